What follows belongs to an exercise in optimizing a design on an open flow for small area and a short achievable clock period; a production flow would make more cautious choices.
At most, simulation tests tie the RTL to the original design; equivalence was not proved.
Order is by start time. A run may have started before the one above it ended, and the first run may already hold edits.
Not every run is shown, and edits may drop behaviour that the tests do not exercise.
Only the layout flow was run in runs 2 to 7, 10 to 12 and 16; the RTL was not checked for function there.
Power and IR drop assume default switching activity.

===== flow/config.mk =====
export PLATFORM = sky130hd
export DESIGN_NAME = mask_alu_top
export DESIGN_NICKNAME = mask_alu_top
export VERILOG_FILES = /design/flow/design.v
export SDC_FILE = /design/flow/constraint.sdc
export NUM_CORES = 4
export LEC_CHECK = 0
export CAP_MARGIN = 20
export CORE_MARGIN = 2
export CORE_UTILIZATION = 25
export SETUP_SLACK_MARGIN = 0.2
export SLEW_MARGIN = 20

===== flow/constraint.sdc =====
create_clock -name core_clock -period 8.0 [get_ports {clk}]
set_input_delay 1.6000 -clock core_clock [delete_from_list [all_inputs] [get_ports {clk}]]
set_output_delay 1.6000 -clock core_clock [all_outputs]
set_load 0.01 [all_outputs]

===== flow/design.v =====
package mask_alu_pkg;
  localparam int VLEN         = 128;
  localparam int VL_WIDTH     = 8;
  localparam int VSTART_WIDTH = 7;
  localparam int TAG_WIDTH    = 4;
  localparam logic [2:0] FUNCT3_OPMVV = 3'b010;
  localparam logic [5:0] FUNCT6_VMANDN = 6'b011000;
  localparam logic [5:0] FUNCT6_VMAND  = 6'b011001;
  localparam logic [5:0] FUNCT6_VMOR   = 6'b011010;
  localparam logic [5:0] FUNCT6_VMXOR  = 6'b011011;
  localparam logic [5:0] FUNCT6_VMORN  = 6'b011100;
  localparam logic [5:0] FUNCT6_VMNAND = 6'b011101;
  localparam logic [5:0] FUNCT6_VMNOR  = 6'b011110;
  localparam logic [5:0] FUNCT6_VMXNOR = 6'b011111;
  localparam logic [5:0] FUNCT6_VWXUNARY0 = 6'b010000;
  localparam logic [5:0] FUNCT6_VMUNARY0  = 6'b010100;
  localparam logic [4:0] VS1_VFIRST = 5'b10001;
  localparam logic [4:0] VS1_VMSBF  = 5'b00001;
  localparam logic [4:0] VS1_VMSOF  = 5'b00010;
  localparam logic [4:0] VS1_VMSIF  = 5'b00011;
  typedef logic [VLEN-1:0]         vreg_t;
  typedef logic [VL_WIDTH-1:0]     vl_t;
  typedef logic [VSTART_WIDTH-1:0] vstart_t;
  typedef logic [TAG_WIDTH-1:0]    tag_t;
  typedef enum logic [3:0] {
    OP_NONE,
    OP_ANDN,
    OP_AND,
    OP_OR,
    OP_XOR,
    OP_ORN,
    OP_NAND,
    OP_NOR,
    OP_XNOR,
    OP_MSBF,
    OP_MSIF,
    OP_MSOF,
    OP_FIRST
  } mask_op_e;
endpackage
module mask_uop_decode (
  input  logic                  uop_valid,
  input  logic [2:0]            funct3,
  input  logic [5:0]            funct6,
  input  logic [4:0]            vs1_op,
  input  logic                  vm,
  input  mask_alu_pkg::vl_t     vl,
  input  mask_alu_pkg::vstart_t vstart,
  input  mask_alu_pkg::tag_t    tag,
  input  mask_alu_pkg::vreg_t   vs1_data,
  input  logic                  vs1_valid,
  input  mask_alu_pkg::vreg_t   vs2_data,
  input  logic                  vs2_valid,
  input  mask_alu_pkg::vreg_t   v0_data,
  input  logic                  v0_valid,
  input  mask_alu_pkg::vreg_t   vd_data,
  input  logic                  vd_valid,
  output logic                  op_valid,
  output mask_alu_pkg::mask_op_e op_op,
  output mask_alu_pkg::vreg_t   op_src2,
  output mask_alu_pkg::vreg_t   op_src1,
  output mask_alu_pkg::vreg_t   op_v0,
  output mask_alu_pkg::vreg_t   op_vd,
  output mask_alu_pkg::vstart_t op_vstart,
  output logic                  op_vm,
  output mask_alu_pkg::tag_t    op_tag
);
  mask_alu_pkg::mask_op_e op;
  mask_alu_pkg::vreg_t    tail_mask;
  mask_alu_pkg::vreg_t    src2;
  mask_alu_pkg::vreg_t    src1;
  logic                   ready;
  always_comb begin
    op = mask_alu_pkg::OP_NONE;
    if (funct3 == mask_alu_pkg::FUNCT3_OPMVV) begin
      case (funct6)
        mask_alu_pkg::FUNCT6_VMANDN: op = mask_alu_pkg::OP_ANDN;
        mask_alu_pkg::FUNCT6_VMAND:  op = mask_alu_pkg::OP_AND;
        mask_alu_pkg::FUNCT6_VMOR:   op = mask_alu_pkg::OP_OR;
        mask_alu_pkg::FUNCT6_VMXOR:  op = mask_alu_pkg::OP_XOR;
        mask_alu_pkg::FUNCT6_VMORN:  op = mask_alu_pkg::OP_ORN;
        mask_alu_pkg::FUNCT6_VMNAND: op = mask_alu_pkg::OP_NAND;
        mask_alu_pkg::FUNCT6_VMNOR:  op = mask_alu_pkg::OP_NOR;
        mask_alu_pkg::FUNCT6_VMXNOR: op = mask_alu_pkg::OP_XNOR;
        mask_alu_pkg::FUNCT6_VWXUNARY0: begin
          if (vs1_op == mask_alu_pkg::VS1_VFIRST)
            op = mask_alu_pkg::OP_FIRST;
        end
        mask_alu_pkg::FUNCT6_VMUNARY0: begin
          case (vs1_op)
            mask_alu_pkg::VS1_VMSBF: op = mask_alu_pkg::OP_MSBF;
            mask_alu_pkg::VS1_VMSIF: op = mask_alu_pkg::OP_MSIF;
            mask_alu_pkg::VS1_VMSOF: op = mask_alu_pkg::OP_MSOF;
            default: ;
          endcase
        end
        default: ;
      endcase
    end
  end
  always_comb begin
    for (int i = 0; i < mask_alu_pkg::VLEN; i++) begin
      tail_mask[i] = (i < vl);
    end
  end
  always_comb begin
    ready = 1'b0;
    src2  = '0;
    src1  = '0;
    case (op)
      mask_alu_pkg::OP_ANDN, mask_alu_pkg::OP_AND, mask_alu_pkg::OP_OR,
      mask_alu_pkg::OP_XOR, mask_alu_pkg::OP_ORN, mask_alu_pkg::OP_NAND,
      mask_alu_pkg::OP_NOR, mask_alu_pkg::OP_XNOR: begin
        ready = vs1_valid & vs2_valid & vd_valid & vm;
        src2  = vs2_data;
        src1  = vs1_data;
      end
      mask_alu_pkg::OP_FIRST: begin
        ready = !vs1_valid && vs2_valid && (vm || v0_valid);
        src2  = vm ? (vs2_data & tail_mask) : (vs2_data & tail_mask & v0_data);
      end
      mask_alu_pkg::OP_MSBF, mask_alu_pkg::OP_MSIF, mask_alu_pkg::OP_MSOF: begin
        ready = !vs1_valid && vs2_valid && (vm || (vd_valid && v0_valid));
        src2  = vm ? vs2_data : (vs2_data & v0_data);
      end
      default: ;
    endcase
  end
  assign op_valid  = uop_valid & ready;
  assign op_op     = op;
  assign op_src2   = src2;
  assign op_src1   = src1;
  assign op_v0     = v0_data;
  assign op_vd     = vd_data;
  assign op_vstart = vstart;
  assign op_vm     = vm;
  assign op_tag    = tag;
endmodule
module mask_logic_unit (
  input  mask_alu_pkg::mask_op_e op_op,
  input  mask_alu_pkg::vreg_t    op_src2,
  input  mask_alu_pkg::vreg_t    op_src1,
  output mask_alu_pkg::vreg_t logic_result
);
  mask_alu_pkg::vreg_t src2;
  mask_alu_pkg::vreg_t src1;
  mask_alu_pkg::vreg_t src1_n;
  assign src2   = op_src2;
  assign src1   = op_src1;
  assign src1_n = ~op_src1;
  always_comb begin
    case (op_op)
      mask_alu_pkg::OP_ANDN: logic_result = src2 & src1_n;
      mask_alu_pkg::OP_AND:  logic_result = src2 & src1;
      mask_alu_pkg::OP_OR:   logic_result = src2 | src1;
      mask_alu_pkg::OP_XOR:  logic_result = src2 ^ src1;
      mask_alu_pkg::OP_ORN:  logic_result = src2 | src1_n;
      mask_alu_pkg::OP_NAND: logic_result = ~(src2 & src1);
      mask_alu_pkg::OP_NOR:  logic_result = ~(src2 | src1);
      mask_alu_pkg::OP_XNOR: logic_result = ~(src2 ^ src1);
      default:               logic_result = '0;
    endcase
  end
endmodule
module mask_scan_unit (
  input  mask_alu_pkg::mask_op_e op_op,
  input  mask_alu_pkg::vreg_t    op_src2,
  input  mask_alu_pkg::vreg_t    op_src1,
  output mask_alu_pkg::vreg_t scan_result
);
  mask_alu_pkg::vreg_t                     src2;
  mask_alu_pkg::vreg_t                     src2_sub1;
  mask_alu_pkg::vreg_t                     first_only;
  mask_alu_pkg::vreg_t                     upto_first;
  logic                                    src_zero;
  logic [$clog2(mask_alu_pkg::VLEN)-1:0]   first_idx;
  assign src2       = op_src2;
  assign src2_sub1  = src2 - 1'b1;
  assign src_zero   = (src2 == '0);
  assign first_only = src2 & ~src2_sub1;
  assign upto_first = src2 ^ src2_sub1;
  always_comb begin
    first_idx = '0;
    for (int i = 0; i < mask_alu_pkg::VLEN; i++) begin
      if (first_only[i])
        first_idx = $bits(first_idx)'(i);
    end
  end
  always_comb begin
    scan_result = '0;
    case (op_op)
      mask_alu_pkg::OP_MSBF: scan_result = src_zero ? '1 : (upto_first >> 1);
      mask_alu_pkg::OP_MSIF: scan_result = upto_first;
      mask_alu_pkg::OP_MSOF: scan_result = first_only;
      mask_alu_pkg::OP_FIRST: begin
        if (src_zero)
          scan_result = '1;
        else
          scan_result[$bits(first_idx)-1:0] = first_idx;
      end
      default: ;
    endcase
  end
endmodule
module mask_result_merge (
  input  logic                clk,
  input  logic                reset,
  input  logic                  op_valid,
  input  mask_alu_pkg::mask_op_e op_op,
  input  mask_alu_pkg::vreg_t    op_v0,
  input  mask_alu_pkg::vreg_t    op_vd,
  input  mask_alu_pkg::vstart_t  op_vstart,
  input  logic                   op_vm,
  input  mask_alu_pkg::tag_t     op_tag,
  input  mask_alu_pkg::vreg_t logic_result,
  input  mask_alu_pkg::vreg_t scan_result,
  output logic                result_valid,
  output mask_alu_pkg::tag_t  result_tag,
  output mask_alu_pkg::vreg_t result_data
);
  logic                is_logic;
  mask_alu_pkg::vreg_t prestart;
  mask_alu_pkg::vreg_t merged;
  always_comb begin
    case (op_op)
      mask_alu_pkg::OP_ANDN, mask_alu_pkg::OP_AND, mask_alu_pkg::OP_OR,
      mask_alu_pkg::OP_XOR, mask_alu_pkg::OP_ORN, mask_alu_pkg::OP_NAND,
      mask_alu_pkg::OP_NOR, mask_alu_pkg::OP_XNOR: is_logic = 1'b1;
      default:                                     is_logic = 1'b0;
    endcase
  end
  always_comb begin
    for (int i = 0; i < mask_alu_pkg::VLEN; i++) begin
      prestart[i] = (i < op_vstart);
    end
  end
  always_comb begin
    if (is_logic)
      merged = (op_vd & prestart) | (logic_result & ~prestart);
    else if (op_vm || op_op == mask_alu_pkg::OP_FIRST)
      merged = scan_result;
    else
      merged = (scan_result & op_v0) | (op_vd & ~op_v0);
  end
  always_ff @(posedge clk) begin
    if (reset) begin
      result_valid <= 1'b0;
    end else begin
      result_valid <= op_valid;
    end
  end
  always_ff @(posedge clk) begin
    result_tag  <= op_tag;
    result_data <= merged;
  end
endmodule
module mask_alu_top (
  input  logic                  clk,
  input  logic                  reset,
  input  logic                  uop_valid,
  input  logic [2:0]            funct3,
  input  logic [5:0]            funct6,
  input  logic [4:0]            vs1_op,
  input  logic                  vm,
  input  mask_alu_pkg::vl_t     vl,
  input  mask_alu_pkg::vstart_t vstart,
  input  mask_alu_pkg::tag_t    tag,
  input  mask_alu_pkg::vreg_t   vs1_data,
  input  logic                  vs1_valid,
  input  mask_alu_pkg::vreg_t   vs2_data,
  input  logic                  vs2_valid,
  input  mask_alu_pkg::vreg_t   v0_data,
  input  logic                  v0_valid,
  input  mask_alu_pkg::vreg_t   vd_data,
  input  logic                  vd_valid,
  output logic                  result_valid,
  output mask_alu_pkg::tag_t    result_tag,
  output mask_alu_pkg::vreg_t   result_data
);
  mask_alu_pkg::vreg_t logic_result;
  mask_alu_pkg::vreg_t scan_result;
  logic                   op_valid;
  mask_alu_pkg::mask_op_e op_op;
  mask_alu_pkg::vreg_t    op_src2;
  mask_alu_pkg::vreg_t    op_src1;
  mask_alu_pkg::vreg_t    op_v0;
  mask_alu_pkg::vreg_t    op_vd;
  mask_alu_pkg::vstart_t  op_vstart;
  logic                   op_vm;
  mask_alu_pkg::tag_t     op_tag;
  mask_uop_decode u_decode (
    .uop_valid (uop_valid),
    .funct3    (funct3),
    .funct6    (funct6),
    .vs1_op    (vs1_op),
    .vm        (vm),
    .vl        (vl),
    .vstart    (vstart),
    .tag       (tag),
    .vs1_data  (vs1_data),
    .vs1_valid (vs1_valid),
    .vs2_data  (vs2_data),
    .vs2_valid (vs2_valid),
    .v0_data   (v0_data),
    .v0_valid  (v0_valid),
    .vd_data   (vd_data),
    .vd_valid  (vd_valid),
    .op_valid  (op_valid),
    .op_op     (op_op),
    .op_src2   (op_src2),
    .op_src1   (op_src1),
    .op_v0     (op_v0),
    .op_vd     (op_vd),
    .op_vstart (op_vstart),
    .op_vm     (op_vm),
    .op_tag    (op_tag)
  );
  mask_logic_unit u_logic (
    .op_op        (op_op),
    .op_src2      (op_src2),
    .op_src1      (op_src1),
    .logic_result (logic_result)
  );
  mask_scan_unit u_scan (
    .op_op       (op_op),
    .op_src2     (op_src2),
    .op_src1     (op_src1),
    .scan_result (scan_result)
  );
  mask_result_merge u_merge (
    .clk          (clk),
    .reset        (reset),
    .op_valid     (op_valid),
    .op_op        (op_op),
    .op_v0        (op_v0),
    .op_vd        (op_vd),
    .op_vstart    (op_vstart),
    .op_vm        (op_vm),
    .op_tag       (op_tag),
    .logic_result (logic_result),
    .scan_result  (scan_result),
    .result_valid (result_valid),
    .result_tag   (result_tag),
    .result_data  (result_data)
  );
endmodule

===== flow/run.sh =====
#!/bin/bash
# synth_recipe.tcl (not shown) runs the flow's synth.tcl, then flattens the netlist and writes it again
# the make line also repeats each setting of config.mk as NAME=value (left out here)
make -C /OpenROAD-flow-scripts/flow DESIGN_CONFIG=/design/flow/config.mk WORK_HOME=/design/flow/orfs CLKGATE_MAP_FILE= SYNTH_SCRIPT=/design/flow/synth_recipe.tcl finish

==> results.cfg, run 1 <==
[route]
routed_wirelength_um = 299100
firstDrtPassIters = 7
num_vias = 48200
drtIter0Drc = 7152
ant_nets = 0
wl_per_cell_um = 39.42
viasPerCell = 6.354
drc_errors = 0

[critical_path]
endpoint_kind = flip-flop
required_ns = 8.42
arrival_ns = 8.21
critical_path_class = primary input to flip-flop
critPathLaunch = funct6[2]
cp_max_fo = 9
worst_setup_path_start_kind = primary input

[pwr]
total_power_w = 0.003053
comb_power_share_pct = 45.4
p_switching_w = 0.001332
p_sw_share_pct = 43.63
seqPwrFrac_pct = 23.8
internal_power_w = 0.001721
power.share.clock_pct = 30.8
powerDensity_nw_per_um2 = 66.52
p_leak_nw = 20.35
vdd_drop_max_uv = 218.9

[clock_network]
tritoncts = done
ctsResizeCount = 0
htreeDepth = 4
clockRootBuffer = clkbuf_16
cts_hold_buffers = 0
clock_sink_count = 133
cts_buffers = 17
post-cts-setup-buffer-count = 0
ctsLongestPathBuffers = 2
cts.clk_slew.worst_paths_ns = 0.09

[synthesis]
ys_types = 117
ys_top_cells_by_area = ha_1 (20%), o21ai_0 (8.6%), dfxtp_1 (8.4%)
netlist.area_leader.share_pct = 20.25
synth-edff-count = 0
ys_seq_area_share_pct = 8.417
ys_async_sr_fraction_pct = 0
synth_area_um2 = 31630
synth_ff_type = dfxtp_1
ys.warnings.count = 4
synth_seq_cells = 133
synth_cells = 4823
syn_nets = 5888
yosysTopAreaCell = ha_1
avgSynthCellArea_um2 = 6.558

[die]
io-pin-count = 686
dieHeight_um = 359.7
fp.dieW_um = 359.7
core_um2 = 125600
dieArea_um2 = 129400
rows = 130
initial_core_util_pct = 25.19

[placed_design]
place.gp.congestion = 1.096
place_inst = 7526
placement.io_buffers = 685
hpwl_um = 240800
dp_slack_ns = 0.01804

[global_route]
grt_antenna_before_repair = 46
grt_remaining_overflow = 0
grt_pass1_wl_um = 394300
grt_pass1_vias = 44980
track_usage_pct = 44.01
grt_max_degree = 108

[timing]
hold_violations = 0
max_freq_ghz = 0.1284
slew_violations = 0
fin_crit_ns = 7.787
timing.slew.headroom_pct = 11.38
fin_ws_ns = 0.2135
setup_viol = 0
rsz0062_at_grt = no
worst_pin_slew_ns = 1.324
fin_crit_sh_pct = 97.33

[worst_hold_path]
min_from = tag[3]
hold_end = u_merge.result_tag[3]
hold_path.class = primary input to flip-flop
worstHoldPathCells = 1

[outcome]
status = timing/DRC/antenna clean

[cells_and_area]
final_cell_mix = buf_4 (704), nand2_1 (683), clkdlybuf4s50_1 (683)
fin_cells = 7586
drive_gt1_share_pct = 15.60
finalNetCount = 6961
layout_commonest_cell = buf_4
area_growth_pct = 45.09

[run]
drv_cap = 0
[worst max-delay path by stage]
stage	to	cells after the start
after floorplan	u_merge.result_data[2]	23
after global placement	u_merge.result_data[0]	19
after detailed placement	u_merge.result_data[0]	22
after CTS	u_merge.result_data[0]	22
after global routing	u_merge.result_data[0]	22
final	u_merge.result_data[0]	19
[power groups by stage]
| stage | Combinational, W | Sequential, W | Clock, W |
|---|---|---|---|
| 6_report | 0.00139 | 0.000726 | 0.000941 |
| 5_1_grt | 0.00138 | 0.000727 | 0.000963 |
| 4_1_cts | 0.00132 | 0.000724 | 0.000952 |
| 3_5_place_dp | 0.00131 | 0.000739 | 0 |
| 3_3_place_gp | 0.00132 | 0.000740 | 0 |
| 2_1_floorplan | 0.000339 | 0.000741 | 0 |
[routing by layer]
metal	wire length, um	vias up	global-route usage [%]
met1	113200	23270	53.73
met5	141	-	0
met2	123600	4120	65.29
met3	37840	981	14.77
met4	24250	24	29.49
li1	-	19810	-
[cells by family after synthesis]
family | after synthesis | share of synthesized area, %
AOI/OAI and AO/OA | 1776 | 36.37
and+or+nand+nor | 1678 | 24.44
buffers and inverters | 638 | 7.935
adders and majority gates | 512 | 20.25
DFF | 133 | 8.417
muxes | 50 | 1.594
xor gates and xnor gates | 36 | 0.9968
[sequential cells by signal (all words and copies together) (netlist names)]
name	count
u_merge.result_tag	4
u_merge.result_valid	1
u_merge.result_data	128
[synthesized netlist by cell type, types with 67 or more instances]
cell type	n
clkbuf_1	291
a211oi_1	80
o211ai_1	78
a221oi_1	67
dfxtp_1	133
nor2_1	469
inv_1	251
a21oi_1	388
a31oi_1	109
nand2_1	685
o21ai_0	545
nand3_1	85
nor3_1	106
ha_1	512
[worst max-delay path, cell delays in order]
cell             delay, ns
clkdlybuf4s50_1       0.64
nor4b_2               0.57
a22oi_2               0.30
a211o_1               0.45
buf_4                 0.23
nor4_1                0.94
o31a_1                0.28
a211oi_1              0.07
and4_1                0.24
and2_1                0.17
nand3_1               0.15
buf_4                 0.16
buf_4                 0.11
or2_1                 0.30
a31oi_1               0.16
buf_4                 0.22
a2111oi_1             0.99
and4_1                0.40
a31oi_1               0.19
[layout make-up]
class | count | area, um^2
diodes | 27 | 67.56
clock buffers | 18 | 429.2
repair buffers | 1422 | 12820
fillers | 13570 | 79680
multi-input cells | 4052 | 26690
well taps | 1650 | 2064
flip-flops and latches | 133 | 2663
inverters | 270 | 1013
clock inverters | 14 | 152.6
[stage by stage]
step | hold slack, ns | setup TNS (ns) | instance area, um^2 | utilization (%)
global placement | 2.048 | -0.3914 | 45200 | 36.00
detailed placement | 2.053 | 0 | 45220 | 36.02
finish | 1.464 | 0 | 45890 | 36.55
global route | 1.452 | 0 | 45840 | 36.51
CTS | 1.440 | 0 | 45810 | 36.48
floorplan | 1.628 | 0 | 31630 | -
==> inputs of run 2 (changes only) <==
==> flow/design.v (replaced) <==
package mask_alu_pkg;
  localparam int VLEN         = 128;
  localparam int VL_WIDTH     = 8;
  localparam int VSTART_WIDTH = 7;
  localparam int TAG_WIDTH    = 4;
  localparam logic [2:0] FUNCT3_OPMVV = 3'b010;
  localparam logic [5:0] FUNCT6_VMANDN = 6'b011000;
  localparam logic [5:0] FUNCT6_VMAND  = 6'b011001;
  localparam logic [5:0] FUNCT6_VMOR   = 6'b011010;
  localparam logic [5:0] FUNCT6_VMXOR  = 6'b011011;
  localparam logic [5:0] FUNCT6_VMORN  = 6'b011100;
  localparam logic [5:0] FUNCT6_VMNAND = 6'b011101;
  localparam logic [5:0] FUNCT6_VMNOR  = 6'b011110;
  localparam logic [5:0] FUNCT6_VMXNOR = 6'b011111;
  localparam logic [5:0] FUNCT6_VWXUNARY0 = 6'b010000;
  localparam logic [5:0] FUNCT6_VMUNARY0  = 6'b010100;
  localparam logic [4:0] VS1_VFIRST = 5'b10001;
  localparam logic [4:0] VS1_VMSBF  = 5'b00001;
  localparam logic [4:0] VS1_VMSOF  = 5'b00010;
  localparam logic [4:0] VS1_VMSIF  = 5'b00011;
  typedef logic [VLEN-1:0]         vreg_t;
  typedef logic [VL_WIDTH-1:0]     vl_t;
  typedef logic [VSTART_WIDTH-1:0] vstart_t;
  typedef logic [TAG_WIDTH-1:0]    tag_t;
  typedef enum logic [3:0] {
    OP_NONE,
    OP_ANDN,
    OP_AND,
    OP_OR,
    OP_XOR,
    OP_ORN,
    OP_NAND,
    OP_NOR,
    OP_XNOR,
    OP_MSBF,
    OP_MSIF,
    OP_MSOF,
    OP_FIRST
  } mask_op_e;
endpackage
module mask_alu_top (
  input  logic          clk,
  input  logic          reset,
  input  logic          uop_valid,
  input  logic [2:0]    funct3,
  input  logic [5:0]    funct6,
  input  logic [4:0]    vs1_op,
  input  logic          vm,
  input  logic [7:0]    vl,
  input  logic [6:0]    vstart,
  input  logic [3:0]    tag,
  input  logic [127:0]  vs1_data,
  input  logic          vs1_valid,
  input  logic [127:0]  vs2_data,
  input  logic          vs2_valid,
  input  logic [127:0]  v0_data,
  input  logic          v0_valid,
  input  logic [127:0]  vd_data,
  input  logic          vd_valid,
  output logic          result_valid,
  output logic [3:0]    result_tag,
  output logic [127:0]  result_data
);
  logic f3_ok, is_logic, is_unary, is_first, accept;
  assign f3_ok    = (funct3 == 3'b010);
  assign is_logic = f3_ok & (funct6[5:3] == 3'b011);
  assign is_unary = f3_ok & (funct6 == 6'b010100) & (vs1_op[4:2] == 3'b000) & (vs1_op[1:0] != 2'b00);
  assign is_first = f3_ok & (funct6 == 6'b010000) & (vs1_op == 5'b10001);
  assign accept   = uop_valid & (
      (is_logic & vs1_valid & vs2_valid & vd_valid & vm) |
      (is_unary & ~vs1_valid & vs2_valid & (vm | (vd_valid & v0_valid))) |
      (is_first & ~vs1_valid & vs2_valid & (vm | v0_valid)));
  logic sel_l, sel_u, sel_f;
  assign sel_l = funct6[3];
  assign sel_u = ~funct6[3] & funct6[2];
  assign sel_f = ~funct6[3] & ~funct6[2];
  logic [3:0] tt;
  always_comb begin
    case (funct6[2:0])
      3'b000:  tt = 4'b0100;  
      3'b001:  tt = 4'b1000;  
      3'b010:  tt = 4'b1110;  
      3'b011:  tt = 4'b0110;  
      3'b100:  tt = 4'b1101;  
      3'b101:  tt = 4'b0111;  
      3'b110:  tt = 4'b0001;  
      default: tt = 4'b1001;  
    endcase
  end
  logic k0, k1;
  assign k0 = vs1_op[0];   
  assign k1 = vs1_op[1];   
  logic [127:0] act, s;
  assign act = {128{vm}} | v0_data;
  assign s   = vs2_data & act;
  logic [31:0] grp;
  genvar g, i;
  generate
    for (g = 0; g < 32; g++) begin : g_grp
      assign grp[g] = |s[4*g +: 4];
    end
  endgenerate
  logic [31:0] gl [0:5];
  assign gl[0] = grp;
  generate
    for (g = 0; g < 5; g++) begin : g_gpref
      for (i = 0; i < 32; i++) begin : g_gb
        if ((i >> g) & 1)
          assign gl[g+1][i] = gl[g][i] | gl[g][((i >> g) << g) - 1];
        else
          assign gl[g+1][i] = gl[g][i];
      end
    end
  endgenerate
  logic [31:0] gp;
  assign gp = {gl[5][30:0], 1'b0};
  logic [127:0] p;
  generate
    for (g = 0; g < 32; g++) begin : g_p
      assign p[4*g]   = gp[g];
      assign p[4*g+1] = gp[g] | s[4*g];
      assign p[4*g+2] = gp[g] | s[4*g] | s[4*g+1];
      assign p[4*g+3] = gp[g] | s[4*g] | s[4*g+1] | s[4*g+2];
    end
  endgenerate
  logic [31:0] gfirst;
  assign gfirst = grp & ~gp;
  logic [1:0] lpos [0:31];
  generate
    for (g = 0; g < 32; g++) begin : g_lpos
      assign lpos[g][0] = ~s[4*g] & (s[4*g+1] | ~s[4*g+2]);
      assign lpos[g][1] = ~s[4*g] & ~s[4*g+1];
    end
  endgenerate
  logic [6:0] idx;
  always_comb begin
    idx = '0;
    for (int m = 0; m < 32; m++) begin
      idx[6:2] = idx[6:2] | ({5{gfirst[m]}} & 5'(m));
      idx[1:0] = idx[1:0] | ({2{gfirst[m]}} & lpos[m]);
    end
  end
  logic any_s, found;
  assign any_s = |grp;
  assign found = any_s & (vl[7] | (idx < vl[6:0]));
  logic [127:0] first_res;
  assign first_res = {{121{~found}}, idx | {7{~found}}};
  logic [127:0] pre;
  logic [127:0] tl [0:6];
  assign tl[0][0] = vstart[0];
  assign tl[0][1] = 1'b0;
  generate
    for (g = 1; g < 7; g++) begin : g_thr
      for (i = 0; i < (1 << (g+1)); i++) begin : g_tb
        if (i < (1 << g))
          assign tl[g][i] = vstart[g] | tl[g-1][i];
        else
          assign tl[g][i] = vstart[g] & tl[g-1][i - (1 << g)];
      end
    end
  endgenerate
  assign pre = tl[6];
  logic [127:0] merged;
  always_comb begin
    for (int k = 0; k < 128; k++) begin
      logic lv, uv;
      lv = tt[{vs2_data[k], vs1_data[k]}];
      uv = ~p[k] & (vs2_data[k] ? k1 : k0);
      if (sel_l)
        merged[k] = pre[k] ? vd_data[k] : lv;
      else if (sel_u)
        merged[k] = act[k] ? uv : vd_data[k];
      else
        merged[k] = first_res[k];
    end
  end
  always_ff @(posedge clk) begin
    if (reset) result_valid <= 1'b0;
    else       result_valid <= accept;
  end
  always_ff @(posedge clk) begin
    result_tag  <= tag;
    result_data <= merged;
  end
endmodule
==> run 2 against run 1 <==
  * Worst setup slack better by 0.47 ns
  * Critical endpoint is now result_data[56]
  * Count of clock-buffer cells in the layout did not move
  * Fmax up 6.4%
  * Largest cell class unchanged
  * Die area fell by 32%
  * Critical path depth unchanged
  * Core utilization decreased by 1.3 points
  * Via count down 37%
==> results.cfg, run 2 <==
[outcome]
status = timing/DRC/antenna clean

[timing]
slew_violations = 0
timing.slew.headroom_pct = 15.38
fin_crit_sh_pct = 91.47
setup_viol = 0
fin_crit_ns = 7.318
max_freq_ghz = 0.1367
worst_pin_slew_ns = 1.265
setup_tns_ns = 0
hold_violations = 0
rsz0062_at_grt = no

[worst_hold_path]
hold_path.class = primary input to flip-flop
worstHoldPathCells = 1

[cells_and_area]
seqCellArea_um2 = 2663
reg_top3 = result_data: 128 flops, result_tag: 4 flops, result_valid: 1 flops
largest_reg_flops = 128
finalNetCount = 4427
multi_input_area_um2 = 16960
layout_commonest_cell = clkdlybuf4s50_1
area_growth_pct = 38.91
top_register = result_data
fill_cells = 9007
drive_gt1_share_pct = 7.371
final_cell_mix = clkdlybuf4s50_1 (675), nor2_1 (595), a21oi_1 (437)

[critical_path]
path_delay_family = simple AND/OR/NAND/NOR gates
cp.depth = 19
crit_path_max_incr_delay_ns = 0.75
arrival_ns = 7.72
worst_setup_path_start_kind = primary input
required_ns = 8.41
cp_cell_sequence = clkdlybuf4s50_1, o21ai_0, nand4b_1, nor4_4, nand3_2, buf_4, nor3_1, a2111oi_0, buf_4, o2111ai_1, or2_1, ha_1, o21ai_0, a2111oi_1, inv_1, a31oi_1, a2111oi_4, buf_12, o221ai_2
cp_slowest_cell = nor4_4
critical_path_class = primary input to flip-flop
worst-path-buf-inv = 5
cp_max_fo = 53
endpoint_kind = flip-flop

[synthesis]
ys_async_sr_fraction_pct = 0
synth_cells = 3459
ys.warnings.count = 4
ys_seq_area_share_pct = 12.51
ys_top_cells_by_area = dfxtp_1 (13%), nor2_1 (11%), a21oi_1 (10%)
synth-edff-count = 0
netlist.area_leader.share_pct = 12.51
synth_ff_type = dfxtp_1
synth_seq_cells = 133
syn_nets = 4018
yosysTopAreaCell = dfxtp_1
synth_most_common_cell = nor2_1
synth_area_um2 = 21280
ys_top_cells_by_count = nor2_1 (597), a21oi_1 (437), o21ai_0 (395)
ys_types = 79
avgSynthCellArea_um2 = 6.152

[clock_network]
ctsResizeCount = 0
cts_hold_buffers = 0
post-cts-setup-buffer-count = 0
tritoncts = done
cts_buffers = 17
cts.clk_slew.worst_paths_ns = 0.08
ctsLongestPathBuffers = 2
clock_sink_count = 133
clockRootBuffer = clkbuf_16
htreeDepth = 4

[die]
fp.dieW_um = 295.8
io-pin-count = 686
rows = 106
dieHeight_um = 295.8
initial_core_util_pct = 25.35
dieArea_um2 = 87470
core_um2 = 83950

[route]
wl_per_cell_um = 28.74
ant_nets = 0
drtIter0Drc = 2920
drc_errors = 0
viasPerCell = 5.990
firstDrtPassIters = 6
routed_wirelength_um = 145700
num_vias = 30370

[global_route]
track_usage_pct = 31.60
grt_max_degree = 88
grt_pass1_wl_um = 201200
grt_antenna_before_repair = 79
grt_pass1_vias = 27260
grt_remaining_overflow = 0

[placed_design]
placement.io_buffers = 685
place.gp.congestion = 0.9468
hpwl_um = 109300

[pwr]
seqPwrFrac_pct = 22.8
power.share.clock_pct = 28.8
vdd_drop_max_uv = 175.4
p_leak_nw = 10.34
powerDensity_nw_per_um2 = 113.8
total_power_w = 0.003364
p_switching_w = 0.001389
internal_power_w = 0.001976
comb_power_share_pct = 48.4
p_sw_share_pct = 41.28

[run]
drv_cap = 0
==> run 2: cell count changes in the layout (fill, tap and decap cells not counted), moves of 65 or more <==
| cell | before | now |
|---|---|---|
| o21ai_0 | 542 | 394 |
| buf_4 | 704 | 81 |
| ha_1 | 512 | 6 |
| nand3_1 | 84 | 149 |
| nor2_1 | 461 | 595 |
| nand2_1 | 683 | 256 |
| inv_1 | 251 | 43 |
| a31oi_1 | 109 | 40 |
==> run 2: per-layer routing <==
metal,vias to the layer above,wire [um],GRT usage [%]
met5,-,302,0
met4,48,7662,16.59
met3,371,14320,7.480
met2,1846,65000,49.67
met1,14370,58440,39.98
li1,13740,-,-
==> run 2: logic make-up after synthesis <==
| logic type | Yosys count | share of synthesized area (%) |
|---|---|---|
| AOI/OAI and AO/OA | 1460 | 45.24 |
| xor gates and xnor gates | 1 | 0.04116 |
| adders and majority gates | 6 | 0.3528 |
| buffers and inverters | 423 | 8.155 |
| DFF | 133 | 12.51 |
| muxes | 126 | 6.038 |
| and+or+nand+nor | 1310 | 27.66 |
==> run 2: per-stage QoR <==
step	cells	setup slack, ns	area [um^2]	hold WS (ns)	util, %
finish	5070	0.6823	29560	1.532	35.21
global placement	4983	0.2477	28770	2.051	34.27
detailed placement	4983	0.1325	28780	2.057	34.28
floorplan	3459	1.893	21280	1.628	-
CTS	5014	0.6527	29420	1.501	35.04
global route	5056	0.3900	29530	1.521	35.17
==> run 2: area by class of cell <==
cell class                      instances  area share, %
Sequential cell                       133          9.007
Antenna cell                           56         0.4741
Multi-Input combinational cell       2903          57.38
Timing Repair Buffer                  770          25.61
Tap cell                             1134          4.800
Clock buffer                           18          1.486
Inverter                               43         0.5460
Clock inverter                         13         0.6942
==> run 2: worst paths after layout <==
| check | from | to | slack [ns] |
|---|---|---|---|
| max | vs2_data[5] | result_data[56] | 0.68 |
| min | tag[2] | result_tag[2] | 1.53 |
==> run 2: power by group through the flow <==
stage | registers [W] | clock network (W) | logic [W]
after global placement | 0.000785 | 0 | 0.00158
after CTS | 0.000766 | 0.000977 | 0.00160
after global routing | 0.000769 | 0.000995 | 0.00173
final | 0.000766 | 0.000970 | 0.00163
after floorplan | 0.000795 | 0 | 0.000758
after detailed placement | 0.000779 | 0 | 0.00159
==> inputs of run 3 (changes only) <==
--- a/flow/design.v
+++ b/flow/design.v
@@ -89,49 +89,29 @@
   end
-  logic k0, k1;
-  assign k0 = vs1_op[0];   
-  assign k1 = vs1_op[1];   
-  logic [127:0] act, s;
-  assign act = {128{vm}} | v0_data;
-  assign s   = vs2_data & act;
-  logic [31:0] grp;
-  genvar g, i;
-  generate
-    for (g = 0; g < 32; g++) begin : g_grp
-      assign grp[g] = |s[4*g +: 4];
+  logic [127:0] s;
+  assign s = vs2_data & ({128{vm}} | v0_data);
+  logic [31:0] g1;
+  logic [7:0]  g2;
+  logic [7:0]  sp;
+  logic [31:0] gp;
+  logic [127:0] p;
+  always_comb begin
+    for (int m = 0; m < 32; m++) g1[m] = |s[4*m +: 4];
+    for (int n = 0; n < 8; n++)  g2[n] = |g1[4*n +: 4];
+    for (int n = 0; n < 8; n++) begin
+      sp[n] = 1'b0;
+      for (int j = 0; j < n; j++) sp[n] = sp[n] | g2[j];
     end
-  endgenerate
-  logic [31:0] gl [0:5];
-  assign gl[0] = grp;
-  generate
-    for (g = 0; g < 5; g++) begin : g_gpref
-      for (i = 0; i < 32; i++) begin : g_gb
-        if ((i >> g) & 1)
-          assign gl[g+1][i] = gl[g][i] | gl[g][((i >> g) << g) - 1];
-        else
-          assign gl[g+1][i] = gl[g][i];
-      end
+    for (int m = 0; m < 32; m++) begin
+      gp[m] = sp[m/4];
+      for (int j = 4*(m/4); j < m; j++) gp[m] = gp[m] | g1[j];
     end
-  endgenerate
-  logic [31:0] gp;
-  assign gp = {gl[5][30:0], 1'b0};
-  logic [127:0] p;
-  generate
-    for (g = 0; g < 32; g++) begin : g_p
-      assign p[4*g]   = gp[g];
-      assign p[4*g+1] = gp[g] | s[4*g];
-      assign p[4*g+2] = gp[g] | s[4*g] | s[4*g+1];
-      assign p[4*g+3] = gp[g] | s[4*g] | s[4*g+1] | s[4*g+2];
+    for (int k = 0; k < 128; k++) begin
+      p[k] = gp[k/4];
+      for (int j = 4*(k/4); j < k; j++) p[k] = p[k] | s[j];
     end
-  endgenerate
+  end
   logic [31:0] gfirst;
-  assign gfirst = grp & ~gp;
-  logic [1:0] lpos [0:31];
-  generate
-    for (g = 0; g < 32; g++) begin : g_lpos
-      assign lpos[g][0] = ~s[4*g] & (s[4*g+1] | ~s[4*g+2]);
-      assign lpos[g][1] = ~s[4*g] & ~s[4*g+1];
-    end
-  endgenerate
-  logic [6:0] idx;
+  logic [6:0]  idx;
   always_comb begin
+    gfirst = g1 & ~gp;
     idx = '0;
@@ -139,25 +119,29 @@
       idx[6:2] = idx[6:2] | ({5{gfirst[m]}} & 5'(m));
-      idx[1:0] = idx[1:0] | ({2{gfirst[m]}} & lpos[m]);
+      idx[1]   = idx[1] | (gfirst[m] & ~s[4*m] & ~s[4*m+1]);
+      idx[0]   = idx[0] | (gfirst[m] & ~s[4*m] & (s[4*m+1] | ~s[4*m+2]));
     end
   end
-  logic any_s, found;
-  assign any_s = |grp;
-  assign found = any_s & (vl[7] | (idx < vl[6:0]));
-  logic [127:0] first_res;
-  assign first_res = {{121{~found}}, idx | {7{~found}}};
-  logic [127:0] pre;
-  logic [127:0] tl [0:6];
-  assign tl[0][0] = vstart[0];
-  assign tl[0][1] = 1'b0;
-  generate
-    for (g = 1; g < 7; g++) begin : g_thr
-      for (i = 0; i < (1 << (g+1)); i++) begin : g_tb
-        if (i < (1 << g))
-          assign tl[g][i] = vstart[g] | tl[g-1][i];
-        else
-          assign tl[g][i] = vstart[g] & tl[g-1][i - (1 << g)];
-      end
+  logic [7:0]   thr_in;
+  logic [127:0] thr;
+  logic [15:0]  hi_gt, hi_eq, lo_gt;
+  assign thr_in = sel_l ? {1'b0, vstart} : vl;
+  always_comb begin
+    for (int h = 0; h < 16; h++) begin
+      hi_gt[h] = (thr_in[7:4] > 4'(h));
+      hi_eq[h] = (thr_in[7:4] == 4'(h));
+      lo_gt[h] = (thr_in[3:0] > 4'(h));
     end
-  endgenerate
-  assign pre = tl[6];
+    for (int k = 0; k < 128; k++)
+      thr[k] = hi_gt[k/16] | (hi_eq[k/16] & lo_gt[k%16]);
+  end
+  logic found;
+  assign found = |(s & thr);
+  logic       gu;
+  logic [3:0] gt;
+  assign gu = sel_u & ~vm;
+  always_comb begin
+    if (sel_l)      gt = tt;
+    else if (sel_u) gt = {1'b0, vs1_op[1], 1'b0, vs1_op[0]};   
+    else            gt = {4{~found}};
+  end
   logic [127:0] merged;
@@ -165,11 +149,9 @@
     for (int k = 0; k < 128; k++) begin
-      logic lv, uv;
-      lv = tt[{vs2_data[k], vs1_data[k]}];
-      uv = ~p[k] & (vs2_data[k] ? k1 : k0);
-      if (sel_l)
-        merged[k] = pre[k] ? vd_data[k] : lv;
-      else if (sel_u)
-        merged[k] = act[k] ? uv : vd_data[k];
-      else
-        merged[k] = first_res[k];
+      logic x, y;
+      logic [3:0] g;
+      x = (sel_l & thr[k]) | (gu & ~v0_data[k]);
+      y = sel_l ? vs1_data[k] : p[k];
+      g = gt;
+      if (k < 7 && sel_f) g = {4{idx[k] | ~found}};
+      merged[k] = x ? vd_data[k] : g[{vs2_data[k], y}];
     end
--- a/flow/config.mk
+++ b/flow/config.mk
@@ -9,3 +9,3 @@
 export CORE_MARGIN = 2
-export CORE_UTILIZATION = 25
+export CORE_UTILIZATION = 50
 export SETUP_SLACK_MARGIN = 0.2
==> run 3 against run 2 <==
  * The run now fails in I/O pin placement
  * Synthesized area fell by 21%
  * Synthesized cell count decreased by 29%
==> results.cfg, run 3 <==
[outcome]
status = stopped before the end
haltStage = I/O pin placement
stop_error = [ERROR PPL-0024] Number of IO pins (686) exceeds maximum number of available positions (672). Increase the die perimeter from 750.92um to 932.96um.

[die]
initial_core_util_pct = 50.59
dieHeight_um = 187.7
fp.dieW_um = 187.7
rows = 67

[synthesis]
ys_types = 87
synth_seq_cells = 133
ys.warnings.count = 122
avgSynthCellArea_um2 = 6.903
synth_cells = 2445
synthSimpleGateAreaFrac_pct = 24.04
synth_most_common_cell = o21ai_0
syn_nets = 2998
synth_area_um2 = 16880
ys_top_cells_by_count = o21ai_0 (308), nor2_1 (252), nand2_1 (229)
synthXorXnorAreaFrac_pct = 0.1038
ys_top_cells_by_area = dfxtp_1 (16%), o21ai_0 (9.1%), mux4_2 (7.6%)
ys_async_sr_fraction_pct = 0
synth_fa_ha_area_share_pct = 0
synth_ff_type = dfxtp_1
muxShareOfSynthArea_pct = 10.41
synth_comb_area_leader = compound AO/OA/AOI/OAI gates
synth-edff-count = 0
ys_seq_area_share_pct = 15.77
synth_compound_area_share_pct = 44.23
yosysTopAreaCell = dfxtp_1
netlist.area_leader.share_pct = 15.77
==> run 3: changes by cell type after synthesis, moves of 41 or more <==
cell      change
o21a_1       +41
o211ai_1     -67
a21oi_1     -243
mux2i_1      -80
o21ai_0      -87
nand3_1      -72
o22a_1       +46
o22ai_1      +74
mux4_2       +57
clkbuf_1    -174
o211ai_2     -61
a31oi_1      +48
o221ai_2     -46
nor2_1      -345
==> run 3: kinds of logic after synthesis <==
kind of cell	Yosys count
muxes	102
DFF	133
and+or+nand+nor	834
xor gates and xnor gates	2
AOI/OAI and AO/OA	1154
buffers and inverters	220
==> inputs of run 4 (changes only) <==
--- a/flow/config.mk
+++ b/flow/config.mk
@@ -7,2 +7,3 @@
 export LEC_CHECK = 0
+export ABC_CLOCK_PERIOD_IN_PS = 3000
 export CAP_MARGIN = 20
@@ -10,3 +11,3 @@
 export CORE_UTILIZATION = 50
-export SETUP_SLACK_MARGIN = 0.2
+export SETUP_SLACK_MARGIN = 4.8
 export SLEW_MARGIN = 20
==> run 4 against run 3 <==
  * The flow again stops in I/O pin placement
  * Synthesized area is the same
  * Synthesized cell count is the same
==> results.cfg, run 4 <==
[outcome]
status = stopped before the end
stop_error = [ERROR PPL-0024] Number of IO pins (686) exceeds maximum number of available positions (672). Increase the die perimeter from 750.92um to 932.96um.
haltStage = I/O pin placement

[synthesis]
synth_most_common_cell = o21ai_0
synth-edff-count = 0
ys_top_cells_by_area = dfxtp_1 (16%), o21ai_0 (9.1%), mux4_2 (7.6%)
netlist.area_leader.share_pct = 15.77
ys_top_cells_by_count = o21ai_0 (308), nor2_1 (252), nand2_1 (229)
syn_nets = 2998
ys_seq_area_share_pct = 15.77
avgSynthCellArea_um2 = 6.903
synth_ff_type = dfxtp_1
synth_area_um2 = 16880
synth_seq_cells = 133
ys_types = 87
synth_cells = 2445
ys.warnings.count = 122
yosysTopAreaCell = dfxtp_1
ys_async_sr_fraction_pct = 0

[die]
initial_core_util_pct = 50.59
rows = 67
fp.dieW_um = 187.7
dieHeight_um = 187.7
==> run 4: cell counts after synthesis <==
No cell type changed its count.
==> run 4: kinds of logic after synthesis <==
kind of cell    count (synthesis)  share of synthesized area (%)
simple gates                  834                          24.04
flops                         133                          15.77
mux                           102                          10.41
buf+inv                       220                          5.448
compound gates               1154                          44.23
xor+xnor                        2                         0.1038
==> inputs of run 5 (changes only) <==
--- a/flow/config.mk
+++ b/flow/config.mk
@@ -7,7 +7,6 @@
 export LEC_CHECK = 0
-export ABC_CLOCK_PERIOD_IN_PS = 3000
 export CAP_MARGIN = 20
-export CORE_MARGIN = 2
-export CORE_UTILIZATION = 50
-export SETUP_SLACK_MARGIN = 4.8
+export CORE_AREA = 5 5 235 235
+export DIE_AREA = 0 0 240 240
+export SETUP_SLACK_MARGIN = 0.2
 export SLEW_MARGIN = 20
==> run 5 against run 4 <==
  * The run now finishes clean
  * Synthesized cell count stayed put
  * Synthesized area unchanged
==> results.cfg, run 5 <==
[cells_and_area]
largest_reg_flops = 128
layout_commonest_cell = clkdlybuf4s50_1
finalNetCount = 3593
stdcell_area_um2 = 25100
top_register = result_data
final_cell_mix = clkdlybuf4s50_1 (683), o21ai_0 (307), nor2_1 (251)
reg_top3 = result_data: 128 flops, result_tag: 4 flops, result_valid: 1 flops
drive_gt1_share_pct = 7.768
area_growth_pct = 48.72

[die]
initial_core_util_pct = 32.18
dieArea_um2 = 57600
core_um2 = 52450
dieHeight_um = 240
rows = 84
io-pin-count = 686
fp.dieW_um = 240

[placed_design]
placement.io_buffers = 685
dp_slack_ns = 0.8451
placed_cell_area_um2 = 24490
hpwl_um = 103300
place.gp.congestion = 1.020

[timing]
setup_viol = 0
setup_tns_ns = 0
fin_crit_ns = 6.839
hold_ws_ns = 1.546
fin_ws_ns = 1.161
hold_violations = 0
rsz0062_at_grt = no
fin_crit_sh_pct = 85.48
worst_pin_slew_ns = 1.156
slew_violations = 0
max_freq_ghz = 0.1462
timing.slew.headroom_pct = 22.10

[global_route]
grt_pass1_wl_um = 180500
grt_antenna_before_repair = 7
grt_pass1_vias = 24830
grt_max_degree = 108
track_usage_pct = 42.70
grt_remaining_overflow = 0

[critical_path]
critPathLaunch = vstart[3]
arrival_ns = 7.28
critical_path_class = primary input to flip-flop
endpoint_kind = flip-flop
cp_max_fo = 65
required_ns = 8.44
worst_setup_path_start_kind = primary input
critPathCapture = result_data[96]

[route]
num_vias = 26030
firstDrtPassIters = 8
dr_wl_met3_um = 15130
drtIter0Drc = 4275
routed_wirelength_um = 131200
maxUsedRoutingLayer = met5
drc_errors = 0
wl_met1_um = 48540
met2_length_um = 58730
wl_per_cell_um = 35.02
viasPerCell = 6.949
ant_nets = 0

[synthesis]
ys_types = 87
yosysTopAreaCell = dfxtp_1
synth-edff-count = 0
synth_cells = 2445
synth_most_common_cell = o21ai_0
ys_async_sr_fraction_pct = 0
synth_seq_cells = 133
ys.warnings.count = 122
syn_nets = 2998
synth_ff_type = dfxtp_1
netlist.area_leader.share_pct = 15.77
avgSynthCellArea_um2 = 6.903
synth_area_um2 = 16880
ys_top_cells_by_area = dfxtp_1 (16%), o21ai_0 (9.1%), mux4_2 (7.6%)
ys_top_cells_by_count = o21ai_0 (308), nor2_1 (252), nand2_1 (229)
ys_seq_area_share_pct = 15.77

[worst_hold_path]
worstHoldPathCells = 1
hold_path.class = primary input to flip-flop

[pwr]
vdd_drop_max_uv = 162.5
p_leak_nw = 8.799
total_power_w = 0.003321
powerDensity_nw_per_um2 = 132.3

[clock_network]
ctsLongestPathBuffers = 2
clock_sink_count = 133
tritoncts = done
clockRootBuffer = clkbuf_16
post-cts-setup-buffer-count = 0
cts_buffers = 17
cts_hold_buffers = 0
cts.clk_slew.worst_paths_ns = 0.07
ctsResizeCount = 0
htreeDepth = 4

[run]
drv_cap = 0

[outcome]
status = timing/DRC/antenna clean
-- run 5: per-stage QoR --
| stage | instances | util [%] |
|---|---|---|
| finish | 3746 | 47.86 |
| global route | 3742 | 47.84 |
| CTS | 3739 | 47.83 |
| detailed placement | 3709 | 46.69 |
| global placement | 3709 | 46.69 |
| floorplan | 2445 | - |
-- run 5: worst max-delay path, cell delays in order --
cell             delay, ns
clkdlybuf4s50_1       0.85
nor3b_2               1.05
o22ai_1               0.50
o211ai_1              0.55
o2111ai_1             0.22
nor4_1                0.31
o2111ai_1             0.22
nor4b_4               0.47
nand2_4               0.55
buf_4                 0.53
o311ai_0              0.16
mux2_2                0.21
-- run 5: power breakdown --
group          switching, W  internal, W  total, W  leakage (nW)
clock network      0.000388     0.000494  0.000883         0.284
logic              0.000922     0.000726   0.00165          7.40
registers         0.0000368     0.000753  0.000790          1.12
total               0.00135      0.00197   0.00332          8.80
-- run 5: worst min path at each step --
stage                      start       endpoint
after floorplan           tag[0]  result_tag[0]
after global placement    tag[0]  result_tag[0]
after detailed placement  tag[1]  result_tag[1]
after CTS                 tag[1]  result_tag[1]
after global routing      tag[1]  result_tag[1]
final                     tag[2]  result_tag[2]
-- run 5: kinds of logic after synthesis --
logic type                share of synthesized area [%]
AOI/OAI and AO/OA                                 44.23
and+or+nand+nor                                   24.04
buffers and inverters                             5.448
DFF                                               15.77
muxes                                             10.41
xor gates and xnor gates                         0.1038
-- run 5: final cells by class --
cell class	instances	area (um^2)
Clock inverter	12	157.7
Clock buffer	18	439.2
Inverter	30	115.1
Tap cell	688	860.8
Sequential cell	133	2663
Timing Repair Buffer	766	7476
Antenna cell	7	17.52
Fill cell	5221	27340
Multi-Input combinational cell	2092	13370
-- run 5: per-layer routing --
layer	vias up	GRT usage, %
li1	10800	-
met4	2	22.30
met3	525	11.09
met1	12400	52.76
met2	2298	68.60
met5	-	0
==> inputs of run 6 (changes only) <==
--- a/flow/config.mk
+++ b/flow/config.mk
@@ -7,2 +7,3 @@
 export LEC_CHECK = 0
+export ABC_CLOCK_PERIOD_IN_PS = 3000
 export CAP_MARGIN = 20
@@ -10,3 +11,3 @@
 export DIE_AREA = 0 0 240 240
-export SETUP_SLACK_MARGIN = 0.2
+export SETUP_SLACK_MARGIN = 4.8
 export SLEW_MARGIN = 20
==> run 6 against run 5 <==
  * Still clean on timing, DRC and antenna
  * Power is 9.1% higher
  * Synthesized cell count stayed put
  * Synthesized area stayed put
  * Final area is 25% higher
  * Worst setup slack better by 2.5 ns
  * Wire length is 12% higher
  * Non-clock buffer count is 284 higher
  * Sequential power hardly changed
  * Fmax is 58% higher
  * Via count is 9.7% higher
  * Critical path depth is 3 higher
  * Clock power is 5.8% lower
  * Critical endpoint is now result_data[106]
  * Largest power group unchanged
==> results.cfg, run 6 <==
[outcome]
status = timing/DRC/antenna clean

[global_route]
grt_antenna_before_repair = 19
grt_max_degree = 71
grt_pass1_wl_um = 201900
grt_pass1_vias = 27740
track_usage_pct = 47.87
grt_remaining_overflow = 0

[cells_and_area]
finalNetCount = 3879
final_cell_mix = clkdlybuf4s50_1 (501), buf_4 (257), nor2_1 (220)
area_growth_pct = 86.41
reg_top3 = result_data: 128 flops, result_tag: 4 flops, result_valid: 1 flops
drive_gt1_share_pct = 30.59
largest_reg_flops = 128
top_register = result_data
layout_commonest_cell = clkdlybuf4s50_1
fill_cells = 4701

[die]
fp.dieW_um = 240
dieHeight_um = 240
io-pin-count = 686
rows = 84
initial_core_util_pct = 32.18
core_um2 = 52450
dieArea_um2 = 57600

[timing]
worst_pin_slew_ns = 1.101
max_freq_ghz = 0.2307
setup_tns_ns = 0
slew_violations = 0
rsz0062_at_grt = yes
fin_crit_ns = 4.335
fin_crit_sh_pct = 54.19
hold_violations = 0
setup_viol = 0
timing.slew.headroom_pct = 26.58
hold_ws_ns = 1.517

[critical_path]
cp_cell_sequence = buf_2, nand4b_1, and3_1, buf_4, o21ai_1, nor4_2, a21oi_2, nor4b_4, buf_4, buf_4, buf_8, buf_6, a21oi_4, o21bai_1, a221o_1
cp_slowest_cell = a221o_1
critPathLaunch = vl[0]
critical_path_class = primary input to flip-flop
path_delay_family = compound AO/OA/AOI/OAI gates
cp_max_fo = 8
endpoint_kind = flip-flop
required_ns = 8.40
arrival_ns = 4.73
cp.depth = 15
critPathCapture = result_data[106]
worst-path-buf-inv = 6
worst_setup_path_start_kind = primary input
cp_common_cell = buf_4
crit_path_max_incr_delay_ns = 0.34

[placed_design]
hpwl_um = 102700
place.gp.congestion = 1.062
placement.io_buffers = 685

[synthesis]
netlist.area_leader.share_pct = 15.77
ys_types = 87
synth_area_um2 = 16880
ys_top_cells_by_count = o21ai_0 (308), nor2_1 (252), nand2_1 (229)
ys.warnings.count = 122
ys_seq_area_share_pct = 15.77
synth_ff_type = dfxtp_1
synth-edff-count = 0
ys_async_sr_fraction_pct = 0
synth_cells = 2445
synth_most_common_cell = o21ai_0
yosysTopAreaCell = dfxtp_1
ys_top_cells_by_area = dfxtp_1 (16%), o21ai_0 (9.1%), mux4_2 (7.6%)
syn_nets = 2998
avgSynthCellArea_um2 = 6.903
synth_seq_cells = 133

[route]
ant_nets = 0
wl_per_cell_um = 36.33
drtIter0Drc = 4001
routed_wirelength_um = 146800
drc_errors = 0
firstDrtPassIters = 8
num_vias = 28550
viasPerCell = 7.063

[pwr]
p_leak_nw = 11.72
powerDensity_nw_per_um2 = 115.1
vdd_drop_max_uv = 174.1

[run]
drv_cap = 0

[clock_network]
cts_buffers = 17
tritoncts = done
clockRootBuffer = clkbuf_16
cts_hold_buffers = 0
htreeDepth = 4
cts.clk_slew.worst_paths_ns = 0.07
clock_sink_count = 133
ctsLongestPathBuffers = 2

[worst_hold_path]
hold_path.class = primary input to flip-flop
==> run 6: cell count changes in the layout (fill, tap and decap cells not counted), moves of 47 or more <==
cell,before,now
a31oi_1,88,41
buf_2,0,48
buf_4,81,257
buf_6,1,58
clkdlybuf4s50_1,683,501
dlygate4sd2_1,0,74
o21ai_0,307,195
o21ai_2,0,49
==> run 6: worst min-delay path by stage <==
stage / startpoint / endpoint / slack, ns / cells past startpoint
floorplan: tag[0] / result_tag[0] / 1.63 / 0
global placement: tag[2] / result_tag[2] / 2.05 / 1
detailed placement: tag[3] / result_tag[3] / 2.06 / 1
CTS: vs2_data[9] / result_data[9] / 1.50 / 3
global route: tag[2] / result_tag[2] / 1.54 / 1
finish: v0_data[5] / result_data[5] / 1.52 / 3
==> run 6: cells by family after synthesis <==
group	count (synthesis)	share of synthesized area, %
flops	133	15.77
simple gates	834	24.04
buf+inv	220	5.448
compound gates	1154	44.23
mux	102	10.41
xor+xnor	2	0.1038
==> run 6: stage by stage <==
stage / util [%] / std cells / power (W) / area (um^2) / worst slack (ns)
after floorplan: - / 2445 / 0.001500 / 17340 / 3.595
after global placement: 47.08 / 3693 / 0.002396 / 24690 / 1.215
after detailed placement: 47.08 / 3693 / 0.002398 / 24690 / 1.284
after CTS: 57.84 / 3987 / 0.003481 / 30340 / 3.852
after global routing: 59.95 / 4032 / 0.003695 / 31440 / 3.686
final: 59.99 / 4042 / 0.003623 / 31460 / 3.665
==> run 6: layout make-up <==
type | count | area, um^2 | area share (%)
Tap cell | 688 | 860.8 | 2.736
Antenna cell | 16 | 40.04 | 0.1273
Multi-Input combinational cell | 2094 | 16640 | 52.90
Clock inverter | 10 | 97.59 | 0.3102
Sequential cell | 133 | 2665 | 8.470
Timing Repair Buffer | 1050 | 10570 | 33.60
Inverter | 30 | 115.1 | 0.3658
Clock buffer | 21 | 470.5 | 1.495
==> run 6: metal layers <==
metal	vias up	share of wire, %	global-route usage (%)
met2	2674	42	72.89
met5	-	0.048	0
met4	10	9.8	33.61
li1	11440	-	-
met1	13570	34	56.99
met3	857	13	15.58
==> run 6: power by group <==
group | leakage [nW] | total (W) | switching (W) | internal [W]
registers | 1.12 | 0.000792 | 0.0000386 | 0.000753
clock network | 0.272 | 0.000832 | 0.000381 | 0.000451
logic | 10.3 | 0.00200 | 0.00110 | 0.000896
==> run 6: worst min-delay path, cell delays in order <==
cell and delay (ns):
buf_2 0.14, o22ai_1 0.13, o221ai_2 0.13
==> run 6: what timing repair did <==
action / CTS / global route
gates cloned: 27 / 1
resized for setup: 1102 / 143
setup endpoints to repair: 130 / 128
pin swaps: 186 / 81
setup buffers: 236 / 38
==> inputs of run 7 (changes only) <==
==> flow/flow/run.sh (new file) <==
#!/bin/bash
# Standard ORFS layout, with plain buf_1 cells as the port buffers.
set -euo pipefail
export BUFFER_PORTS_ARGS="-buffer_cell sky130_fd_sc_hd__buf_1"
bash standard.sh > standard_flow.log 2>&1
==> flow/standard.sh (new file) <==
#!/bin/bash
# synth_recipe.tcl (not shown) runs the flow's synth.tcl, then flattens the netlist and writes it again
# the make line also repeats each setting of config.mk as NAME=value (left out here)
make -C /OpenROAD-flow-scripts/flow DESIGN_CONFIG=/design/flow/config.mk WORK_HOME=/design/flow/orfs CLKGATE_MAP_FILE= SYNTH_SCRIPT=/design/flow/synth_recipe.tcl "${@:-finish}"
removed: flow/run.sh
==> run 7 against run 6 <==
  * Sequential share of layout area is 1.5 points higher
  * Die area did not move
  * Via count fell by 3.0%
  * Worst hold slack got worse by 0.33 ns
  * Power fell by 8.7%
  * Sequential power fell by 0.8%
  * Critical path depth unchanged
  * Critical endpoint is now result_data[29]
  * Largest cell class unchanged
==> results.cfg, run 7 <==
[synthesis]
synth_area_um2 = 16880
ys_async_sr_fraction_pct = 0
ys_top_cells_by_area = dfxtp_1 (16%), o21ai_0 (9.1%), mux4_2 (7.6%)
synth-edff-count = 0
synth_seq_cells = 133
ys_types = 87
ys_top_cells_by_count = o21ai_0 (308), nor2_1 (252), nand2_1 (229)
netlist.area_leader.share_pct = 15.77
synthXorXnorAreaFrac_pct = 0.1038
synth_ff_type = dfxtp_1
ys_seq_area_share_pct = 15.77
ys.warnings.count = 122
synth_cells = 2445
avgSynthCellArea_um2 = 6.903
synthSimpleGateAreaFrac_pct = 24.04
synth_fa_ha_area_share_pct = 0
muxShareOfSynthArea_pct = 10.41
synth_comb_area_leader = compound AO/OA/AOI/OAI gates
yosysTopAreaCell = dfxtp_1
synth_most_common_cell = o21ai_0
synth_compound_area_share_pct = 44.23
syn_nets = 2998

[timing]
fin_crit_sh_pct = 53.65
max_freq_ghz = 0.2330
rsz0062_at_grt = yes
fin_crit_ns = 4.292
worst_pin_slew_ns = 1.091
setup_viol = 0
timing.slew.headroom_pct = 27.03
slew_violations = 0
hold_violations = 0
setup_tns_ns = 0
fin_ws_ns = 3.708

[global_route]
grt_remaining_overflow = 0
track_usage_pct = 43.39
grt_max_degree = 78
grt_util_met3_pct = 12.81
met2_usage_pct = 68.20
use_met1_pct = 52.09
grt_pass1_wl_um = 182800
grt_pass1_vias = 25580
grt_antenna_before_repair = 13
top_usage_layer = met2

[route]
firstDrtPassIters = 8
drtIter0Drc = 4106
ant_nets = 0
drc_errors = 0
viasPerCell = 6.913
routed_wirelength_um = 136700
num_vias = 27680
wl_per_cell_um = 34.15

[cells_and_area]
top_register = result_data
layout_commonest_cell = buf_1
area_growth_pct = 58.16
final_cell_mix = buf_1 (650), nor2_1 (230), buf_4 (221)
finalNetCount = 3841
seqCellArea_um2 = 2663
drive_gt1_share_pct = 25.48
multi_input_area_um2 = 16120
reg_top3 = result_data: 128 flops, result_tag: 4 flops, result_valid: 1 flops
fill_cells = 5405
largest_reg_flops = 128

[die]
dieArea_um2 = 57600
io-pin-count = 686
rows = 84
fp.dieW_um = 240
dieHeight_um = 240
initial_core_util_pct = 32.18
core_um2 = 52450

[critical_path]
cp_max_fo = 16
endpoint_kind = flip-flop
cp_slowest_cell = or4_4
critical_path_class = primary input to flip-flop
required_ns = 8.42
worst_setup_path_start_kind = primary input
worst-path-buf-inv = 7
path_delay_family = simple AND/OR/NAND/NOR gates
cp_common_cell = buf_6
crit_path_max_incr_delay_ns = 0.57
cp_cell_sequence = buf_1, buf_6, nor2_4, o221a_2, o221ai_1, or4_4, a211oi_4, nor4b_4, buf_6, buf_4, buf_6, buf_12, buf_12, nand2_8, a31oi_1
arrival_ns = 4.71

[pwr]
vdd_drop_max_uv = 191.9
internal_power_w = 0.001874
p_sw_share_pct = 43.36
power.share.clock_pct = 26.4
p_switching_w = 0.001435
seqPwrFrac_pct = 23.8
comb_power_share_pct = 49.9
powerDensity_nw_per_um2 = 123.9
total_power_w = 0.003309
p_leak_nw = 9.390

[run]
drv_cap = 0

[clock_network]
clock_sink_count = 133
clockRootBuffer = clkbuf_16
cts.clk_slew.worst_paths_ns = 0.06
cts_buffers = 17
htreeDepth = 4
ctsLongestPathBuffers = 2
tritoncts = done

[placed_design]
place.gp.congestion = 1.085
hpwl_um = 97480
dp_slack_ns = 1.589
placement.io_buffers = 685

[outcome]
status = timing/DRC/antenna clean

[worst_hold_path]
hold_path.class = primary input to flip-flop
run 7: cell counts after synthesis:
No cell type changed its count.
run 7: layout make-up:
type                    count  share of cell area [%]
diodes                     15                  0.1406
clock buffers              20                   1.711
clock inverters            12                  0.5765
inverters                  30                  0.4499
multi-input cells        2100                   60.37
flip-flops and latches    133                   9.974
well taps                 688                   3.225
repair buffers           1006                   23.55
run 7: cell families after synthesis:
group	count (synthesis)
AOI/OAI and AO/OA	1154
and+or+nand+nor	834
buffers and inverters	220
DFF	133
muxes	102
xor gates and xnor gates	2
run 7: worst paths after layout:
check	start	to	slack, ns	cells past startpoint
setup / recovery	vstart[1]	result_data[29]	3.71	15
hold / removal	tag[1]	result_tag[1]	1.18	1
run 7: what timing repair did:
item | CTS | global route
pin swaps | 77 | 88
cloned | 27 | 14
setup buffers | 159 | 64
resized for setup | 364 | 304
hold buffers | 0 | 0
endpoints found under the setup margin | 128 | 128
run 7: metrics by stage:
stage | hold WS, ns | cell area, um^2 | cells | util, %
after floorplan | 1.628 | 17340 | 2445 | -
after global placement | 1.696 | 20430 | 3693 | 38.96
after detailed placement | 1.697 | 20430 | 3693 | 38.96
after CTS | 1.163 | 24410 | 3911 | 46.54
after global routing | 1.178 | 26670 | 3993 | 50.85
final | 1.185 | 26700 | 4004 | 50.90
run 7: power groups by stage:
stage / Clock (W) / Sequential [W] / Combinational (W)
finish: 0.000873 / 0.000786 / 0.00165
global route: 0.000903 / 0.000792 / 0.00170
CTS: 0.000887 / 0.000787 / 0.00145
detailed placement: 0 / 0.000800 / 0.00128
global placement: 0 / 0.000803 / 0.00128
floorplan: 0 / 0.000838 / 0.000662
run 7: per-layer routing:
layer | up-vias | part of all wire (%)
met5 | - | 0.041
met4 | 8 | 8.5
met3 | 720 | 14
met2 | 2507 | 44
met1 | 13080 | 34
li1 | 11360 | -
==> inputs of run 8 (changes only) <==
--- a/flow/design.v
+++ b/flow/design.v
@@ -136,4 +136,11 @@
   end
+  logic [7:0] blk_any, blk_part;
   logic found;
-  assign found = |(s & thr);
+  always_comb begin
+    for (int h = 0; h < 8; h++) begin
+      blk_any[h]  = |s[16*h +: 16];
+      blk_part[h] = |(s[16*h +: 16] & lo_gt);
+    end
+    found = |((hi_gt[7:0] & blk_any) | (hi_eq[7:0] & blk_part)) | (thr_in[7] & |blk_any);
+  end
   logic       gu;
==> run 8 against run 7 <==
  * Via count fell by 8.4%
  * Wire length fell by 5.9%
  * Clock power rose by 7.7%
  * Worst setup slack improved by 0.032 ns
  * Synthesized area fell by 4.3%
  * Critical path depth fell by 3
  * Highest routed layer unchanged
  * Worst hold slack got worse by 0.0072 ns
  * Die area did not move
  * Final area fell by 11%
==> results.cfg, run 8 <==
[outcome]
status = timing/DRC/antenna clean

[placed_design]
hpwl_um = 92070
place_inst = 3533
placed_cell_area_um2 = 19360
dp_slack_ns = 1.592
placement.io_buffers = 685
place.gp.congestion = 1.039

[synthesis]
syn_nets = 2836
ys_types = 96
synth_fa_ha_area_share_pct = 0
ys_top_cells_by_count = nor2_1 (304), o21ai_0 (270), nand2_1 (213)
ys_top_cells_by_area = dfxtp_1 (16%), mux4_2 (8.8%), o21ai_0 (8.4%)
netlist.area_leader.share_pct = 16.49
synthSimpleGateAreaFrac_pct = 23.62
avgSynthCellArea_um2 = 7.073
synth_comb_area_leader = compound AO/OA/AOI/OAI gates
synth-edff-count = 0
synth_cells = 2283
synth_most_common_cell = nor2_1
synth_compound_area_share_pct = 42.04
synthXorXnorAreaFrac_pct = 0.1472
synth_ff_type = dfxtp_1
muxShareOfSynthArea_pct = 12.30
synth_area_um2 = 16150
yosysTopAreaCell = dfxtp_1
ys.warnings.count = 122
synth_seq_cells = 133
ys_seq_area_share_pct = 16.49
ys_async_sr_fraction_pct = 0

[die]
fp.dieW_um = 240
io-pin-count = 686
dieHeight_um = 240
rows = 84
initial_core_util_pct = 30.79
dieArea_um2 = 57600
core_um2 = 52450

[cells_and_area]
fin_cells = 3749
fill_cells = 5571
drive_gt1_share_pct = 20.05
reg_top3 = result_data: 128 flops, result_tag: 4 flops, result_valid: 1 flops
finalNetCount = 3578
area_growth_pct = 46.69
stdcell_area_um2 = 23690
largest_reg_flops = 128
layout_commonest_cell = buf_1
final_cell_mix = buf_1 (659), nor2_1 (290), o21ai_0 (235)
final_util_pct = 45.17
top_register = result_data

[route]
drc_errors = 0
num_vias = 25360
viasPerCell = 6.766
firstDrtPassIters = 8
routed_wirelength_um = 128700
drtIter0Drc = 3309
wl_per_cell_um = 34.33
ant_nets = 0

[critical_path]
cp_max_fo = 7
endpoint_kind = flip-flop
worst-path-buf-inv = 3
cp_cell_sequence = buf_16, buf_4, mux2i_1, buf_4, nor3_1, a211oi_1, nand4_1, a221oi_2, nand4b_1, nand3b_1, nand4_1, a221o_1
worst_setup_path_start_kind = primary input
required_ns = 8.44
path_delay_family = simple AND/OR/NAND/NOR gates
critical_path_class = primary input to flip-flop
arrival_ns = 4.70
crit_path_max_incr_delay_ns = 0.46
cp_slowest_cell = mux2i_1

[timing]
setup_viol = 0
slew_violations = 0
setup_tns_ns = 0
rsz0062_at_grt = yes
fin_crit_sh_pct = 53.25
fin_ws_ns = 3.740
hold_violations = 0
worst_pin_slew_ns = 1.131
max_freq_ghz = 0.2347
fin_crit_ns = 4.260
timing.slew.headroom_pct = 24.32

[pwr]
seqPwrFrac_pct = 24.6
p_leak_nw = 8.373
powerDensity_nw_per_um2 = 135.0
p_switching_w = 0.001326
internal_power_w = 0.001873
power.share.clock_pct = 29.4
p_sw_share_pct = 41.45
comb_power_share_pct = 46.0
vdd_drop_max_uv = 196.8

[run]
drv_cap = 0

[clock_network]
clockRootBuffer = clkbuf_16
tritoncts = done
cts_buffers = 17
htreeDepth = 4
ctsLongestPathBuffers = 2
clock_sink_count = 133
cts.clk_slew.worst_paths_ns = 0.06

[global_route]
grt_pass1_wl_um = 176500
grt_pass1_vias = 24460
use_met1_pct = 49.90
met2_usage_pct = 66.33
grt_util_met3_pct = 14.19
top_usage_layer = met2
grt_remaining_overflow = 0
track_usage_pct = 42.10
grt_antenna_before_repair = 32
grt_max_degree = 67

[worst_hold_path]
hold_path.class = primary input to flip-flop
run 8: cell types whose count changed after synthesis, moves of 16 or more:
cell	before	now
a21oi_1	194	139
a31oi_1	88	108
clkbuf_1	141	123
nand2_1	229	213
nand3_1	78	54
nor2_1	252	304
nor3_1	55	32
o21ai_0	308	270
o22ai_1	74	44
run 8: logic make-up after synthesis:
| family | Yosys count |
|---|---|
| buffers and inverters | 205 |
| xor gates and xnor gates | 1 |
| DFF | 133 |
| muxes | 116 |
| AOI/OAI and AO/OA | 1031 |
| and+or+nand+nor | 797 |
run 8: area by class of cell:
type / instances / area [um^2] / share of cell area (%)
Timing Repair Buffer: 888 / 5071 / 21.41
Clock buffer: 22 / 474.2 / 2.002
Clock inverter: 9 / 173.9 / 0.7342
Sequential cell: 133 / 2663 / 11.24
Antenna cell: 24 / 60.06 / 0.2535
Tap cell: 688 / 860.8 / 3.634
Multi-Input combinational cell: 1950 / 14240 / 60.10
Inverter: 35 / 147.6 / 0.6233
run 8: metal layers:
metal	vias up	part of all wire [%]	routed length, um
li1	10490	-	-
met1	12150	35	45630
met2	2171	44	57150
met3	537	13	16630
met4	18	7.1	9162
met5	-	0.11	137
run 8: worst paths after layout:
path	start	endpoint	slack, ns	cells after the start
setup / recovery	vstart[2]	result_data[5]	3.74	12
hold / removal	tag[1]	result_tag[1]	1.18	1
run 8: through the flow:
step / power (W) / hold WS, ns
floorplan: 0.001452 / 1.628
global placement: 0.002012 / 1.694
detailed placement: 0.002007 / 1.696
CTS: 0.003119 / 1.147
global route: 0.003288 / 1.172
finish: 0.003199 / 1.178
run 8: what timing repair did:
action                                  4_1_cts  5_1_grt
pin swaps                                    80       36
hold buffers                                  0        0
gates resized for setup                     345       72
endpoints found under the setup margin      128      128
cloned                                       28        1
setup buffers                               113       19
run 8: power by group through the flow:
stage / Combinational (W) / Clock [W] / Sequential, W
2_1_floorplan: 0.000612 / 0 / 0.000840
3_3_place_gp: 0.00121 / 0 / 0.000805
3_5_place_dp: 0.00120 / 0 / 0.000802
4_1_cts: 0.00138 / 0.000954 / 0.000789
5_1_grt: 0.00152 / 0.000968 / 0.000795
6_report: 0.00147 / 0.000940 / 0.000788
==> inputs of run 9 (changes only) <==
==> flow/flow/run.sh (replaced) <==
#!/bin/bash
# Standard ORFS layout (standard.sh), with plain buf_1 cells as the port
# buffers and cell resizing not restricted to the same footprint.
set -euo pipefail
export BUFFER_PORTS_ARGS="-buffer_cell sky130_fd_sc_hd__buf_1"
sed 's/CLKGATE_MAP_FILE= /CLKGATE_MAP_FILE= MATCH_CELL_FOOTPRINT=0 /' standard.sh > standard_mod.sh
grep -q 'MATCH_CELL_FOOTPRINT=0' standard_mod.sh
bash standard_mod.sh > standard_flow.log 2>&1
--- a/flow/config.mk
+++ b/flow/config.mk
@@ -7,3 +7,2 @@
 export LEC_CHECK = 0
-export ABC_CLOCK_PERIOD_IN_PS = 3000
 export CAP_MARGIN = 20
@@ -11,3 +10,3 @@
 export DIE_AREA = 0 0 240 240
-export SETUP_SLACK_MARGIN = 4.8
+export SETUP_SLACK_MARGIN = 5
 export SLEW_MARGIN = 20
==> run 9 against run 8 <==
  * Worst setup slack gained 0.12 ns
  * Cell count shrank 0.48%
  * Die area is the same
  * Critical path depth grew 2
  * Sequential power is essentially flat
  * First-iteration DRC count grew 8.0%
  * Fmax grew 2.8%
  * Global-route usage shrank 1.3 points
==> results.cfg, run 9 <==
[synthesis]
synth_most_common_cell = nor2_1
ys.warnings.count = 122
synth-edff-count = 0
syn_nets = 2836
ys_async_sr_fraction_pct = 0
synth_ff_type = dfxtp_1
synth_fa_ha_area_share_pct = 0
synth_compound_area_share_pct = 42.04
ys_top_cells_by_area = dfxtp_1 (16%), mux4_2 (8.8%), o21ai_0 (8.4%)
synth_seq_cells = 133
ys_seq_area_share_pct = 16.49
ys_top_cells_by_count = nor2_1 (304), o21ai_0 (270), nand2_1 (213)
synthXorXnorAreaFrac_pct = 0.1472
yosysTopAreaCell = dfxtp_1
netlist.area_leader.share_pct = 16.49
ys_types = 96
synth_area_um2 = 16150
synth_cells = 2283
avgSynthCellArea_um2 = 7.073
synth_comb_area_leader = compound AO/OA/AOI/OAI gates
muxShareOfSynthArea_pct = 12.30
synthSimpleGateAreaFrac_pct = 23.62

[route]
viasPerCell = 6.696
drtIter0Drc = 3574
drc_errors = 0
ant_nets = 0
num_vias = 24980
routed_wirelength_um = 126000
wl_per_cell_um = 33.76
firstDrtPassIters = 10

[pwr]
total_power_w = 0.003126
vdd_drop_max_uv = 169.0
p_leak_nw = 8.024
seqPwrFrac_pct = 25.2
powerDensity_nw_per_um2 = 136.1
p_switching_w = 0.001323
comb_power_share_pct = 45.3
p_sw_share_pct = 42.31
power.share.clock_pct = 29.5
internal_power_w = 0.001803

[clock_network]
ctsLongestPathBuffers = 2
cts_buffers = 17
cts.clk_slew.worst_paths_ns = 0.07
clock_sink_count = 133
cts_hold_buffers = 0
clockRootBuffer = clkbuf_16
tritoncts = done
htreeDepth = 4

[die]
dieArea_um2 = 57600
core_um2 = 52450
rows = 84
fp.dieW_um = 240
initial_core_util_pct = 30.79
dieHeight_um = 240
io-pin-count = 686

[cells_and_area]
finalNetCount = 3563
reg_top3 = result_data: 128 flops, result_tag: 4 flops, result_valid: 1 flops
area_growth_pct = 42.26
final_cell_mix = buf_1 (664), nor2_1 (290), o21ai_0 (244)
seqCellArea_um2 = 2663
layout_commonest_cell = buf_1
largest_reg_flops = 128
drive_gt1_share_pct = 18.59
fill_cells = 5605
top_register = result_data
multi_input_area_um2 = 13960

[timing]
worst_pin_slew_ns = 1.189
hold_ws_ns = 1.191
timing.slew.headroom_pct = 20.47
hold_violations = 0
slew_violations = 0
setup_tns_ns = 0
fin_crit_sh_pct = 51.79
fin_crit_ns = 4.143
rsz0062_at_grt = yes
setup_viol = 0
max_freq_ghz = 0.2414

[placed_design]
placement.io_buffers = 685
place.gp.congestion = 1.019
hpwl_um = 89970

[critical_path]
worst_setup_path_start_kind = primary input
cp_max_fo = 8
critical_path_class = primary input to flip-flop
endpoint_kind = flip-flop
critPathLaunch = vstart[0]
required_ns = 8.45
arrival_ns = 4.59

[global_route]
grt_max_degree = 80
track_usage_pct = 40.76
grt_antenna_before_repair = 25
grt_pass1_wl_um = 170600
grt_remaining_overflow = 0
grt_pass1_vias = 23190

[worst_hold_path]
min_from = tag[1]
hold_path.class = primary input to flip-flop

[outcome]
status = timing/DRC/antenna clean

[run]
drv_cap = 0
-- run 9: cell counts after synthesis --
No cell type changed its count.
-- run 9: cell families after synthesis --
logic type / count (synthesis)
xor+xnor: 1
flops: 133
simple gates: 797
buf+inv: 205
compound gates: 1031
mux: 116
-- run 9: final timing paths --
kind	to	depth (start not counted)
worst max-delay path	result_data[78]	14
worst min-delay path	result_tag[1]	1
-- run 9: area by class of cell --
| class | count | share of cell area, % |
|---|---|---|
| diodes | 20 | 0.2179 |
| clock buffers | 19 | 1.928 |
| clock inverters | 13 | 0.7898 |
| inverters | 35 | 0.6046 |
| multi-input cells | 1952 | 60.75 |
| flip-flops and latches | 133 | 11.59 |
| well taps | 688 | 3.747 |
| repair buffers | 871 | 20.37 |
-- run 9: per-stage QoR --
step | setup slack, ns | instance area (um^2) | utilization (%) | std cells
3_5_place_dp | 1.516 | 19350 | 36.90 | 3525
6_report | 3.857 | 22970 | 43.80 | 3731
5_1_grt | 3.831 | 22940 | 43.75 | 3720
2_1_floorplan | 3.770 | 16400 | - | 2283
4_1_cts | 4.020 | 22140 | 42.21 | 3675
3_3_place_gp | 1.547 | 19350 | 36.90 | 3525
-- run 9: worst max-delay path: stages --
cell       delay [ns]
clkbuf_2         0.22
and3_4           0.31
a32oi_1          0.16
buf_4            0.26
a21oi_1          0.14
a2111oi_4        0.35
nand4_1          0.18
a221oi_2         0.28
nand4b_1         0.24
nand2b_4         0.28
buf_12           0.17
clkbuf_16        0.17
a21oi_1          0.13
a21o_1           0.11
-- run 9: power by group through the flow --
stage               Clock (W)  Combinational [W]  Sequential (W)
global placement            0            0.00120        0.000802
global route         0.000950            0.00147        0.000794
floorplan                   0           0.000613        0.000840
CTS                  0.000934            0.00132        0.000787
detailed placement          0            0.00120        0.000800
finish               0.000921            0.00142        0.000787
-- run 9: layer usage --
layer,track usage [%],share of wire [%],vias up
met3,13.00,13,496
met1,49.12,35,11910
met5,0,0.098,-
met2,65.63,45,2125
met4,20.36,6.2,18
li1,-,-,10440
-- run 9: repair_timing --
action | in CTS | in global routing
endpoints found under the setup margin | 128 | 128
cloned | 18 | 3
pin swaps | 61 | 46
resized for setup | 256 | 73
setup buffers | 100 | 33
==> inputs of run 10 (changes only) <==
--- a/flow/design.v
+++ b/flow/design.v
@@ -123,23 +123,28 @@
   end
-  logic [7:0]   thr_in;
   logic [127:0] thr;
-  logic [15:0]  hi_gt, hi_eq, lo_gt;
-  assign thr_in = sel_l ? {1'b0, vstart} : vl;
-  always_comb begin
-    for (int h = 0; h < 16; h++) begin
-      hi_gt[h] = (thr_in[7:4] > 4'(h));
-      hi_eq[h] = (thr_in[7:4] == 4'(h));
-      lo_gt[h] = (thr_in[3:0] > 4'(h));
-    end
-    for (int k = 0; k < 128; k++)
-      thr[k] = hi_gt[k/16] | (hi_eq[k/16] & lo_gt[k%16]);
-  end
-  logic [7:0] blk_any, blk_part;
-  logic found;
+  logic [7:0]   st_gt, st_eq;
+  logic [15:0]  st_lo;
   always_comb begin
     for (int h = 0; h < 8; h++) begin
+      st_gt[h] = (vstart[6:4] > 3'(h));
+      st_eq[h] = (vstart[6:4] == 3'(h));
+    end
+    for (int l = 0; l < 16; l++) st_lo[l] = (vstart[3:0] > 4'(l));
+    for (int k = 0; k < 128; k++)
+      thr[k] = st_gt[k/16] | (st_eq[k/16] & st_lo[k%16]);
+  end
+  logic [7:0]  vl_gt, vl_eq, blk_any, blk_part;
+  logic [15:0] vl_lo;
+  logic        found;
+  always_comb begin
+    for (int h = 0; h < 8; h++) begin
+      vl_gt[h] = vl[7] | (vl[6:4] > 3'(h));
+      vl_eq[h] = ~vl[7] & (vl[6:4] == 3'(h));
+    end
+    for (int l = 0; l < 16; l++) vl_lo[l] = (vl[3:0] > 4'(l));
+    for (int h = 0; h < 8; h++) begin
       blk_any[h]  = |s[16*h +: 16];
-      blk_part[h] = |(s[16*h +: 16] & lo_gt);
+      blk_part[h] = |(s[16*h +: 16] & vl_lo);
     end
-    found = |((hi_gt[7:0] & blk_any) | (hi_eq[7:0] & blk_part)) | (thr_in[7] & |blk_any);
+    found = |((vl_gt & blk_any) | (vl_eq & blk_part));
   end
==> run 10 against run 9 <==
  * Still clean
  * Power grew 5.1%
  * Via count grew 25%
  * Synthesized area grew 19%
  * Fmax shrank 0.78%
  * Clock power shrank 13%
  * Critical path type unchanged
  * Die area is the same
  * Global-route usage grew 8.3 points
  * First-iteration DRC count grew 51%
  * Core utilization grew 7.5 points
==> results.cfg, run 10 <==
[outcome]
status = timing/DRC/antenna clean

[route]
drtIter0Drc = 5413
num_vias = 31320
ant_nets = 0
viasPerCell = 7.196
drc_errors = 0
routed_wirelength_um = 153200
firstDrtPassIters = 9
wl_per_cell_um = 35.20

[critical_path]
cp_max_fo = 7
worst_setup_path_start_kind = primary input
crit_path_max_incr_delay_ns = 0.62
required_ns = 8.43
cp_slowest_cell = or3_4
path_delay_family = compound AO/OA/AOI/OAI gates
arrival_ns = 4.61
worst-path-buf-inv = 4
critical_path_class = primary input to flip-flop
endpoint_kind = flip-flop
cp_cell_sequence = buf_16, buf_4, o21ai_4, o22ai_1, or4b_4, o211ai_1, o221ai_2, or3_4, buf_12, clkbuf_16, a31oi_4

[die]
dieHeight_um = 240
io-pin-count = 686
fp.dieW_um = 240
core_um2 = 52450
dieArea_um2 = 57600
rows = 84
initial_core_util_pct = 36.62

[synthesis]
ys_seq_area_share_pct = 13.86
syn_nets = 3490
ys_types = 91
synth_area_um2 = 19210
avgSynthCellArea_um2 = 6.540
synth_seq_cells = 133
synth_ff_type = dfxtp_1
yosysTopAreaCell = dfxtp_1
netlist.area_leader.share_pct = 13.86
ys_top_cells_by_count = o21ai_0 (371), nor2_1 (369), a21oi_1 (313)
ys_top_cells_by_area = dfxtp_1 (14%), o21ai_0 (9.7%), a21oi_1 (8.2%)
ys.warnings.count = 122
synth-edff-count = 0
synth_most_common_cell = o21ai_0
synth_cells = 2937
ys_async_sr_fraction_pct = 0

[cells_and_area]
stdcell_area_um2 = 26890
reg_top3 = result_data: 128 flops, result_tag: 4 flops, result_valid: 1 flops
finalNetCount = 4166
fill_cells = 5489
top_register = result_data
layout_commonest_cell = buf_1
area_growth_pct = 40.02
largest_reg_flops = 128
drive_gt1_share_pct = 18.59
final_cell_mix = buf_1 (649), nor2_1 (349), o21ai_0 (330)
final_util_pct = 51.28

[global_route]
grt_pass1_vias = 27870
grt_remaining_overflow = 0
grt_antenna_before_repair = 48
grt_pass1_wl_um = 205300
grt_max_degree = 75
track_usage_pct = 49.01

[placed_design]
hpwl_um = 106000
placement.io_buffers = 685
dp_slack_ns = 1.606
place.gp.congestion = 1.099
placed_cell_area_um2 = 22150

[pwr]
total_power_w = 0.003284
p_leak_nw = 9.048
vdd_drop_max_uv = 195.8
powerDensity_nw_per_um2 = 122.1

[clock_network]
clockRootBuffer = clkbuf_16
ctsLongestPathBuffers = 2
tritoncts = done
cts_hold_buffers = 0
clock_sink_count = 133
cts.clk_slew.worst_paths_ns = 0.06
htreeDepth = 4
cts_buffers = 17

[timing]
worst_pin_slew_ns = 1.147
timing.slew.headroom_pct = 23.52
setup_tns_ns = 0
hold_violations = 0
fin_crit_sh_pct = 52.20
setup_viol = 0
fin_ws_ns = 3.824
slew_violations = 0
max_freq_ghz = 0.2395
fin_crit_ns = 4.176
rsz0062_at_grt = yes

[worst_hold_path]
hold_path.class = primary input to flip-flop

[run]
drv_cap = 0
-- run 10: changes by cell type after synthesis, sizes merged, moves of 41 or more --
cell    before  now
nor2       307  370
o21ai      303  417
o22ai       45   86
nand2      216  278
a21oi      139  313
clkbuf     123  222
-- run 10: per-stage QoR --
stage | cells | hold WS (ns)
final | 4352 | 1.183
after CTS | 4267 | 1.165
after floorplan | 2937 | 1.628
after global placement | 4089 | 1.693
after global routing | 4337 | 1.179
after detailed placement | 4089 | 1.696
-- run 10: path summary, 6_finish.rpt --
path   start               to  slack [ns]  cells after the start
max    vl[1]  result_data[33]        3.82                     11
min   tag[0]    result_tag[0]        1.18                      1
-- run 10: logic make-up (layout without fill, tap and decap cells) --
| kind of cell | Yosys count | count (layout) | share of synthesized area [%] |
|---|---|---|---|
| AND/OR/NAND/NOR | 985 | 994 | 24.08 |
| AO/OA/AOI/OAI | 1396 | 1397 | 47.35 |
| multiplexers | 58 | 58 | 5.550 |
| flip-flops | 133 | 133 | 13.86 |
| buffers and inverters | 326 | 1005 | 7.172 |
| XOR/XNOR | 8 | 8 | 0.3648 |
| other | 0 | 38 | 0 |
| adder cells (fa/ha/maj) | 31 | 31 | 1.616 |
-- run 10: cell type report --
cell class	count	area, um^2	share of cell area (%)
Multi-Input combinational cell	2488	17000	63.19
Timing Repair Buffer	932	5573	20.72
Sequential cell	133	2663	9.900
Tap cell	688	860.8	3.201
Clock buffer	21	450.4	1.675
Inverter	41	177.7	0.6606
Antenna cell	38	95.09	0.3536
Clock inverter	11	78.83	0.2931
-- run 10: layer usage --
metal	track usage (%)	routed length, um	vias to the layer above
met1	56.73	50470	14390
li1	-	-	12730
met5	0	191	-
met4	38.03	17000	30
met2	70.72	61240	3109
met3	21.32	24280	1058
-- run 10: what timing repair did --
| item | 4_1_cts | 5_1_grt |
|---|---|---|
| endpoints found under the setup margin | 128 | 128 |
| gates cloned | 32 | 7 |
| pin swaps | 72 | 49 |
| gates resized for setup | 326 | 169 |
| setup buffers | 114 | 40 |
-- run 10: where the power goes --
| part | switching (W) | internal, W |
|---|---|---|
| sequential | 0.0000501 | 0.000749 |
| clock | 0.000400 | 0.000403 |
| combinational | 0.00109 | 0.000586 |
| total | 0.00155 | 0.00174 |
==> inputs of run 11 (changes only) <==
--- a/flow/design.v
+++ b/flow/design.v
@@ -161,9 +161,11 @@
     for (int k = 0; k < 128; k++) begin
-      logic x, y;
+      logic x, y, z, r0;
       logic [3:0] g;
-      x = (sel_l & thr[k]) | (gu & ~v0_data[k]);
-      y = sel_l ? vs1_data[k] : p[k];
-      g = gt;
+      x  = (sel_l & thr[k]) | (gu & ~v0_data[k]);
+      y  = sel_l & vs1_data[k];
+      z  = sel_u & (vm | v0_data[k]);
+      g  = gt;
       if (k < 7 && sel_f) g = {4{idx[k] | ~found}};
-      merged[k] = x ? vd_data[k] : g[{vs2_data[k], y}];
+      r0 = x ? vd_data[k] : g[{vs2_data[k], y}];
+      merged[k] = r0 & ~(p[k] & z);
     end
==> run 11 against run 10 <==
  * Core utilization shrank 3.9 points
  * Combinational power shrank 8%
  * Count of clock-buffer cells in the layout shrank 1
  * Clock power grew 16%
  * Sequential power shrank 0.9%
  * Wire length shrank 3.6%
  * First-iteration DRC count grew 11%
  * Die area is the same
  * Non-clock buffer count shrank 35
  * Power shrank 0.13%
  * Critical endpoint is now result_data[92]
  * Largest power group unchanged
  * Highest routed layer unchanged
==> results.cfg, run 11 <==
[die]
dieHeight_um = 240
dieArea_um2 = 57600
core_um2 = 52450
rows = 84
initial_core_util_pct = 33.53
fp.dieW_um = 240
io-pin-count = 686

[timing]
max_freq_ghz = 0.2053
hold_violations = 0
fin_crit_sh_pct = 60.88
rsz0062_at_grt = yes
fin_crit_ns = 4.871
fin_ws_ns = 3.129
setup_tns_ns = 0
setup_viol = 0
worst_pin_slew_ns = 1.206
hold_ws_ns = 1.173
timing.slew.headroom_pct = 19.58
slew_violations = 0

[route]
wl_per_cell_um = 34.92
num_vias = 30300
firstDrtPassIters = 10
routed_wirelength_um = 147700
drc_errors = 0
ant_nets = 0
viasPerCell = 7.163
drtIter0Drc = 5999

[worst_hold_path]
hold_path.class = primary input to flip-flop
worstHoldPathCells = 1
min_from = tag[1]
hold_end = result_tag[1]

[clock_network]
tritoncts = done
cts.clk_slew.worst_paths_ns = 0.07
cts_buffers = 17
ctsLongestPathBuffers = 2
clockRootBuffer = clkbuf_16
cts_hold_buffers = 0
htreeDepth = 4
clock_sink_count = 133

[synthesis]
netlist.area_leader.share_pct = 15.14
ys_top_cells_by_area = dfxtp_1 (15%), o21ai_0 (12%), nand2_1 (7.9%)
synth_ff_type = dfxtp_1
ys_types = 83
synth_area_um2 = 17580
ys_seq_area_share_pct = 15.14
synth_cells = 2813
ys_async_sr_fraction_pct = 0
avgSynthCellArea_um2 = 6.251
synth_most_common_cell = o21ai_0
syn_nets = 3366
synth_seq_cells = 133
synth-edff-count = 0
yosysTopAreaCell = dfxtp_1
ys_top_cells_by_count = o21ai_0 (414), nand2_1 (371), nor2_1 (296)
ys.warnings.count = 122

[cells_and_area]
top_register = result_data
fill_cells = 5639
drive_gt1_share_pct = 13.07
largest_reg_flops = 128
area_growth_pct = 41.29
reg_top3 = result_data: 128 flops, result_tag: 4 flops, result_valid: 1 flops
finalNetCount = 4059
stdcell_area_um2 = 24840
final_cell_mix = buf_1 (677), o21ai_0 (384), nand2_1 (355)
layout_commonest_cell = buf_1

[pwr]
p_leak_nw = 8.282
total_power_w = 0.003280
powerDensity_nw_per_um2 = 132.0
vdd_drop_max_uv = 162.2

[placed_design]
placed_cell_area_um2 = 21020
dp_slack_ns = 1.778
hpwl_um = 103000
place.gp.congestion = 1.077
placement.io_buffers = 685

[global_route]
grt_antenna_before_repair = 20
grt_remaining_overflow = 0
grt_pass1_wl_um = 198000
grt_max_degree = 70
grt_pass1_vias = 27590
track_usage_pct = 46.87

[run]
drv_cap = 0

[critical_path]
critical_path_class = primary input to flip-flop
worst_setup_path_start_kind = primary input
cp_max_fo = 8
required_ns = 8.42
arrival_ns = 5.29
endpoint_kind = flip-flop

[outcome]
status = timing/DRC/antenna clean
[run 11: cell types whose count changed after synthesis, moves of 33 or more]
cell | previous run | this run
a21oi_1 | 313 | 213
nand2_1 | 278 | 371
nor2_1 | 369 | 296
o211ai_1 | 31 | 100
clkbuf_1 | 222 | 176
a31oi_1 | 101 | 146
nor4b_1 | 2 | 45
o21ai_0 | 371 | 414
mux4_2 | 38 | 0
o21ai_1 | 39 | 6
[run 11: cell families after synthesis]
family,count (synthesis),synth area share [%]
simple gates,1063,28.86
xor+xnor,1,0.1352
flops,133,15.14
buf+inv,248,5.557
compound gates,1368,50.31
[run 11: repair_timing]
item	CTS	global route
pin swaps	96	71
endpoints found under the setup margin	129	129
setup buffers	59	32
gates cloned	26	10
gates resized for setup	251	112
[run 11: stage by stage]
| stage | utilization, % | instances |
|---|---|---|
| after floorplan | - | 2813 |
| after global placement | 40.06 | 4048 |
| after detailed placement | 40.08 | 4048 |
| after CTS | 45.13 | 4165 |
| after global routing | 47.32 | 4219 |
| final | 47.37 | 4230 |
[run 11: how the worst max path moves through the flow]
stage                   start          endpoint  slack (ns)  cells after the start
detailed placement         vm   result_data[29]        1.78                     11
CTS                        vm   result_data[74]        3.31                     13
global route               vm  result_data[102]        3.13                     14
global placement    funct6[3]    result_data[2]        1.47                     12
finish                     vm   result_data[92]        3.13                     14
floorplan                  vm  result_data[103]        3.09                     12
[run 11: routing by layer]
metal / vias up / track usage, % / wire, um
li1: 12420 / - / -
met1: 13980 / 55.84 / 50560
met2: 2947 / 68.08 / 58840
met3: 940 / 18.98 / 23770
met4: 10 / 33.58 / 14470
met5: - / 0 / 68
[run 11: critical path, stage by stage]
cell and delay (ns):
buf_16 0.13, o21a_4 0.21, or4b_4 0.54, or4_4 0.56
or4b_4 0.50, a221oi_2 0.27, buf_4 0.17, o21ai_4 0.09
nor4_4 0.22, buf_6 0.27, buf_12 0.16, buf_12 0.17
nor4b_1 0.07, nor4_1 0.30
[run 11: cell type report]
type,count,area [um^2],area share (%)
clock inverter,12,177.7,0.7152
sequential,133,2663,10.72
tap,688,860.8,3.465
inverter,23,90.09,0.3626
multi-input combinational,2434,15290,61.55
clock buffer,20,446.7,1.798
antenna,23,57.56,0.2317
timing repair buffer,897,5258,21.16
[run 11: where the power goes]
group          switching, W  internal [W]  leakage, nW
Combinational       0.00104      0.000511         6.86
Sequential        0.0000375      0.000756         1.12
Clock              0.000405      0.000529        0.304
Total               0.00148       0.00180         8.28
==> inputs of run 12 (changes only) <==
--- a/flow/design.v
+++ b/flow/design.v
@@ -161,11 +161,9 @@
     for (int k = 0; k < 128; k++) begin
-      logic x, y, z, r0;
+      logic x, y;
       logic [3:0] g;
-      x  = (sel_l & thr[k]) | (gu & ~v0_data[k]);
-      y  = sel_l & vs1_data[k];
-      z  = sel_u & (vm | v0_data[k]);
-      g  = gt;
+      x = (sel_l & thr[k]) | (gu & ~v0_data[k]);
+      y = sel_l ? vs1_data[k] : p[k];
+      g = gt;
       if (k < 7 && sel_f) g = {4{idx[k] | ~found}};
-      r0 = x ? vd_data[k] : g[{vs2_data[k], y}];
-      merged[k] = r0 & ~(p[k] & z);
+      merged[k] = x ? vd_data[k] : g[{vs2_data[k], y}];
     end
--- a/flow/config.mk
+++ b/flow/config.mk
@@ -7,2 +7,3 @@
 export LEC_CHECK = 0
+export ABC_AREA = 1
 export CAP_MARGIN = 20
==> run 12 against run 11 <==
  * Synthesized cell count rose by 22%
  * Highest routed layer unchanged
  * Global-route usage fell by 4.7 points
  * Combinational power barely moved
  * Non-clock buffer count rose by 26
  * Die area did not move
  * Still clean
==> results.cfg, run 12 <==
[outcome]
status = timing/DRC/antenna clean

[die]
dieArea_um2 = 57600
io-pin-count = 686
rows = 84
core_um2 = 52450
initial_core_util_pct = 32.96
fp.dieW_um = 240
dieHeight_um = 240

[clock_network]
cts.clk_slew.worst_paths_ns = 0.07
cts_hold_buffers = 0
htreeDepth = 4
tritoncts = done
clockRootBuffer = clkbuf_16
cts_buffers = 17
ctsLongestPathBuffers = 2
clock_sink_count = 133

[synthesis]
synth_ff_type = dfxtp_1
synth_seq_cells = 133
muxShareOfSynthArea_pct = 0
synth-edff-count = 0
synth_comb_area_leader = simple AND/OR/NAND/NOR gates
synth_compound_area_share_pct = 16.82
synth_cells = 3429
ys_types = 46
syn_nets = 3982
ys.warnings.count = 122
synth_area_um2 = 17280
avgSynthCellArea_um2 = 5.041
ys_seq_area_share_pct = 15.40
ys_async_sr_fraction_pct = 0
synth_fa_ha_area_share_pct = 0
ys_top_cells_by_area = nand2_1 (26%), dfxtp_1 (15%), inv_1 (11%)
synthSimpleGateAreaFrac_pct = 53.28
ys_top_cells_by_count = nand2_1 (1205), inv_1 (490), nor2_1 (444)
synth_most_common_cell = nand2_1
yosysTopAreaCell = nand2_1
netlist.area_leader.share_pct = 26.17
synthXorXnorAreaFrac_pct = 0

[placed_design]
place.gp.congestion = 1.000
hpwl_um = 88980
placement.io_buffers = 685

[global_route]
met2_usage_pct = 64.89
top_usage_layer = met2
grt_max_degree = 69
use_met1_pct = 51.29
grt_antenna_before_repair = 22
grt_remaining_overflow = 0
grt_pass1_wl_um = 177200
grt_pass1_vias = 26020
track_usage_pct = 42.13
grt_util_met3_pct = 13.40

[critical_path]
endpoint_kind = flip-flop
critical_path_class = primary input to flip-flop
worst_setup_path_start_kind = primary input
arrival_ns = 4.42
cp_max_fo = 7
required_ns = 8.46

[route]
drtIter0Drc = 3546
firstDrtPassIters = 9
drc_errors = 0
wl_per_cell_um = 26.21
viasPerCell = 5.713
ant_nets = 0
routed_wirelength_um = 130400
num_vias = 28430

[timing]
hold_violations = 0
fin_crit_ns = 3.957
max_freq_ghz = 0.2527
timing.slew.headroom_pct = 28.31
slew_violations = 0
rsz0062_at_grt = yes
fin_crit_sh_pct = 49.46
worst_pin_slew_ns = 1.074
setup_tns_ns = 0
setup_viol = 0

[pwr]
p_sw_share_pct = 44.20
power.share.clock_pct = 27.8
vdd_drop_max_uv = 191.1
p_switching_w = 0.001432
powerDensity_nw_per_um2 = 121.6
comb_power_share_pct = 47.9
internal_power_w = 0.001807
p_leak_nw = 12.93
seqPwrFrac_pct = 24.3

[cells_and_area]
finalNetCount = 4808
top_register = result_data
layout_commonest_cell = nand2_1
largest_reg_flops = 128
area_growth_pct = 54.08
final_util_pct = 50.78
final_cell_mix = nand2_1 (1060), buf_1 (676), inv_1 (471)
drive_gt1_share_pct = 18.91
reg_top3 = result_data: 128 flops, result_tag: 4 flops, result_valid: 1 flops

[worst_hold_path]
hold_path.class = primary input to flip-flop

[run]
drv_cap = 0
==> run 12: cell types whose count changed in the layout (fill, tap and decap cells not counted), moves of 59 or more <==
cell	previous run	this run
nand3_1	50	271
nor2_1	281	348
nand2_2	12	100
a21oi_1	200	53
nand2_1	355	1060
inv_1	22	471
o211ai_1	100	20
a22oi_1	64	5
a31oi_1	136	4
o21ai_0	384	126
==> run 12: path summary, 6_finish.rpt <==
path              slack (ns)              end  cells after the start    from
hold / removal          1.18    result_tag[2]                      1  tag[2]
setup / recovery        4.04  result_data[20]                     21      vm
==> run 12: layout make-up <==
class                      instances  area [um^2]
timing repair buffer             923         5659
timing repair inverter             5        58.81
antenna                           21        52.55
clock buffer                      20        446.7
tap                              688        860.8
sequential                       133         2663
fill                            5633        25810
multi-input combinational       2667        14690
clock inverter                    12        178.9
inverter                         508         2022
==> run 12: power groups by stage <==
stage / logic, W / registers (W) / clock network [W]
finish: 0.00155 / 0.000786 / 0.000901
global route: 0.00164 / 0.000790 / 0.000932
CTS: 0.00141 / 0.000786 / 0.000918
detailed placement: 0.00113 / 0.000798 / 0
global placement: 0.00112 / 0.000802 / 0
floorplan: 0.000607 / 0.000832 / 0
==> run 12: routing by layer <==
metal | vias to the layer above | share of wire (%)
met5 | - | 0.071
met4 | 12 | 8.3
met3 | 612 | 14
met2 | 2217 | 42
met1 | 12930 | 36
li1 | 12670 | -
==> run 12: timing repair <==
item / 4_1_cts / 5_1_grt
cloned: 51 / 6
setup buffers: 102 / 46
endpoints found under the setup margin: 128 / 128
pin swaps: 88 / 161
resized for setup: 507 / 270
==> run 12: logic make-up after synthesis <==
kind of cell,after synthesis
buffers and inverters,632
AOI/OAI and AO/OA,503
and+or+nand+nor,2161
DFF,133
==> run 12: worst max-delay path, stage by stage <==
cell,delay (ns)
buf_16,0.15
buf_16,0.17
o21ai_4,0.20
nand2_1,0.18
nor3_2,0.16
buf_4,0.16
nand2_1,0.10
nor2_4,0.17
o22ai_1,0.09
nor2_1,0.11
nand2_1,0.10
nor2_4,0.18
nand2_8,0.12
nand2_8,0.22
clkinv_16,0.13
clkbuf_16,0.21
nand2_2,0.06
nand3b_1,0.07
nand2_1,0.08
nand2_1,0.05
nand2_1,0.07
==> run 12: per-stage QoR <==
step | hold slack (ns) | cells | power [W] | cell area (um^2) | worst slack, ns
floorplan | 1.628 | 3429 | 0.001439 | 17440 | 4.017
global placement | 1.691 | 4718 | 0.001925 | 20620 | 1.563
detailed placement | 1.694 | 4718 | 0.001927 | 20620 | 1.590
CTS | 1.151 | 4903 | 0.003110 | 25090 | 4.193
global route | 1.174 | 4969 | 0.003362 | 26610 | 3.968
finish | 1.182 | 4977 | 0.003238 | 26630 | 4.043
==> inputs of run 13 (changes only) <==
--- a/flow/design.v
+++ b/flow/design.v
@@ -123,28 +123,23 @@
   end
+  logic [7:0]   thr_in;
   logic [127:0] thr;
-  logic [7:0]   st_gt, st_eq;
-  logic [15:0]  st_lo;
+  logic [15:0]  hi_gt, hi_eq, lo_gt;
+  assign thr_in = sel_l ? {1'b0, vstart} : vl;
+  always_comb begin
+    for (int h = 0; h < 16; h++) begin
+      hi_gt[h] = (thr_in[7:4] > 4'(h));
+      hi_eq[h] = (thr_in[7:4] == 4'(h));
+      lo_gt[h] = (thr_in[3:0] > 4'(h));
+    end
+    for (int k = 0; k < 128; k++)
+      thr[k] = hi_gt[k/16] | (hi_eq[k/16] & lo_gt[k%16]);
+  end
+  logic [7:0] blk_any, blk_part;
+  logic found;
   always_comb begin
     for (int h = 0; h < 8; h++) begin
-      st_gt[h] = (vstart[6:4] > 3'(h));
-      st_eq[h] = (vstart[6:4] == 3'(h));
+      blk_any[h]  = |s[16*h +: 16];
+      blk_part[h] = |(s[16*h +: 16] & lo_gt);
     end
-    for (int l = 0; l < 16; l++) st_lo[l] = (vstart[3:0] > 4'(l));
-    for (int k = 0; k < 128; k++)
-      thr[k] = st_gt[k/16] | (st_eq[k/16] & st_lo[k%16]);
-  end
-  logic [7:0]  vl_gt, vl_eq, blk_any, blk_part;
-  logic [15:0] vl_lo;
-  logic        found;
-  always_comb begin
-    for (int h = 0; h < 8; h++) begin
-      vl_gt[h] = vl[7] | (vl[6:4] > 3'(h));
-      vl_eq[h] = ~vl[7] & (vl[6:4] == 3'(h));
-    end
-    for (int l = 0; l < 16; l++) vl_lo[l] = (vl[3:0] > 4'(l));
-    for (int h = 0; h < 8; h++) begin
-      blk_any[h]  = |s[16*h +: 16];
-      blk_part[h] = |(s[16*h +: 16] & vl_lo);
-    end
-    found = |((vl_gt & blk_any) | (vl_eq & blk_part));
+    found = |((hi_gt[7:0] & blk_any) | (hi_eq[7:0] & blk_part)) | (thr_in[7] & |blk_any);
   end
==> run 13 against run 12 <==
  * Power shrank 3.5%
  * Worst setup slack lost 0.32 ns
  * Largest cell class unchanged
  * Critical endpoint is now result_data[9]
  * Fmax shrank 7.6%
  * Cell count shrank 2.8%
  * Final area shrank 3.5%
  * Critical path type unchanged
  * Count of clock-buffer cells in the layout grew 2
  * Combinational power is essentially flat
  * Core utilization shrank 1.8 points
  * Die area is the same
  * Synthesized cell count shrank 2.8%
  * Largest power group unchanged
==> results.cfg, run 13 <==
[clock_network]
ctsLongestPathBuffers = 2
cts_hold_buffers = 0
htreeDepth = 4
clockRootBuffer = clkbuf_16
cts_buffers = 17
tritoncts = done
cts.clk_slew.worst_paths_ns = 0.06
clock_sink_count = 133

[cells_and_area]
fin_cells = 4838
final_util_pct = 49.00
reg_top3 = result_data: 128 flops, result_tag: 4 flops, result_valid: 1 flops
area_growth_pct = 47.82
drive_gt1_share_pct = 14.67
multi_input_area_um2 = 13970
largest_reg_flops = 128
final_cell_mix = nand2_1 (903), buf_1 (683), inv_1 (490)
layout_commonest_cell = nand2_1
fill_cells = 5608
finalNetCount = 4672
seqCellArea_um2 = 2663
top_register = result_data

[global_route]
grt_max_degree = 92
grt_remaining_overflow = 0
grt_pass1_wl_um = 172100
track_usage_pct = 40.82
grt_antenna_before_repair = 25
grt_pass1_vias = 25250

[timing]
rsz0062_at_grt = yes
worst_pin_slew_ns = 1.231
hold_violations = 0
timing.slew.headroom_pct = 17.85
setup_tns_ns = 0
fin_crit_sh_pct = 53.52
setup_viol = 0
max_freq_ghz = 0.2336
slew_violations = 0
fin_crit_ns = 4.281

[route]
num_vias = 27650
firstDrtPassIters = 9
drtIter0Drc = 3696
viasPerCell = 5.714
ant_nets = 0
drc_errors = 0
wl_per_cell_um = 26.01
routed_wirelength_um = 125800

[die]
fp.dieW_um = 240
dieHeight_um = 240
core_um2 = 52450
initial_core_util_pct = 33.14
rows = 84
io-pin-count = 686
dieArea_um2 = 57600

[placed_design]
place.gp.congestion = 0.9528
hpwl_um = 81700
placement.io_buffers = 685
place_inst = 4594

[synthesis]
avgSynthCellArea_um2 = 5.215
ys_top_cells_by_count = nand2_1 (961), inv_1 (498), nand3_1 (423)
synth_area_um2 = 17380
ys.warnings.count = 122
ys_seq_area_share_pct = 15.32
synth_most_common_cell = nand2_1
netlist.area_leader.share_pct = 20.75
synth_seq_cells = 133
synth_ff_type = dfxtp_1
ys_async_sr_fraction_pct = 0
synth-edff-count = 0
syn_nets = 3886
synth_cells = 3333
ys_top_cells_by_area = nand2_1 (21%), dfxtp_1 (15%), nand3_1 (12%)
yosysTopAreaCell = nand2_1
ys_types = 50

[critical_path]
required_ns = 8.40
critPathCapture = result_data[9]
arrival_ns = 4.68
critical_path_class = primary input to flip-flop
cp_max_fo = 7
endpoint_kind = flip-flop
worst_setup_path_start_kind = primary input
critPathLaunch = funct6[3]

[pwr]
powerDensity_nw_per_um2 = 121.6
vdd_drop_max_uv = 162.2
p_leak_nw = 12.74

[run]
drv_cap = 0

[outcome]
status = timing/DRC/antenna clean

[worst_hold_path]
hold_path.class = primary input to flip-flop
-- run 13: cell types whose count changed after synthesis, moves of 54 or more --
| cell | previous run | this run |
|---|---|---|
| o21ai_0 | 172 | 234 |
| nand3_1 | 315 | 423 |
| nand2_1 | 1205 | 961 |
| nand3b_1 | 61 | 4 |
| nor2_1 | 444 | 292 |
| o21bai_1 | 3 | 92 |
| or2_1 | 0 | 54 |
-- run 13: layout make-up --
| cell class | count | share of cell area (%) |
|---|---|---|
| multi-input combinational | 2543 | 54.37 |
| antenna | 18 | 0.1753 |
| timing repair inverter | 2 | 0.06817 |
| sequential | 133 | 10.36 |
| clock inverter | 10 | 0.3214 |
| inverter | 517 | 7.703 |
| tap | 688 | 3.350 |
| timing repair buffer | 905 | 21.88 |
| clock buffer | 22 | 1.768 |
-- run 13: stage by stage --
step	setup WS, ns	total power, W	hold slack (ns)	instance area (um^2)
floorplan	4.093	0.001476	1.628	17570
global placement	0.9328	0.001952	1.692	20510
detailed placement	0.8287	0.001953	1.696	20510
CTS	3.895	0.003048	1.159	25160
global route	3.627	0.003250	1.182	25680
finish	3.719	0.003125	1.188	25700
-- run 13: worst min path at each step --
stage	cells after the start	slack (ns)	endpoint	startpoint
3_3_place_gp	1	1.69	result_tag[1]	tag[1]
2_1_floorplan	0	1.63	result_tag[0]	tag[0]
5_1_grt	1	1.18	result_tag[2]	tag[2]
4_1_cts	1	1.16	result_tag[0]	tag[0]
3_5_place_dp	1	1.70	result_tag[3]	tag[3]
6_report	1	1.19	result_tag[0]	tag[0]
-- run 13: cells by family (layout without fill, tap and decap cells) --
logic type             Yosys count  count (layout)  synth area share [%]
flip-flops                     133             133                 15.32
AO/OA/AOI/OAI                  646             646                 21.69
AND/OR/NAND/NOR               1884            1897                 47.23
other                            0              18                     0
buffers and inverters          670            1456                 15.76
-- run 13: power breakdown --
group	total (W)	internal, W	switching, W	leakage [nW]
Clock	0.000806	0.000430	0.000376	0.260
Sequential	0.000788	0.000754	0.0000339	1.12
Combinational	0.00153	0.000535	0.000995	11.4
-- run 13: timing repair --
action | 4_1_cts | 5_1_grt
pin swaps | 99 | 42
gates resized for setup | 505 | 52
setup buffers | 112 | 12
gates cloned | 64 | 6
setup endpoints to repair | 128 | 128
-- run 13: critical path: stages --
cell and delay (ns):
buf_16 0.13, buf_12 0.17, nand2_8 0.08, nand2_8 0.12
nand2_8 0.06, buf_6 0.14, inv_1 0.09, nand2_2 0.11
buf_12 0.18, o211ai_1 0.36, nor2_1 0.09, nand2_1 0.09
nand2_1 0.06, nand3_2 0.09, nor2_4 0.06, nand3_4 0.08
buf_12 0.16, buf_8 0.23, nand2_2 0.24, o21ai_1 0.22
clkinv_1 0.08, nand2_1 0.05, nand2_1 0.05, nand2_1 0.05
nand2_1 0.05
-- run 13: per-layer routing --
metal | wire length [um] | global-route usage, %
met5 | 176 | 0
met4 | 9495 | 23.28
met2 | 54210 | 63.83
met3 | 16580 | 11.93
met1 | 45370 | 50.15
==> inputs of run 14 (changes only) <==
--- a/flow/design.v
+++ b/flow/design.v
@@ -91,23 +91,22 @@
   assign s = vs2_data & ({128{vm}} | v0_data);
-  logic [31:0] g1;
-  logic [7:0]  g2;
-  logic [7:0]  sp;
-  logic [31:0] gp;
+  logic [127:0] lvl [0:7];
+  logic [31:0]  g1, gp;
   logic [127:0] p;
-  always_comb begin
-    for (int m = 0; m < 32; m++) g1[m] = |s[4*m +: 4];
-    for (int n = 0; n < 8; n++)  g2[n] = |g1[4*n +: 4];
-    for (int n = 0; n < 8; n++) begin
-      sp[n] = 1'b0;
-      for (int j = 0; j < n; j++) sp[n] = sp[n] | g2[j];
+  assign lvl[0] = s;
+  genvar g, i;
+  generate
+    for (g = 0; g < 7; g++) begin : g_pref
+      for (i = 0; i < 128; i++) begin : g_bit
+        if ((i >> g) & 1)
+          assign lvl[g+1][i] = lvl[g][i] | lvl[g][((i >> g) << g) - 1];
+        else
+          assign lvl[g+1][i] = lvl[g][i];
+      end
     end
-    for (int m = 0; m < 32; m++) begin
-      gp[m] = sp[m/4];
-      for (int j = 4*(m/4); j < m; j++) gp[m] = gp[m] | g1[j];
+    for (g = 0; g < 32; g++) begin : g_grp
+      assign g1[g] = lvl[2][4*g+3];
+      assign gp[g] = p[4*g];
     end
-    for (int k = 0; k < 128; k++) begin
-      p[k] = gp[k/4];
-      for (int j = 4*(k/4); j < k; j++) p[k] = p[k] | s[j];
-    end
-  end
+  endgenerate
+  assign p = {lvl[7][126:0], 1'b0};
   logic [31:0] gfirst;
@@ -123,23 +122,28 @@
   end
-  logic [7:0]   thr_in;
   logic [127:0] thr;
-  logic [15:0]  hi_gt, hi_eq, lo_gt;
-  assign thr_in = sel_l ? {1'b0, vstart} : vl;
-  always_comb begin
-    for (int h = 0; h < 16; h++) begin
-      hi_gt[h] = (thr_in[7:4] > 4'(h));
-      hi_eq[h] = (thr_in[7:4] == 4'(h));
-      lo_gt[h] = (thr_in[3:0] > 4'(h));
-    end
-    for (int k = 0; k < 128; k++)
-      thr[k] = hi_gt[k/16] | (hi_eq[k/16] & lo_gt[k%16]);
-  end
-  logic [7:0] blk_any, blk_part;
-  logic found;
+  logic [7:0]   st_gt, st_eq;
+  logic [15:0]  st_lo;
   always_comb begin
     for (int h = 0; h < 8; h++) begin
+      st_gt[h] = (vstart[6:4] > 3'(h));
+      st_eq[h] = (vstart[6:4] == 3'(h));
+    end
+    for (int l = 0; l < 16; l++) st_lo[l] = (vstart[3:0] > 4'(l));
+    for (int k = 0; k < 128; k++)
+      thr[k] = st_gt[k/16] | (st_eq[k/16] & st_lo[k%16]);
+  end
+  logic [7:0]  vl_gt, vl_eq, blk_any, blk_part;
+  logic [15:0] vl_lo;
+  logic        found;
+  always_comb begin
+    for (int h = 0; h < 8; h++) begin
+      vl_gt[h] = vl[7] | (vl[6:4] > 3'(h));
+      vl_eq[h] = ~vl[7] & (vl[6:4] == 3'(h));
+    end
+    for (int l = 0; l < 16; l++) vl_lo[l] = (vl[3:0] > 4'(l));
+    for (int h = 0; h < 8; h++) begin
       blk_any[h]  = |s[16*h +: 16];
-      blk_part[h] = |(s[16*h +: 16] & lo_gt);
+      blk_part[h] = |(s[16*h +: 16] & vl_lo);
     end
-    found = |((hi_gt[7:0] & blk_any) | (hi_eq[7:0] & blk_part)) | (thr_in[7] & |blk_any);
+    found = |((vl_gt & blk_any) | (vl_eq & blk_part));
   end
@@ -151,14 +155,15 @@
     else if (sel_u) gt = {1'b0, vs1_op[1], 1'b0, vs1_op[0]};   
-    else            gt = {4{~found}};
+    else            gt = 4'b0000;
   end
   logic [127:0] merged;
+  logic [127:0] fres;
+  assign fres = {{121{~found}}, idx | {7{~found}}};
   always_comb begin
     for (int k = 0; k < 128; k++) begin
-      logic x, y;
-      logic [3:0] g;
-      x = (sel_l & thr[k]) | (gu & ~v0_data[k]);
-      y = sel_l ? vs1_data[k] : p[k];
-      g = gt;
-      if (k < 7 && sel_f) g = {4{idx[k] | ~found}};
-      merged[k] = x ? vd_data[k] : g[{vs2_data[k], y}];
+      logic x, y, z, rr;
+      x  = (sel_l & thr[k]) | (gu & ~v0_data[k]);
+      y  = sel_l & vs1_data[k];
+      z  = sel_u & (vm | v0_data[k]);
+      rr = (x ? vd_data[k] : gt[{vs2_data[k], y}]) & ~(p[k] & z);
+      merged[k] = sel_f ? fres[k] : rr;
     end
--- a/flow/config.mk
+++ b/flow/config.mk
@@ -11,3 +11,3 @@
 export DIE_AREA = 0 0 240 240
-export SETUP_SLACK_MARGIN = 5
+export SETUP_SLACK_MARGIN = 4.0
 export SLEW_MARGIN = 20
==> run 14 against run 13 <==
  * Still clean
  * Die area is the same
  * Sequential power is 0.8% lower
  * Final area fell by 15%
  * First-iteration DRC count down 0.22%
  * Cell count fell by 6.3%
  * Synthesized area shrank 2.5%
  * Fmax up 2.0%
  * Synthesized cell count is 4.6% lower
  * Via count is essentially flat
  * Global-route usage increased by 1.7 points
  * Count of clock-buffer cells in the layout shrank 5
  * Worst setup slack gained 0.082 ns
  * Largest cell class unchanged
  * Largest power group unchanged
==> results.cfg, run 14 <==
[critical_path]
arrival_ns = 4.55
cp_max_fo = 15
endpoint_kind = flip-flop
required_ns = 8.35
worst_setup_path_start_kind = primary input
critical_path_class = primary input to flip-flop

[cells_and_area]
top_register = result_data
final_util_pct = 41.80
reg_top3 = result_data: 128 flops, result_tag: 4 flops, result_valid: 1 flops
fill_cells = 6123
layout_commonest_cell = nand2_1
area_growth_pct = 29.30
finalNetCount = 4369
drive_gt1_share_pct = 8.018
largest_reg_flops = 128
fin_cells = 4534
final_cell_mix = nand2_1 (844), buf_1 (681), o21ai_0 (396)

[route]
firstDrtPassIters = 6
routed_wirelength_um = 133800
viasPerCell = 6.103
drc_errors = 0
ant_nets = 0
num_vias = 27670
drtIter0Drc = 3688
wl_per_cell_um = 29.51

[die]
rows = 84
core_um2 = 52450
dieArea_um2 = 57600
dieHeight_um = 240
initial_core_util_pct = 32.33
fp.dieW_um = 240
io-pin-count = 686

[synthesis]
ys_top_cells_by_area = nand2_1 (19%), dfxtp_1 (16%), o21ai_0 (12%)
yosysTopAreaCell = nand2_1
ys.warnings.count = 2
netlist.area_leader.share_pct = 19.33
synth_cells = 3179
synth_area_um2 = 16950
synth_ff_type = dfxtp_1
synth_seq_cells = 133
ys_types = 52
synth_most_common_cell = nand2_1
ys_top_cells_by_count = nand2_1 (873), nor2_1 (423), o21ai_0 (416)
avgSynthCellArea_um2 = 5.333
syn_nets = 3732
ys_seq_area_share_pct = 15.70
synth-edff-count = 0
ys_async_sr_fraction_pct = 0

[pwr]
vdd_drop_max_uv = 187.5
p_sw_share_pct = 47.10
p_leak_nw = 9.263
seqPwrFrac_pct = 26.5
total_power_w = 0.002946
internal_power_w = 0.001559
p_switching_w = 0.001388
powerDensity_nw_per_um2 = 134.4
power.share.clock_pct = 29.2
comb_power_share_pct = 44.2

[clock_network]
clockRootBuffer = clkbuf_16
cts_hold_buffers = 0
ctsLongestPathBuffers = 2
cts.clk_slew.worst_paths_ns = 0.07
htreeDepth = 4
tritoncts = done
cts_buffers = 17
clock_sink_count = 133

[timing]
hold_violations = 0
fin_crit_ns = 4.199
fin_crit_sh_pct = 52.49
max_freq_ghz = 0.2381
setup_tns_ns = 0
setup_viol = 0
slew_violations = 0
timing.slew.headroom_pct = 26.25
worst_pin_slew_ns = 1.100
rsz0062_at_grt = yes

[run]
drv_cap = 0

[placed_design]
hpwl_um = 99230
place.gp.congestion = 1.101
placement.io_buffers = 685
place_inst = 4434

[global_route]
track_usage_pct = 42.51
grt_pass1_wl_um = 177900
grt_max_degree = 123
grt_antenna_before_repair = 19
grt_remaining_overflow = 0
grt_pass1_vias = 25160

[outcome]
status = timing/DRC/antenna clean

[worst_hold_path]
hold_path.class = primary input to flip-flop
-- run 14: cell types whose count changed after synthesis, moves of 35 or more --
cell / change
nand3_1: -264
inv_1: -221
o21ai_0: +182
nor2_1: +131
a21oi_1: +120
o22ai_1: -94
o21bai_1: -92
nand2_1: -88
or2_1: -54
or2_2: -47
clkbuf_1: +43
a221oi_1: +35
o31ai_1: +35
-- run 14: area by class of cell --
type,count,area [um^2],share of cell area (%)
antenna,17,42.54,0.1941
tap,688,860.8,3.927
sequential,133,2663,12.15
clock inverter,15,145.1,0.6621
clock buffer,17,425.4,1.941
inverter,289,1139,5.194
timing repair buffer,772,3477,15.86
multi-input combinational,2603,13170,60.07
-- run 14: timing repair --
action | CTS | global route
endpoints found under the hold margin | 0 | 0
cloned | 6 | 8
setup buffers | 21 | 16
setup endpoints to repair | 129 | 128
pin swaps | 9 | 15
resized for setup | 120 | 100
-- run 14: per-stage QoR --
stage,hold WS (ns),cell area (um^2),setup slack (ns)
6_report,1.167,21920,3.801
5_1_grt,1.182,21900,3.916
4_1_cts,1.156,21240,3.962
3_5_place_dp,1.694,20050,1.891
3_3_place_gp,1.695,20030,1.662
2_1_floorplan,1.628,16950,4.442
-- run 14: kinds of logic (layout without fill, tap and decap cells) --
| logic type | Yosys count | after routing | synth area share (%) |
|---|---|---|---|
| simple gates | 1606 | 1616 | 39.11 |
| compound gates | 984 | 984 | 33.99 |
| buf+inv | 453 | 1093 | 11.03 |
| flops | 133 | 133 | 15.70 |
| mux | 2 | 2 | 0.1181 |
| xor+xnor | 1 | 1 | 0.05167 |
| other cells | 0 | 17 | 0 |
-- run 14: metal layers --
metal | GRT usage (%) | up-vias | wire (um) | share of wire, %
met4 | 26.93 | 12 | 11060 | 8.3
met2 | 67.66 | 2126 | 58680 | 44
met3 | 12.27 | 576 | 16010 | 12
met5 | 0 | - | 129 | 0.096
li1 | - | 12200 | - | -
met1 | 50.27 | 12760 | 47900 | 36
-- run 14: final timing paths --
kind | startpoint | endpoint | slack [ns] | depth (start not counted)
setup / recovery | vstart[3] | result_data[6] | 3.80 | 11
hold / removal | tag[3] | result_tag[3] | 1.17 | 1
-- run 14: power groups by stage --
stage	sequential [W]	clock, W	combinational, W
2_1_floorplan	0.000828	0	0.000594
3_3_place_gp	0.000797	0	0.00118
3_5_place_dp	0.000795	0	0.00119
4_1_cts	0.000781	0.000863	0.00122
5_1_grt	0.000786	0.000886	0.00138
6_report	0.000782	0.000861	0.00130
-- run 14: worst max-delay path, stage by stage --
cell	delay, ns
buf_1	0.10
buf_4	0.36
nor2_1	0.18
buf_4	0.24
inv_1	0.07
buf_4	0.24
o21ai_0	0.14
inv_2	0.42
a221oi_1	0.18
o211ai_1	0.73
o211ai_1	0.24
==> inputs of run 15 (changes only) <==
--- a/flow/config.mk
+++ b/flow/config.mk
@@ -11,3 +11,3 @@
 export DIE_AREA = 0 0 240 240
-export SETUP_SLACK_MARGIN = 4.0
+export SETUP_SLACK_MARGIN = 3.5
 export SLEW_MARGIN = 20
==> run 15 against run 14 <==
  * Global-route usage shrank 0.30 points
  * Wire length is 3.3% lower
  * Largest power group unchanged
  * First-iteration DRC count is 2.5% lower
  * Clock power down 0.5%
  * Synthesized cell count did not move
  * Die area stayed put
  * Final area fell by 3.9%
  * Sequential share of layout area up 0.49 points
  * Sequential cell count unchanged
  * Power is 2.1% lower
  * Still clean
  * Fmax is 12% lower
  * Core utilization shrank 1.6 points
==> results.cfg, run 15 <==
[die]
dieArea_um2 = 57600
core_um2 = 52450
initial_core_util_pct = 32.33
rows = 84
io-pin-count = 686
dieHeight_um = 240
fp.dieW_um = 240

[clock_network]
cts.clk_slew.worst_paths_ns = 0.07
clock_sink_count = 133
cts_buffers = 17
htreeDepth = 4
tritoncts = done
clockRootBuffer = clkbuf_16
cts_hold_buffers = 0
ctsLongestPathBuffers = 2

[global_route]
grt_max_degree = 123
grt_remaining_overflow = 0
grt_pass1_vias = 24980
track_usage_pct = 42.21
grt_antenna_before_repair = 13
grt_pass1_wl_um = 176500

[timing]
setup_tns_ns = 0
hold_violations = 0
hold_ws_ns = 1.176
timing.slew.headroom_pct = 18.33
worst_pin_slew_ns = 1.225
setup_viol = 0
fin_ws_ns = 3.230
slew_violations = 0
max_freq_ghz = 0.2097
rsz0062_at_grt = yes
fin_crit_ns = 4.770
fin_crit_sh_pct = 59.62

[synthesis]
syn_nets = 3732
synthSimpleGateAreaFrac_pct = 39.11
ys_seq_area_share_pct = 15.70
synth_seq_cells = 133
synthXorXnorAreaFrac_pct = 0.05166
synth_ff_type = dfxtp_1
ys_top_cells_by_area = nand2_1 (19%), dfxtp_1 (16%), o21ai_0 (12%)
synth_area_um2 = 16950
avgSynthCellArea_um2 = 5.333
ys_types = 52
ys_top_cells_by_count = nand2_1 (873), nor2_1 (423), o21ai_0 (416)
muxShareOfSynthArea_pct = 0.1181
synth_cells = 3179
synth_fa_ha_area_share_pct = 0
ys_async_sr_fraction_pct = 0
synth-edff-count = 0
synth_most_common_cell = nand2_1
yosysTopAreaCell = nand2_1
synth_compound_area_share_pct = 33.99
ys.warnings.count = 2
netlist.area_leader.share_pct = 19.33
synth_comb_area_leader = simple AND/OR/NAND/NOR gates

[worst_hold_path]
hold_path.class = primary input to flip-flop
min_from = tag[3]
hold_end = result_tag[3]
worstHoldPathCells = 1

[cells_and_area]
layout_commonest_cell = nand2_1
seqCellArea_um2 = 2663
final_cell_mix = nand2_1 (861), buf_1 (683), o21ai_0 (410)
area_growth_pct = 24.24
largest_reg_flops = 128
top_register = result_data
multi_input_area_um2 = 12690
drive_gt1_share_pct = 5.346
fill_cells = 6195
reg_top3 = result_data: 128 flops, result_tag: 4 flops, result_valid: 1 flops
finalNetCount = 4337

[placed_design]
place.gp.congestion = 1.101
hpwl_um = 99230
dp_slack_ns = 1.891
placement.io_buffers = 685

[route]
num_vias = 27180
viasPerCell = 6.031
firstDrtPassIters = 9
routed_wirelength_um = 129400
ant_nets = 0
wl_per_cell_um = 28.72
drc_errors = 0
drtIter0Drc = 3595

[pwr]
seqPwrFrac_pct = 27.1
p_switching_w = 0.001348
power.share.clock_pct = 29.7
internal_power_w = 0.001537
vdd_drop_max_uv = 181.6
powerDensity_nw_per_um2 = 137.0
comb_power_share_pct = 43.2
total_power_w = 0.002886
p_sw_share_pct = 46.72
p_leak_nw = 9.004

[critical_path]
endpoint_kind = flip-flop
required_ns = 8.45
arrival_ns = 5.22
worst_setup_path_start_kind = primary input
cp_max_fo = 122
critical_path_class = primary input to flip-flop

[run]
drv_cap = 0

[outcome]
status = timing/DRC/antenna clean
[run 15: cell counts after synthesis]
Identical to the previous run, type by type.
[run 15: cell type report]
| cell class | instances | area share, % |
|---|---|---|
| clock buffer | 17 | 2.020 |
| sequential | 133 | 12.64 |
| multi-input combinational | 2598 | 60.27 |
| timing repair buffer | 745 | 14.78 |
| inverter | 289 | 5.251 |
| antenna | 22 | 0.2614 |
| tap | 688 | 4.087 |
| clock inverter | 15 | 0.6890 |
[run 15: critical path, stage by stage]
cell and delay (ns):
clkbuf_4 0.45, buf_4 0.70, o21ai_4 0.09, buf_12 0.21, inv_1 0.92, nand2_1 0.09, o21ai_0 0.11, a21oi_1 0.11
nand2_1 0.07, o2111ai_1 0.21, nand2_1 0.13
[run 15: through the flow]
step,cell area (um^2),utilization (%),instances
global placement,20030,38.18,4433
detailed placement,20050,38.23,4434
CTS,20850,39.75,4479
floorplan,16950,-,3179
finish,21060,40.16,4507
global route,21020,40.09,4491
[run 15: kinds of logic (layout without fill, tap and decap cells)]
group | count (synthesis) | count (layout)
and+or+nand+nor | 1606 | 1611
xor gates and xnor gates | 1 | 1
buffers and inverters | 453 | 1066
other | 0 | 22
DFF | 133 | 133
AOI/OAI and AO/OA | 984 | 984
muxes | 2 | 2
[run 15: layer usage]
metal	vias up	wire, um	global-route usage (%)
li1	12110	-	-
met1	12620	46990	50.20
met2	1968	57630	67.49
met3	482	15040	11.69
met4	2	9750	26.19
met5	-	13	0
[run 15: power groups by stage]
stage	Clock, W	Sequential (W)	Combinational [W]
detailed placement	0	0.000795	0.00119
global route	0.000885	0.000786	0.00133
finish	0.000857	0.000782	0.00125
CTS	0.000863	0.000781	0.00120
floorplan	0	0.000828	0.000594
global placement	0	0.000797	0.00118
[run 15: how the worst max path moves through the flow]
stage / from / slack, ns / cells after the start / endpoint
2_1_floorplan: vm / 4.44 / 19 / result_data[52]
3_3_place_gp: vl[3] / 1.66 / 17 / result_data[6]
3_5_place_dp: vl[3] / 1.89 / 17 / result_data[6]
4_1_cts: vl[3] / 3.54 / 17 / result_data[6]
5_1_grt: vm / 3.48 / 16 / result_data[6]
6_report: funct6[3] / 3.23 / 11 / result_data[4]
[run 15: what timing repair did]
action                     CTS  global route
resized for setup           30            38
gates cloned                 5             0
setup buffers                8             6
setup endpoints to repair  128           128
pin swaps                    4             4
==> inputs of run 16 (changes only) <==
--- a/flow/design.v
+++ b/flow/design.v
@@ -89,4 +89,5 @@
   end
-  logic [127:0] s;
-  assign s = vs2_data & ({128{vm}} | v0_data);
+  logic [127:0] act, s;
+  assign act = ({128{vm}} | v0_data) & {128{~sel_l}};
+  assign s   = vs2_data & act;
   logic [127:0] lvl [0:7];
@@ -162,7 +163,6 @@
     for (int k = 0; k < 128; k++) begin
-      logic x, y, z, rr;
+      logic x, y, rr;
       x  = (sel_l & thr[k]) | (gu & ~v0_data[k]);
       y  = sel_l & vs1_data[k];
-      z  = sel_u & (vm | v0_data[k]);
-      rr = (x ? vd_data[k] : gt[{vs2_data[k], y}]) & ~(p[k] & z);
+      rr = x ? vd_data[k] : (gt[{vs2_data[k], y}] & ~p[k]);
       merged[k] = sel_f ? fres[k] : rr;
--- a/flow/config.mk
+++ b/flow/config.mk
@@ -7,3 +7,2 @@
 export LEC_CHECK = 0
-export ABC_AREA = 1
 export CAP_MARGIN = 20
@@ -11,3 +10,3 @@
 export DIE_AREA = 0 0 240 240
-export SETUP_SLACK_MARGIN = 3.5
+export SETUP_SLACK_MARGIN = 5
 export SLEW_MARGIN = 20
==> run 16 against run 15 <==
  * Synthesized area down 10%
  * Sequential share of layout area down 0.91 points
  * Non-clock buffer count up 126
  * Combinational power up 7%
  * Fmax up 11%
  * Worst hold slack worse by 0.012 ns
  * Clock power up 3.9%
  * Via count down 4.0%
  * Critical endpoint is now result_data[26]
==> results.cfg, run 16 <==
[outcome]
status = timing/DRC/antenna clean

[clock_network]
cts_buffers = 17
htreeDepth = 4
ctsLongestPathBuffers = 2
tritoncts = done
clock_sink_count = 133
cts_hold_buffers = 0
cts.clk_slew.worst_paths_ns = 0.07
clockRootBuffer = clkbuf_16

[cells_and_area]
layout_commonest_cell = buf_1
drive_gt1_share_pct = 16.73
fin_cells = 3878
largest_reg_flops = 128
reg_top3 = result_data: 128 flops, result_tag: 4 flops, result_valid: 1 flops
top_register = result_data
final_cell_mix = buf_1 (675), nand2_1 (300), nor2_1 (277)
final_util_pct = 43.32
stdcell_area_um2 = 22720
area_growth_pct = 49.05
finalNetCount = 3690

[die]
core_um2 = 52450
fp.dieW_um = 240
dieArea_um2 = 57600
rows = 84
io-pin-count = 686
initial_core_util_pct = 29.06
dieHeight_um = 240

[placed_design]
placed_cell_area_um2 = 18890
place_inst = 3682
place.gp.congestion = 1.108
placement.io_buffers = 685
hpwl_um = 100900

[timing]
setup_tns_ns = 0
slew_violations = 0
max_freq_ghz = 0.2335
fin_crit_ns = 4.283
setup_viol = 0
hold_violations = 0
fin_crit_sh_pct = 53.54
worst_pin_slew_ns = 1.218
timing.slew.headroom_pct = 18.53
rsz0062_at_grt = yes

[critical_path]
cp_slowest_cell = a2111oi_2
required_ns = 8.43
critical_path_class = primary input to flip-flop
endpoint_kind = flip-flop
cp_cell_sequence = buf_1, inv_1, nor2_1, o21ai_0, o311ai_0, a2111oi_2, a31oi_1, nor3_4, buf_6, a21oi_4, buf_12, buf_12, a21oi_4
cp_max_fo = 6
crit_path_max_incr_delay_ns = 0.55
arrival_ns = 4.71
worst_setup_path_start_kind = primary input

[pwr]
vdd_drop_max_uv = 203.7
powerDensity_nw_per_um2 = 130.2
total_power_w = 0.002958
p_leak_nw = 7.702

[route]
drtIter0Drc = 4106
wl_per_cell_um = 35.26
routed_wirelength_um = 136700
ant_nets = 0
firstDrtPassIters = 7
drc_errors = 0
viasPerCell = 6.730
num_vias = 26100

[global_route]
grt_antenna_before_repair = 44
track_usage_pct = 43.88
grt_pass1_vias = 23750
grt_remaining_overflow = 0
grt_max_degree = 91
grt_pass1_wl_um = 181900

[synthesis]
synth-edff-count = 0
yosysTopAreaCell = dfxtp_1
ys_async_sr_fraction_pct = 0
ys.warnings.count = 2
netlist.area_leader.share_pct = 17.47
ys_top_cells_by_area = dfxtp_1 (17%), o21ai_0 (10%), a21oi_1 (9.0%)
synth_most_common_cell = nand2_1
ys_types = 88
ys_seq_area_share_pct = 17.47
syn_nets = 2989
synth_seq_cells = 133
synth_cells = 2436
synth_area_um2 = 15240
avgSynthCellArea_um2 = 6.257
ys_top_cells_by_count = nand2_1 (324), o21ai_0 (316), nor2_1 (295)
synth_ff_type = dfxtp_1

[worst_hold_path]
hold_path.class = primary input to flip-flop

[run]
drv_cap = 0
-- run 16: cell count changes in the layout (fill, tap and decap cells not counted), moves of 33 or more --
cell | previous run | this run
buf_4 | 51 | 114
or3_1 | 0 | 36
nand2_1 | 861 | 300
nand3_1 | 157 | 39
o21ai_2 | 8 | 41
a221oi_1 | 39 | 138
nor2_1 | 404 | 277
o21ai_0 | 410 | 257
inv_1 | 271 | 18
-- run 16: layout make-up --
| class | instances | area [um^2] |
|---|---|---|
| repair buffers | 871 | 4966 |
| fillers | 5718 | 29730 |
| inverters | 20 | 82.58 |
| diodes | 40 | 100.1 |
| flip-flops and latches | 133 | 2664 |
| clock inverters | 15 | 167.7 |
| well taps | 688 | 860.8 |
| multi-input cells | 2094 | 13450 |
| clock buffers | 17 | 425.4 |
-- run 16: logic make-up after synthesis --
kind of cell              count (synthesis)  share of synthesized area, %
AOI/OAI and AO/OA                      1108                         46.22
xor gates and xnor gates                  2                        0.1150
buffers and inverters                   211                         5.706
DFF                                     133                         17.47
muxes                                     1                       0.07388
and+or+nand+nor                         981                         30.42
-- run 16: what timing repair did --
action / CTS / global route
gates cloned: 22 / 9
pin swaps: 43 / 51
endpoints found under the hold margin: 0 / 0
setup buffers: 67 / 26
setup endpoints to repair: 128 / 129
resized for setup: 271 / 121
-- run 16: critical path: cells and delay by family --
| family | cells | cell delay (ns) |
|---|---|---|
| compound gates | 6 | 1.44 |
| buf+inv | 5 | 1.04 |
| simple gates | 2 | 0.58 |
-- run 16: metrics by stage --
| step | setup WS (ns) | hold slack, ns |
|---|---|---|
| after floorplan | 3.889 | 1.628 |
| after global placement | 1.749 | 1.693 |
| after detailed placement | 1.772 | 1.696 |
| after CTS | 3.946 | 1.156 |
| after global routing | 3.700 | 1.160 |
| final | 3.717 | 1.164 |
-- run 16: final timing paths --
| path | from | end | slack [ns] | cells past startpoint |
|---|---|---|---|---|
| hold / removal | tag[3] | result_tag[3] | 1.16 | 1 |
| setup / recovery | vl[0] | result_data[26] | 3.72 | 13 |
-- run 16: power by group --
group | total [W] | switching [W] | internal [W]
logic | 0.00134 | 0.000901 | 0.000435
clock network | 0.000890 | 0.000425 | 0.000465
registers | 0.000731 | 0.0000233 | 0.000708
total | 0.00296 | 0.00135 | 0.00161
-- run 16: per-layer routing --
layer  part of all wire [%]  global-route usage, %
met5                  0.064                      0
met4                    9.3                  31.72
met3                     14                  15.34
met2                     42                  65.01
met1                     35                  52.61
==> inputs of run 17 (changes only) <==
--- a/flow/design.v
+++ b/flow/design.v
@@ -89,5 +89,4 @@
   end
-  logic [127:0] act, s;
-  assign act = ({128{vm}} | v0_data) & {128{~sel_l}};
-  assign s   = vs2_data & act;
+  logic [127:0] s;
+  assign s = vs2_data & ({128{vm}} | v0_data);
   logic [127:0] lvl [0:7];
@@ -163,6 +162,7 @@
     for (int k = 0; k < 128; k++) begin
-      logic x, y, rr;
+      logic x, y, z, rr;
       x  = (sel_l & thr[k]) | (gu & ~v0_data[k]);
       y  = sel_l & vs1_data[k];
-      rr = x ? vd_data[k] : (gt[{vs2_data[k], y}] & ~p[k]);
+      z  = sel_u & (vm | v0_data[k]);
+      rr = (x ? vd_data[k] : gt[{vs2_data[k], y}]) & ~(p[k] & z);
       merged[k] = sel_f ? fres[k] : rr;
--- a/flow/config.mk
+++ b/flow/config.mk
@@ -7,2 +7,3 @@
 export LEC_CHECK = 0
+export ABC_AREA = 1
 export CAP_MARGIN = 20
@@ -10,2 +11,3 @@
 export DIE_AREA = 0 0 240 240
+export PLACE_DENSITY = 0.8
 export SETUP_SLACK_MARGIN = 5
==> run 17 against run 16 <==
  * Non-clock buffer count grew 13
  * Largest cell class unchanged
  * Global-route usage rose by 2.7 points
  * Combinational power grew about 10%
  * Critical path depth decreased by 4
  * Still clean
  * Critical path type unchanged
  * Count of clock-buffer cells in the layout rose by 2
  * Die area did not move
  * Cell count is 20% higher
  * Sequential cell count stayed put
  * Worst setup slack gained 0.57 ns
==> results.cfg, run 17 <==
[outcome]
status = timing/DRC/antenna clean

[cells_and_area]
top_register = result_data
layout_commonest_cell = nand2_1
final_cell_mix = nand2_1 (727), buf_1 (676), o21ai_0 (351)
reg_top3 = result_data: 128 flops, result_tag: 4 flops, result_valid: 1 flops
area_growth_pct = 46.58
finalNetCount = 4495
largest_reg_flops = 128
drive_gt1_share_pct = 17.85
fill_cells = 5641

[route]
drtIter0Drc = 4486
viasPerCell = 6.304
routed_wirelength_um = 145200
firstDrtPassIters = 7
num_vias = 29410
wl_per_cell_um = 31.11
ant_nets = 0
drc_errors = 0

[timing]
slew_violations = 0
fin_crit_sh_pct = 46.40
fin_crit_ns = 3.712
max_freq_ghz = 0.2694
fin_ws_ns = 4.288
setup_viol = 0
worst_pin_slew_ns = 0.9988
hold_violations = 0
rsz0062_at_grt = yes
timing.slew.headroom_pct = 32.57
setup_tns_ns = 0

[placed_design]
dp_slack_ns = 2.282
placement.io_buffers = 685
place.gp.congestion = 1.113
hpwl_um = 99980

[critical_path]
cp_max_fo = 12
critical_path_class = primary input to flip-flop
crit_path_max_incr_delay_ns = 0.48
arrival_ns = 4.17
required_ns = 8.46
cp_common_cell = o21ai_0
worst-path-buf-inv = 3
cp_cell_sequence = clkbuf_2, inv_1, nor3_1, inv_2, o21ai_0, o221ai_1, o21ai_0, o21ai_0, nand2_2
worst_setup_path_start_kind = primary input
path_delay_family = compound AO/OA/AOI/OAI gates
cp_slowest_cell = nor3_1
cp.depth = 9
endpoint_kind = flip-flop

[global_route]
grt_pass1_wl_um = 193100
grt_antenna_before_repair = 20
grt_remaining_overflow = 0
track_usage_pct = 46.62
grt_pass1_vias = 27150
grt_max_degree = 62

[synthesis]
ys.warnings.count = 2
synth_most_common_cell = nand2_1
synth_cells = 3179
synth_seq_cells = 133
avgSynthCellArea_um2 = 5.333
synth-edff-count = 0
yosysTopAreaCell = nand2_1
netlist.area_leader.share_pct = 19.33
ys_top_cells_by_area = nand2_1 (19%), dfxtp_1 (16%), o21ai_0 (12%)
synth_ff_type = dfxtp_1
syn_nets = 3732
ys_types = 52
ys_seq_area_share_pct = 15.70
ys_async_sr_fraction_pct = 0
ys_top_cells_by_count = nand2_1 (873), nor2_1 (423), o21ai_0 (416)
synth_area_um2 = 16950

[die]
core_um2 = 52450
dieArea_um2 = 57600
fp.dieW_um = 240
rows = 84
io-pin-count = 686
dieHeight_um = 240
initial_core_util_pct = 32.33

[clock_network]
ctsLongestPathBuffers = 2
clockRootBuffer = clkbuf_16
cts.clk_slew.worst_paths_ns = 0.07
tritoncts = done
cts_buffers = 17
htreeDepth = 4
clock_sink_count = 133
cts_hold_buffers = 0

[worst_hold_path]
hold_path.class = primary input to flip-flop
worstHoldPathCells = 1

[pwr]
powerDensity_nw_per_um2 = 123.6
p_leak_nw = 10.41
vdd_drop_max_uv = 161.6

[run]
drv_cap = 0
run 17: changes by cell type after synthesis, moves of 23 or more:
cell	change
or3_1	-42
nand2_1	+549
nor4_1	-23
o21ai_0	+100
nand4_1	+30
a221oi_1	-101
or4_1	-29
a21oi_1	-65
nor2_1	+128
nand2b_1	-24
nand3_1	+99
o2111ai_1	+25
inv_1	+257
nor3_1	-35
run 17: logic make-up (layout without fill, tap and decap cells):
group | after synthesis | after routing | synth area share (%)
AO/OA/AOI/OAI | 984 | 984 | 33.99
other | 0 | 23 | 0
AND/OR/NAND/NOR | 1606 | 1630 | 39.11
multiplexers | 2 | 2 | 0.1181
XOR/XNOR | 1 | 1 | 0.05167
buffers and inverters | 453 | 1205 | 11.03
flip-flops | 133 | 133 | 15.70
run 17: worst paths after layout:
path                  slack (ns)  startpoint              end
worst max-delay path        4.29   vstart[4]  result_data[88]
worst min-delay path        1.18      tag[0]    result_tag[0]
run 17: where the power goes:
group          internal [W]  switching (W)
logic              0.000457        0.00102
clock network      0.000398       0.000413
registers          0.000747      0.0000372
total               0.00160        0.00147
run 17: through the flow:
step	instances	hold WS [ns]	power [W]	utilization (%)	instance area [um^2]
floorplan	3179	1.628	0.001429	-	17150
global placement	4436	1.693	0.001978	38.58	20240
detailed placement	4436	1.698	0.001985	38.60	20240
CTS	4602	1.158	0.002936	45.06	23630
global route	4654	1.163	0.003167	47.33	24820
finish	4666	1.175	0.003072	47.38	24850
run 17: area by class of cell:
class / instances / area [um^2] / area share [%]
Multi-Input combinational cell: 2617 / 14850 / 59.77
Timing Repair Buffer: 884 / 4720 / 18.99
Sequential cell: 133 / 2663 / 10.71
Inverter: 289 / 1164 / 4.683
Tap cell: 688 / 860.8 / 3.464
Clock buffer: 19 / 432.9 / 1.742
Clock inverter: 13 / 101.3 / 0.4078
Antenna cell: 23 / 57.56 / 0.2316
run 17: per-layer routing:
metal | GRT usage (%) | vias up | share of wire [%]
met5 | 0.08418 | - | 0.022
met4 | 35.97 | 4 | 11
met3 | 15.21 | 859 | 14
met2 | 71.54 | 2714 | 42
met1 | 53.61 | 13360 | 33
li1 | - | 12470 | -
run 17: repair_timing:
action / 4_1_cts / 5_1_grt
setup buffers: 105 / 35
gates cloned: 29 / 6
gates resized for setup: 411 / 228
pin swaps: 84 / 96
setup endpoints to repair: 129 / 129
==> inputs of run 18 (changes only) <==
--- a/flow/config.mk
+++ b/flow/config.mk
@@ -11,4 +11,4 @@
 export DIE_AREA = 0 0 240 240
-export PLACE_DENSITY = 0.8
 export SETUP_SLACK_MARGIN = 5
 export SLEW_MARGIN = 20
+export TNS_END_PERCENT = 0
==> run 18 against run 17 <==
  * Core utilization decreased by 1.7 points
  * Count of clock-buffer cells in the layout down 2
  * Power barely moved
  * Combinational power shrank 5%
  * Synthesized area did not move
  * Fmax shrank 6.4%
==> results.cfg, run 18 <==
[outcome]
status = timing/DRC/antenna clean

[timing]
worst_pin_slew_ns = 1.101
hold_violations = 0
fin_crit_ns = 3.964
fin_crit_sh_pct = 49.55
max_freq_ghz = 0.2523
timing.slew.headroom_pct = 26.49
slew_violations = 0
setup_tns_ns = 0
rsz0062_at_grt = yes
fin_ws_ns = 4.036
setup_viol = 0

[pwr]
vdd_drop_max_uv = 180.1
p_leak_nw = 10.11
powerDensity_nw_per_um2 = 128.0

[route]
ant_nets = 0
viasPerCell = 6.212
wl_per_cell_um = 30.22
drc_errors = 0
firstDrtPassIters = 7
drtIter0Drc = 4131
num_vias = 28860
routed_wirelength_um = 140400

[clock_network]
tritoncts = done
htreeDepth = 4
cts_buffers = 17
cts.clk_slew.worst_paths_ns = 0.08
clock_sink_count = 133
clockRootBuffer = clkbuf_16
cts_hold_buffers = 0
ctsLongestPathBuffers = 2

[synthesis]
syn_nets = 3732
synth_seq_cells = 133
avgSynthCellArea_um2 = 5.333
synth_cells = 3179
ys.warnings.count = 2
yosysTopAreaCell = nand2_1
ys_types = 52
synth_ff_type = dfxtp_1
ys_top_cells_by_count = nand2_1 (873), nor2_1 (423), o21ai_0 (416)
netlist.area_leader.share_pct = 19.33
synth_area_um2 = 16950
ys_top_cells_by_area = nand2_1 (19%), dfxtp_1 (16%), o21ai_0 (12%)
ys_async_sr_fraction_pct = 0
synth_most_common_cell = nand2_1
synth-edff-count = 0
ys_seq_area_share_pct = 15.70

[critical_path]
cp_max_fo = 122
cp_slowest_cell = inv_1
worst_setup_path_start_kind = primary input
cp_common_cell = nand2_1
critical_path_class = primary input to flip-flop
required_ns = 8.40
crit_path_max_incr_delay_ns = 0.71
cp_cell_sequence = buf_8, o21ai_4, buf_12, inv_1, nand2_1, o21ai_0, a21oi_1, nand2_1, o2111ai_1, nand2_1
endpoint_kind = flip-flop
arrival_ns = 4.37

[die]
dieArea_um2 = 57600
io-pin-count = 686
fp.dieW_um = 240
dieHeight_um = 240
rows = 84
core_um2 = 52450
initial_core_util_pct = 32.33

[placed_design]
hpwl_um = 97530
place.gp.congestion = 1.113
dp_slack_ns = 1.925
placement.io_buffers = 685

[cells_and_area]
reg_top3 = result_data: 128 flops, result_tag: 4 flops, result_valid: 1 flops
final_cell_mix = nand2_1 (783), buf_1 (678), o21ai_0 (386)
fill_cells = 5885
area_growth_pct = 41.42
layout_commonest_cell = nand2_1
largest_reg_flops = 128
seqCellArea_um2 = 2663
drive_gt1_share_pct = 14.02
top_register = result_data
multi_input_area_um2 = 14150
finalNetCount = 4462
final_util_pct = 45.72

[global_route]
grt_remaining_overflow = 0
grt_pass1_vias = 26310
track_usage_pct = 45.44
grt_antenna_before_repair = 37
grt_max_degree = 123
grt_pass1_wl_um = 188800

[run]
drv_cap = 0

[worst_hold_path]
hold_path.class = primary input to flip-flop
-- run 18: cell counts after synthesis --
No cell type changed its count.
-- run 18: path summary, 6_finish.rpt --
check / start / endpoint / slack [ns] / cells past startpoint
setup / recovery: funct6[3] / result_data[4] / 4.04 / 10
hold / removal: tag[2] / result_tag[2] / 1.17 / 1
-- run 18: cell type report --
class	instances	area share, %
Antenna cell	36	0.3757
Clock buffer	17	1.774
Clock inverter	15	0.6367
Inverter	289	4.853
Multi-Input combinational cell	2612	59.02
Sequential cell	133	11.11
Tap cell	688	3.590
Timing Repair Buffer	856	18.64
-- run 18: what timing repair did --
item / 4_1_cts / 5_1_grt
gates cloned: 28 / 1
resized for setup: 353 / 87
endpoints found under the setup margin: 129 / 129
setup buffers: 84 / 34
pin swaps: 78 / 54
-- run 18: power breakdown --
group	switching, W	total, W	internal, W
combinational	0.000978	0.00140	0.000425
sequential	0.0000408	0.000788	0.000747
clock	0.000419	0.000878	0.000459
total	0.00144	0.00307	0.00163
-- run 18: layer usage --
| layer | global-route usage (%) | wire length [um] | part of all wire [%] |
|---|---|---|---|
| met2 | 70.24 | 60760 | 43 |
| met1 | 52.00 | 47890 | 34 |
| met4 | 33.22 | 12580 | 9.0 |
| met3 | 15.78 | 19090 | 14 |
| met5 | 0 | 87 | 0.062 |
-- run 18: logic make-up after synthesis --
logic type,count (synthesis),synth area share (%)
AOI/OAI and AO/OA,984,33.99
DFF,133,15.70
and+or+nand+nor,1606,39.11
buffers and inverters,453,11.03
xor gates and xnor gates,1,0.05167
muxes,2,0.1181
-- run 18: stage by stage --
| stage | hold WS [ns] | area (um^2) | total power [W] | cells |
|---|---|---|---|---|
| after global placement | 1.693 | 20170 | 0.001978 | 4431 |
| final | 1.174 | 23980 | 0.003069 | 4646 |
| after detailed placement | 1.695 | 20170 | 0.001977 | 4431 |
| after CTS | 1.161 | 23250 | 0.002980 | 4575 |
| after global routing | 1.178 | 23940 | 0.003159 | 4630 |
| after floorplan | 1.628 | 17130 | 0.001429 | 3179 |
-- run 18: critical path: cells and delay by family --
kind	cells	cell delay, ns
buffers and inverters	3	1.28
AOI/OAI and AO/OA	4	0.70
and+or+nand+nor	3	0.34
==> inputs of run 19 (changes only) <==
--- a/flow/config.mk
+++ b/flow/config.mk
@@ -11,4 +11,3 @@
 export DIE_AREA = 0 0 240 240
-export SETUP_SLACK_MARGIN = 5
+export SETUP_SLACK_MARGIN = 4.5
 export SLEW_MARGIN = 20
-export TNS_END_PERCENT = 0
==> run 19 against run 18 <==
  * Final area is 8.0% higher
  * Die area stayed put
  * Count of clock-buffer cells in the layout is 3 higher
  * Critical path depth is 10 higher
  * Sequential cell count stayed put
  * Wire length is 5.7% higher
  * Worst hold slack better by 0.0090 ns
  * Power is 4.6% higher
  * Largest power group unchanged
  * Core utilization is 3.6 points higher
  * Synthesized cell count stayed put
  * Via count is 2.4% higher
==> results.cfg, run 19 <==
[outcome]
status = timing/DRC/antenna clean

[route]
viasPerCell = 6.270
drc_errors = 0
drtIter0Drc = 4397
wl_per_cell_um = 31.48
ant_nets = 0
num_vias = 29550
routed_wirelength_um = 148400
firstDrtPassIters = 13

[synthesis]
synth_ff_type = dfxtp_1
netlist.area_leader.share_pct = 19.33
yosysTopAreaCell = nand2_1
ys_top_cells_by_count = nand2_1 (873), nor2_1 (423), o21ai_0 (416)
ys_async_sr_fraction_pct = 0
synth_seq_cells = 133
ys_types = 52
synth_cells = 3179
ys.warnings.count = 2
ys_seq_area_share_pct = 15.70
syn_nets = 3732
avgSynthCellArea_um2 = 5.333
ys_top_cells_by_area = nand2_1 (19%), dfxtp_1 (16%), o21ai_0 (12%)
synth_area_um2 = 16950
synth-edff-count = 0
synth_most_common_cell = nand2_1

[cells_and_area]
fin_cells = 4713
fill_cells = 5724
layout_commonest_cell = nand2_1
final_cell_mix = nand2_1 (759), buf_1 (675), o21ai_0 (346)
stdcell_area_um2 = 25890
drive_gt1_share_pct = 18.99
top_register = result_data
area_growth_pct = 52.69
finalNetCount = 4547
largest_reg_flops = 128
reg_top3 = result_data: 128 flops, result_tag: 4 flops, result_valid: 1 flops
final_util_pct = 49.36

[placed_design]
place_inst = 4429
placed_cell_area_um2 = 20110
hpwl_um = 99970
dp_slack_ns = 2.076
placement.io_buffers = 685
place.gp.congestion = 1.097

[critical_path]
worst_setup_path_start_kind = primary input
required_ns = 8.43
cp_max_fo = 8
cp_cell_sequence = buf_6, buf_12, nand2_8, nor2_4, buf_6, buf_12, nand2_8, nor2_4, nor2_1, nand2_1, nor2_1, nor2_1, nor2_1, nand2_2, nor2_4, nand2_4, clkinv_8, buf_12, nand2_8, o31ai_1
critical_path_class = primary input to flip-flop
worst-path-buf-inv = 6
cp_slowest_cell = nand2_8
path_delay_family = simple AND/OR/NAND/NOR gates
cp_common_cell = nor2_1
endpoint_kind = flip-flop
crit_path_max_incr_delay_ns = 0.19
critPathLaunch = vl[3]
arrival_ns = 4.08

[timing]
hold_violations = 0
max_freq_ghz = 0.2741
fin_crit_ns = 3.649
worst_pin_slew_ns = 0.9501
setup_tns_ns = 0
slew_violations = 0
fin_ws_ns = 4.351
timing.slew.headroom_pct = 35.86
fin_crit_sh_pct = 45.61
setup_viol = 0
rsz0062_at_grt = yes

[worst_hold_path]
min_from = tag[3]
hold_path.class = primary input to flip-flop

[global_route]
grt_pass1_wl_um = 194300
grt_antenna_before_repair = 23
track_usage_pct = 46.96
grt_remaining_overflow = 0
grt_pass1_vias = 26800
grt_max_degree = 123

[clock_network]
tritoncts = done
htreeDepth = 4
cts.clk_slew.worst_paths_ns = 0.08
ctsLongestPathBuffers = 2
cts_buffers = 17
clock_sink_count = 133
clockRootBuffer = clkbuf_16

[die]
dieHeight_um = 240
rows = 84
io-pin-count = 686
initial_core_util_pct = 32.33
fp.dieW_um = 240
core_um2 = 52450
dieArea_um2 = 57600

[run]
drv_cap = 0

[pwr]
p_leak_nw = 10.92
powerDensity_nw_per_um2 = 124.0
vdd_drop_max_uv = 190.1
## run 19: area by class of cell
class / instances / area, um^2 / area share [%]
antenna: 18 / 45.04 / 0.1740
multi-input combinational: 2616 / 14950 / 57.75
inverter: 289 / 1230 / 4.751
clock buffer: 20 / 456.7 / 1.764
tap: 688 / 860.8 / 3.325
clock inverter: 12 / 128.9 / 0.4978
timing repair buffer: 935 / 5529 / 21.36
timing repair inverter: 2 / 25.02 / 0.09667
sequential: 133 / 2663 / 10.29
## run 19: timing repair
action                     in CTS  in global routing
hold buffers                    0                  0
setup buffers                  99                 86
gates cloned                   37                 12
setup endpoints to repair     129                128
gates resized for setup       391                349
pin swaps                      75                 99
## run 19: logic make-up (layout without fill, tap and decap cells)
group                  Yosys count  count (layout)  share of synthesized area, %
AO/OA/AOI/OAI                  984             984                         33.99
XOR/XNOR                         1               1                       0.05167
buffers and inverters          453            1258                         11.03
flip-flops                     133             133                         15.70
multiplexers                     2               2                        0.1181
other                            0              18                             0
AND/OR/NAND/NOR               1606            1629                         39.11
## run 19: report_power, final
part,internal (W),total (W),switching (W)
Sequential,0.000747,0.000786,0.0000391
Combinational,0.000491,0.00154,0.00105
Clock,0.000474,0.000879,0.000406
Total,0.00171,0.00321,0.00150
## run 19: worst paths after layout
| path | to | slack, ns | cells after the start |
|---|---|---|---|
| setup / recovery | result_data[98] | 4.35 | 20 |
| hold / removal | result_tag[3] | 1.18 | 1 |
## run 19: per-layer routing
| layer | vias up | GRT usage (%) | routed length [um] |
|---|---|---|---|
| met2 | 2636 | 71.50 | 62170 |
| met1 | 13480 | 54.80 | 50460 |
| li1 | 12570 | - | - |
| met3 | 845 | 14.77 | 20250 |
| met4 | 18 | 36.26 | 15340 |
| met5 | - | 0 | 159 |
## run 19: metrics by stage
step	power [W]	hold slack, ns
final	0.003210	1.183
after global routing	0.003294	1.193
after CTS	0.003015	1.158
after detailed placement	0.001988	1.694
after global placement	0.001990	1.694
after floorplan	0.001425	1.628
==> inputs of run 20 (changes only) <==
--- a/flow/config.mk
+++ b/flow/config.mk
@@ -8,6 +8,6 @@
 export ABC_AREA = 1
-export CAP_MARGIN = 20
+export CAP_MARGIN = 0
 export CORE_AREA = 5 5 235 235
 export DIE_AREA = 0 0 240 240
-export SETUP_SLACK_MARGIN = 4.5
-export SLEW_MARGIN = 20
+export SETUP_SLACK_MARGIN = 5
+export SLEW_MARGIN = 0
==> run 20 against run 19 <==
  * Core utilization decreased by 2.4 points
  * Cell count decreased by 1.2%
  * Wire length decreased by 3.4%
  * Combinational power decreased by 5%
  * Synthesized cell count unchanged
  * Clock power about the same
  * Final area decreased by 4.8%
  * Sequential share of layout area increased by 0.52 points
  * Critical endpoint is now result_data[6]
  * Highest routed layer unchanged
==> results.cfg, run 20 <==
[critical_path]
critical_path_class = primary input to flip-flop
worst-path-buf-inv = 4
endpoint_kind = flip-flop
cp_common_cell = o211ai_1
required_ns = 8.35
crit_path_max_incr_delay_ns = 0.71
path_delay_family = compound AO/OA/AOI/OAI gates
cp_max_fo = 15
cp_cell_sequence = buf_1, buf_4, nor2_1, inv_1, o21ai_0, inv_2, a221oi_1, o211ai_1, o211ai_1
cp_slowest_cell = o211ai_1
arrival_ns = 4.16
worst_setup_path_start_kind = primary input

[route]
drtIter0Drc = 4027
routed_wirelength_um = 143300
ant_nets = 0
num_vias = 28870
drc_errors = 0
firstDrtPassIters = 8
wl_per_cell_um = 30.79
viasPerCell = 6.203

[cells_and_area]
fill_cells = 5831
drive_gt1_share_pct = 16.20
area_growth_pct = 45.32
finalNetCount = 4478
reg_top3 = result_data: 128 flops, result_tag: 4 flops, result_valid: 1 flops
layout_commonest_cell = nand2_1
fin_cells = 4655
final_cell_mix = nand2_1 (766), buf_1 (678), o21ai_0 (355)
top_register = result_data
largest_reg_flops = 128

[die]
core_um2 = 52450
dieArea_um2 = 57600
dieHeight_um = 240
rows = 84
initial_core_util_pct = 32.33
io-pin-count = 686
fp.dieW_um = 240

[synthesis]
ys_async_sr_fraction_pct = 0
syn_nets = 3732
synth-edff-count = 0
ys.warnings.count = 2
synth_seq_cells = 133
ys_seq_area_share_pct = 15.70
ys_top_cells_by_count = nand2_1 (873), nor2_1 (423), o21ai_0 (416)
ys_top_cells_by_area = nand2_1 (19%), dfxtp_1 (16%), o21ai_0 (12%)
avgSynthCellArea_um2 = 5.333
netlist.area_leader.share_pct = 19.33
yosysTopAreaCell = nand2_1
synth_cells = 3179
ys_types = 52
synth_area_um2 = 16950
synth_most_common_cell = nand2_1
synth_ff_type = dfxtp_1

[worst_hold_path]
min_from = tag[2]
hold_path.class = primary input to flip-flop
worstHoldPathCells = 1
hold_end = result_tag[2]

[global_route]
grt_max_degree = 68
grt_pass1_wl_um = 192400
grt_antenna_before_repair = 25
grt_pass1_vias = 26330
grt_remaining_overflow = 0
track_usage_pct = 46.33

[timing]
max_freq_ghz = 0.2623
setup_tns_ns = 0
rsz0062_at_grt = yes
setup_viol = 0
fin_crit_ns = 3.813
timing.slew.headroom_pct = 30.31
hold_violations = 0
slew_violations = 0
worst_pin_slew_ns = 1.032
fin_crit_sh_pct = 47.66

[clock_network]
htreeDepth = 4
clock_sink_count = 133
tritoncts = done
ctsLongestPathBuffers = 2
cts.clk_slew.worst_paths_ns = 0.07
cts_buffers = 17
cts_hold_buffers = 0
clockRootBuffer = clkbuf_16

[run]
drv_cap = 0

[placed_design]
place_inst = 4432
placement.io_buffers = 685
place.gp.congestion = 1.096
hpwl_um = 98640

[pwr]
p_switching_w = 0.001493
p_leak_nw = 10.38
power.share.clock_pct = 28.1
powerDensity_nw_per_um2 = 127.3
seqPwrFrac_pct = 25.1
vdd_drop_max_uv = 170.1
internal_power_w = 0.001643
p_sw_share_pct = 47.60
comb_power_share_pct = 46.8

[outcome]
status = timing/DRC/antenna clean
==> run 20: worst max-delay path by stage <==
stage,from,end,slack [ns],cells after the start
after global routing,vstart[5],result_data[104],4.28,9
after detailed placement,vl[3],result_data[19],1.95,17
after CTS,vm,result_data[6],4.51,20
after floorplan,vm,result_data[0],4.52,18
after global placement,vl[3],result_data[44],1.84,17
final,vstart[3],result_data[6],4.19,9
==> run 20: layout make-up <==
cell class	count	area (um^2)	share of cell area, %
multi-input cells	2613	14610	59.29
repair buffers	870	4669	18.95
flip-flops and latches	133	2663	10.81
inverters	289	1171	4.753
well taps	688	860.8	3.494
clock buffers	17	425.4	1.727
clock inverters	15	158.9	0.6450
diodes	29	72.57	0.2946
repair inverters	1	8.758	0.03555
==> run 20: through the flow <==
stage               total power [W]  setup WS, ns  cell area, um^2  hold WS (ns)  utilization (%)
floorplan                  0.001429         4.519            17150         1.628                -
global placement           0.001985         1.840            20180         1.693            38.48
detailed placement         0.001981         1.947            20180         1.697            38.48
CTS                        0.003027         4.507            23870         1.157            45.52
global route               0.003230         4.283            24600         1.160            46.90
finish                     0.003136         4.187            24640         1.173            46.98
==> run 20: routing by layer <==
metal / vias to the layer above / routed length (um) / track usage, % / part of all wire (%)
met5: - / 35 / 0.1684 / 0.024
met4: 6 / 13190 / 32.41 / 9.2
met3: 701 / 18660 / 14.21 / 13
met2: 2398 / 61240 / 71.10 / 43
met1: 13310 / 50190 / 55.17 / 35
li1: 12460 / - / - / -
==> run 20: power by group through the flow <==
stage | clock network, W | registers, W | logic, W
after CTS | 0.000882 | 0.000784 | 0.00136
after detailed placement | 0 | 0.000799 | 0.00118
after global placement | 0 | 0.000801 | 0.00118
after global routing | 0.000904 | 0.000790 | 0.00154
after floorplan | 0 | 0.000828 | 0.000602
final | 0.000882 | 0.000786 | 0.00147
==> run 20: what timing repair did <==
item | in CTS | in global routing
resized for setup | 462 | 123
pin swaps | 84 | 32
setup buffers | 102 | 21
setup endpoints to repair | 129 | 129
cloned | 34 | 5
==> run 20: cell families (layout without fill, tap and decap cells) <==
logic type,Yosys count,count (layout),synth area share (%)
mux,2,2,0.1181
compound gates,984,984,33.99
buf+inv,453,1192,11.03
simple gates,1606,1626,39.11
xor+xnor,1,1,0.05167
flops,133,133,15.70
other cells,0,29,0
==> inputs of run 21 (changes only) <==
--- a/flow/design.v
+++ b/flow/design.v
@@ -111,12 +111,17 @@
   assign p = {lvl[7][126:0], 1'b0};
-  logic [31:0] gfirst;
-  logic [6:0]  idx;
+  logic [6:0] idx;
   always_comb begin
-    gfirst = g1 & ~gp;
-    idx = '0;
-    for (int m = 0; m < 32; m++) begin
-      idx[6:2] = idx[6:2] | ({5{gfirst[m]}} & 5'(m));
-      idx[1]   = idx[1] | (gfirst[m] & ~s[4*m] & ~s[4*m+1]);
-      idx[0]   = idx[0] | (gfirst[m] & ~s[4*m] & (s[4*m+1] | ~s[4*m+2]));
+    logic       an [0:7][0:127];
+    logic [6:0] ix [0:7][0:127];
+    for (int k = 0; k < 128; k++) begin
+      an[0][k] = s[k];
+      ix[0][k] = '0;
     end
+    for (int l = 1; l <= 7; l++) begin
+      for (int n = 0; n < (128 >> l); n++) begin
+        an[l][n] = an[l-1][2*n] | an[l-1][2*n+1];
+        ix[l][n] = an[l-1][2*n] ? ix[l-1][2*n] : (ix[l-1][2*n+1] | 7'(1 << (l-1)));
+      end
+    end
+    idx = ix[7][0];
   end
--- a/flow/config.mk
+++ b/flow/config.mk
@@ -8,3 +8,3 @@
 export ABC_AREA = 1
-export CAP_MARGIN = 0
+export CAP_MARGIN = 20
 export CORE_AREA = 5 5 235 235
@@ -12,2 +12,2 @@
 export SETUP_SLACK_MARGIN = 5
-export SLEW_MARGIN = 0
+export SLEW_MARGIN = 20
==> run 21 against run 20 <==
  * Count of clock-buffer cells in the layout rose by 3
  * Sequential power hardly changed
  * Wire length down 7.7%
  * Cell count shrank 1.4%
  * Worst setup slack gained 0.37 ns
  * Die area did not move
  * Sequential cell count unchanged
  * Final area fell by 1.3%
  * Via count decreased by 4.3%
  * Synthesized area down 1.5%
  * First-iteration DRC count is 12% lower
  * Largest cell class unchanged
  * Highest routed layer unchanged
==> results.cfg, run 21 <==
[route]
wl_per_cell_um = 28.82
ant_nets = 0
num_vias = 27630
viasPerCell = 6.017
routed_wirelength_um = 132300
firstDrtPassIters = 6
drc_errors = 0
drtIter0Drc = 3532

[cells_and_area]
final_cell_mix = nand2_1 (863), buf_1 (675), nor2_1 (313)
layout_commonest_cell = nand2_1
drive_gt1_share_pct = 15.56
area_growth_pct = 45.65
reg_top3 = result_data: 128 flops, result_tag: 4 flops, result_valid: 1 flops
finalNetCount = 4408
stdcell_area_um2 = 24320
largest_reg_flops = 128
top_register = result_data

[die]
dieArea_um2 = 57600
core_um2 = 52450
io-pin-count = 686
rows = 84
dieHeight_um = 240
initial_core_util_pct = 31.84
fp.dieW_um = 240

[timing]
fin_crit_sh_pct = 43.06
rsz0062_at_grt = yes
setup_viol = 0
hold_violations = 0
fin_crit_ns = 3.445
worst_pin_slew_ns = 0.8046
setup_tns_ns = 0
timing.slew.headroom_pct = 46.30
slew_violations = 0
max_freq_ghz = 0.2903

[pwr]
powerDensity_nw_per_um2 = 132.6
total_power_w = 0.003225
vdd_drop_max_uv = 193.6
p_leak_nw = 10.10

[synthesis]
ys_top_cells_by_area = nand2_1 (22%), dfxtp_1 (16%), o21ai_0 (10%)
synth_seq_cells = 133
avgSynthCellArea_um2 = 5.334
netlist.area_leader.share_pct = 22.16
ys.warnings.count = 4
synth_area_um2 = 16700
synth-edff-count = 0
ys_types = 49
synth_cells = 3131
synth_ff_type = dfxtp_1
synth_most_common_cell = nand2_1
ys_async_sr_fraction_pct = 0
syn_nets = 3684
ys_seq_area_share_pct = 15.94
yosysTopAreaCell = nand2_1
ys_top_cells_by_count = nand2_1 (986), nor2_1 (393), o21ai_0 (336)

[critical_path]
cp_max_fo = 6
worst_setup_path_start_kind = primary input
required_ns = 8.41
cp_cell_sequence = buf_8, buf_12, clkinvlp_4, buf_6, o21ai_4, buf_12, nand2_4, nand2_2, nor2_2, nand2_1, nor2_2, nor2_1, nor2_1, nand2_1, nor2_4, nand3_4, buf_12, buf_12, o31ai_4
critPathLaunch = vl[3]
arrival_ns = 3.85
endpoint_kind = flip-flop
cp_common_cell = buf_12
cp_slowest_cell = nor2_4
critical_path_class = primary input to flip-flop
crit_path_max_incr_delay_ns = 0.23

[global_route]
grt_max_degree = 66
track_usage_pct = 43.20
grt_antenna_before_repair = 42
grt_pass1_vias = 25530
grt_remaining_overflow = 0
grt_pass1_wl_um = 181000

[clock_network]
htreeDepth = 4
ctsLongestPathBuffers = 2
tritoncts = done
cts.clk_slew.worst_paths_ns = 0.07
clockRootBuffer = clkbuf_16
cts_buffers = 17
cts_hold_buffers = 0
clock_sink_count = 133

[placed_design]
hpwl_um = 91050
place.gp.congestion = 0.9854
placement.io_buffers = 685
placed_cell_area_um2 = 20070

[outcome]
status = timing/DRC/antenna clean

[worst_hold_path]
hold_path.class = primary input to flip-flop
hold_end = result_tag[1]
min_from = tag[1]
worstHoldPathCells = 1

[run]
drv_cap = 0
-- run 21: cell types whose count changed after synthesis, sizes merged, moves of 26 or more --
| cell | previous run | this run |
|---|---|---|
| nand2 | 882 | 989 |
| o21ai | 482 | 402 |
| a211oi | 24 | 90 |
| nand3 | 160 | 107 |
| a21oi | 209 | 247 |
| nor3 | 47 | 10 |
| o211ai | 49 | 83 |
| a221oi | 39 | 9 |
| inv | 287 | 261 |
| nand4 | 39 | 13 |
-- run 21: critical path, delay by kind of cell --
kind / cells / cell delay [ns]
and+or+nand+nor: 10 / 1.02
AOI/OAI and AO/OA: 2 / 0.14
buffers and inverters: 7 / 1.04
-- run 21: what timing repair did --
| item | CTS | global route |
|---|---|---|
| gates resized for setup | 427 | 95 |
| gates cloned | 40 | 4 |
| setup buffers | 87 | 10 |
| setup endpoints to repair | 129 | 129 |
| pin swaps | 98 | 28 |
-- run 21: final cells by class --
class | count | area, um^2
fillers | 5743 | 28120
multi-input cells | 2589 | 14010
repair buffers | 849 | 4858
flip-flops and latches | 133 | 2663
inverters | 264 | 1142
well taps | 688 | 860.8
clock buffers | 20 | 466.7
clock inverters | 12 | 224.0
diodes | 35 | 87.58
repair inverters | 1 | 11.26
-- run 21: metrics by stage --
step	cells	setup WS, ns	utilization (%)	hold WS, ns
3_5_place_dp	4383	2.323	38.27	1.696
4_1_cts	4542	4.696	45.36	1.170
2_1_floorplan	3131	4.626	-	1.628
5_1_grt	4578	4.508	46.32	1.187
6_report	4591	4.555	46.38	1.183
3_3_place_gp	4382	2.408	38.25	1.697
-- run 21: layer usage --
layer	wire length (um)	vias up	share of wire, %	global-route usage (%)
li1	-	12250	-	-
met2	57510	2075	43	67.13
met4	9780	24	7.4	26.31
met3	16540	573	12	14.42
met1	48320	12710	37	51.65
met5	163	-	0.12	0
-- run 21: kinds of logic after synthesis --
| family | Yosys count | share of synthesized area (%) |
|---|---|---|
| simple gates | 1557 | 37.27 |
| compound gates | 1022 | 36.46 |
| mux | 1 | 0.05994 |
| buf+inv | 418 | 10.26 |
| flops | 133 | 15.94 |
-- run 21: worst max path at each step --
stage / end / slack (ns) / depth (start not counted)
floorplan: result_data[61] / 4.63 / 16
CTS: result_data[91] / 4.70 / 18
global placement: result_data[125] / 2.41 / 14
global route: result_data[60] / 4.51 / 16
detailed placement: result_data[118] / 2.32 / 14
finish: result_data[24] / 4.55 / 19
-- run 21: report_power, final --
part           total (W)  leakage [nW]  switching, W  internal (W)
sequential      0.000787          1.11     0.0000391      0.000748
clock           0.000998         0.336      0.000389      0.000609
combinational    0.00144          8.64      0.000978      0.000463
==> inputs of run 22 (changes only) <==
--- a/flow/design.v
+++ b/flow/design.v
@@ -111,17 +111,12 @@
   assign p = {lvl[7][126:0], 1'b0};
-  logic [6:0] idx;
+  logic [31:0] gfirst;
+  logic [6:0]  idx;
   always_comb begin
-    logic       an [0:7][0:127];
-    logic [6:0] ix [0:7][0:127];
-    for (int k = 0; k < 128; k++) begin
-      an[0][k] = s[k];
-      ix[0][k] = '0;
+    gfirst = g1 & ~gp;
+    idx = '0;
+    for (int m = 0; m < 32; m++) begin
+      idx[6:2] = idx[6:2] | ({5{gfirst[m]}} & 5'(m));
+      idx[1]   = idx[1] | (gfirst[m] & ~s[4*m] & ~s[4*m+1]);
+      idx[0]   = idx[0] | (gfirst[m] & ~s[4*m] & (s[4*m+1] | ~s[4*m+2]));
     end
-    for (int l = 1; l <= 7; l++) begin
-      for (int n = 0; n < (128 >> l); n++) begin
-        an[l][n] = an[l-1][2*n] | an[l-1][2*n+1];
-        ix[l][n] = an[l-1][2*n] ? ix[l-1][2*n] : (ix[l-1][2*n+1] | 7'(1 << (l-1)));
-      end
-    end
-    idx = ix[7][0];
   end
==> run 22 against run 21 <==
  * Still clean on timing, DRC and antenna
  * Via count grew 3.7%
  * Critical path depth shrank 10
  * Fmax shrank 7.1%
  * First-iteration DRC count grew 17%
  * Non-clock buffer count grew 35
  * Sequential power is essentially flat
  * Combinational power is essentially flat
  * Die area is the same
  * Worst setup slack lost 0.26 ns
  * Core utilization grew 0.85 points
  * Power shrank 2.9%
  * Wire length grew 8.1%
  * Largest power group unchanged
==> results.cfg, run 22 <==
[timing]
hold_violations = 0
fin_crit_sh_pct = 46.35
worst_pin_slew_ns = 1.134
timing.slew.headroom_pct = 23.41
setup_viol = 0
rsz0062_at_grt = yes
setup_tns_ns = 0
max_freq_ghz = 0.2697
fin_ws_ns = 4.292
fin_crit_ns = 3.708
slew_violations = 0

[global_route]
grt_remaining_overflow = 0
grt_pass1_wl_um = 193000
grt_pass1_vias = 26530
track_usage_pct = 46.60
grt_max_degree = 68
grt_antenna_before_repair = 33

[synthesis]
ys_async_sr_fraction_pct = 0
synth-edff-count = 0
ys_top_cells_by_count = nand2_1 (873), nor2_1 (423), o21ai_0 (416)
synth_area_um2 = 16950
ys_types = 52
synth_cells = 3179
synth_ff_type = dfxtp_1
ys_top_cells_by_area = nand2_1 (19%), dfxtp_1 (16%), o21ai_0 (12%)
yosysTopAreaCell = nand2_1
netlist.area_leader.share_pct = 19.33
ys.warnings.count = 2
synth_seq_cells = 133
ys_seq_area_share_pct = 15.70
avgSynthCellArea_um2 = 5.333
synth_most_common_cell = nand2_1
syn_nets = 3732

[clock_network]
htreeDepth = 4
cts_buffers = 17
clock_sink_count = 133
clockRootBuffer = clkbuf_16
cts.clk_slew.worst_paths_ns = 0.07
ctsLongestPathBuffers = 2
tritoncts = done

[critical_path]
worst-path-buf-inv = 4
endpoint_kind = flip-flop
cp_cell_sequence = buf_1, buf_4, nor2_1, inv_1, o21ai_0, inv_2, a221oi_1, o211ai_1, o211ai_1
arrival_ns = 4.07
critPathLaunch = vstart[3]
cp.depth = 9
worst_setup_path_start_kind = primary input
critical_path_class = primary input to flip-flop
cp_slowest_cell = o211ai_1
crit_path_max_incr_delay_ns = 0.66
cp_common_cell = o211ai_1
required_ns = 8.36
critPathCapture = result_data[6]
cp_max_fo = 15
path_delay_family = compound AO/OA/AOI/OAI gates

[route]
firstDrtPassIters = 9
routed_wirelength_um = 143100
viasPerCell = 6.132
num_vias = 28660
ant_nets = 0
wl_per_cell_um = 30.62
drtIter0Drc = 4141
drc_errors = 0

[outcome]
status = timing/DRC/antenna clean

[pwr]
p_leak_nw = 10.38
powerDensity_nw_per_um2 = 126.4
vdd_drop_max_uv = 187.0

[cells_and_area]
final_cell_mix = nand2_1 (732), buf_1 (679), o21ai_0 (362)
fin_cells = 4673
reg_top3 = result_data: 128 flops, result_tag: 4 flops, result_valid: 1 flops
finalNetCount = 4489
layout_commonest_cell = nand2_1
fill_cells = 5808
top_register = result_data
area_growth_pct = 46.10
drive_gt1_share_pct = 17.04
largest_reg_flops = 128
stdcell_area_um2 = 24770

[placed_design]
dp_slack_ns = 1.942
placement.io_buffers = 685
placed_cell_area_um2 = 20180
hpwl_um = 98560
place.gp.congestion = 1.096
place_inst = 4432

[run]
drv_cap = 0

[die]
rows = 84
fp.dieW_um = 240
dieArea_um2 = 57600
core_um2 = 52450
dieHeight_um = 240
initial_core_util_pct = 32.33
io-pin-count = 686

[worst_hold_path]
hold_path.class = primary input to flip-flop
run 22: metal layers:
metal,GRT usage [%],vias up,wire (um)
met2,71.53,2300,61040
met5,0,-,80
met4,32.53,12,13120
li1,-,12470,-
met1,54.45,13180,50220
met3,16.04,698,18610
run 22: area by class of cell:
cell class	count	area [um^2]	area share, %
Inverter	289	1175	4.743
Antenna cell	36	90.09	0.3637
Tap cell	688	860.8	3.475
Sequential cell	133	2663	10.75
Timing Repair Buffer	884	4822	19.47
Clock buffer	17	425.4	1.718
Clock inverter	15	158.9	0.6415
Multi-Input combinational cell	2611	14570	58.84
run 22: stage by stage:
step | hold WS, ns | total power [W] | utilization, %
global route | 1.161 | 0.003227 | 47.13
global placement | 1.693 | 0.001985 | 38.48
detailed placement | 1.695 | 0.001981 | 38.48
finish | 1.179 | 0.003131 | 47.23
CTS | 1.149 | 0.003029 | 45.75
floorplan | 1.628 | 0.001429 | -
run 22: worst min-delay path by stage:
stage / slack, ns / to / cells after the start / from
6_report: 1.18 / result_tag[1] / 1 / tag[1]
5_1_grt: 1.16 / result_tag[3] / 1 / tag[3]
4_1_cts: 1.15 / result_tag[1] / 1 / tag[1]
3_5_place_dp: 1.69 / result_tag[1] / 1 / tag[1]
3_3_place_gp: 1.69 / result_tag[2] / 1 / tag[2]
2_1_floorplan: 1.63 / result_tag[0] / 0 / tag[0]
run 22: where the power goes:
group	switching (W)	internal [W]	leakage, nW	total (W)
combinational	0.00101	0.000453	8.98	0.00146
clock	0.000441	0.000442	0.285	0.000883
sequential	0.0000393	0.000747	1.11	0.000786
run 22: cells by family (layout without fill, tap and decap cells):
family,count (synthesis),after routing,share of synthesized area (%)
other,0,36,0
and+or+nand+nor,1606,1624,39.11
DFF,133,133,15.70
xor gates and xnor gates,1,1,0.05167
buffers and inverters,453,1205,11.03
AOI/OAI and AO/OA,984,984,33.99
muxes,2,2,0.1181
run 22: what timing repair did:
action / CTS / global route
resized for setup: 461 / 134
hold buffers: 0 / 0
endpoints found under the setup margin: 129 / 129
setup buffers: 106 / 29
pin swaps: 91 / 63
gates cloned: 36 / 2
==> inputs of run 23 (changes only) <==
--- a/flow/design.v
+++ b/flow/design.v
@@ -111,12 +111,17 @@
   assign p = {lvl[7][126:0], 1'b0};
-  logic [31:0] gfirst;
-  logic [6:0]  idx;
+  logic [6:0] idx;
   always_comb begin
-    gfirst = g1 & ~gp;
-    idx = '0;
-    for (int m = 0; m < 32; m++) begin
-      idx[6:2] = idx[6:2] | ({5{gfirst[m]}} & 5'(m));
-      idx[1]   = idx[1] | (gfirst[m] & ~s[4*m] & ~s[4*m+1]);
-      idx[0]   = idx[0] | (gfirst[m] & ~s[4*m] & (s[4*m+1] | ~s[4*m+2]));
+    logic       an [0:7][0:127];
+    logic [6:0] ix [0:7][0:127];
+    for (int k = 0; k < 128; k++) begin
+      an[0][k] = s[k];
+      ix[0][k] = '0;
     end
+    for (int l = 1; l <= 7; l++) begin
+      for (int n = 0; n < (128 >> l); n++) begin
+        an[l][n] = an[l-1][2*n] | an[l-1][2*n+1];
+        ix[l][n] = an[l-1][2*n] ? ix[l-1][2*n] : (ix[l-1][2*n+1] | 7'(1 << (l-1)));
+      end
+    end
+    idx = ix[7][0];
   end
--- a/flow/config.mk
+++ b/flow/config.mk
@@ -11,3 +11,3 @@
 export DIE_AREA = 0 0 240 240
-export SETUP_SLACK_MARGIN = 5
+export SETUP_SLACK_MARGIN = 4.5
 export SLEW_MARGIN = 20
==> run 23 against run 22 <==
  * Still clean
  * Sequential share of layout area is 0.59 points higher
  * Combinational power shrank 7%
  * Synthesized cell count fell by 1.5%
  * Global-route usage shrank 7.5 points
  * Die area stayed put
  * Cell count decreased by 2.0%
  * Sequential power fell by 0.6%
  * Fmax grew 5.2%
==> results.cfg, run 23 <==
[synthesis]
synth_area_um2 = 16700
synth_seq_cells = 133
synth_most_common_cell = nand2_1
synth_cells = 3131
yosysTopAreaCell = nand2_1
ys.warnings.count = 4
synth-edff-count = 0
synth_ff_type = dfxtp_1
ys_seq_area_share_pct = 15.94
ys_types = 49
ys_async_sr_fraction_pct = 0
avgSynthCellArea_um2 = 5.334
syn_nets = 3684
netlist.area_leader.share_pct = 22.16
ys_top_cells_by_area = nand2_1 (22%), dfxtp_1 (16%), o21ai_0 (10%)
ys_top_cells_by_count = nand2_1 (986), nor2_1 (393), o21ai_0 (336)

[die]
dieArea_um2 = 57600
fp.dieW_um = 240
io-pin-count = 686
dieHeight_um = 240
core_um2 = 52450
rows = 84
initial_core_util_pct = 31.84

[critical_path]
cp_max_fo = 10
critical_path_class = primary input to flip-flop
worst_setup_path_start_kind = primary input
required_ns = 8.45
endpoint_kind = flip-flop
arrival_ns = 3.98

[clock_network]
tritoncts = done
clock_sink_count = 133
cts_buffers = 17
cts.clk_slew.worst_paths_ns = 0.07
clockRootBuffer = clkbuf_16
ctsLongestPathBuffers = 2
htreeDepth = 4

[worst_hold_path]
hold_path.class = primary input to flip-flop

[timing]
worst_pin_slew_ns = 0.8525
fin_crit_sh_pct = 44.05
setup_viol = 0
slew_violations = 0
max_freq_ghz = 0.2837
timing.slew.headroom_pct = 43.10
hold_violations = 0
fin_crit_ns = 3.524
rsz0062_at_grt = yes
setup_tns_ns = 0
fin_ws_ns = 4.476

[cells_and_area]
multi_input_area_um2 = 13340
finalNetCount = 4407
final_util_pct = 44.76
area_growth_pct = 40.58
largest_reg_flops = 128
top_register = result_data
final_cell_mix = nand2_1 (923), buf_1 (676), nor2_1 (339)
drive_gt1_share_pct = 12.18
layout_commonest_cell = nand2_1
seqCellArea_um2 = 2663
fill_cells = 5854
reg_top3 = result_data: 128 flops, result_tag: 4 flops, result_valid: 1 flops

[global_route]
grt_antenna_before_repair = 25
track_usage_pct = 39.07
grt_pass1_wl_um = 166000
grt_pass1_vias = 24610
grt_remaining_overflow = 0
grt_max_degree = 69

[pwr]
powerDensity_nw_per_um2 = 132.0
vdd_drop_max_uv = 190.3
total_power_w = 0.003098
p_leak_nw = 9.945

[route]
viasPerCell = 5.960
drc_errors = 0
ant_nets = 0
firstDrtPassIters = 8
num_vias = 27310
drtIter0Drc = 3473
routed_wirelength_um = 125800
wl_per_cell_um = 27.45

[outcome]
status = timing/DRC/antenna clean

[run]
drv_cap = 0

[placed_design]
placement.io_buffers = 685
place.gp.congestion = 0.9842
dp_slack_ns = 2.690
hpwl_um = 88490
## run 23: power by group
part           leakage, nW  switching [W]  internal (W)
Combinational         8.52       0.000926      0.000438
Clock                0.309       0.000423      0.000530
Sequential            1.11      0.0000332      0.000748
Total                 9.95        0.00138       0.00172
## run 23: cell type report
| class | count | share of cell area [%] |
|---|---|---|
| clock inverters | 15 | 0.9327 |
| multi-input cells | 2580 | 56.82 |
| repair inverters | 1 | 0.02132 |
| clock buffers | 17 | 1.812 |
| flip-flops and latches | 133 | 11.34 |
| inverters | 264 | 4.781 |
| well taps | 688 | 3.667 |
| repair buffers | 857 | 20.34 |
| diodes | 26 | 0.2771 |
## run 23: final timing paths
path	cells past startpoint	to	start
min	1	result_tag[1]	tag[1]
max	13	result_data[102]	vstart[3]
## run 23: stage by stage
step / hold WS [ns] / area [um^2] / cells
final: 1.175 / 23480 / 4581
after global routing: 1.183 / 23440 / 4565
after CTS: 1.155 / 21910 / 4478
after detailed placement: 1.696 / 19850 / 4395
after global placement: 1.692 / 19830 / 4394
after floorplan: 1.628 / 16700 / 3131
## run 23: layer usage
metal	part of all wire [%]	vias to the layer above	routed length [um]	GRT usage [%]
met2	44	2169	55430	62.85
li1	-	12190	-	-
met1	37	12460	46130	48.10
met3	13	469	15910	10.59
met5	0.14	-	175	0
met4	6.5	14	8123	19.74
## run 23: worst max-delay path: stages
cell	delay, ns
buf_2	0.23
nor2_4	0.15
buf_4	0.20
inv_1	0.07
buf_4	0.23
nand2_4	0.19
clkinvlp_4	0.10
buf_4	0.21
o21ai_0	0.30
o21ai_0	0.19
o31ai_1	0.32
nand2_1	0.08
nand2_1	0.07
## run 23: kinds of logic (layout without fill, tap and decap cells)
| kind of cell | Yosys count | count (layout) | share of synthesized area [%] |
|---|---|---|---|
| other | 0 | 26 | 0 |
| AO/OA/AOI/OAI | 1022 | 1022 | 36.46 |
| multiplexers | 1 | 1 | 0.05994 |
| AND/OR/NAND/NOR | 1557 | 1557 | 37.27 |
| buffers and inverters | 418 | 1154 | 10.26 |
| flip-flops | 133 | 133 | 15.94 |
## run 23: repair_timing
| action | in CTS | in global routing |
|---|---|---|
| setup endpoints to repair | 129 | 128 |
| resized for setup | 235 | 179 |
| setup buffers | 41 | 54 |
| gates cloned | 10 | 23 |
| hold buffers | 0 | 0 |
| pin swaps | 16 | 50 |

-- what the ideal ports hide --
The results above use ideal ports. As a check the final layouts listed here were re-extracted and re-timed, cells and wires unchanged.
Step 1, drivers: a clkbuf_16 drives clk and a buf_2 each remaining input, both assumed.
Step 2 also shifts input and output timing later by t, the mid clock arrival at the registers, as if the neighbouring blocks saw the same clock.
Slacks: ideal ports / drivers / drivers and shift; pairs: ideal ports / drivers.
run | shift t [ns] | setup WS [ns] | slew at the worst register clock pin (ns) | worst slew at a driven data input, ns
run 1 | 0.666 | 0.213 / 0.267 / -0.399 | 0.12 / 0.12 | 0.17
run 2 | 0.556 | 0.682 / 0.715 / 0.159 | 0.08 / 0.08 | 0.21
run 5 | 0.558 | 1.161 / 1.203 / 0.645 | 0.08 / 0.08 | 0.14
run 6 | 0.574 | 3.665 / 3.391 / 2.818 | 0.07 / 0.07 | 0.40
run 7 | 0.565 | 3.708 / 3.475 / 2.911 | 0.07 / 0.07 | 0.31
run 8 | 0.573 | 3.740 / 3.504 / 2.930 | 0.07 / 0.07 | 0.31
run 9 | 0.561 | 3.857 / 3.697 / 3.135 | 0.08 / 0.08 | 0.31
run 10 | 0.580 | 3.824 / 3.667 / 3.087 | 0.08 / 0.08 | 0.40
run 11 | 0.581 | 3.129 / 3.013 / 2.431 | 0.08 / 0.08 | 0.30
run 12 | 0.569 | 4.043 / 3.782 / 3.212 | 0.07 / 0.07 | 0.46
run 13 | 0.560 | 3.719 / 3.635 / 3.075 | 0.07 / 0.07 | 0.26
run 14 | 0.585 | 3.801 / 3.838 / 3.253 | 0.08 / 0.08 | 0.16
run 15 | 0.575 | 3.230 / 3.253 / 2.679 | 0.08 / 0.08 | 0.16
run 16 | 0.596 | 3.717 / 3.530 / 2.934 | 0.08 / 0.08 | 0.33
run 17 | 0.583 | 4.288 / 4.142 / 3.559 | 0.08 / 0.08 | 0.25
run 18 | 0.576 | 4.036 / 4.003 / 3.427 | 0.08 / 0.08 | 0.30
run 19 | 0.581 | 4.351 / 4.089 / 3.508 | 0.08 / 0.08 | 0.39
run 20 | 0.577 | 4.187 / 4.145 / 3.568 | 0.09 / 0.09 | 0.31
run 21 | 0.568 | 4.555 / 4.290 / 3.722 | 0.07 / 0.07 | 0.43
run 22 | 0.569 | 4.292 / 4.098 / 3.529 | 0.08 / 0.08 | 0.29
run 23 | 0.571 | 4.476 / 4.383 / 3.812 | 0.08 / 0.08 | 0.31
Met with ideal ports but missed after step 2: setup timing in run 1. The setup slack of run 6, which loses most, moves by -0.274 ns with the drivers and by -0.847 ns with both steps.
